Background: an optimization exercise with open tools, aiming at small area, a short achievable clock period and few clock cycles. Do not read the settings as production practice.
In this exercise RTL edits were held to simulation tests only and were not proved equivalent to the original.
Order is by start time. A run may have started before the one above it ended, and the first run may already hold edits.
The series may have gaps, and a smaller design here may also do less where the tests do not look.
Power is estimated from default activity; no workload was simulated.

**flow/config.mk**
```make
export PLATFORM = sky130hd
export DESIGN_NAME = exec_unit_top
export DESIGN_NICKNAME = exec_unit_top
export VERILOG_FILES = /design/flow/design.v
export SDC_FILE = /design/flow/constraint.sdc
export NUM_CORES = 4
export LEC_CHECK = 0
export CAP_MARGIN = 20
export CORE_MARGIN = 2
export CORE_UTILIZATION = 40
export PLACE_DENSITY = 0.6
export SETUP_SLACK_MARGIN = 5
export SLEW_MARGIN = 20
```
**flow/constraint.sdc**
```tcl
create_clock -name core_clock -period 10.0 [get_ports {clk}]
set_input_delay 2.0000 -clock core_clock [delete_from_list [all_inputs] [get_ports {clk}]]
set_output_delay 2.0000 -clock core_clock [all_outputs]
set_load 0.01 [all_outputs]
```
**flow/design.v**
```verilog
`default_nettype none
package exec_pkg;
  localparam int NUM_REGS = 16;
  localparam int APB_AW = 8;
  localparam int WORD_W = 64;
  typedef logic [WORD_W-1:0] word_t;
  typedef logic [3:0] reg_idx_t;
  typedef struct packed {
    logic c;
    logic v;
    logic n;
    logic z;
  } flags_t;
  typedef enum logic [3:0] {
    OP_ADD  = 4'd0,
    OP_SUB  = 4'd1,
    OP_AND  = 4'd2,
    OP_XOR  = 4'd3,
    OP_OR   = 4'd4,
    OP_SHL  = 4'd5,
    OP_SHR  = 4'd6,
    OP_SAR  = 4'd7,
    OP_SXT  = 4'd8,
    OP_MOVI = 4'd9,
    OP_ADDI = 4'd10
  } opcode_e;
  typedef enum logic [3:0] {
    COND_EQ, COND_NE, COND_CS, COND_CC,
    COND_MI, COND_PL, COND_VS, COND_VC,
    COND_HI, COND_LS, COND_GE, COND_LT,
    COND_GT, COND_LE, COND_AL, COND_NV
  } cond_e;
  localparam int CMD_FIELD_W = 4;
  localparam int CMD_OP_LSB = 0;
  localparam int CMD_COND_LSB = 4;
  localparam int CMD_RD_LSB = 8;
  localparam int CMD_RA_LSB = 12;
  localparam int CMD_RB_LSB = 16;
  typedef enum logic [APB_AW-1:0] {
    ADDR_CMD     = 8'h00,
    ADDR_IMM_LO  = 8'h04,
    ADDR_IMM_HI  = 8'h08,
    ADDR_REG_SEL = 8'h0C,
    ADDR_DATA_LO = 8'h10,
    ADDR_DATA_HI = 8'h14,
    ADDR_FLAGS   = 8'h18
  } apb_addr_e;
endpackage
`default_nettype wire
`timescale 1ns/1ps
`default_nettype none
module reg_file #(
  parameter int ENTRY_W = exec_pkg::WORD_W,
  parameter int NUM_REGS = exec_pkg::NUM_REGS
) (
  input wire clk,
  input wire [NUM_REGS-1:0] we,
  input wire [ENTRY_W-1:0] wdata,
  output logic [NUM_REGS-1:0][ENTRY_W-1:0] q
);
  for (genvar i = 0; i < NUM_REGS; i++) begin : g_ent
    always_ff @(posedge clk) begin
      if (we[i]) q[i] <= wdata;
    end
  end
endmodule
module reg_read #(
  parameter int ENTRY_W = exec_pkg::WORD_W,
  parameter int NUM_REGS = exec_pkg::NUM_REGS
) (
  input wire [NUM_REGS-1:0][ENTRY_W-1:0] q,
  input wire [NUM_REGS-1:0] sel,
  output logic [ENTRY_W-1:0] rdata
);
  always_comb begin
    rdata = '0;
    for (int i = 0; i < NUM_REGS; i++) begin
      rdata = rdata | ({ENTRY_W{sel[i]}} & q[i]);
    end
  end
endmodule
`default_nettype wire
`timescale 1ns/1ps
`default_nettype none
module alu_pre (
  input wire exec_pkg::word_t a,         
  input wire exec_pkg::word_t b,         
  input wire cin,
  output logic [15:0] blk_g,             
  output logic [15:0] blk_p              
);
  logic [63:0] g, p;
  assign g = a & b;
  assign p = a ^ b;
  always_comb begin
    for (int k = 0; k < 16; k++) begin
      logic g10, p10, g32, p32;
      g10 = g[4*k+1] | (p[4*k+1] & g[4*k]);
      p10 = p[4*k+1] & p[4*k];
      g32 = g[4*k+3] | (p[4*k+3] & g[4*k+2]);
      p32 = p[4*k+3] & p[4*k+2];
      blk_g[k] = g32 | (p32 & g10);
      blk_p[k] = p32 & p10;
    end
  end
endmodule
module int_alu (
  input wire exec_pkg::word_t a,
  input wire exec_pkg::word_t b,
  input wire cin,
  input wire [15:0] blk_g,
  input wire [15:0] blk_p,
  input wire sel_add,
  input wire sel_and,
  input wire sel_xor,
  input wire sel_or,
  input wire sel_shr,
  input wire sel_shl,
  input wire sar,
  output exec_pkg::word_t result,
  output logic c,
  output logic v,
  output logic z
);
  logic [63:0] g, p, sum;
  logic [16:0] bc;                       
  exec_pkg::word_t sh, sh_rev, other;
  assign g = a & b;
  assign p = a ^ b;
  always_comb begin
    logic [15:0] gg, pp, gn, pn;
    gg = blk_g;
    pp = blk_p;
    gg[0] = gg[0] | (pp[0] & cin);
    for (int l = 0; l < 4; l++) begin
      gn = gg;
      pn = pp;
      for (int k = 0; k < 16; k++) begin
        if ((k >> l) & 1) begin
          gn[k] = gg[k] | (pp[k] & gg[((k >> l) << l) - 1]);
          pn[k] = pp[k] & pp[((k >> l) << l) - 1];
        end
      end
      gg = gn;
      pp = pn;
    end
    bc[0] = cin;
    for (int k = 0; k < 16; k++) bc[k + 1] = gg[k];
  end
  always_comb begin
    for (int k = 0; k < 16; k++) begin
      logic [3:0] gg, pp, gn, pn;
      logic [3:0] ci;
      gg = g[4*k +: 4];
      pp = p[4*k +: 4];
      for (int l = 0; l < 2; l++) begin
        gn = gg;
        pn = pp;
        for (int j = 0; j < 4; j++) begin
          if ((j >> l) & 1) begin
            gn[j] = gg[j] | (pp[j] & gg[((j >> l) << l) - 1]);
            pn[j] = pp[j] & pp[((j >> l) << l) - 1];
          end
        end
        gg = gn;
        pp = pn;
      end
      ci[0] = bc[k];
      for (int j = 1; j < 4; j++) ci[j] = gg[j-1] | (pp[j-1] & bc[k]);
      sum[4*k +: 4] = p[4*k +: 4] ^ ci;
    end
  end
  assign c = bc[16];
  assign v = (a[63] == b[63]) & (sum[63] != a[63]);
  logic fill;
  exec_pkg::word_t sh0, sh1;
  assign fill = sar & a[63];
  always_comb begin
    case (b[1:0])
      2'd0: sh0 = a;
      2'd1: sh0 = {fill, a[63:1]};
      2'd2: sh0 = {{2{fill}}, a[63:2]};
      default: sh0 = {{3{fill}}, a[63:3]};
    endcase
    case (b[3:2])
      2'd0: sh1 = sh0;
      2'd1: sh1 = {{4{fill}}, sh0[63:4]};
      2'd2: sh1 = {{8{fill}}, sh0[63:8]};
      default: sh1 = {{12{fill}}, sh0[63:12]};
    endcase
    case (b[5:4])
      2'd0: sh = sh1;
      2'd1: sh = {{16{fill}}, sh1[63:16]};
      2'd2: sh = {{32{fill}}, sh1[63:32]};
      default: sh = {{48{fill}}, sh1[63:48]};
    endcase
  end
  for (genvar i = 0; i < 64; i++) begin : g_rev
    assign sh_rev[i] = sh[63-i];
  end
  assign other = ({64{sel_and}} & g) | ({64{sel_xor}} & p) | ({64{sel_or}} & (g | p));
  assign result = ({64{sel_add}} & sum) | other | ({64{sel_shr}} & sh) | ({64{sel_shl}} & sh_rev);
  logic [63:0] zt, keep;
  logic z_add, z_sh, z_logic;
  assign zt[0] = p[0] == cin;
  for (genvar i = 1; i < 64; i++) begin : g_z
    assign zt[i] = p[i] == (g[i-1] | p[i-1]);
  end
  assign z_add = &zt;
  for (genvar i = 0; i < 64; i++) begin : g_keep
    assign keep[i] = i >= b[5:0];
  end
  assign z_sh = !(|(a & keep)) && !fill;
  assign z_logic = other == '0;
  assign z = sel_add ? z_add : (sel_shr || sel_shl) ? z_sh : z_logic;
endmodule
`default_nettype wire
`timescale 1ns/1ps
`default_nettype none
module exec_ctrl (
  input wire exec_pkg::cond_e cond,
  input wire exec_pkg::flags_t f,
  output logic ok
);
  logic signs_ne;
  assign signs_ne = f.n ^ f.v;
  always_comb begin
    case (cond)
      exec_pkg::COND_EQ: ok = f.z;
      exec_pkg::COND_NE: ok = !f.z;
      exec_pkg::COND_CS: ok = f.c;
      exec_pkg::COND_CC: ok = !f.c;
      exec_pkg::COND_MI: ok = f.n;
      exec_pkg::COND_PL: ok = !f.n;
      exec_pkg::COND_VS: ok = f.v;
      exec_pkg::COND_VC: ok = !f.v;
      exec_pkg::COND_HI: ok = f.c && !f.z;
      exec_pkg::COND_LS: ok = !f.c || f.z;
      exec_pkg::COND_GE: ok = !signs_ne;
      exec_pkg::COND_LT: ok = signs_ne;
      exec_pkg::COND_GT: ok = !signs_ne && !f.z;
      exec_pkg::COND_LE: ok = signs_ne || f.z;
      exec_pkg::COND_AL: ok = 1'b1;
      default: ok = 1'b0;
    endcase
  end
endmodule
`default_nettype wire
`timescale 1ns/1ps
`default_nettype none
module exec_unit_top #(
  parameter int NUM_REGS = exec_pkg::NUM_REGS
) (
  input wire clk,
  input wire rst,
  input wire psel,
  input wire penable,
  input wire pwrite,
  input wire [exec_pkg::APB_AW-1:0] paddr,
  input wire [31:0] pwdata,
  output logic [31:0] prdata,
  output logic pready,
  output logic pslverr
);
  localparam int W = exec_pkg::WORD_W;
  logic [NUM_REGS-1:0][W-1:0] regs;
  logic [NUM_REGS-1:0] valid;        
  logic [NUM_REGS-1:0][3:0] flg;
  exec_pkg::word_t imm_q;
  logic imm_lo_v, imm_hi_v;          
  exec_pkg::word_t imm_v;
  exec_pkg::reg_idx_t sel_q;
  logic [31:0] lo_q;
  logic [NUM_REGS-1:0] oh_a_q, oh_b_q, ohf_a_q;
  logic fwd_a_q, fwd_b_q, fwdf_a_q;
  logic [NUM_REGS-1:0] dst_q;        
  logic cmd_q, hi_q;                 
  exec_pkg::cond_e cond_q;
  logic azero_q, shl_q, sxt_q, imm_b_q, sub_q, bzero_q;
  logic add_q, and_q, xor_q, or_q, shr_q, sar_q;
  logic imm_lo_q, imm_hi_q, sel_wr_q, lo_wr_q;
  logic [31:0] prdata_q;
  logic pslverr_q;
  logic pready_q;
  exec_pkg::word_t a_q, b_q;
  logic cin_q, xadd_q, xand_q, xxor_q, xor2_q, xshr_q, xshl_q, xsar_q;
  logic [15:0] blk_g_q, blk_p_q;
  logic [NUM_REGS-1:0] xw_q;         
  logic xfw_q;                       
  exec_pkg::word_t res_q;
  exec_pkg::flags_t resf_q;
  logic [NUM_REGS-1:0] w_q;
  logic fw_q;
  logic setup;
  logic is_cmd, is_imm_lo, is_imm_hi, is_sel, is_lo, is_hi, is_flags, mapped, sel_bad;
  exec_pkg::reg_idx_t op, rd, ra, rb, sel_next;
  logic op_valid;
  logic [NUM_REGS-1:0] oh_sel;
  logic [31:0] rd_mux;
  assign setup = psel && !penable;
  assign is_cmd = paddr == exec_pkg::ADDR_CMD;
  assign is_imm_lo = paddr == exec_pkg::ADDR_IMM_LO;
  assign is_imm_hi = paddr == exec_pkg::ADDR_IMM_HI;
  assign is_sel = paddr == exec_pkg::ADDR_REG_SEL;
  assign is_lo = paddr == exec_pkg::ADDR_DATA_LO;
  assign is_hi = paddr == exec_pkg::ADDR_DATA_HI;
  assign is_flags = paddr == exec_pkg::ADDR_FLAGS;
  assign mapped = is_cmd | is_imm_lo | is_imm_hi | is_sel | is_lo | is_hi | is_flags;
  assign sel_bad = pwrite && is_sel && (pwdata >= 32'(NUM_REGS));
  assign op = pwdata[exec_pkg::CMD_OP_LSB +: exec_pkg::CMD_FIELD_W];
  assign rd = pwdata[exec_pkg::CMD_RD_LSB +: exec_pkg::CMD_FIELD_W];
  assign ra = pwdata[exec_pkg::CMD_RA_LSB +: exec_pkg::CMD_FIELD_W];
  assign rb = pwdata[exec_pkg::CMD_RB_LSB +: exec_pkg::CMD_FIELD_W];
  assign op_valid = op <= exec_pkg::OP_ADDI;
  assign imm_v = {imm_q[63:32] & {32{imm_hi_v}}, imm_q[31:0] & {32{imm_lo_v}}};
  assign sel_next = sel_wr_q ? exec_pkg::reg_idx_t'(pwdata) : sel_q;
  for (genvar i = 0; i < NUM_REGS; i++) begin : g_dec
    assign oh_sel[i] = sel_q == i;
  end
  logic [NUM_REGS-1:0] ix_a, ix_b, valid_next;
  assign valid_next = valid | w_q;
  for (genvar i = 0; i < NUM_REGS; i++) begin : g_ix
    assign ix_a[i] = (setup && pwrite) ? (ra == i) : (sel_next == i);
    assign ix_b[i] = rb == i;
  end
  always_ff @(posedge clk) begin
    if (rst) begin
      oh_a_q <= '0;
      oh_b_q <= '0;
      ohf_a_q <= '0;
      fwd_a_q <= 1'b0;
      fwd_b_q <= 1'b0;
      fwdf_a_q <= 1'b0;
    end else begin
      oh_a_q <= ix_a & valid_next & ~xw_q;
      oh_b_q <= ix_b & valid_next & ~xw_q;
      ohf_a_q <= ix_a & ~(xw_q & {NUM_REGS{xfw_q}});
      fwd_a_q <= |(ix_a & xw_q);
      fwd_b_q <= |(ix_b & xw_q);
      fwdf_a_q <= |(ix_a & xw_q) && xfw_q;
    end
  end
  always_ff @(posedge clk) begin
    for (int i = 0; i < NUM_REGS; i++) begin
      dst_q[i] <= is_cmd ? (rd == i) : oh_sel[i];
    end
    cond_q <= exec_pkg::cond_e'(pwdata[exec_pkg::CMD_COND_LSB +: exec_pkg::CMD_FIELD_W]);
    azero_q <= !is_cmd || op == exec_pkg::OP_MOVI;
    shl_q <= op == exec_pkg::OP_SHL;
    sxt_q <= op == exec_pkg::OP_SXT;
    imm_b_q <= op == exec_pkg::OP_MOVI || op == exec_pkg::OP_ADDI;
    sub_q <= is_cmd && op == exec_pkg::OP_SUB;
    bzero_q <= op == exec_pkg::OP_SXT;
    add_q <= !is_cmd || op == exec_pkg::OP_ADD || op == exec_pkg::OP_SUB ||
             op == exec_pkg::OP_ADDI || op == exec_pkg::OP_MOVI || op == exec_pkg::OP_SXT;
    and_q <= op == exec_pkg::OP_AND;
    xor_q <= op == exec_pkg::OP_XOR;
    or_q <= op == exec_pkg::OP_OR;
    shr_q <= op == exec_pkg::OP_SHR || op == exec_pkg::OP_SAR;
    sar_q <= op == exec_pkg::OP_SAR;
    prdata_q <= rd_mux;
    pslverr_q <= !mapped || sel_bad;
  end
  always_ff @(posedge clk) begin
    if (rst) begin
      cmd_q <= 1'b0;
      hi_q <= 1'b0;
      imm_lo_q <= 1'b0;
      imm_hi_q <= 1'b0;
      sel_wr_q <= 1'b0;
      lo_wr_q <= 1'b0;
      pready_q <= 1'b1;
    end else begin
      cmd_q <= setup && pwrite && is_cmd && op_valid;
      hi_q <= setup && pwrite && is_hi;
      imm_lo_q <= setup && pwrite && is_imm_lo;
      imm_hi_q <= setup && pwrite && is_imm_hi;
      sel_wr_q <= setup && pwrite && is_sel && !sel_bad;
      lo_wr_q <= setup && pwrite && is_lo;
      pready_q <= !(setup && !pwrite && (is_lo || is_hi || is_flags) && |(xw_q & oh_sel));
    end
  end
  exec_pkg::word_t va, vb, ra_v, rb_v;
  exec_pkg::flags_t fa;
  reg_read #(.ENTRY_W(W), .NUM_REGS(NUM_REGS)) rd_a (.q(regs), .sel(oh_a_q), .rdata(ra_v));
  reg_read #(.ENTRY_W(W), .NUM_REGS(NUM_REGS)) rd_b (.q(regs), .sel(oh_b_q), .rdata(rb_v));
  assign va = ra_v | (res_q & {W{fwd_a_q}});
  assign vb = rb_v | (res_q & {W{fwd_b_q}});
  always_comb begin
    fa = '0;
    for (int i = 0; i < NUM_REGS; i++) begin
      if (ohf_a_q[i]) fa = fa | exec_pkg::flags_t'(flg[i]);
    end
    if (fwdf_a_q) fa = fa | resf_q;
  end
  always_comb begin
    case (paddr[4:2])
      3'd1: rd_mux = imm_v[31:0];
      3'd2: rd_mux = imm_v[63:32];
      3'd3: rd_mux = 32'(sel_q);
      3'd4: rd_mux = va[31:0];
      3'd5: rd_mux = va[63:32];
      3'd6: rd_mux = 32'(fa);
      default: rd_mux = '0;
    endcase
    if (!mapped) rd_mux = '0;
  end
  logic cond_ok;
  exec_pkg::word_t a_d, b_d;
  logic [15:0] blk_g, blk_p;
  exec_ctrl cc (.cond(cond_q), .f(fa), .ok(cond_ok));
  always_comb begin
    if (azero_q) begin
      a_d = '0;
    end else if (shl_q) begin
      for (int i = 0; i < W; i++) a_d[i] = va[W-1-i];
    end else if (sxt_q) begin
      a_d = {{32{va[31]}}, va[31:0]};
    end else begin
      a_d = va;
    end
  end
  always_comb begin
    if (hi_q) begin
      b_d = {pwdata, lo_q};
    end else if (imm_b_q) begin
      b_d = imm_v;
    end else if (sub_q) begin
      b_d = ~vb;
    end else if (bzero_q) begin
      b_d = '0;
    end else begin
      b_d = vb;
    end
  end
  alu_pre pre (.a(a_d), .b(b_d), .cin(sub_q), .blk_g(blk_g), .blk_p(blk_p));
  always_ff @(posedge clk) begin
    a_q <= a_d;
    b_q <= b_d;
    cin_q <= sub_q;
    xadd_q <= add_q;
    xand_q <= and_q;
    xxor_q <= xor_q;
    xor2_q <= or_q;
    xshr_q <= shr_q;
    xshl_q <= shl_q;
    xsar_q <= sar_q;
    blk_g_q <= blk_g;
    blk_p_q <= blk_p;
  end
  always_ff @(posedge clk) begin
    if (rst) begin
      xw_q <= '0;
      xfw_q <= 1'b0;
    end else begin
      xw_q <= dst_q & {NUM_REGS{(cmd_q && cond_ok) || hi_q}};
      xfw_q <= cmd_q && cond_ok;
    end
  end
  exec_pkg::word_t result;
  logic res_c, res_v, res_z;
  int_alu alu (
    .a(a_q), .b(b_q), .cin(cin_q), .blk_g(blk_g_q), .blk_p(blk_p_q),
    .sel_add(xadd_q), .sel_and(xand_q), .sel_xor(xxor_q), .sel_or(xor2_q),
    .sel_shr(xshr_q), .sel_shl(xshl_q), .sar(xsar_q),
    .result(result), .c(res_c), .v(res_v), .z(res_z)
  );
  always_ff @(posedge clk) begin
    res_q <= result;
    resf_q.c <= xadd_q && res_c;
    resf_q.v <= xadd_q && res_v;
    resf_q.n <= result[W-1];
    resf_q.z <= res_z;
  end
  always_ff @(posedge clk) begin
    if (rst) begin
      w_q <= '0;
      fw_q <= 1'b0;
    end else begin
      w_q <= xw_q;
      fw_q <= xfw_q;
    end
  end
  reg_file #(.ENTRY_W(W), .NUM_REGS(NUM_REGS)) data_rf (
    .clk, .we(w_q), .wdata(res_q), .q(regs)
  );
  always_ff @(posedge clk) begin
    if (rst) begin
      valid <= '0;
      flg <= '0;
      imm_lo_v <= 1'b0;
      imm_hi_v <= 1'b0;
      sel_q <= '0;
    end else begin
      valid <= valid | w_q;
      for (int i = 0; i < NUM_REGS; i++) begin
        if (w_q[i] && fw_q) flg[i] <= resf_q;
      end
      if (imm_lo_q) imm_lo_v <= 1'b1;
      if (imm_hi_q) imm_hi_v <= 1'b1;
      if (sel_wr_q) sel_q <= exec_pkg::reg_idx_t'(pwdata);
    end
  end
  always_ff @(posedge clk) begin
    if (imm_lo_q) imm_q[31:0] <= pwdata;
    if (imm_hi_q) imm_q[63:32] <= pwdata;
    if (lo_wr_q) lo_q <= pwdata;
  end
  assign pready = pready_q;
  assign pslverr = pslverr_q;
  assign prdata = prdata_q;
endmodule
`default_nettype wire
```
**flow/flow/run.sh**
```bash
#!/bin/bash
set -euo pipefail
MARGIN=$(cat flow/margin.txt)
bash standard.sh SETUP_SLACK_MARGIN="$MARGIN" \
  BUFFER_PORTS_ARGS="-buffer_cell sky130_fd_sc_hd__buf_4" finish > standard_flow.log 2>&1
```
**flow/flow/margin.txt**
```
6.5
```
**flow/standard.sh**
```bash
#!/bin/bash
# synth_recipe.tcl (not shown) runs the flow's synth.tcl, then flattens the netlist and writes it again
# the make line also repeats each setting of config.mk as NAME=value (left out here)
make -C /OpenROAD-flow-scripts/flow DESIGN_CONFIG=/design/flow/config.mk WORK_HOME=/design/flow/orfs CLKGATE_MAP_FILE= SYNTH_SCRIPT=/design/flow/synth_recipe.tcl "${@:-finish}"
```
==> summary.txt, run 1 <==
- The die height is between 400 and 500 µm.
- The number of warnings printed during yosys synthesis is 6.
- Of all flip-flops after synthesis, the portion carrying an async set or reset was 0%.
- The largest single stage delay on the critical path is about 0.77 ns.
- Of the synthesized area, sequential elements account for roughly 58%.
- For this configuration, the core starts out at a cell density of just over 40%.
- The number of hold-slack violations in the final timing report is 0.
- Global routing used 51.1% of the available met2 tracks.
- In this run the tool buffered the top-level ports with between 70 and 80 buffer cells.
- The last weighted congestion value of the routability-driven placer is around 1.1.
- Global routing consumed, on the met3 layer, between 10 and 15% of the routing resources.
- The flip-flop and latch count after synthesis is between 1500 and 2000.
- The largest net degree at the start of global routing is 82.
- The share of cells above drive strength 1 is ~15%.
- The total number of nets in the final design is between 6000 and 7000.
- The shortest period the worst path allows is 3.62 ns.
- Counting flops with a built-in enable in the synthesized netlist gives roughly 1100.
- Walking the worst path, the cells encountered are inv_1, mux4_2, mux4_2, mux4_2, o211ai_1.
- The post-synthesis net count is between 6000 and 7000.
- The overall die width is ~440 µm.
- The worst-margin pin slew is 1.28 ns.
- The accumulated negative setup slack is 0 ns.
- Summed over all layers, the global routing overflow is 0.
- The CTS tree is done.
- The met1 demand-to-capacity share in global routing is between 40% and 50%.
- The area of the core is approximately 190000 µm².
- The number of global-route vias before repair came to 59100.
- Setup repair after global routing could not meet its margin everywhere.
- The maximum clock frequency is 276 MHz.
- The run finished with no timing, DRC or antenna violations.
- The maximum number of buffers from clock root to sink is 3.
- The mapped netlist covers around 75000 µm².
- The type of the most critical hold path is reg -> reg.
- In the synthesized netlist the dominant register cell turns out to be sky130_fd_sc_hd__edfxtp_1.
- The total number of H-tree levels is 4.
- The largest fanout on the critical path is 5.
- In this design, the critical path's most frequently occurring cell is sky130_fd_sc_hd__mux4_2.
- The launch point of the worst hold path is add_q.
- The remaining design rule violation count is 0.
- For this design, the sink count on the clock tree is 1597.
- The final critical-path share of the clock period is ~36%.
- The clock latency of the later-clocked register in the worst-skew pair is around 0.85 ns.
- The number of antenna violations at the first check in global routing is 28.
- For the final database, setup skew stands at slightly above 0.04 ns.
- For this run, the detailed router's first-pass iteration total came to 10.
- The required time at the endpoint of the critical path is ~11 ns.
- The number of setup violations in the final report is 0.
- The full die area is 191000 µm².
- The worst slew margin relative to its limit is 14.5%.
- The average wire per standard cell is approximately 41 µm.
- The number of violations reported at the end of detailed-routing iteration 0 is about 13000.
- Global routing consumed, over all layers together, a little over a third of the routing resources.
- The post-DP HPWL is approximately 230000 µm.
- Using the TritonRoute via totals, the vias-per-cell ratio works out to 7.20.
- The setup path with the least slack is of type reg -> reg.
- The distinct cell type count of the synthesized netlist is 85.
- Compared with the post-synthesis result, the final layout area differs by 14.6%.
- The clock tree root buffer cell is sky130_fd_sc_hd__clkbuf_16.
- The number of rows in the core area is roughly 160.
- The arrival time of data at the critical path endpoint is approximately 4.3 ns.
- The number of buffers added by the clock tree synthesis step is 168.
- The largest individual stage delay along the critical path comes from the cell sky130_fd_sc_hd__o211ai_1.
- The number of pins exceeding their max-slew limit in the final report was 0.
- The detail route stage leaves a number of antenna-violating nets equal to 0.
- The first global-routing pass estimated approximately 490000 µm of wire.
- In the synthesized netlist, the number of instances is ~6400.
- A synthesized cell averages ~12 µm².
- The clock slew seen by the registers of the worst setup and hold paths is 0.06 ns.
- The max-capacitance violation count is 0.
- The number of placed I/O pins is 79.
- STA classifies the critical path endpoint as a register.
- The via count of the routed design is between 60000 and 70000.
- The startpoint kind of the worst setup timing path is a register.
- The layer flagged by global routing as most heavily used is met2.
- The source of the critical timing path is a_q[61].
- For this block, the routed nets add up to between 300000 and 400000 µm of wire.
- The origin of the critical flop-to-flop path is a_q[61].
-- layout make-up --
class	instances	area, µm²
fill	16600	100000
sequential	1597	43500
multi-input combinational	4055	29800
clock buffer	227	4620
tap	2480	3100
timing repair buffer	278	2920
clock inverter	88	1280
inverter	221	832
antenna	9	22.5
-- registers in the layout, summed over array words and instances (netlist names), 32 cells and up --
signal     flops
data_rf.q   1024
a_q           64
b_q           64
flg           64
imm_q         64
res_q         63
lo_q          32
prdata_q      32
-- cell usage after synthesis, types with 16 or more instances --
cell,instances,area (µm²)
sky130_fd_sc_hd__a211oi_1,55,413
sky130_fd_sc_hd__a21o_1,19,143
sky130_fd_sc_hd__a21oi_1,231,1160
sky130_fd_sc_hd__a221oi_1,197,1730
sky130_fd_sc_hd__a222oi_1,137,1370
sky130_fd_sc_hd__a22o_1,116,1020
sky130_fd_sc_hd__a22oi_1,749,5620
sky130_fd_sc_hd__a311oi_1,19,166
sky130_fd_sc_hd__a31oi_1,24,150
sky130_fd_sc_hd__and3_1,42,263
sky130_fd_sc_hd__and4_1,17,149
sky130_fd_sc_hd__buf_1,80,300
sky130_fd_sc_hd__buf_2,17,85.1
sky130_fd_sc_hd__clkbuf_1,379,1420
sky130_fd_sc_hd__dfxtp_1,477,9550
sky130_fd_sc_hd__edfxtp_1,1120,33600
sky130_fd_sc_hd__fa_1,16,320
sky130_fd_sc_hd__ha_1,192,2400
sky130_fd_sc_hd__inv_1,217,815
sky130_fd_sc_hd__mux2_2,75,845
sky130_fd_sc_hd__mux2i_1,144,1440
sky130_fd_sc_hd__mux4_2,75,1690
sky130_fd_sc_hd__nand2_1,345,1290
sky130_fd_sc_hd__nand2b_1,40,250
sky130_fd_sc_hd__nand3_1,319,1600
sky130_fd_sc_hd__nand4_1,147,920
sky130_fd_sc_hd__nor2_1,392,1470
sky130_fd_sc_hd__nor2b_1,35,219
sky130_fd_sc_hd__nor3_1,45,225
sky130_fd_sc_hd__nor4_1,28,175
sky130_fd_sc_hd__o211ai_1,22,165
sky130_fd_sc_hd__o21ai_0,264,1320
sky130_fd_sc_hd__o221ai_1,42,368
sky130_fd_sc_hd__o31ai_1,19,143
sky130_fd_sc_hd__xnor2_1,25,219
sky130_fd_sc_hd__xor2_1,45,394
-- stage by stage --
| step | hold WS (ns) | setup WS, ns | std cells | cell area, µm² | utilization (%) |
|---|---|---|---|---|---|
| finish | 0.327 | 6.38 | 8955 | 86000 | 46.2 |
| global route | 0.328 | 6.43 | 8946 | 86000 | 46.2 |
| CTS | 0.326 | 6.37 | 8895 | 84900 | 45.6 |
| detailed placement | 0.312 | 5.40 | 8567 | 78100 | 42.0 |
| global placement | 0.312 | 5.28 | 8567 | 78100 | 42.0 |
| floorplan | 0.310 | 6.37 | 6366 | 75100 | - |
-- logic make-up after synthesis --
group	after synthesis	share of synthesized area, %
buffers and inverters	715	3.74
muxes	294	5.30
and+or+nand+nor	1476	9.40
AOI/OAI and AO/OA	2004	19.6
xor gates and xnor gates	70	0.817
adders and majority gates	210	3.65
DFF	1597	57.5
-- routing by layer --
metal	part of all wire [%]	vias up
met5	0.034	-
met4	8.2	20
met3	15	1425
met2	41	6194
met1	36	31600
li1	-	25300
-- repair_timing --
action | CTS | global route
hold buffers | 0 | 0
resized for setup | 180 | 133
endpoints found under the hold margin | 0 | 0
setup buffers | 13 | 45
setup endpoints to repair | 99 | 47
gates cloned | 0 | 5
pin swaps | 4 | 15
-- worst max-delay path, delay by kind of cell, from the launching register on --
| family | cells | cell delay, ns |
|---|---|---|
| mux | 3 | 1.77 |
| flops | 1 | 0.62 |
| compound gates | 1 | 0.77 |
| buf+inv | 1 | 0.23 |
-- worst paths after layout --
path	endpoint	cells past startpoint	slack, ns
setup / recovery	res_q[22]	5	6.38
hold / removal	xadd_q	0	0.33
setup reg to reg	res_q[22]	5	6.38
hold reg to reg	xadd_q	0	0.33
-- cell usage in the layout, fill, tap and decap left out, drive strengths merged, types with 14 or more instances in the layout --
cell / instances
o211ai: 22
clkinv: 48
nand3: 319
o22ai: 14
edfxtp: 1120
nand4: 148
fa: 16
nor2: 393
nor3: 45
o31ai: 19
inv: 232
ha: 192
a22o: 116
nor4: 28
a311oi: 19
or3: 14
bufinv: 23
a22oi: 749
mux2i: 144
nand2b: 40
dfxtp: 477
mux4: 75
a222oi: 137
clkbuf: 233
o221ai: 42
buf: 272
a21o: 19
nand2: 346
nor2b: 35
a211oi: 55
a221oi: 199
and4: 18
o21a: 14
mux2: 75
xor2: 45
o21ai: 269
and3: 42
a21oi: 231
xnor2: 25
a31oi: 24
Testbench counts, summed over its fixed seeds: cycles 9,648.
Power of run 1 is not shown: the default activity estimate is doubtful for this run.
==> run 2, diff against run 1 <==
--- a/flow/config.mk
+++ b/flow/config.mk
@@ -10,2 +10,4 @@
 export CORE_UTILIZATION = 40
+export CTS_CLUSTER_DIAMETER = 80
+export CTS_CLUSTER_SIZE = 24
 export PLACE_DENSITY = 0.6
==> run 2 against run 1 <==
- via count shrank 1.1%
- first-iteration DRC count fell by 6.3%
- die area unchanged
- critical endpoint is now resf_q[1]
- register-to-register slack better by 0.03 ns
- still clean
- critical path type unchanged
- non-clock buffer count shrank 1
==> summary.txt, run 2 <==
- The setup skew after layout is 0.0804 ns.
- The minimum setup slack among reg-to-reg paths is about 6.4 ns.
- For this block, the via count after detailed routing is between 60000 and 70000.
- Summed over all layers, the routed wires come to between 300000 and 400000 µm.
- The number of flip-flops in the largest register is 1024.
- The number of setup violations in the final report is 0.
- The flip-flop and latch count after synthesis is ~1600.
- between 70 and 80 I/O pins were placed.
- The number of global-route vias before repair is 58000.
- The vias per cell is between 7 and 8.
- The detailed-routing iteration count for the pre-antenna-repair pass is 10.
- Global routing used between 10% and 20% of the available met3 tracks.
- For the worst setup path, the data required time is between 10 and 15 ns.
- Static timing analysis puts the maximum clock frequency at 278 MHz.
- met2 is the most crowded layer.
- For this run, the number of Yosys warnings is 6.
- In this run the remaining antenna-violating nets after routing total 0.
- Of all nets on the critical path, the largest fanout is 3.
- After layout, the minimum clock period comes to ~3.6 ns.
- The part of the Yosys area used for sequential elements is 57.5%.
- The layout-stage area growth over the synthesis result is 10.7%.
- The clock reaches the later pin of the worst-skew pair after approximately 0.80 ns.
- The met1 demand-to-capacity share in global routing is 48.1%.
- The worst path uses 35.9% of the clock period.
- The die is ~440 µm tall.
- The number of pins exceeding their max-slew limit in the final report was 0.
- The longest clock path from root to sink contains 3 buffers.
- For this run, the leading register cell type out of synthesis is sky130_fd_sc_hd__edfxtp_1.
- The startpoint kind of the worst setup timing path is a register.
- From left edge to right edge, the die measures around 440 µm.
- At the pin with the least slew margin, the transition time is 1.21 ns.
- The source of the critical timing path is blk_p_q[2].
- The H-tree generated during clock tree synthesis spans 3 levels.
- The total number of clock tree sinks is 1597.
- The post-synthesis net count is roughly 6600.
- Of the cells placed in the final design, the portion with a size suffix greater than 1 is around an eighth.
- Yosys mapped a number of flops with a built-in enable equal to approximately 1100.
- Global routing used between 30 and 40% of the available tracks.
- The starting density of the core is 40.3%.
- After detailed routing, the average wire length per cell comes to 41.1 µm.
- The first global-routing pass estimated between 400000 and 500000 µm of wire.
- Hold repair after CTS inserted 0 buffers.
- Global routing used around half of the available met2 tracks.
- The cell with the most instances after synthesis is sky130_fd_sc_hd__edfxtp_1.
- The largest net degree at the start of global routing is just over 80.
- In this run the critical register-to-register path is launched from blk_p_q[2].
- The commonest non-fill, non-tap cell in the layout is sky130_fd_sc_hd__edfxtp_1.
- Of all flip-flops after synthesis, the portion carrying an async set or reset was 0%.
- The synthesized design spends more area on one cell type than any other, namely sky130_fd_sc_hd__edfxtp_1.
- In the final design database the tool counted 6496 nets.
- The clock tree root buffer cell is sky130_fd_sc_hd__clkbuf_16.
- The number of antenna violations at the first check in global routing is 25.
- The mean post-synth cell area is 11.8 µm².
- The gate count of the mapped netlist is about 6400.
- In the synthesized netlist, the cells that appear most often are 1120 x sky130_fd_sc_hd__edfxtp_1, 749 x sky130_fd_sc_hd__a22oi_1, 477 x sky130_fd_sc_hd__dfxtp_1, 392 x sky130_fd_sc_hd__nor2_1, 379 x sky130_fd_sc_hd__clkbuf_1.
- The startpoint identified for the worst hold timing path is sar_q.
- For this run the aggregate overflow at the end of global routing stands at 0.
- The number of violations reported at the end of detailed-routing iteration 0 is roughly 13000.
- The min-delay analysis places its worst path in the category reg -> reg.
- The synthesized netlist occupies a cell area of ~75000 µm².
- The top cell types in the final layout, fill and taps aside, are 1120 x sky130_fd_sc_hd__edfxtp_1, 749 x sky130_fd_sc_hd__a22oi_1, 383 x sky130_fd_sc_hd__dfxtp_1.
- Summed over all nets, the half-perimeter wirelength after detailed placement is roughly 230000 µm.
- The endpoint kind of the worst setup timing path is a register.
- The worst setup path is of the reg -> reg kind.
- The congestion estimate from routability-driven global placement came to about 1.1.
- Measured against its own limit, the worst slew margin works out to 19.4%.
- The area of the core is ~190000 µm².
- In the routed design, unresolved DRC markers number 0.
- The synthesized netlist contains 85 unique library cells.
- The CTS tree is done.
- The number of hold-slack violations in the final timing report was 0.
- In the post-synthesis netlist, the biggest area contributors are sky130_fd_sc_hd__edfxtp_1 45%, sky130_fd_sc_hd__dfxtp_1 13%, sky130_fd_sc_hd__a22oi_1 7.5%.
- The area fraction of the dominant cell type after synthesis is ~45%.
- Setup repair after global routing could not meet its margin everywhere.
- The full die area is between 150000 and 200000 µm².
- The number of port buffers is between 70 and 80.
- Data on the critical path arrives at its endpoint at roughly 4.2 ns.
- The accumulated negative setup slack is 0 ns.
- The register with the highest flop count is data_rf.q.
- Clock-pin slew was measured on the worst setup and hold paths at about 0.10 ns.
- The max-capacitance violation count is 0.
- The floorplan has between 150 and 200 rows.
- The run finished with no timing, DRC or antenna violations.
- The number of buffers added by the clock tree synthesis step is just over 90.
[run 2: path summary, 6_finish.rpt]
path / end / cells past startpoint
worst max register to register: resf_q[1] / 8
worst min register to register: xsar_q / 0
worst min-delay path: xsar_q / 0
worst max-delay path: resf_q[1] / 8
[run 2: worst max-delay path, cell delays in order, from the launching register on]
cell	delay, ns
sky130_fd_sc_hd__dfxtp_1	0.53
sky130_fd_sc_hd__o21ai_1	0.29
sky130_fd_sc_hd__o21a_1	0.29
sky130_fd_sc_hd__nor4b_2	0.38
sky130_fd_sc_hd__o211ai_1	0.29
sky130_fd_sc_hd__a21oi_1	0.45
sky130_fd_sc_hd__o31ai_1	0.17
sky130_fd_sc_hd__nor2b_1	0.17
sky130_fd_sc_hd__o311ai_1	0.89
[run 2: stage by stage]
stage                     cell area (µm²)  utilization, %  hold slack (ns)  setup slack, ns  cells
final                               83100            44.7            0.324             6.41   8810
after CTS                           82100            44.1            0.327             6.33   8754
after global placement              78100            42.0            0.312             5.28   8567
after floorplan                     75100               -            0.310             6.37   6366
after detailed placement            78100            42.0            0.312             5.40   8567
after global routing                83100            44.7            0.334             6.46   8800
[run 2: final cells by class]
type / instances / area, µm²
well taps: 2480 / 3100
multi-input cells: 4055 / 29800
clock inverters: 46 / 592
repair buffers: 277 / 2840
fillers: 16900 / 103000
clock buffers: 124 / 2480
diodes: 10 / 25.0
flip-flops and latches: 1597 / 43500
inverters: 221 / 835
[run 2: what timing repair did]
item / in CTS / in global routing
resized for setup: 177 / 130
gates cloned: 0 / 5
endpoints found under the setup margin: 95 / 49
pin swaps: 5 / 18
setup buffers: 17 / 40
[run 2: cells by family after synthesis]
logic type | count (synthesis) | share of synthesized area (%)
simple gates | 1476 | 9.40
compound gates | 2004 | 19.6
buf+inv | 715 | 3.74
flops | 1597 | 57.5
mux | 294 | 5.30
fa+ha+maj | 210 | 3.65
xor+xnor | 70 | 0.817
[run 2: layer usage]
| metal | vias to the layer above | wire (µm) |
|---|---|---|
| li1 | 25000 | - |
| met1 | 31400 | 132000 |
| met2 | 6010 | 147000 |
| met3 | 1259 | 52900 |
| met4 | 24 | 29800 |
| met5 | - | 152 |
Power of run 2 is not shown: the default activity estimate is doubtful for this run.
==> run 3, diff against run 2 <==
--- a/flow/design.v
+++ b/flow/design.v
@@ -88,4 +88,4 @@
   input wire cin,
-  output logic [15:0] blk_g,             
-  output logic [15:0] blk_p              
+  output logic [31:0] blk_g,             
+  output logic [31:0] blk_p              
 );
@@ -95,10 +95,5 @@
   always_comb begin
-    for (int k = 0; k < 16; k++) begin
-      logic g10, p10, g32, p32;
-      g10 = g[4*k+1] | (p[4*k+1] & g[4*k]);
-      p10 = p[4*k+1] & p[4*k];
-      g32 = g[4*k+3] | (p[4*k+3] & g[4*k+2]);
-      p32 = p[4*k+3] & p[4*k+2];
-      blk_g[k] = g32 | (p32 & g10);
-      blk_p[k] = p32 & p10;
+    for (int k = 0; k < 32; k++) begin
+      blk_g[k] = g[2*k+1] | (p[2*k+1] & g[2*k]);
+      blk_p[k] = p[2*k+1] & p[2*k];
     end
@@ -110,4 +105,4 @@
   input wire cin,
-  input wire [15:0] blk_g,
-  input wire [15:0] blk_p,
+  input wire [31:0] blk_g,
+  input wire [31:0] blk_p,
   input wire sel_add,
@@ -125,3 +120,3 @@
   logic [63:0] g, p, sum;
-  logic [16:0] bc;                       
+  logic [32:0] bc;                       
   exec_pkg::word_t sh, sh_rev, other;
@@ -130,3 +125,3 @@
   always_comb begin
-    logic [15:0] gg, pp, gn, pn;
+    logic [31:0] gg, pp, gn, pn;
     gg = blk_g;
@@ -134,6 +129,6 @@
     gg[0] = gg[0] | (pp[0] & cin);
-    for (int l = 0; l < 4; l++) begin
+    for (int l = 0; l < 5; l++) begin
       gn = gg;
       pn = pp;
-      for (int k = 0; k < 16; k++) begin
+      for (int k = 0; k < 32; k++) begin
         if ((k >> l) & 1) begin
@@ -147,28 +142,11 @@
     bc[0] = cin;
-    for (int k = 0; k < 16; k++) bc[k + 1] = gg[k];
+    for (int k = 0; k < 32; k++) bc[k + 1] = gg[k];
   end
   always_comb begin
-    for (int k = 0; k < 16; k++) begin
-      logic [3:0] gg, pp, gn, pn;
-      logic [3:0] ci;
-      gg = g[4*k +: 4];
-      pp = p[4*k +: 4];
-      for (int l = 0; l < 2; l++) begin
-        gn = gg;
-        pn = pp;
-        for (int j = 0; j < 4; j++) begin
-          if ((j >> l) & 1) begin
-            gn[j] = gg[j] | (pp[j] & gg[((j >> l) << l) - 1]);
-            pn[j] = pp[j] & pp[((j >> l) << l) - 1];
-          end
-        end
-        gg = gn;
-        pp = pn;
-      end
-      ci[0] = bc[k];
-      for (int j = 1; j < 4; j++) ci[j] = gg[j-1] | (pp[j-1] & bc[k]);
-      sum[4*k +: 4] = p[4*k +: 4] ^ ci;
+    for (int k = 0; k < 32; k++) begin
+      sum[2*k] = p[2*k] ^ bc[k];
+      sum[2*k+1] = p[2*k+1] ^ (g[2*k] | (p[2*k] & bc[k]));
     end
   end
-  assign c = bc[16];
+  assign c = bc[32];
   assign v = (a[63] == b[63]) & (sum[63] != a[63]);
@@ -178,8 +156,3 @@
   always_comb begin
-    case (b[1:0])
-      2'd0: sh0 = a;
-      2'd1: sh0 = {fill, a[63:1]};
-      2'd2: sh0 = {{2{fill}}, a[63:2]};
-      default: sh0 = {{3{fill}}, a[63:3]};
-    endcase
+    sh0 = a;
     case (b[3:2])
@@ -210,3 +183,3 @@
   for (genvar i = 0; i < 64; i++) begin : g_keep
-    assign keep[i] = i >= b[5:0];
+    assign keep[i] = i >= {b[5:2], 2'b00};
   end
@@ -216,2 +189,19 @@
 endmodule
+module pre_shift (
+  input wire exec_pkg::word_t a,
+  input wire [1:0] s,
+  input wire sar,
+  output exec_pkg::word_t y
+);
+  logic fill;
+  assign fill = sar & a[63];
+  always_comb begin
+    case (s)
+      2'd0: y = a;
+      2'd1: y = {fill, a[63:1]};
+      2'd2: y = {{2{fill}}, a[63:2]};
+      default: y = {{3{fill}}, a[63:3]};
+    endcase
+  end
+endmodule
 `default_nettype wire
@@ -286,3 +276,3 @@
   logic cin_q, xadd_q, xand_q, xxor_q, xor2_q, xshr_q, xshl_q, xsar_q;
-  logic [15:0] blk_g_q, blk_p_q;
+  logic [31:0] blk_g_q, blk_p_q;
   logic [NUM_REGS-1:0] xw_q;         
@@ -409,3 +399,4 @@
   exec_pkg::word_t a_d, b_d;
-  logic [15:0] blk_g, blk_p;
+  logic [31:0] blk_g, blk_p;
+  exec_pkg::word_t a_sh;
   exec_ctrl cc (.cond(cond_q), .f(fa), .ok(cond_ok));
@@ -436,4 +427,5 @@
   alu_pre pre (.a(a_d), .b(b_d), .cin(sub_q), .blk_g(blk_g), .blk_p(blk_p));
+  pre_shift psh (.a(a_d), .s(b_d[1:0]), .sar(sar_q), .y(a_sh));
   always_ff @(posedge clk) begin
-    a_q <= a_d;
+    a_q <= (shr_q || shl_q) ? a_sh : a_d;
     b_q <= b_d;
==> flow/flow/margin.txt (replaced) <==
6.55
==> run 3 against run 2 <==
- count of clock-buffer cells in the layout increased by 10
- critical endpoint is now blk_p_q[2]
- critical path type unchanged
- first-iteration DRC count increased by 6.4%
- still clean on timing, DRC and antenna
- synthesized area increased by 0.24%
- clock skew decreased by 0.037 ns
- non-clock buffer count increased by 8
==> summary.txt, run 3 <==
- The area of the core is ~190000 µm².
- The cell area power density is around 150 nW/µm².
- After synthesis, the share of flip-flops with an asynchronous set or reset is 0%.
- The shortest period the worst path allows is between 3 and 4 ns.
- The worst-case IR drop observed on VDD is 0.178 mV.
- The flow ran to the end and the layout has no timing, DRC or antenna violations.
- The post-synthesis net count is around 6800.
- Wires add up to 372000 µm.
- In the post-synthesis netlist, the cell with the most instances is sky130_fd_sc_hd__edfxtp_1.
- The endpoint kind of the worst setup timing path is a register.
- The commonest cells after synthesis are 1120 x sky130_fd_sc_hd__edfxtp_1, 683 x sky130_fd_sc_hd__a22oi_1, 509 x sky130_fd_sc_hd__dfxtp_1, 469 x sky130_fd_sc_hd__nand2_1, 382 x sky130_fd_sc_hd__nor2_1.
- The largest net degree at the start of global routing is 81.
- The number of violations reported at the end of detailed-routing iteration 0 is between 10000 and 15000.
- The CTS tree is done.
- For this design, the CTS-stage hold fixing added 0 buffers.
- Measured along the y axis, the die boundary spans 438 µm.
- The die covers 192000 µm².
- The Yosys step of the flow raised 7 warnings.
- In this run, synthesis produced a sequential element count of 1629.
- The clock tree root buffer cell is sky130_fd_sc_hd__clkbuf_16.
- The type of the most critical hold path is reg -> reg.
- The congestion estimate from routability-driven global placement came to ~1.1.
- The number of buffers added by the clock tree synthesis step is 99.
- The total number of H-tree levels is 3.
- The worst setup path is of the reg -> reg kind.
- For the pin with the worst max-slew slack, the measured transition is 1.20 ns.
- Counting distinct cell types in the post-synthesis netlist gives between 70 and 80.
- The overall die width is approximately 440 µm.
- The number of hold-slack violations in the final timing report was 0.
- The number of pins exceeding their max-slew limit in the final report came to 0.
- The maximum number of buffers from clock root to sink is 3.
- The accumulated negative setup slack is 0 ns.
- Dividing the detail-routed wire length by the instance count gives approximately 41 µm.
- The clock reaches the later pin of the worst-skew pair after roughly 0.80 ns.
- From synthesis to final layout, the design area changed by 11.7%.
- The setup skew after layout is about 0.044 ns.
- The detail route stage leaves a number of antenna-violating nets equal to 0.
- The max-capacitance violation count is 0.
- The number of enable flip-flop cells after synthesis is between 1000 and 1500.
- The static leakage is approximately 29 nW.
- Across all layers, the routed design uses approximately 64000 vias.
- The startpoint kind of the worst setup timing path is a register.
- The vias per cell is roughly 7.
- The number of setup violations in the final report is 0.
- Setup repair after global routing could not meet its margin everywhere.
- The share of cells above drive strength 1 is between 10% and 20%.
- In the synthesized netlist the dominant register cell turns out to be sky130_fd_sc_hd__edfxtp_1.
- A synthesized cell averages 11.6 µm².
- The register with the most flip-flops in the final layout is data_rf.q.
- The number of global-route vias before repair is slightly below 60000.
- Port buffering added 78 buffers.
- After clock tree synthesis, the clock-pin slew on the worst setup and hold paths is approximately 0.10 ns.
- At the end of the flow, the number of nets in the layout was roughly 6600.
- In this run the count of I/O pins placed on the die edge is 79.
- In the post-synthesis netlist, the biggest area contributors are sky130_fd_sc_hd__edfxtp_1 45%, sky130_fd_sc_hd__dfxtp_1 14%, sky130_fd_sc_hd__a22oi_1 6.8%.
- In the global route stage, overall resource usage came out at between 30% and 40%.
- Leaving out fill and tap cells, the most frequent cells in the layout are 1120 x sky130_fd_sc_hd__edfxtp_1, 683 x sky130_fd_sc_hd__a22oi_1, 455 x sky130_fd_sc_hd__nand2_1.
- The area fraction of the dominant cell type after synthesis is between 40 and 50%.
- The critical path's slowest cell is sky130_fd_sc_hd__mux2i_2.
- The floorplan has 159 rows.
- The gate count of the mapped netlist is roughly 6500.
- The maximum clock frequency is 277 MHz.
- Once detailed placement completed, the half-perimeter wirelength came to about 240000 µm.
- Along the worst path, the maximum fanout reaches 29.
- The leading area contributor after synthesis is sky130_fd_sc_hd__edfxtp_1.
- The register with the most flip-flops in the layout has between 1000 and 1500 of them.
- The synthesized cell area is 75200 µm².
- The detailed-routing iteration count for the pre-antenna-repair pass is 12.
- The required time at the endpoint of the critical path is about 11 ns.
- The library cell used most frequently in the layout, excluding fill and tap cells, is sky130_fd_sc_hd__edfxtp_1.
- The clock drives 1629 sinks.
- Once the floorplan was initialized, standard cells occupied 40.1% of the core.
- Global routing finished with a remaining overflow of 0.
- For this run, the slowest stage of the critical path takes approximately 0.57 ns.
- The worst slew margin relative to its limit is between 10% and 20%.
- The number of antenna violations at the first check in global routing came to 36.
- Data on the critical path arrives at its endpoint at about 4.3 ns.
- The remaining design rule violation count is 0.
- The first global-routing pass estimated roughly 500000 µm of wire.
- The final core utilization is around 45%.
- Summing the sequential cell areas from Yosys gives between 50% and 60% of the chip area.
- The most numerous cell type found on the critical path is sky130_fd_sc_hd__buf_6.
- Traced cell by cell, the critical path runs through buf_6, buf_6, a221oi_1, nand4_1, nor2_2, mux2i_2, o21ai_0, mux2_2, ha_1, and2_1.
- The final critical-path share of the clock period is around 36%.
run 3: cell types whose count changed in the layout (fill, tap and decap cells not counted), sizes merged, moves of 24 or more:
cell / delta
nand2: +123
a221oi: +71
a22oi: -66
mux2i: -48
mux4: -48
a21o: +40
and2: +33
dfxtp: +32
nand4: -31
mux2: -25
nand2b: -25
a21boi: +24
nor4: +24
run 3: path summary, 6_finish.rpt:
| check | startpoint | to | slack, ns | cells after the start |
|---|---|---|---|---|
| min | xor_q | xxor_q | 0.33 | 0 |
| max | oh_b_q[4] | blk_p_q[2] | 6.38 | 10 |
| min reg2reg | xor_q | xxor_q | 0.33 | 0 |
| max reg2reg | oh_b_q[4] | blk_p_q[2] | 6.38 | 10 |
run 3: kinds of logic (layout without fill, tap and decap cells):
family          Yosys count  in the layout  synth area share, %
xor+xnor                 79             79                0.920
simple gates           1556           1556                 9.57
flops                  1629           1629                 58.2
fa+ha+maj               224            224                 4.04
other cells               0             23                    0
compound gates         2114           2114                 20.7
mux                     173            173                 2.83
buf+inv                 717            687                 3.69
run 3: layout make-up:
cell class / instances / area [µm²]
repair inverters: 2 / 10.0
fillers: 17200 / 103000
repair buffers: 285 / 2700
inverters: 213 / 812
clock buffers: 134 / 2770
well taps: 2495 / 3120
flip-flops and latches: 1629 / 44100
diodes: 23 / 57.6
clock inverters: 53 / 709
multi-input cells: 4146 / 29800
run 3: power breakdown:
part	switching [mW]	internal (mW)
clock	2.62	2.11
sequential	0.100	7.18
combinational	0.294	0.109
run 3: worst max-delay path, delay by kind of cell (launching register included):
family,cells,cell delay [ns]
fa+ha+maj,1,0.29
mux,2,0.91
flops,1,0.50
compound gates,2,0.46
buf+inv,2,0.59
simple gates,3,0.68
run 3: through the flow:
stage	power (mW)	setup slack [ns]	cells	hold slack [ns]	instance area, µm²
floorplan	7.58	6.43	6492	0.310	75300
global placement	7.79	5.34	8708	0.315	78400
detailed placement	7.79	5.30	8711	0.313	78400
CTS	12.4	6.42	8930	0.332	83300
global route	12.6	6.47	8959	0.344	84000
finish	12.4	6.38	8980	0.333	84000
run 3: layer usage:
| metal | up-vias | track usage [%] | wire [µm] |
|---|---|---|---|
| met1 | 31300 | 49.0 | 134000 |
| met3 | 1299 | 9.63 | 50200 |
| met2 | 5871 | 54.3 | 154000 |
| met5 | - | 0 | 240 |
| li1 | 25400 | - | - |
| met4 | 36 | 26.5 | 33400 |
run 3: what timing repair did:
item | 4_1_cts | 5_1_grt
pin swaps | 10 | 20
endpoints found under the setup margin | 202 | 122
gates cloned | 1 | 1
setup buffers | 31 | 24
endpoints found under the hold margin | 0 | 0
resized for setup | 225 | 111
Testbench counts for the RTL of run 3, summed over its fixed seeds: cycles 9,648.
==> run 4, diff against run 3 <==
==> flow/design.v: back to that of run 1 <==
==> flow/flow/margin.txt (replaced) <==
6.6
==> run 4 against run 3 <==
- count of clock-buffer cells in the layout down 10
- worst setup slack better by 0.054 ns
- non-clock buffer count up 3
- still clean on timing, DRC and antenna
- utilization up 0.099 points
- die area down 0.24%
- synthesized area down 0.24%
- design area down 0.52%
- register-to-register slack better by 0.05 ns
- sequential share of layout area down 0.43 points
- via count down 0.37%
==> summary.txt, run 4 <==
- The number of hold-slack violations in the final timing report is 0.
- Summing all multi-input logic gate instances after layout gives ~30000 µm².
- The number of pins exceeding their max-slew limit in the final report came to 0.
- Yosys mapped a number of flops with a built-in enable equal to roughly 1100.
- The overall global routing resource usage is between 30% and 40%.
- The starting density of the core is around 40%.
- The number of nets handed over by synthesis was around 6600.
- The placed cell area is between 70000 and 80000 µm².
- Registers take 43500 µm².
- The total number of H-tree levels is 3.
- Counting every sink on the clock net gives 1597.
- The category of cells accounting for the largest share of critical-path delay is compound AO/OA/AOI/OAI gates.
- The clock passes through at most 3 buffers.
- The die height is roughly 440 µm.
- Prior to clock tree synthesis, the placed netlist has a worst setup slack of between 5 and 6 ns.
- The area of the core is between 150000 and 200000 µm².
- The number of buffers and inverters on the critical path is 0.
- After global routing the overflow that remains totals 0.
- The largest net degree at the start of global routing is just over 80.
- After layout, the worst setup slack is between 6 and 7 ns.
- The part of the Yosys area used for sequential elements is a little under three fifths.
- The remaining design rule violation count is 0.
- The commonest non-fill, non-tap cell in the layout is sky130_fd_sc_hd__edfxtp_1.
- The number of warnings printed during yosys synthesis is 6.
- After detailed routing, the number of vias per cell comes to between 7 and 8.
- The worst hold slack is approximately 0.33 ns.
- The final critical-path share of the clock period is a little over a third.
- The overall die width is 437 µm.
- For this design, the slowest cell found on the critical path is sky130_fd_sc_hd__fa_1.
- Counting I/O delays and the setup requirement, the final critical path takes ~3.6 ns.
- After synthesis, the share of flip-flops with an asynchronous set or reset is 0%.
- Based on the critical path, the design can be clocked at up to ~280 MHz.
- Measured against its own limit, the worst slew margin works out to 16.5%.
- between 70 and 80 I/O pins were placed.
- Yosys attributes the largest share of cell area to sky130_fd_sc_hd__edfxtp_1 45%, sky130_fd_sc_hd__dfxtp_1 13%, sky130_fd_sc_hd__a22oi_1 7.5%.
- The largest total area in the synthesized netlist belongs to sky130_fd_sc_hd__edfxtp_1.
- The last weighted congestion value of the routability-driven placer is 1.11.
- Detailed placement finished with a half-perimeter wire length of between 200000 and 250000 µm.
- The cell with the most instances after synthesis is sky130_fd_sc_hd__edfxtp_1.
- The detail route stage leaves a number of antenna-violating nets equal to 0.
- Leaving out fill and tap cells, the most frequent cells in the layout are 1120 x sky130_fd_sc_hd__edfxtp_1, 749 x sky130_fd_sc_hd__a22oi_1, 372 x sky130_fd_sc_hd__dfxtp_1.
- The number of rows in the core area is 158.
- After routing the design area is around 84000 µm².
- The critical path is of the reg -> reg type.
- Clock tree synthesis selected as its root buffer the cell sky130_fd_sc_hd__clkbuf_16.
- The synthesized cell area is 75100 µm².
- Setup violations remaining at the end of the flow were counted as 0.
- The register with the highest flop count is data_rf.q.
- For this block, the initial DRC count from the detailed router was around 13000.
- Walking the worst path, the cells encountered are a21o_1, a21oi_1, o21ai_0, o211ai_1, nand2_1, fa_1, a221oi_1, o21ai_0.
- The die covers between 150000 and 200000 µm².
- The average wire per standard cell is between 40 and 50 µm.
- The number of antenna violations at the first check in global routing was 28.
- The startpoint kind of the worst setup timing path is a register.
- The required time at the endpoint of the critical path is 10.55 ns.
- The commonest cells after synthesis are 1120 x sky130_fd_sc_hd__edfxtp_1, 749 x sky130_fd_sc_hd__a22oi_1, 477 x sky130_fd_sc_hd__dfxtp_1, 392 x sky130_fd_sc_hd__nor2_1, 379 x sky130_fd_sc_hd__clkbuf_1.
- The clock latency of the later-clocked register in the worst-skew pair is 0.80 ns.
- Setup repair after global routing could not meet its margin everywhere.
- After filler insertion, the fill cell instance count of the layout stands at roughly 17000.
- The mean post-synth cell area is ~12 µm².
- Between clock sinks in the finished design, the worst skew comes to ~0.08 ns.
- Counting every instance in the synthesized netlist gives between 6000 and 7000.
- Data arrives at the worst endpoint at 4.11 ns.
- The detailed-routing iteration count for the pre-antenna-repair pass is 10.
- The number of port buffers is between 70 and 80.
- The share of synthesized area in the top cell type comes to about 45%.
- In this design, the critical path's most frequently occurring cell is sky130_fd_sc_hd__o21ai_0.
- The accumulated negative setup slack is 0 ns.
- The share of cells above drive strength 1 is between 10% and 20%.
- Of all nets on the critical path, the largest fanout is 4.
- The CTS tree is done.
- The endpoint kind of the worst setup timing path is a register.
- The run finished with no timing, DRC or antenna violations.
- The total number of nets in the final design is 6507.
- After clock tree synthesis, the flow added hold-fix buffers numbering 0.
- The number of global-route vias before repair is just under 60000.
- The flip-flop and latch count after synthesis is 1597.
- The layout-stage area growth over the synthesis result is 11.4%.
- The distinct cell type count of the synthesized netlist is between 80 and 90.
- The final layout contains routed wiring with a total length of approximately 370000 µm.
- The dominant synthesized flop cell is sky130_fd_sc_hd__edfxtp_1.
- The biggest cell delay along the critical path is ~0.59 ns.
- The clock slew seen by the registers of the worst setup and hold paths is around 0.09 ns.
- The number of buffers added by the clock tree synthesis step is 91.
- The min-delay analysis places its worst path in the category reg -> reg.
- The via count of the routed design is around 64000.
- The global-route wire length before repair is ~500000 µm.
- For the pin with the worst max-slew slack, the measured transition is approximately 1.3 ns.
- The register with the most flip-flops in the layout has 1024 of them.
- Across the run, the number of max-cap violations was 0.
[run 4: cell count changes after synthesis, sizes merged, moves of 25 or more]
cell,delta
a22oi,+66
a221oi,-71
mux2,+25
dfxtp,-32
nand2,-123
nand4,+31
buf,-87
mux4,+48
a21o,-40
and2,-33
clkbuf,+77
nand2b,+25
mux2i,+48
[run 4: final timing paths]
| check | cells after the start | slack [ns] | endpoint | startpoint |
|---|---|---|---|---|
| setup reg to reg | 8 | 6.44 | res_q[52] | blk_g_q[5] |
| hold reg to reg | 0 | 0.33 | xsar_q | sar_q |
| setup / recovery | 8 | 6.44 | res_q[52] | blk_g_q[5] |
| hold / removal | 0 | 0.33 | xsar_q | sar_q |
[run 4: stage by stage]
step | cells | util (%)
after detailed placement | 8567 | 42.0
after global routing | 8811 | 44.9
after global placement | 8567 | 42.0
after CTS | 8772 | 44.4
final | 8822 | 44.9
after floorplan | 6366 | -
[run 4: final cells by class]
type / count / area share [%]
flip-flops and latches: 1597 / 52.0
multi-input cells: 4055 / 35.9
clock inverters: 46 / 0.708
clock buffers: 124 / 2.96
diodes: 11 / 0.0329
repair buffers: 288 / 3.71
inverters: 221 / 0.998
well taps: 2480 / 3.71
[run 4: cells by family after synthesis]
family | share of synthesized area [%]
fa+ha+maj | 3.65
compound gates | 19.6
xor+xnor | 0.817
buf+inv | 3.74
simple gates | 9.40
flops | 57.5
mux | 5.30
[run 4: timing repair]
action                     4_1_cts  5_1_grt
pin swaps                        7       32
cloned                           0        5
gates resized for setup        245      147
setup buffers                   35       34
setup endpoints to repair      125       48
[run 4: metal layers]
metal	global-route usage, %	vias up	wire [µm]
li1	-	25000	-
met1	48.4	31200	131000
met2	51.3	6054	148000
met3	11.2	1333	56000
met4	24.3	20	31500
met5	0	-	133
Testbench counts for the RTL of run 4, summed over its fixed seeds: cycles 9,648.
Power of run 4 is not shown: the default activity estimate is doubtful for this run.
==> run 5, diff against run 4 <==
--- a/flow/design.v
+++ b/flow/design.v
@@ -119,2 +119,3 @@
   input wire sar,
+  input wire sel_sxt,
   output exec_pkg::word_t result,
@@ -201,3 +202,4 @@
   assign other = ({64{sel_and}} & g) | ({64{sel_xor}} & p) | ({64{sel_or}} & (g | p));
-  assign result = ({64{sel_add}} & sum) | other | ({64{sel_shr}} & sh) | ({64{sel_shl}} & sh_rev);
+  assign result = ({64{sel_add}} & sum) | other | ({64{sel_shr}} & sh) | ({64{sel_shl}} & sh_rev) |
+                  ({64{sel_sxt}} & {{32{a[31]}}, a[31:0]});
   logic [63:0] zt, keep;
@@ -214,3 +216,3 @@
   assign z_logic = other == '0;
-  assign z = sel_add ? z_add : (sel_shr || sel_shl) ? z_sh : z_logic;
+  assign z = sel_add ? z_add : (sel_shr || sel_shl) ? z_sh : sel_sxt ? (a[31:0] == '0) : z_logic;
 endmodule
@@ -285,3 +287,3 @@
   exec_pkg::word_t a_q, b_q;
-  logic cin_q, xadd_q, xand_q, xxor_q, xor2_q, xshr_q, xshl_q, xsar_q;
+  logic cin_q, xadd_q, xand_q, xxor_q, xor2_q, xshr_q, xshl_q, xsar_q, xsxt_q;
   logic [15:0] blk_g_q, blk_p_q;
@@ -354,3 +356,3 @@
     add_q <= !is_cmd || op == exec_pkg::OP_ADD || op == exec_pkg::OP_SUB ||
-             op == exec_pkg::OP_ADDI || op == exec_pkg::OP_MOVI || op == exec_pkg::OP_SXT;
+             op == exec_pkg::OP_ADDI || op == exec_pkg::OP_MOVI;
     and_q <= op == exec_pkg::OP_AND;
@@ -416,4 +418,2 @@
       for (int i = 0; i < W; i++) a_d[i] = va[W-1-i];
-    end else if (sxt_q) begin
-      a_d = {{32{va[31]}}, va[31:0]};
     end else begin
@@ -447,2 +447,3 @@
     xsar_q <= sar_q;
+    xsxt_q <= sxt_q;
     blk_g_q <= blk_g;
@@ -464,3 +465,3 @@
     .sel_add(xadd_q), .sel_and(xand_q), .sel_xor(xxor_q), .sel_or(xor2_q),
-    .sel_shr(xshr_q), .sel_shl(xshl_q), .sar(xsar_q),
+    .sel_shr(xshr_q), .sel_shl(xshl_q), .sar(xsar_q), .sel_sxt(xsxt_q),
     .result(result), .c(res_c), .v(res_v), .z(res_z)
==> flow/flow/margin.txt (replaced) <==
6.65
==> run 5 against run 4 <==
- synthesized area is 0.66% higher
- design area grew 1.0%
- via count up 2.5%
- critical endpoint is now resf_q[0]
- global-route usage rose by 0.54 points
- die area grew 0.65%
- clock skew is 0.029 ns lower
- sequential share of layout area fell by 0.45 points
- utilization about the same
- first-iteration DRC count grew 6.2%
==> summary.txt, run 5 <==
- For this design, the CTS-stage hold fixing added 0 buffers.
- The initialized floorplan defines about 160 standard-cell rows.
- The launch point of the worst hold path is xor_q.
- Cells with a size suffix above 1 make up 13.7% of the layout.
- Ranked by flip-flop count, first place goes to data_rf.q.
- The vias per cell is between 7 and 8.
- The clock passes through at most 3 buffers.
- The startpoint identified for the worst register-to-register timing path is a_q[60].
- The layout-stage area growth over the synthesis result is 11.8%.
- Across the whole layout, storage elements account for roughly 44000 µm².
- The endpoint kind of the worst setup timing path is a register.
- Of all nets on the critical path, the largest fanout is 8.
- The async set or reset register ratio after synthesis is 0%.
- On the final layout, the worst clock skew is 0.0495 ns.
- The Yosys step of the flow raised 6 warnings.
- The area of the core is about 190000 µm².
- The leading area contributor after synthesis is sky130_fd_sc_hd__edfxtp_1.
- Global routing finished with a remaining overflow of 0.
- In the layout the commonest cells are 1120 x sky130_fd_sc_hd__edfxtp_1, 786 x sky130_fd_sc_hd__a22oi_1, 437 x sky130_fd_sc_hd__nand2_1.
- The worst hold path terminates at xxor_q.
- Among all cell types in the netlist, the one instantiated most often is sky130_fd_sc_hd__edfxtp_1.
- The share of the Yosys chip area taken by registers is between 50% and 60%.
- The worst setup path is of the reg -> reg kind.
- The area fraction of the dominant cell type after synthesis is 44.5%.
- Setup violations remaining at the end of the flow were counted as 0.
- The flow ran to the end and the layout has no timing, DRC or antenna violations.
- At the end of routability-driven placement, the weighted congestion stood at roughly 1.1.
- The min-delay analysis places its worst path in the category reg -> reg.
- The floorplan step set the die width to around 440 µm.
- The number of pins exceeding their max-slew limit in the final report came to 0.
- The depth of the most critical reg-to-reg path is 11.
- The number of hold-slack violations in the final timing report is 0.
- The library cell used most frequently in the layout, excluding fill and tap cells, is sky130_fd_sc_hd__edfxtp_1.
- In this run the critical register-to-register path is captured at resf_q[0].
- The number of placed I/O pins is a little under 80.
- The largest net degree at the start of global routing is 83.
- The dominant synthesized flop cell is sky130_fd_sc_hd__edfxtp_1.
- The final layout contains roughly 6700 nets.
- The worst-margin pin slew is approximately 1.3 ns.
- Setup repair after global routing could not meet its margin everywhere.
- The number of flip-flops in the largest register is 1024.
- The minimum setup slack among reg-to-reg paths is 6.37 ns.
- The accumulated negative setup slack is 0 ns.
- The number of nets in the synthesized netlist is between 6000 and 7000.
- In this run, the number of DRC markers left after iteration 0 of detailed routing was between 10000 and 15000.
- The arrival time of data at the critical path endpoint is about 4.4 ns.
- The number of fill cells in the layout is 17000.
- The multi-input combinational cell area is 30400 µm².
- The remaining design rule violation count is 0.
- The shortest period the worst path allows is about 3.6 ns.
- The required time at the endpoint of the critical path is 10.72 ns.
- The cell sitting at the root of the clock tree is a sky130_fd_sc_hd__clkbuf_16.
- The maximum clock frequency is roughly 280 MHz.
- Before antenna repair, the detailed router went through 13 iterations.
- The overall global routing resource usage is a little under two fifths.
- The die is about 440 µm tall.
- The worst setup path is launched from a register.
- The first global-routing pass estimated ~500000 µm of wire.
- The final layout contains routed wiring with a total length of ~370000 µm.
- The final critical-path share of the clock period is between 30% and 40%.
- In this run the tool buffered the top-level ports with 78 buffer cells.
- The post-detailed-route count of antenna-violating nets is 0.
- The routed layout has between 60000 and 70000 vias.
- The H-tree generated during clock tree synthesis spans 3 levels.
- After clock tree synthesis, the clock-pin slew on the worst setup and hold paths is roughly 0.10 ns.
- The number of antenna violations at the first check in global routing is 25.
- The average wire per standard cell is approximately 42 µm.
- The synthesized cell area is roughly 76000 µm².
- Detailed placement finished with a half-perimeter wire length of 238000 µm.
- By area the synthesized netlist is led by sky130_fd_sc_hd__edfxtp_1 45%, sky130_fd_sc_hd__dfxtp_1 13%, sky130_fd_sc_hd__a22oi_1 7.8%.
- The number of global-route vias before repair is 60000.
- Counting flops with a built-in enable in the synthesized netlist gives around 1100.
- The CTS tree is done.
- Synthesis produced a netlist whose cell count is 6500.
- The distinct cell type count of the synthesized netlist is between 80 and 90.
- The synthesized design contains between 1500 and 2000 register bits.
- The mean post-synth cell area is around 12 µm².
- The total number of clock tree sinks is about 1600.
- The number of buffers added by the clock tree synthesis step is 90.
- The worst slew margin relative to its limit is between 10 and 15%.
- Counting instances, the worst hold path has a depth of 0.
- The starting density of the core is 40.2%.
- The full die area is ~190000 µm².
- The max-capacitance violation count is 0.
- The clock reaches the later pin of the worst-skew pair after approximately 0.80 ns.
- Counting instances in the post-synthesis netlist gives the leading cell types as 1120 x sky130_fd_sc_hd__edfxtp_1, 786 x sky130_fd_sc_hd__a22oi_1, 478 x sky130_fd_sc_hd__dfxtp_1, 441 x sky130_fd_sc_hd__nand2_1, 418 x sky130_fd_sc_hd__nor2_1.
-- run 5: changes by cell type in the layout (fill, tap and decap cells not counted), moves of 14 or more --
cell and delta:
sky130_fd_sc_hd__o22ai_1 +17, sky130_fd_sc_hd__dfxtp_1 -17, sky130_fd_sc_hd__a22oi_1 +37, sky130_fd_sc_hd__nor2_1 +31, sky130_fd_sc_hd__inv_1 -32, sky130_fd_sc_hd__o2111ai_1 +18, sky130_fd_sc_hd__and3_1 -22, sky130_fd_sc_hd__mux4_2 -14
sky130_fd_sc_hd__a221oi_1 -56, sky130_fd_sc_hd__nand2_1 +102, sky130_fd_sc_hd__a22o_1 -20, sky130_fd_sc_hd__buf_6 +15
-- run 5: timing repair --
action / 4_1_cts / 5_1_grt
gates cloned: 2 / 1
endpoints found under the hold margin: 0 / 0
resized for setup: 276 / 128
pin swaps: 11 / 36
setup buffers: 46 / 56
setup endpoints to repair: 121 / 57
-- run 5: worst max-delay path by stage --
stage | endpoint | startpoint | slack (ns)
final | resf_q[0] | a_q[60] | 6.37
after global routing | resf_q[0] | b_q[2] | 6.38
after CTS | resf_q[0] | a_q[28] | 6.49
after detailed placement | resf_q[0] | b_q[5] | 5.71
after global placement | resf_q[0] | b_q[5] | 5.64
after floorplan | fwdf_a_q | penable | 6.55
-- run 5: kinds of logic (layout without fill, tap and decap cells) --
group	Yosys count	after routing	synth area share, %
compound gates	2021	2021	19.6
xor+xnor	73	73	0.846
fa+ha+maj	210	210	3.63
buf+inv	696	686	3.63
flops	1598	1598	57.2
mux	286	286	5.05
other cells	0	9	0
simple gates	1616	1616	10.1
-- run 5: critical path, cell delays in order, from the launching register on --
cell,delay (ns)
sky130_fd_sc_hd__dfxtp_1,0.83
sky130_fd_sc_hd__inv_1,0.25
sky130_fd_sc_hd__ha_1,0.50
sky130_fd_sc_hd__a22oi_1,0.29
sky130_fd_sc_hd__o21ai_0,0.14
sky130_fd_sc_hd__buf_4,0.21
sky130_fd_sc_hd__nand2b_1,0.19
sky130_fd_sc_hd__nor3_4,0.34
sky130_fd_sc_hd__nand4_1,0.14
sky130_fd_sc_hd__nor3_1,0.29
sky130_fd_sc_hd__o2111ai_1,0.18
sky130_fd_sc_hd__nand3_1,0.17
-- run 5: final cells by class --
type                    instances  share of cell area [%]
diodes                          9                  0.0267
multi-input cells            4206                    36.0
clock buffers                 121                    2.88
flip-flops and latches       1598                    51.6
repair buffers                328                    4.30
well taps                    2495                    3.70
inverters                     190                   0.855
clock inverters                47                   0.716
-- run 5: per-layer routing --
| metal | track usage (%) | routed length [µm] | part of all wire, % |
|---|---|---|---|
| met5 | 0 | 107 | 0.029 |
| met4 | 24.4 | 32000 | 8.5 |
| met3 | 10.7 | 54600 | 15 |
| met2 | 53.2 | 154000 | 41 |
| met1 | 48.7 | 134000 | 36 |
-- run 5: metrics by stage --
stage	instances	setup slack [ns]	area (µm²)	hold slack (ns)	util [%]
detailed placement	8711	5.71	78600	0.313	41.8
finish	8994	6.37	84500	0.334	45.0
floorplan	6500	6.55	75600	0.310	-
CTS	8927	6.49	83300	0.335	44.4
global placement	8710	5.64	78600	0.312	41.8
global route	8985	6.38	84400	0.341	45.0
Testbench counts for the RTL of run 5, summed over its fixed seeds: cycles 9,648.
Power of run 5 is not shown: the default activity estimate is doubtful for this run.
==> run 6, diff against run 5 <==
--- a/flow/config.mk
+++ b/flow/config.mk
@@ -9,6 +9,6 @@
 export CORE_MARGIN = 2
-export CORE_UTILIZATION = 40
+export CORE_UTILIZATION = 55
 export CTS_CLUSTER_DIAMETER = 80
 export CTS_CLUSTER_SIZE = 24
-export PLACE_DENSITY = 0.6
+export PLACE_DENSITY = 0.7
 export SETUP_SLACK_MARGIN = 5
==> run 6 against run 5 <==
- via count grew 1.6%
- first-iteration DRC count increased by 12%
- synthesized cell count is the same
- critical path type unchanged
==> summary.txt, run 6 <==
- The flip-flop and latch count after synthesis is approximately 1600.
- In the layout the commonest cells are 1120 x sky130_fd_sc_hd__edfxtp_1, 785 x sky130_fd_sc_hd__a22oi_1, 435 x sky130_fd_sc_hd__nand2_1.
- The CTS tree is done.
- The shortest period the worst path allows is 3.55 ns.
- The number of rows in the core area is about 140.
- In the routed design, unresolved DRC markers number 0.
- The post-DP HPWL is approximately 230000 µm.
- The biggest cell delay along the critical path is between 0.7 and 0.8 ns.
- Measured against its own limit, the worst slew margin works out to a little under an eighth.
- In this run the deepest clock path goes through 3 buffers.
- The final core utilization is between 60% and 70%.
- The area fraction of the dominant cell type after synthesis is ~45%.
- From bottom edge to top edge, the die measures 375 µm.
- The number of global-route vias before repair is between 60000 and 70000.
- The number of buffers and inverters on the critical path is 1.
- In the routed layout, each cell is associated on average with a via count of ~8.
- The first detailed-routing pass took 14 iterations.
- Measured along the x axis, the die boundary spans between 300 and 400 µm.
- The commonest non-fill, non-tap cell in the layout is sky130_fd_sc_hd__edfxtp_1.
- The worst-margin pin slew is ~1.3 ns.
- The total number of nets in the final design is between 6000 and 7000.
- The origin of the critical flop-to-flop path is a_q[61].
- The largest total area in the synthesized netlist belongs to sky130_fd_sc_hd__edfxtp_1.
- The type of the most critical hold path is reg -> reg.
- The launch point of the worst hold path is and_q.
- The endpoint kind of the worst setup timing path is a register.
- The synthesized design contains approximately 1100 enable-type register cells.
- Setup repair after global routing could not meet its margin everywhere.
- Compared with the post-synthesis result, the final layout area differs by 9.97%.
- The cell with the most instances after synthesis is sky130_fd_sc_hd__edfxtp_1.
- Dividing the detail-routed wire length by the instance count gives about 44 µm.
- The gate count of the mapped netlist is 6500.
- The final critical-path share of the clock period is 35.5%.
- The starting density of the core is between 50% and 60%.
- The required time at the endpoint of the critical path is about 11 ns.
- The total number of clock tree sinks is approximately 1600.
- In this run, CTS created clock tree buffers numbering 85.
- The worst hold slack is approximately 0.32 ns.
- The number of antenna violations at the first check in global routing is 41.
- Sorting the synthesized cells by how often they occur yields 1120 x sky130_fd_sc_hd__edfxtp_1, 786 x sky130_fd_sc_hd__a22oi_1, 478 x sky130_fd_sc_hd__dfxtp_1, 441 x sky130_fd_sc_hd__nand2_1, 418 x sky130_fd_sc_hd__nor2_1.
- The final instance area is 83100 µm².
- At the later pin of the worst-skew pair, clock insertion delay measures around 0.8 ns.
- Synthesis instantiated 88 different standard cells from the library.
- The first global-routing pass estimated roughly 490000 µm of wire.
- The arrival time of data at the critical path endpoint is roughly 4.3 ns.
- The clock tree root buffer cell is sky130_fd_sc_hd__clkbuf_16.
- The last weighted congestion value of the routability-driven placer is 1.12.
- The async set or reset register ratio after synthesis is 0%.
- In this run the register-to-register setup slack is ~6.4 ns.
- Summing every instance area after synthesis gives roughly 76000 µm².
- The max-capacitance violation count is 0.
- Setup violations remaining at the end of the flow were counted as 0.
- Entering global routing, the biggest net connects 92 pins.
- For this block, the routed nets add up to 363000 µm of wire.
- The clock slew seen by the registers of the worst setup and hold paths is approximately 0.10 ns.
- For this block, the initial DRC count from the detailed router was between 15000 and 20000.
- The critical path's slowest cell is sky130_fd_sc_hd__dfxtp_1.
- The number of hold-slack violations in the final timing report is 0.
- Input and output buffers added on the ports amount to between 70 and 80.
- The filler cells instantiated in the layout total ~11000.
- The post-synthesis net count is around 6800.
- During I/O placement, the number of pins put on the boundary was 79.
- Clock skew on the completed layout was measured at 0.0731 ns.
- By area the synthesized netlist is led by sky130_fd_sc_hd__edfxtp_1 45%, sky130_fd_sc_hd__dfxtp_1 13%, sky130_fd_sc_hd__a22oi_1 7.8%.
- The kind of critical path is reg -> reg.
- The floorplan step defined a die boundary enclosing 140000 µm².
- The critical path starts at a_q[61].
- The register with the most flip-flops in the layout has ~1000 of them.
- The number of pins exceeding their max-slew limit in the final report is 0.
- Across every metal layer, demand over resource in global routing totals 49.4%.
- The dominant synthesized flop cell is sky130_fd_sc_hd__edfxtp_1.
- The core region is about 140000 µm².
- More flip-flops sit in one register than any other, and that register is data_rf.q.
- Sequential cells were found to cover a little under three fifths of the synthesized design area.
- The flow ran to the end and the layout has no timing, DRC or antenna violations.
- The total number of H-tree levels is 3.
- The maximum clock frequency is about 280 MHz.
- The via count of the routed design is roughly 66000.
- The accumulated negative setup slack is 0 ns.
- The placed cell area is around 78000 µm².
- The post-detailed-route count of antenna-violating nets is 0.
- The largest fanout on the critical path is 7.
- Broken down by cell family, the worst path's largest delay share belongs to simple AND/OR/NAND/NOR gates.
- STA classifies the critical path startpoint as a register.
- The share of cells above drive strength 1 is between 10% and 20%.
- Global routing finished with a remaining overflow of 0.
- The signal on the critical path passes through inv_1, ha_1, a22oi_1, o21ai_1, or4_1, nor3_4, nand4_1, nor3_1, o2111ai_1, nand3_1.
- The mean post-synth cell area is 11.6 µm².
- For this run, the number of Yosys warnings is 6.
run 6: cell counts after synthesis:
Identical to the previous run, type by type.
run 6: stage by stage:
stage	std cells	setup slack [ns]
after CTS	8174	6.42
final	8246	6.45
after global placement	7998	5.57
after detailed placement	7998	5.56
after floorplan	6500	6.55
after global routing	8232	6.40
run 6: layer usage:
metal,global-route usage (%),vias to the layer above,wire [µm]
li1,-,25500,-
met1,63.7,31800,120000
met2,67.0,7249,141000
met3,19.9,1689,65400
met4,35.7,36,35800
met5,0.240,-,282
run 6: final timing paths:
| kind | cells past startpoint | endpoint |
|---|---|---|
| max reg2reg | 10 | resf_q[0] |
| max | 10 | resf_q[0] |
| min | 0 | xand_q |
| min reg2reg | 0 | xand_q |
run 6: area by class of cell:
class                      instances  area (µm²)  share of cell area (%)
clock inverter                    29         414                   0.498
tap                             1781        2230                    2.68
clock buffer                     127        2340                    2.81
timing repair buffer             298        3120                    3.76
multi-input combinational       4207       30700                    37.0
inverter                         190         716                   0.861
sequential                      1598       43500                    52.4
antenna                           16        40.0                  0.0482
run 6: cell families after synthesis:
group	after synthesis	synth area share [%]
AO/OA/AOI/OAI	2021	19.6
XOR/XNOR	73	0.846
adder cells (fa/ha/maj)	210	3.63
buffers and inverters	696	3.63
flip-flops	1598	57.2
multiplexers	286	5.05
AND/OR/NAND/NOR	1616	10.1
run 6: timing repair:
action	CTS	global route
hold buffers	0	0
cloned	1	5
endpoints found under the hold margin	0	0
resized for setup	224	181
setup endpoints to repair	121	69
pin swaps	9	52
setup buffers	19	50
Power of run 6 is not shown: the default activity estimate is doubtful for this run.
==> run 7, diff against run 6 <==
--- a/flow/design.v
+++ b/flow/design.v
@@ -153,3 +153,3 @@
       logic [3:0] gg, pp, gn, pn;
-      logic [3:0] ci;
+      logic [3:0] c0, c1;
       gg = g[4*k +: 4];
@@ -168,5 +168,9 @@
       end
-      ci[0] = bc[k];
-      for (int j = 1; j < 4; j++) ci[j] = gg[j-1] | (pp[j-1] & bc[k]);
-      sum[4*k +: 4] = p[4*k +: 4] ^ ci;
+      c0[0] = 1'b0;
+      c1[0] = 1'b1;
+      for (int j = 1; j < 4; j++) begin
+        c0[j] = gg[j-1];
+        c1[j] = gg[j-1] | pp[j-1];
+      end
+      sum[4*k +: 4] = bc[k] ? (p[4*k +: 4] ^ c1) : (p[4*k +: 4] ^ c0);
     end
==> flow/flow/run.sh (replaced) <==
#!/bin/bash
set -euo pipefail
read -r MARGIN MARGIN_ROUTE < flow/margin.txt
bash standard.sh SETUP_SLACK_MARGIN="$MARGIN" \
  BUFFER_PORTS_ARGS="-buffer_cell sky130_fd_sc_hd__buf_4" cts > standard_flow_to_cts.log 2>&1
bash standard.sh SETUP_SLACK_MARGIN="$MARGIN_ROUTE" \
  BUFFER_PORTS_ARGS="-buffer_cell sky130_fd_sc_hd__buf_4" finish > standard_flow_finish.log 2>&1
==> flow/flow/margin.txt (replaced) <==
6.6 6.85
--- a/flow/config.mk
+++ b/flow/config.mk
@@ -9,6 +9,6 @@
 export CORE_MARGIN = 2
-export CORE_UTILIZATION = 55
+export CORE_UTILIZATION = 40
 export CTS_CLUSTER_DIAMETER = 80
 export CTS_CLUSTER_SIZE = 24
-export PLACE_DENSITY = 0.7
+export PLACE_DENSITY = 0.6
 export SETUP_SLACK_MARGIN = 5
==> run 7 against run 6 <==
- still clean on timing, DRC and antenna
- flip-flop and latch count stayed put
- utilization is 15 points lower
- worst hold slack better by 0.012 ns
- first-iteration DRC count shrank 13%
- worst setup slack better by 0.067 ns
- final cell count up 9.9%
- synthesized area is 0.41% lower
- critical path type unchanged
- critical endpoint unchanged
==> summary.txt, run 7 <==
- For this run the aggregate overflow at the end of global routing stands at 0.
- Excluding fillers, the count of instances in the completed layout stands at about 9000.
- In the routed layout, each cell is associated on average with a via count of about 7.3.
- The global-route wire length before repair is ~510000 µm.
- Headroom to the max-slew limit came out at between 10% and 20%.
- The post-DP HPWL is around 240000 µm.
- Summed over its instances, the top area cell type makes up between 40 and 50% of the synthesized netlist area.
- In this run the worst path has a maximum fanout of 7.
- The number of global-route vias before repair was roughly 59000.
- The final wirelength is 390000 µm.
- After routing the design area is about 87000 µm².
- Static timing analysis puts the maximum clock frequency at ~290 MHz.
- Synthesis instantiated 87 different standard cells from the library.
- At the pin with the least slew margin, the transition time is around 1.2 ns.
- The overall die width is roughly 440 µm.
- The full die area is 192000 µm².
- TritonCTS built the clock tree.
- The startpoint kind of the worst setup timing path is a register.
- The register with the highest flop count is data_rf.q.
- Counting tap cells, the placed design contains a total of 8665 instances.
- The first TritonRoute pass finished after 10 iterations.
- The cell with the most instances after synthesis is sky130_fd_sc_hd__edfxtp_1.
- The kind of critical path is reg -> reg.
- The setup skew after layout is between 0.06 and 0.07 ns.
- The share of cells above drive strength 1 is between 10% and 20%.
- The number of pins exceeding their max-slew limit in the final report is 0.
- The final critical-path share of the clock period is between 30% and 40%.
- The layout has 16900 filler cells.
- Routability-driven placement finished with a final weighted congestion of about 1.1.
- The critical path's slowest cell is sky130_fd_sc_hd__dfxtp_1.
- The number of setup violations in the final report is 0.
- The register with the most flip-flops in the layout has ~1000 of them.
- The via count of the routed design is roughly 66000.
- The leading area contributor after synthesis is sky130_fd_sc_hd__edfxtp_1.
- The layout-stage area growth over the synthesis result is 15.7%.
- Counting the buffers created by CTS gives 92.
- The placed cell area is approximately 80000 µm².
- The count of nets left with antenna violations once routing finished came out at 0.
- The tightest min-delay check is of the reg -> reg type.
- The share of the Yosys chip area taken by registers is a little under three fifths.
- The maximum number of buffers from clock root to sink is 3.
- The count of buffers added on input and output ports is 78.
- The synthesized cell area is 75200 µm².
- The flip-flop and latch count after synthesis is around 1600.
- The final layout contains about 6700 nets.
- The tightest hold path in the finished design has a slack of around 0.33 ns.
- The die height is 438 µm.
- For this run, the leading register cell type out of synthesis is sky130_fd_sc_hd__edfxtp_1.
- The arrival time of data at the critical path endpoint is roughly 4.1 ns.
- The overall global routing resource usage is 37.9%.
- The number of enable flip-flop cells after synthesis is roughly 1100.
- The minimum setup slack among reg-to-reg paths is around 6.5 ns.
- The accumulated negative setup slack is 0 ns.
- At the worst endpoint, the required time is roughly 11 ns.
- The shortest period the worst path allows is roughly 3.5 ns.
- The number of antenna violations at the first check in global routing was 26.
- The biggest cell delay along the critical path is roughly 0.67 ns.
- After detailed routing, the number of remaining DRC violations is 0.
- In the post-synthesis netlist, the biggest area contributors are sky130_fd_sc_hd__edfxtp_1 45%, sky130_fd_sc_hd__dfxtp_1 13%, sky130_fd_sc_hd__a22oi_1 7.9%.
- The gate count of the mapped netlist is 6456.
- For this run, asynchronously set or reset flops after synthesis account for 0%.
- The commonest non-fill, non-tap cell in the layout is sky130_fd_sc_hd__edfxtp_1.
- Max-cap violations in this run came to 0.
- The total number of H-tree levels is 3.
- Dividing the detail-routed wire length by the instance count gives 43.1 µm.
- Walking the worst path, the cells encountered are inv_1, ha_1, nand2_1, o21ai_0, a21oi_2, and4b_1, nand3_1, nor3_4, o211ai_1, o311ai_1.
- Setup repair after global routing could not meet its margin everywhere.
- By count the netlist is led by 1120 x sky130_fd_sc_hd__edfxtp_1, 791 x sky130_fd_sc_hd__a22oi_1, 478 x sky130_fd_sc_hd__dfxtp_1, 440 x sky130_fd_sc_hd__nand2_1, 394 x sky130_fd_sc_hd__nor2_1.
- The number of nets handed over by synthesis was around 6700.
- The endpoint kind of the worst setup timing path is a register.
- The number of warnings printed during yosys synthesis is 6.
- The top cell types in the final layout, fill and taps aside, are 1120 x sky130_fd_sc_hd__edfxtp_1, 790 x sky130_fd_sc_hd__a22oi_1, 433 x sky130_fd_sc_hd__nand2_1.
- The run finished with no timing, DRC or antenna violations.
- In this run the core area contains about 160 standard-cell rows.
- After synthesis, the mean cell area works out to about 12 µm².
- The starting density of the core is between 40% and 50%.
- For this block, the initial DRC count from the detailed router was around 14000.
- The clock slew seen by the registers of the worst setup and hold paths is ~0.1 ns.
- The number of hold-slack violations in the final timing report came to 0.
- For the worst-skew pair, the clock arrives at the later sink with an insertion delay of slightly above 0.8 ns.
- The number of placed I/O pins is 79.
- Clock tree synthesis found a total of around 1600 sinks.
- Entering global routing, the biggest net connects 81 pins.
- The root buffer cell chosen for the clock tree is sky130_fd_sc_hd__clkbuf_16.
- The area of the core is ~190000 µm².
## run 7: worst paths after layout
| path | start | endpoint | cells after the start |
|---|---|---|---|
| hold / removal | sar_q | xsar_q | 0 |
| hold reg to reg | sar_q | xsar_q | 0 |
| setup / recovery | a_q[36] | resf_q[0] | 10 |
| setup reg to reg | a_q[36] | resf_q[0] | 10 |
## run 7: logic make-up after synthesis
family	Yosys count	synth area share, %
flip-flops	1598	57.4
AO/OA/AOI/OAI	2047	19.9
adder cells (fa/ha/maj)	192	3.19
XOR/XNOR	96	1.14
multiplexers	288	5.10
AND/OR/NAND/NOR	1549	9.70
buffers and inverters	686	3.58
## run 7: metal layers
layer  global-route usage (%)  up-vias  share of wire, %
met2                     55.1     6299                41
met5                        0        -             0.035
met1                     49.7    32600                36
met3                     10.5     1402                15
li1                         -    25700                 -
met4                     24.0       14               8.4
## run 7: per-stage QoR
| stage | utilization (%) | setup slack [ns] |
|---|---|---|
| floorplan | - | 6.51 |
| global placement | 41.8 | 5.77 |
| detailed placement | 41.8 | 5.79 |
| CTS | 44.2 | 6.45 |
| global route | 46.4 | 6.56 |
| finish | 46.5 | 6.51 |
## run 7: repair_timing
action,4_1_cts,5_1_grt
hold buffers,0,0
setup endpoints to repair,116,197
setup buffers,27,154
gates resized for setup,245,547
cloned,3,29
pin swaps,6,156
## run 7: critical path: cells and delay by family (launching register included)
kind,cells,cell delay (ns)
flops,1,0.67
fa+ha+maj,1,0.54
buf+inv,1,0.30
compound gates,4,0.85
simple gates,4,0.97
## run 7: layout make-up
| class | instances | area [µm²] | area share [%] |
|---|---|---|---|
| diodes | 10 | 25.0 | 0.0287 |
| multi-input cells | 4174 | 31300 | 35.9 |
| clock buffers | 123 | 2470 | 2.84 |
| flip-flops and latches | 1598 | 43600 | 50.1 |
| repair buffers | 426 | 5130 | 5.89 |
| well taps | 2495 | 3120 | 3.59 |
| clock inverters | 51 | 652 | 0.749 |
| repair inverters | 1 | 5.00 | 0.00575 |
| inverters | 185 | 714 | 0.821 |
Testbench counts for the RTL of run 7, summed over its fixed seeds: cycles 9,648.
Power of run 7 is not shown: the default activity estimate is doubtful for this run.
==> run 8, diff against run 7 <==
==> flow/flow/run.sh (replaced) <==
#!/bin/bash
set -euo pipefail
MARGIN=$(cat flow/margin.txt)
bash standard.sh SETUP_SLACK_MARGIN="$MARGIN" \
  BUFFER_PORTS_ARGS="-buffer_cell sky130_fd_sc_hd__buf_4" \
  CTS_ARGS="-sink_clustering_enable -repair_clock_nets -sink_clustering_size 24 -sink_clustering_max_diameter 80 -dont_use_dummy_load" \
  finish > standard_flow.log 2>&1
==> flow/flow/margin.txt (replaced) <==
6.55
==> run 8 against run 7 <==
- sequential share of layout area up 2.5 points
- wire length down 2.3%
- utilization down 2.3 points
- count of clock-buffer cells in the layout down 32
- critical path depth down 1
- die area unchanged
- non-clock buffer count down 132
==> summary.txt, run 8 <==
- The run finished with no timing, DRC or antenna violations.
- The maximum number of buffers from clock root to sink is 3.
- The distinct cell type count of the synthesized netlist is 87.
- In the final design database the tool counted around 6600 nets.
- The worst pin sits at a relative slew slack of a little under a fifth.
- The starting density of the core is between 40% and 50%.
- The wire-length estimate of the detail-placed layout is between 200000 and 250000 µm.
- The kind of critical path is reg -> reg.
- The maximum clock frequency is roughly 270 MHz.
- The async set or reset register ratio after synthesis is 0%.
- For this block, the initial DRC count from the detailed router was approximately 14000.
- By area the synthesized netlist is led by sky130_fd_sc_hd__edfxtp_1 45%, sky130_fd_sc_hd__dfxtp_1 13%, sky130_fd_sc_hd__a22oi_1 7.9%.
- For this run, the total global-route usage over all layers was measured as between 30% and 40%.
- The synthesized netlist occupies a cell area of around 75000 µm².
- The die is around 440 µm tall.
- The clock arrives with around 0.14 ns of skew.
- Setup violations remaining at the end of the flow were counted as 0.
- In this run, CTS created clock tree buffers numbering between 90 and 100.
- The clock slew seen by the registers of the worst setup and hold paths is roughly 0.09 ns.
- The library cells used most frequently in the layout, excluding fill and tap cells, are 1120 x sky130_fd_sc_hd__edfxtp_1, 790 x sky130_fd_sc_hd__a22oi_1, 436 x sky130_fd_sc_hd__nand2_1.
- In this run the cell area measured after placement is between 70000 and 80000 µm².
- The CTS tree is done.
- During synthesis, Yosys emitted a total of 6 warnings.
- The accumulated negative setup slack is 0 ns.
- The worst setup path is launched from a register.
- Ranked by flip-flop count, first place goes to data_rf.q.
- STA puts the critical path data arrival time at 4.28 ns.
- The final instance area is a little over 80000 µm².
- The number of pins exceeding their max-slew limit in the final report is 0.
- For this run, the register share of the synthesized area comes to a little under three fifths.
- Sorting the synthesized cells by how often they occur yields 1120 x sky130_fd_sc_hd__edfxtp_1, 791 x sky130_fd_sc_hd__a22oi_1, 478 x sky130_fd_sc_hd__dfxtp_1, 440 x sky130_fd_sc_hd__nand2_1, 394 x sky130_fd_sc_hd__nor2_1.
- In this run the number of H-tree levels came out at 3.
- Counting I/O delays and the setup requirement, the final critical path takes roughly 3.7 ns.
- The worst setup path is captured at a register.
- Among all cell types in the netlist, the one instantiated most often is sky130_fd_sc_hd__edfxtp_1.
- Synthesis produced a netlist whose cell count is between 6000 and 7000.
- The layout-stage area growth over the synthesis result is 9.91%.
- The mean post-synth cell area is about 12 µm².
- Setup repair after global routing could not meet its margin everywhere.
- Of the available clock period, the critical path in the final layout requires between 30 and 40%.
- The flip-flop and latch count after synthesis is 1598.
- The total overflow left after global routing is 0.
- Summed over all instances, the cell type with the most area after synthesis is sky130_fd_sc_hd__edfxtp_1.
- The most heavily used metal layer in global routing is met2.
- The number of rows in the core area is about 160.
- The overall die width is 438 µm.
- In the final layout, the share of cells above drive strength 1 is 12.0%.
- Max-cap violations in this run came to 0.
- The die covers between 150000 and 200000 µm².
- The register with the most flip-flops in the layout has 1024 of them.
- The setup check on the worst reg-to-reg path leaves a slack of approximately 6.3 ns.
- The synthesized design contains roughly 1100 enable-type register cells.
- The number of antenna violations at the first check in global routing is 22.
- The number of global-route vias before repair is approximately 60000.
- The commonest non-fill, non-tap cell in the layout is sky130_fd_sc_hd__edfxtp_1.
- The remaining design rule violation count is 0.
- Port buffering added 78 buffers.
- Dividing the detail-routed wire length by the instance count gives between 40 and 50 µm.
- Using the TritonRoute via totals, the vias-per-cell ratio works out to around 7.3.
- The count of nets left with antenna violations once routing finished came out at 0.
- The clock latency of the later-clocked register in the worst-skew pair is about 0.81 ns.
- The first detailed-routing pass took 12 iterations.
- At the pin with the least slew margin, the transition time is about 1.2 ns.
- For this design, the CTS-stage hold fixing added 0 buffers.
- The total number of clock tree sinks is between 1500 and 2000.
- The path class of the tightest hold or removal check is reg -> reg.
- Global routing used around 55% of the available met2 tracks.
- The most used flip-flop cell after synthesis is sky130_fd_sc_hd__edfxtp_1.
- The global-route wire length before repair is a little over 500000 µm.
- The largest fanout on the critical path is 7.
- The number of placed I/O pins is just under 80.
- The top cell type by area accounts for between 40% and 50% of the synthesized area.
- The area of the core is 187000 µm².
- CTS placed an instance of sky130_fd_sc_hd__clkbuf_16 at the clock tree root.
- The largest net degree at the start of global routing is roughly 100.
- The final wirelength is 381000 µm.
- The met1 demand-to-capacity share in global routing is about 50%.
- The met3 usage in global routing is roughly 11%.
- The number of hold-slack violations in the final timing report is 0.
- The post-synthesis net count is around 6700.
- The last weighted congestion value of the routability-driven placer is approximately 1.1.
- The detailed router placed about 65000 vias in this run.
- The number of fill cells in the layout is 17300.
- The required time at the endpoint of the critical path is 10.59 ns.
[run 8: cell counts after synthesis]
No cell type changed its count.
[run 8: kinds of logic (layout without fill, tap and decap cells)]
group	after synthesis	in the layout	synth area share, %
AOI/OAI and AO/OA	2047	2047	19.9
DFF	1598	1598	57.4
and+or+nand+nor	1549	1550	9.70
buffers and inverters	686	570	3.58
muxes	288	288	5.10
adders and majority gates	192	192	3.19
xor gates and xnor gates	96	96	1.14
other	0	6	0
[run 8: final cells by class]
class,instances,area (µm²),area share (%)
Timing Repair Buffer,294,3150,3.81
Clock buffer,91,2280,2.75
Sequential cell,1598,43500,52.6
Tap cell,2495,3120,3.77
Inverter,185,701,0.847
Multi-Input combinational cell,4173,29900,36.2
Antenna cell,6,15.0,0.0182
[run 8: what timing repair did]
| action | 4_1_cts | 5_1_grt |
|---|---|---|
| setup endpoints to repair | 121 | 41 |
| setup buffers | 23 | 47 |
| hold endpoints to repair | 0 | 0 |
| gates cloned | 1 | 1 |
| resized for setup | 183 | 118 |
| pin swaps | 3 | 22 |
[run 8: routing by layer]
layer,share of wire [%],up-vias
met5,0.035,-
met4,8.7,20
met1,36,31800
met2,41,6146
met3,14,1459
li1,-,25300
[run 8: per-stage QoR]
| step | hold WS [ns] | setup slack (ns) | instances | utilization (%) |
|---|---|---|---|---|
| floorplan | 0.310 | 6.51 | 6456 | - |
| finish | 0.331 | 6.30 | 8842 | 44.1 |
| global route | 0.344 | 6.35 | 8836 | 44.1 |
| global placement | 0.310 | 5.66 | 8666 | 41.8 |
| CTS | 0.334 | 6.35 | 8784 | 43.6 |
| detailed placement | 0.312 | 5.64 | 8669 | 41.8 |
[run 8: path summary, 6_finish.rpt]
check          start         to  depth (start not counted)
max          a_q[49]  resf_q[0]                          9
min            and_q     xand_q                          0
max reg2reg  a_q[49]  resf_q[0]                          9
min reg2reg    and_q     xand_q                          0
[run 8: critical path, cell delays in order, from the launching register on]
cell	delay, ns
sky130_fd_sc_hd__dfxtp_2	0.60
sky130_fd_sc_hd__inv_1	0.09
sky130_fd_sc_hd__ha_1	0.42
sky130_fd_sc_hd__a222oi_1	0.79
sky130_fd_sc_hd__nand4_1	0.42
sky130_fd_sc_hd__nor4_1	0.42
sky130_fd_sc_hd__nand4_1	0.22
sky130_fd_sc_hd__nor3_4	0.26
sky130_fd_sc_hd__o211ai_1	0.14
sky130_fd_sc_hd__o311ai_1	0.16
Power of run 8 is not shown: the default activity estimate is doubtful for this run.
==> run 9, diff against run 8 <==
--- a/flow/config.mk
+++ b/flow/config.mk
@@ -9,6 +9,6 @@
 export CORE_MARGIN = 2
-export CORE_UTILIZATION = 40
+export CORE_UTILIZATION = 55
 export CTS_CLUSTER_DIAMETER = 80
 export CTS_CLUSTER_SIZE = 24
-export PLACE_DENSITY = 0.6
+export PLACE_DENSITY = 0.7
 export SETUP_SLACK_MARGIN = 5
==> run 9 against run 8 <==
- still clean
- count of clock-buffer cells in the layout down 2
- sequential share of layout area rose by 0.52 points
- fmax rose by 2.8%
- worst setup slack improved by 0.099 ns
- register-to-register slack gained 0.099 ns
- flip-flop and latch count is the same
- wire length is 5.2% lower
- design area shrank 0.93%
- utilization is 16 points higher
- critical endpoint is now blk_g_q[14]
- highest routed layer unchanged
==> summary.txt, run 9 <==
- The dominant synthesized flop cell is sky130_fd_sc_hd__edfxtp_1.
- Synthesis inferred 1598 register bits.
- The kind of critical path is reg -> reg.
- In this run the critical register-to-register path is launched from oh_a_q[9].
- In this run the count of I/O pins placed on the die edge is between 70 and 80.
- The floorplan has approximately 140 rows.
- Counting tap cells, the placed design contains a total of 7939 instances.
- The number of warnings printed during yosys synthesis is 6.
- The overall global routing resource usage is 49.1%.
- For this block, wires on met1 add up to 122000 µm.
- For flop-to-flop paths, the worst setup slack is 6.40 ns.
- Summing all placed instances gives a cell area of 77300 µm².
- The clock drives between 1500 and 2000 sinks.
- The residual overflow from global routing is 0.
- The maximum clock frequency is roughly 280 MHz.
- The number of buffers and inverters on the critical path is 1.
- The share of cells above drive strength 1 is between 10 and 15%.
- Walking the worst path, the cells encountered are buf_6, a22o_1, a221oi_1, and3_1, nand3_1, nor2_1, a311oi_1, ha_1, a21oi_1, nor2b_1, o21ai_0, nand2b_1.
- For the final database, setup skew stands at 0.124 ns.
- The overall die width is about 370 µm.
- The number of antenna violations at the first check in global routing was 32.
- The register with the most flip-flops in the layout has around 1000 of them.
- The final instance area is roughly 82000 µm².
- Broken down by cell family, the worst path's largest delay share belongs to compound AO/OA/AOI/OAI gates.
- The mean post-synth cell area is between 10 and 15 µm².
- The worst slew margin relative to its limit is 18.6%.
- After synthesis, the cell types taking the most area are sky130_fd_sc_hd__edfxtp_1 45%, sky130_fd_sc_hd__dfxtp_1 13%, sky130_fd_sc_hd__a22oi_1 7.9%.
- TritonCTS built the clock tree.
- The number of setup violations in the final report is 0.
- The total met2 wirelength after detailed routing is 144000 µm.
- The largest net degree at the start of global routing is between 80 and 90.
- The post-detailed-route count of antenna-violating nets is 0.
- The remaining design rule violation count is 0.
- The depth of the most critical reg-to-reg path is 12.
- After detailed routing, the met3 layer carries 60200 µm of wire.
- In this run the vertical extent of the chip is about 370 µm.
- At the end of routability-driven placement, the weighted congestion stood at 1.10.
- The register with the highest flop count is data_rf.q.
- In the routed layout, each cell is associated on average with a via count of around 8.1.
- The shortest period the worst path allows is roughly 3.6 ns.
- The number of cells on the worst hold path is 0.
- Detailed placement finished with a half-perimeter wire length of 226000 µm.
- The final wirelength is around 360000 µm.
- Data arrives at the worst endpoint at approximately 4.2 ns.
- The clock latency of the later-clocked register in the worst-skew pair is just under 0.8 ns.
- The startpoint kind of the worst setup timing path is a register.
- The number of fill cells in the layout is around 11000.
- For this run, the number of standard cells in the final layout without fillers is just over 8000.
- The clock tree root buffer cell is sky130_fd_sc_hd__clkbuf_16.
- The biggest cell delay along the critical path is about 0.74 ns.
- The detailed-routing iteration count for the pre-antenna-repair pass is 14.
- The launch point of the worst hold path is add_q.
- The number of hold-slack violations in the final timing report was 0.
- STA classifies the critical path endpoint as a register.
- The tightest min-delay check is of the reg -> reg type.
- The count of buffers added on input and output ports is 78.
- The commonest cells after synthesis are 1120 x sky130_fd_sc_hd__edfxtp_1, 791 x sky130_fd_sc_hd__a22oi_1, 478 x sky130_fd_sc_hd__dfxtp_1, 440 x sky130_fd_sc_hd__nand2_1, 394 x sky130_fd_sc_hd__nor2_1.
- The library cells used most frequently in the layout, excluding fill and tap cells, are 1120 x sky130_fd_sc_hd__edfxtp_1, 789 x sky130_fd_sc_hd__a22oi_1, 437 x sky130_fd_sc_hd__nand2_1.
- The global-route wire length before repair is 482000 µm.
- The number of global-route vias before repair came to roughly 60000.
- The accumulated negative setup slack is 0 ns.
- In the final layout, flip-flops and latches occupy ~44000 µm².
- Counting flops with a built-in enable in the synthesized netlist gives roughly 1100.
- The average wire per standard cell is roughly 44 µm.
- STA puts the critical path data required time at between 10 and 15 ns.
- Synthesis produced around 6500 cells.
- The number of pins exceeding their max-slew limit in the final report is 0.
- The layout-stage area growth over the synthesis result is 8.89%.
- The worst slack after detailed placement is about 5.7 ns.
- The worst hold endpoint is xadd_q.
- The number of buffers added to fix hold violations after cts is 0.
- The number of violations reported at the end of detailed-routing iteration 0 is approximately 15000.
- The distinct cell type count of the synthesized netlist is just under 90.
- The largest fanout on the critical path is 30.
- The slowest stage of the critical path belongs to the cell sky130_fd_sc_hd__dfxtp_4.
- The top metal layer carrying routed signals is met5.
- Summing over every cut layer, the via total after detailed routing is around 66000.
- Setup repair after global routing could not meet its margin everywhere.
- Max-cap violations in this run came to 0.
- The worst-margin pin slew is approximately 1.2 ns.
- The total number of nets in the final design is 6566.
- Yosys instantiated no cell more often than sky130_fd_sc_hd__edfxtp_1.
- The synthesized design devotes to its leading area cell type between 40% and 50% of total area.
- The full die area is around 140000 µm².
- In this run the critical register-to-register path is captured at blk_g_q[14].
- The clock slew seen by the registers of the worst setup and hold paths is around 0.1 ns.
- The area of the core is 136000 µm².
- The post-synthesis net count is ~6700.
- The flow ran to the end and the layout has no timing, DRC or antenna violations.
- The synthesized cell area is 75200 µm².
- The leading area contributor after synthesis is sky130_fd_sc_hd__edfxtp_1.
- For this run, the register share of the synthesized area comes to 57.4%.
- The number of clock buffers added by TritonCTS is slightly below 90.
- The async set or reset register ratio after synthesis is 0%.
- In this run the number of H-tree levels came out at 3.
- The maximum number of buffers from clock root to sink is 3.
- The final critical-path share of the clock period is a little over a third.
- The library cell used most frequently in the layout, excluding fill and tap cells, is sky130_fd_sc_hd__edfxtp_1.
- Once the floorplan was initialized, standard cells occupied between 50% and 60% of the core.
- The post-layout worst setup margin is between 6 and 7 ns.
- The multi-input combinational cell area is 30100 µm².
[run 9: cell count changes in the layout (fill, tap and decap cells not counted), moves of 5 or more]
| cell | change |
|---|---|
| sky130_fd_sc_hd__buf_8 | -10 |
| sky130_fd_sc_hd__diode_2 | +10 |
| sky130_fd_sc_hd__nor2_2 | +6 |
| sky130_fd_sc_hd__buf_6 | -5 |
| sky130_fd_sc_hd__o21ai_0 | -6 |
| sky130_fd_sc_hd__dfxtp_1 | -9 |
| sky130_fd_sc_hd__a311oi_2 | -5 |
| sky130_fd_sc_hd__dfxtp_4 | +6 |
| sky130_fd_sc_hd__nor2_1 | -10 |
| sky130_fd_sc_hd__mux2i_2 | -5 |
[run 9: metal layers]
metal | global-route usage [%] | vias to the layer above
met3 | 16.6 | 1845
met5 | 0 | -
met2 | 69.2 | 6999
met4 | 33.8 | 14
li1 | - | 25300
met1 | 63.7 | 31800
[run 9: final cells by class]
cell class	count	area share, %
sequential	1598	53.1
multi-input combinational	4172	36.7
timing repair buffer	283	3.78
tap	1781	2.72
clock buffer	89	2.72
inverter	185	0.878
antenna	16	0.0489
[run 9: logic make-up (layout without fill, tap and decap cells)]
family,after synthesis,count (layout),synth area share (%)
AOI/OAI and AO/OA,2047,2047,19.9
DFF,1598,1598,57.4
and+or+nand+nor,1549,1549,9.70
buffers and inverters,686,557,3.58
muxes,288,288,5.10
adders and majority gates,192,192,3.19
xor gates and xnor gates,96,96,1.14
other,0,16,0
[run 9: repair_timing]
item	CTS	global route
gates resized for setup	177	163
setup buffers	21	51
hold endpoints to repair	0	0
gates cloned	0	5
setup endpoints to repair	104	46
pin swaps	6	28
[run 9: through the flow]
step | utilization [%] | hold slack (ns)
floorplan | - | 0.310
global placement | 57.0 | 0.311
detailed placement | 57.0 | 0.312
CTS | 59.4 | 0.331
global route | 60.4 | 0.339
finish | 60.4 | 0.332
[run 9: worst max-delay path by stage]
stage | from | to | depth (start not counted)
floorplan | psel | fwdf_a_q | 9
global placement | paddr[0] | prdata_q[7] | 5
detailed placement | paddr[0] | prdata_q[7] | 5
CTS | oh_a_q[0] | blk_g_q[7] | 12
global route | oh_b_q[2] | blk_g_q[8] | 14
finish | oh_a_q[9] | blk_g_q[14] | 12
[run 9: worst reg2reg max path: stages (launching register included)]
cell                       delay [ns]
sky130_fd_sc_hd__dfxtp_4         0.74
sky130_fd_sc_hd__buf_6           0.53
sky130_fd_sc_hd__a22o_1          0.26
sky130_fd_sc_hd__a221oi_1        0.05
sky130_fd_sc_hd__and3_1          0.20
sky130_fd_sc_hd__nand3_1         0.34
sky130_fd_sc_hd__nor2_1          0.08
sky130_fd_sc_hd__a311oi_1        0.48
sky130_fd_sc_hd__ha_1            0.33
sky130_fd_sc_hd__a21oi_1         0.13
sky130_fd_sc_hd__nor2b_1         0.05
sky130_fd_sc_hd__o21ai_0         0.14
sky130_fd_sc_hd__nand2b_1        0.07
Power of run 9 is not shown: the default activity estimate is doubtful for this run.
==> run 10, diff against run 9 <==
--- a/flow/design.v
+++ b/flow/design.v
@@ -219,4 +219,5 @@
   assign z_sh = !(|(a & keep)) && !fill;
-  assign z_logic = other == '0;
-  assign z = sel_add ? z_add : (sel_shr || sel_shl) ? z_sh : sel_sxt ? (a[31:0] == '0) : z_logic;
+  assign z_logic = (sel_and && !(|g)) || (sel_xor && !(|p)) || (sel_or && !(|(g | p)));
+  assign z = (sel_add && z_add) || ((sel_shr || sel_shl) && z_sh) || (sel_sxt && !(|a[31:0])) ||
+             z_logic;
 endmodule
==> flow/flow/run.sh (replaced) <==
#!/bin/bash
set -euo pipefail
MARGIN=$(cat flow/margin.txt)
bash standard.sh SETUP_SLACK_MARGIN="$MARGIN" \
  BUFFER_PORTS_ARGS="-buffer_cell sky130_fd_sc_hd__buf_4" finish > standard_flow.log 2>&1
==> flow/flow/margin.txt (replaced) <==
6.65
==> run 10 against run 9 <==
- first-iteration DRC count down 8.3%
- final cell count grew 1.9%
- clock skew down 0.062 ns
- critical endpoint is now res_q[23]
- largest cell class unchanged
==> summary.txt, run 10 <==
- The area fraction of the dominant cell type after synthesis is ~44%.
- The clock arrives with approximately 0.062 ns of skew.
- For this run, the number of Yosys warnings is 6.
- The number of flip-flops in the largest register is around 1000.
- The post-synthesis net count is 6782.
- The worst-margin pin slew is approximately 1.3 ns.
- In this run the worst hold path is classified as reg -> reg.
- In this run the worst setup path begins at xsar_q.
- The part of the Yosys area used for sequential elements is a little under three fifths.
- Summed over all layers, the global routing overflow is 0.
- The number of enable flip-flop cells after synthesis is between 1000 and 1500.
- Setup violations remaining at the end of the flow were counted as 0.
- In this run the remaining antenna-violating nets after routing total 0.
- For this run, asynchronously set or reset flops after synthesis account for 0%.
- The dominant synthesized flop cell is sky130_fd_sc_hd__edfxtp_1.
- The number of antenna violations at the first check in global routing is 26.
- Leaving out fill and tap cells, the most frequent cells in the layout are 1120 x sky130_fd_sc_hd__edfxtp_1, 742 x sky130_fd_sc_hd__a22oi_1, 417 x sky130_fd_sc_hd__nand2_1.
- The distinct cell type count of the synthesized netlist is 86.
- The share of cells above drive strength 1 is about an eighth.
- The count of buffers added on input and output ports is just under 80.
- Setup slack closes at around 6.5 ns.
- The endpoint kind of the worst setup timing path is a register.
- The starting density of the core is a little under three fifths.
- After synthesis the cells add up to approximately 76000 µm².
- Headroom to the max-slew limit came out at 16.5%.
- The depth of the most critical reg-to-reg path is 6.
- The via count of the routed design is 66100.
- The tree is rooted in a sky130_fd_sc_hd__clkbuf_16.
- The overall die width is 375 µm.
- Timing would allow up to roughly 290 MHz.
- The average wire per standard cell is about 44 µm.
- The biggest area contributor in the post-synthesis netlist is sky130_fd_sc_hd__edfxtp_1.
- The total number of nets in the final design is around 6600.
- For this run, the detailed router's first-pass iteration total came to 13.
- The floorplan has ~140 rows.
- In this run the worst setup path terminates at res_q[23].
- After the first detailed-routing iteration, the DRC count stood at ~14000.
- TritonCTS built the clock tree.
- The shortest period the worst path allows is ~3.5 ns.
- More flip-flops sit in one register than any other, and that register is data_rf.q.
- Summing all multi-input logic gate instances after layout gives 30500 µm².
- The number of buffers added by the clock tree synthesis step is 85.
- The startpoint kind of the worst setup timing path is a register.
- The clock latency of the later-clocked register in the worst-skew pair is around 0.78 ns.
- The number of global-route vias before repair is a little over 60000.
- Counting instances in the post-synthesis netlist gives the leading cell types as 1120 x sky130_fd_sc_hd__edfxtp_1, 742 x sky130_fd_sc_hd__a22oi_1, 478 x sky130_fd_sc_hd__dfxtp_1, 427 x sky130_fd_sc_hd__nor2_1, 421 x sky130_fd_sc_hd__nand2_1.
- The number of placed I/O pins is 79.
- The maximum number of buffers from clock root to sink is 3.
- In this run the standard cell core region covers about 140000 µm².
- The arrival time of data at the critical path endpoint is just over 4 ns.
- At the placement stage, the worst setup path has a slack of between 5 and 6 ns.
- For this run, design rule violations remaining after detail routing come to 0.
- Of all nets on the critical path, the largest fanout is 11.
- The number of hold-slack violations in the final timing report is 0.
- The critical path is of the reg -> reg type.
- The startpoint identified for the worst register-to-register timing path is xsar_q.
- After routing, the total negative slack on setup checks comes to 0 ns.
- The footprint of the flip-flops and latches is between 40000 and 50000 µm².
- Compared with the post-synthesis result, the final layout area differs by 9.47%.
- In this run, synthesis produced a sequential element count of roughly 1600.
- The flow ran to the end and the layout has no timing, DRC or antenna violations.
- After detailed routing, the total wire length is approximately 370000 µm.
- The total number of clock tree sinks is 1598.
- The number of buffers added to fix hold violations after cts is 0.
- The die covers ~140000 µm².
- Across the run, the number of max-cap violations was 0.
- The last weighted congestion value of the routability-driven placer is between 1 and 1.5.
- The clock slew seen by the registers of the worst setup and hold paths is 0.10 ns.
- The cell with the most instances after synthesis is sky130_fd_sc_hd__edfxtp_1.
- The global-route wire length before repair is approximately 500000 µm.
- CTS built an H-tree with a depth of 3.
- The floorplan step set the die height to about 370 µm.
- Counting every instance in the synthesized netlist gives 6545.
- By area the synthesized netlist is led by sky130_fd_sc_hd__edfxtp_1 44%, sky130_fd_sc_hd__dfxtp_1 13%, sky130_fd_sc_hd__a22oi_1 7.4%.
- The required time at the endpoint of the critical path is approximately 11 ns.
- The final critical-path share of the clock period is between 30% and 40%.
- The post-DP HPWL is roughly 240000 µm.
- Dividing the detail-routed via count by the number of cells gives between 7 and 8.
- The minimum setup slack among reg-to-reg paths is 6.50 ns.
- The largest net degree at the start of global routing is 90.
- Across every metal layer, demand over resource in global routing totals between 50% and 60%.
- Setup repair after global routing could not meet its margin everywhere.
- The average instance in the mapped netlist occupies about 12 µm².
- After filler insertion, the fill cell instance count of the layout stands at 10800.
- The reg-to-reg critical path endpoint is res_q[23].
- The number of pins exceeding their max-slew limit in the final report is 0.
- The commonest non-fill, non-tap cell in the layout is sky130_fd_sc_hd__edfxtp_1.
run 10: cell types whose count changed after synthesis, sizes merged, moves of 24 or more:
| cell | before | now |
|---|---|---|
| nand3 | 291 | 315 |
| o211ai | 32 | 84 |
| a221oi | 149 | 178 |
| clkbuf | 376 | 403 |
| o21ai | 245 | 205 |
| nor4 | 36 | 66 |
| a22oi | 791 | 742 |
| mux2 | 75 | 34 |
| o22ai | 49 | 12 |
| o21a | 11 | 57 |
| nor2 | 394 | 428 |
run 10: cell families after synthesis:
group / Yosys count / share of synthesized area [%]
AOI/OAI and AO/OA: 2070 / 20.3
xor gates and xnor gates: 114 / 1.32
adders and majority gates: 193 / 3.19
buffers and inverters: 702 / 3.63
DFF: 1598 / 57.1
muxes: 232 / 4.24
and+or+nand+nor: 1636 / 10.2
run 10: metrics by stage:
stage	cell area (µm²)	util [%]	cells	hold slack, ns
floorplan	75800	-	6545	0.310
global placement	77800	56.8	8034	0.311
detailed placement	77800	56.8	8035	0.313
CTS	81800	59.7	8222	0.333
global route	82800	60.5	8268	0.339
finish	82900	60.5	8281	0.332
run 10: repair_timing:
item                       in CTS  in global routing
gates resized for setup       184                119
pin swaps                       3                 21
hold endpoints to repair        0                  0
setup endpoints to repair     155                 58
cloned                          2                  2
setup buffers                  27                 42
run 10: cell type report:
type                    instances  share of cell area, %
diodes                         14                 0.0423
clock buffers                 132                   2.87
clock inverters                26                  0.486
inverters                     173                  0.790
multi-input cells            4245                   36.8
flip-flops and latches       1598                   52.5
well taps                    1794                   2.71
repair buffers                299                   3.80
run 10: worst min-delay path by stage:
stage | cells past startpoint | end | startpoint | slack (ns)
floorplan | 0 | xadd_q | add_q | 0.31
global placement | 0 | xshr_q | shr_q | 0.31
detailed placement | 0 | xsar_q | sar_q | 0.31
CTS | 0 | xxor_q | xor_q | 0.33
global route | 0 | xsar_q | sar_q | 0.34
finish | 0 | xxor_q | xor_q | 0.33
run 10: critical path, cell delays in order, from the launching register on:
cell and delay (ns):
sky130_fd_sc_hd__dfxtp_1 0.78, sky130_fd_sc_hd__nand2_1 0.66, sky130_fd_sc_hd__nand2_1 0.42, sky130_fd_sc_hd__o21ai_0 0.30, sky130_fd_sc_hd__a222oi_1 0.76, sky130_fd_sc_hd__a221oi_1 0.23
sky130_fd_sc_hd__o21ai_0 0.22
run 10: per-layer routing:
metal / GRT usage, % / up-vias / wire (µm)
li1: - / 25700 / -
met2: 71.7 / 6816 / 149000
met1: 64.6 / 32000 / 124000
met5: 0 / - / 143
met3: 17.3 / 1604 / 59400
met4: 33.3 / 22 / 32800
Testbench counts for the RTL of run 10, summed over its fixed seeds: cycles 9,648.
Power of run 10 is not shown: the default activity estimate is doubtful for this run.
==> run 11, diff against run 10 <==
--- a/flow/design.v
+++ b/flow/design.v
@@ -219,5 +219,4 @@
   assign z_sh = !(|(a & keep)) && !fill;
-  assign z_logic = (sel_and && !(|g)) || (sel_xor && !(|p)) || (sel_or && !(|(g | p)));
-  assign z = (sel_add && z_add) || ((sel_shr || sel_shl) && z_sh) || (sel_sxt && !(|a[31:0])) ||
-             z_logic;
+  assign z_logic = other == '0;
+  assign z = sel_add ? z_add : (sel_shr || sel_shl) ? z_sh : sel_sxt ? (a[31:0] == '0) : z_logic;
 endmodule
==> flow/flow/run.sh (replaced) <==
#!/bin/bash
set -euo pipefail
MARGIN=$(cat flow/margin.txt)
bash standard.sh SETUP_SLACK_MARGIN="$MARGIN" \
  BUFFER_PORTS_ARGS="-buffer_cell sky130_fd_sc_hd__buf_4" \
  CTS_ARGS="-sink_clustering_enable -repair_clock_nets -sink_clustering_size 24 -sink_clustering_max_diameter 80 -dont_use_dummy_load" \
  finish > standard_flow.log 2>&1
==> flow/flow/margin.txt (replaced) <==
6.55
--- a/flow/config.mk
+++ b/flow/config.mk
@@ -15 +15,2 @@
 export SLEW_MARGIN = 20
+export TNS_END_PERCENT = 20
==> run 11 against run 10 <==
- global-route usage fell by 1.1 points
- critical endpoint is now res_q[41]
- die area decreased by 0.59%
- count of clock-buffer cells in the layout down 43
==> summary.txt, run 11 <==
- Max-cap violations in this run came to 0.
- The number of buffers added to fix hold violations after cts is 0.
- After detailed routing, the average wire length per cell comes to ~44 µm.
- The via count of the routed design is around 66000.
- In the global route stage, overall resource usage came out at between 40% and 50%.
- The arrival time of data at the critical path endpoint is around 4.3 ns.
- The layout-stage area growth over the synthesis result is 8.58%.
- The synthesized design spends more area on one cell type than any other, namely sky130_fd_sc_hd__edfxtp_1.
- The longest clock path from root to sink contains 3 buffers.
- The die covers roughly 140000 µm².
- At the end of routability-driven placement, the weighted congestion stood at between 1 and 1.5.
- The clock latency of the later-clocked register in the worst-skew pair is around 0.79 ns.
- Along the worst hold path, the cell count comes to 0.
- The required time at the endpoint of the critical path is 10.60 ns.
- The async set or reset register ratio after synthesis is 0%.
- The final critical-path share of the clock period is between 30% and 40%.
- The number of hold-slack violations in the final timing report came to 0.
- The area fraction of the dominant cell type after synthesis is ~45%.
- The number of placed I/O pins is 79.
- In this run the worst path has a maximum fanout of 11.
- The launch point of the worst hold path is add_q.
- The number of warnings printed during yosys synthesis is 6.
- The global-route wire length before repair is 483000 µm.
- Counting I/O delays and the setup requirement, the final critical path takes ~3.7 ns.
- The synthesized cell area is around 75000 µm².
- After the first detailed-routing iteration, the DRC count stood at 15200.
- Detailed placement finished with a half-perimeter wire length of about 230000 µm.
- Traced cell by cell, the critical path runs through nand2_1, nand2_1, o211ai_1, o21a_1, a211oi_1, nand2_1, nand4_1, a221o_1.
- The number of buffers and inverters on the critical path is 0.
- The residual overflow from global routing is 0.
- The share of cells above drive strength 1 is 11.7%.
- The depth of the most critical reg-to-reg path is 8.
- In this run, CTS created clock tree buffers numbering 89.
- Setup total negative slack on the finished layout was measured at 0 ns.
- Using the TritonRoute via totals, the vias-per-cell ratio works out to between 8 and 9.
- The min-delay analysis places its worst path in the category reg -> reg.
- The number of pins exceeding their max-slew limit in the final report is 0.
- The cell with the most instances after synthesis is sky130_fd_sc_hd__edfxtp_1.
- In this run the horizontal extent of the chip is approximately 370 µm.
- The maximum clock frequency is around 270 MHz.
- After synthesis, the most frequently instantiated cells are 1120 x sky130_fd_sc_hd__edfxtp_1, 791 x sky130_fd_sc_hd__a22oi_1, 478 x sky130_fd_sc_hd__dfxtp_1, 440 x sky130_fd_sc_hd__nand2_1, 394 x sky130_fd_sc_hd__nor2_1.
- The remaining design rule violation count is 0.
- The origin of the critical flop-to-flop path is a_q[63].
- The setup check on the worst reg-to-reg path leaves a slack of roughly 6.3 ns.
- The number of rows in the core area is about 140.
- The startpoint kind of the worst setup timing path is a register.
- For this configuration, the core starts out at a cell density of roughly 55%.
- The flip-flop and latch count after synthesis is approximately 1600.
- The clock slew seen by the registers of the worst setup and hold paths is 0.09 ns.
- For this run, the slowest stage of the critical path takes slightly above 0.8 ns.
- Counting every sink on the clock net gives 1598.
- The number of setup violations in the final report is 0.
- The most used cell along the critical path is sky130_fd_sc_hd__nand2_1.
- The synthesized netlist contains between 80 and 90 unique library cells.
- Among all flip-flop cells after synthesis, the most frequent one is sky130_fd_sc_hd__edfxtp_1.
- The number of nets in the synthesized netlist is roughly 6700.
- Wires add up to between 300000 and 400000 µm.
- Entering global routing, the biggest net connects 82 pins.
- More flip-flops sit in one register than any other, and that register is data_rf.q.
- The library cell used most frequently in the layout, excluding fill and tap cells, is sky130_fd_sc_hd__edfxtp_1.
- The total area inside the core boundary comes to 136000 µm².
- Setup repair after global routing could not meet its margin everywhere.
- The kind of critical path is reg -> reg.
- The library cells used most frequently in the layout, excluding fill and tap cells, are 1120 x sky130_fd_sc_hd__edfxtp_1, 790 x sky130_fd_sc_hd__a22oi_1, 438 x sky130_fd_sc_hd__nand2_1.
- The worst hold endpoint is xadd_q.
- The CTS tree is done.
- The net count of the finished layout is 6563.
- The gate count of the mapped netlist is about 6500.
- The number of global-route vias before repair is about 60000.
- The worst slew margin relative to its limit is 16.0%.
- The register with the most flip-flops in the layout has 1024 of them.
- In this run the mean area of a mapped cell was between 10 and 15 µm².
- The number of antenna violations at the first check in global routing is 26.
- The reg-to-reg critical path endpoint is res_q[41].
- The flow ran to the end and the layout has no timing, DRC or antenna violations.
- The number of port buffers is between 70 and 80.
- The category of cells accounting for the largest share of critical-path delay is compound AO/OA/AOI/OAI gates.
- The detail route stage leaves a number of antenna-violating nets equal to 0.
- The part of the Yosys area used for sequential elements is between 50% and 60%.
- The endpoint kind of the worst setup timing path is a register.
- The number of enable flip-flop cells after synthesis is about 1100.
- The setup skew after layout is ~0.13 ns.
- The die height is around 370 µm.
- On the critical path, the stage with the largest delay is an instance of sky130_fd_sc_hd__dfxtp_1.
- The pre-antenna-repair detailed-routing pass consisted of 14 iterations.
- The clock tree root buffer cell is sky130_fd_sc_hd__clkbuf_16.
- The clock tree synthesis step divided the H-tree into 3 levels.
- At the pin with the least slew margin, the transition time is roughly 1.3 ns.
- Cells fill 60.2% of the core in the end.
- Sorting the synthesized cells by area gives the leading types as sky130_fd_sc_hd__edfxtp_1 45%, sky130_fd_sc_hd__dfxtp_1 13%, sky130_fd_sc_hd__a22oi_1 7.9%.
## run 11: per-stage QoR
step / cells / setup slack, ns / cell area, µm² / hold WS [ns]
final: 8117 / 6.31 / 81700 / 0.332
after global routing: 8106 / 6.37 / 81700 / 0.339
after CTS: 8049 / 6.34 / 80500 / 0.331
after floorplan: 6456 / 6.51 / 75300 / 0.310
after detailed placement: 7939 / 5.74 / 77300 / 0.312
after global placement: 7938 / 5.76 / 77300 / 0.311
## run 11: how the worst max path moves through the flow
| stage | startpoint | endpoint | depth (start not counted) |
|---|---|---|---|
| 2_1_floorplan | psel | fwdf_a_q | 9 |
| 3_3_place_gp | paddr[0] | prdata_q[7] | 5 |
| 3_5_place_dp | paddr[0] | prdata_q[7] | 5 |
| 4_1_cts | prdata_q[4] | prdata[4] | 1 |
| 5_1_grt | oh_b_q[12] | blk_g_q[12] | 14 |
| 6_report | a_q[63] | res_q[41] | 8 |
## run 11: what timing repair did
| item | 4_1_cts | 5_1_grt |
|---|---|---|
| setup endpoints to repair | 104 | 88 |
| gates resized for setup | 157 | 123 |
| pin swaps | 6 | 32 |
| setup buffers | 21 | 50 |
| gates cloned | 0 | 4 |
## run 11: area by class of cell
class	instances	area, µm²
flip-flops and latches	1598	43500
inverters	185	714
diodes	12	30.0
fillers	10800	53900
repair buffers	280	3020
clock buffers	89	2230
multi-input cells	4172	30000
well taps	1781	2230
## run 11: logic make-up after synthesis
| logic type | synth area share, % |
|---|---|
| AOI/OAI and AO/OA | 19.9 |
| xor gates and xnor gates | 1.14 |
| adders and majority gates | 3.19 |
| buffers and inverters | 3.58 |
| DFF | 57.4 |
| muxes | 5.10 |
| and+or+nand+nor | 9.70 |
## run 11: metal layers
metal | track usage [%] | part of all wire, % | vias to the layer above
li1 | - | - | 25300
met1 | 64.4 | 34 | 31500
met2 | 69.1 | 40 | 7079
met3 | 16.0 | 17 | 1803
met4 | 33.8 | 9.6 | 20
met5 | 0 | 0.047 | -
Testbench counts for the RTL of run 11, summed over its fixed seeds: cycles 9,648.
Power of run 11 is not shown: the default activity estimate is doubtful for this run.
==> run 12, diff against run 11 <==
--- a/flow/design.v
+++ b/flow/design.v
@@ -118,3 +118,3 @@
   input wire sel_shl,
-  input wire sar,
+  input wire sar,                        
   input wire sel_sxt,
@@ -181,3 +181,3 @@
   exec_pkg::word_t sh0, sh1;
-  assign fill = sar & a[63];
+  assign fill = sar;
   always_comb begin
@@ -219,4 +219,5 @@
   assign z_sh = !(|(a & keep)) && !fill;
-  assign z_logic = other == '0;
-  assign z = sel_add ? z_add : (sel_shr || sel_shl) ? z_sh : sel_sxt ? (a[31:0] == '0) : z_logic;
+  assign z_logic = (sel_and && !(|g)) || (sel_xor && !(|p)) || (sel_or && !(|(g | p)));
+  assign z = (sel_add && z_add) || ((sel_shr || sel_shl) && z_sh) || (sel_sxt && !(|a[31:0])) ||
+             z_logic;
 endmodule
@@ -450,3 +451,3 @@
     xshl_q <= shl_q;
-    xsar_q <= sar_q;
+    xsar_q <= sar_q && a_d[W-1];
     xsxt_q <= sxt_q;
--- a/flow/config.mk
+++ b/flow/config.mk
@@ -15,2 +15 @@
 export SLEW_MARGIN = 20
-export TNS_END_PERCENT = 20
==> run 12 against run 11 <==
- first-iteration DRC count shrank 0.99%
- count of clock-buffer cells in the layout decreased by 3
- critical path type unchanged
- design area down 0.56%
- global-route usage down 1.0 points
- worst setup slack improved by 0.029 ns
- sequential share of layout area increased by 0.26 points
- largest cell class unchanged
- utilization shrank 1.0 points
- via count about the same
- critical endpoint is now resf_q[0]
- flip-flop and latch count unchanged
- clock skew rose by 0.0029 ns
- critical path depth unchanged
==> summary.txt, run 12 <==
- The run finished with no timing, DRC or antenna violations.
- The kind of critical path is reg -> reg.
- The leading area contributor after synthesis is sky130_fd_sc_hd__edfxtp_1.
- The clock net in this run drives a total of between 1500 and 2000 sinks.
- Relative to the synthesized area, the layout overhead comes to 7.14%.
- The register with the highest flop count is data_rf.q.
- In the synthesized netlist the dominant register cell turns out to be sky130_fd_sc_hd__edfxtp_1.
- The die height is approximately 380 µm.
- The number of hold-slack violations in the final timing report is 0.
- In this run the remaining antenna-violating nets after routing total 0.
- The final wirelength is between 300000 and 400000 µm.
- Global routing consumed, over all layers together, around half of the routing resources.
- After synthesis, the mean cell area works out to between 10 and 15 µm².
- The worst-margin pin slew is roughly 1.2 ns.
- The post-synthesis net count is between 6000 and 7000.
- The number of antenna violations at the first check in global routing is 30.
- The number of port buffers is 78.
- The multi-input combinational cell area is 30300 µm².
- The first global-routing pass estimated between 400000 and 500000 µm of wire.
- The setup skew after layout is about 0.13 ns.
- The number of warnings printed during yosys synthesis is 6.
- The overall die width is between 300 and 400 µm.
- The worst hold endpoint is xxor_q.
- After layout, the worst path uses a little over a third of the clock period.
- The total number of nets in the final design is roughly 6600.
- The endpoint kind of the worst setup timing path is a register.
- The clock latency of the later-clocked register in the worst-skew pair is 0.77 ns.
- The number of buffers added by the clock tree synthesis step is 86.
- The worst slew margin relative to its limit is a little under a fifth.
- The area fraction of the dominant cell type after synthesis is around 44%.
- The mapped netlist covers about 76000 µm².
- In the layout the commonest cells are 1120 x sky130_fd_sc_hd__edfxtp_1, 761 x sky130_fd_sc_hd__a22oi_1, 450 x sky130_fd_sc_hd__nand2_1.
- The clock passes through at most 3 buffers.
- On the worst path, the slowest cell contributes a delay of roughly 0.71 ns.
- TritonCTS built the clock tree.
- The sequential cells in the finished layout cover a total of around 43000 µm².
- The total number of H-tree levels is 3.
- The worst register-to-register path has a depth of 8.
- The full die area is between 100000 and 150000 µm².
- The number of placed I/O pins is roughly 80.
- The commonest non-fill, non-tap cell in the layout is sky130_fd_sc_hd__edfxtp_1.
- The number of flip-flops in the largest register is 1024.
- In the synthesized netlist the async set-or-reset flop fraction comes to 0%.
- On the critical path the largest part of the delay comes from compound AO/OA/AOI/OAI gates.
- For this run, the share of the core covered by cells in the final layout is 59.2%.
- Along the worst path, the maximum fanout reaches 7.
- Synthesis handed over a netlist of 6546 instances.
- Based on the critical path, the design can be clocked at up to 273 MHz.
- Summed over all nets, the half-perimeter wirelength after detailed placement is roughly 230000 µm.
- For the worst setup path, the data arrival time is slightly above 4 ns.
- The cell with the most instances after synthesis is sky130_fd_sc_hd__edfxtp_1.
- The critical path's slowest cell is sky130_fd_sc_hd__dfxtp_1.
- Summed over all failing endpoints, the final setup total negative slack is 0 ns.
- By count the netlist is led by 1120 x sky130_fd_sc_hd__edfxtp_1, 761 x sky130_fd_sc_hd__a22oi_1, 478 x sky130_fd_sc_hd__dfxtp_1, 452 x sky130_fd_sc_hd__nand2_1, 404 x sky130_fd_sc_hd__nor2_1.
- Together, buffers and inverters on the worst path number 1.
- The number of global-route vias before repair is between 60000 and 70000.
- The worst setup path is launched from a register.
- The placed cell area is around 78000 µm².
- The vias per cell is 8.06.
- Subtracting the final worst setup slack from the clock period gives between 3 and 4 ns.
- The part of the Yosys area used for sequential elements is a little under three fifths.
- For the worst setup path, the data required time is between 10 and 15 ns.
- The type of the most critical hold path is reg -> reg.
- Detailed routing inserted a total of roughly 66000 vias.
- The initial utilization of the core area, before any placement, comes to ~55%.
- The number of fill cells in the layout is about 11000.
- The number of pins exceeding their max-slew limit in the final report was 0.
- The reg-to-reg critical path endpoint is resf_q[0].
- In this run the critical register-to-register path is launched from a_q[8].
- For this run the aggregate overflow at the end of global routing stands at 0.
- Walking the worst path, the cells encountered are inv_1, ha_1, xnor2_1, nor4_1, nand4_1, a2111oi_1, a31oi_1, o31ai_2.
- The final instance area is about 81000 µm².
- In this run, synthesis produced a sequential element count of around 1600.
- For this run, design rule violations remaining after detail routing come to 0.
- The largest net degree at the start of global routing is 89.
- The number of enable flip-flop cells after synthesis is 1120.
- The max-capacitance violation count is 0.
- Setup repair after global routing could not meet its margin everywhere.
- The minimum setup slack among reg-to-reg paths is 6.34 ns.
- The last weighted congestion value of the routability-driven placer is ~1.1.
- The area of the core is between 100000 and 150000 µm².
- The finished layout holds slightly above 8000 standard cells, fillers aside.
- The number of setup violations in the final report is 0.
- The floorplan has between 100 and 150 rows.
- Along the worst hold path, the cell count comes to 0.
- For this block, the initial DRC count from the detailed router was between 15000 and 20000.
- The share of cells above drive strength 1 is about 10%.
- The startpoint identified for the worst hold timing path is xor_q.
- The average wire per standard cell is about 43 µm.
- In this run, placement finished with an instance count of 8016.
- The clock slew seen by the registers of the worst setup and hold paths is around 0.09 ns.
- Before antenna repair, the detailed router went through 10 iterations.
- The clock tree root buffer cell is sky130_fd_sc_hd__clkbuf_16.
- Yosys attributes the largest share of cell area to sky130_fd_sc_hd__edfxtp_1 44%, sky130_fd_sc_hd__dfxtp_1 13%, sky130_fd_sc_hd__a22oi_1 7.5%.
- The distinct cell type count of the synthesized netlist is a little under 90.
## run 12: cell count changes after synthesis, moves of 16 or more
cell	previous run	this run
sky130_fd_sc_hd__a311oi_1	53	69
sky130_fd_sc_hd__nand4_1	145	167
sky130_fd_sc_hd__nor4_1	36	66
sky130_fd_sc_hd__o21ai_0	224	174
sky130_fd_sc_hd__a221oi_1	149	176
sky130_fd_sc_hd__a21oi_1	259	219
sky130_fd_sc_hd__xnor2_1	57	78
sky130_fd_sc_hd__a22oi_1	791	761
sky130_fd_sc_hd__o21a_1	11	64
sky130_fd_sc_hd__mux2_2	75	40
sky130_fd_sc_hd__o211ai_1	32	100
## run 12: how the worst max path moves through the flow
stage | startpoint | slack (ns) | end | cells after the start
floorplan | penable | 6.51 | fwdf_a_q | 7
global placement | penable | 5.84 | fwdf_a_q | 8
detailed placement | b_q[0] | 5.87 | res_q[23] | 9
CTS | a_q[38] | 6.35 | resf_q[0] | 9
global route | a_q[8] | 6.42 | resf_q[0] | 8
finish | a_q[8] | 6.34 | resf_q[0] | 8
## run 12: cells by family after synthesis
logic type | Yosys count | share of synthesized area (%)
compound gates | 2083 | 20.5
simple gates | 1607 | 10.0
flops | 1598 | 57.0
buf+inv | 722 | 3.78
mux | 241 | 4.33
fa+ha+maj | 192 | 3.17
xor+xnor | 103 | 1.19
## run 12: routing by layer
| layer | global-route usage [%] | routed length (µm) | up-vias |
|---|---|---|---|
| li1 | - | - | 25500 |
| met5 | 0 | 253 | - |
| met2 | 68.2 | 142000 | 6930 |
| met1 | 61.5 | 119000 | 31500 |
| met4 | 33.1 | 34000 | 20 |
| met3 | 17.1 | 58200 | 1774 |
## run 12: area by class of cell
class	instances	share of cell area, %
antenna	21	0.0647
clock buffer	86	2.65
multi-input combinational	4226	37.3
tap	1794	2.76
inverter	191	0.887
timing repair buffer	236	2.87
sequential	1598	53.5
## run 12: stage by stage
stage                     setup WS [ns]  hold slack (ns)
after global placement             5.84            0.310
after CTS                          6.35            0.333
after detailed placement           5.87            0.313
after global routing               6.42            0.335
after floorplan                    6.51            0.310
final                              6.34            0.333
## run 12: what timing repair did
action / 4_1_cts / 5_1_grt
pin swaps: 0 / 7
gates resized for setup: 113 / 106
endpoints found under the setup margin: 86 / 42
setup buffers: 2 / 24
gates cloned: 0 / 1
hold buffers: 0 / 0
## run 12: worst reg2reg max path: stages, from the launching register on
cell	delay [ns]
sky130_fd_sc_hd__dfxtp_1	0.71
sky130_fd_sc_hd__inv_1	0.24
sky130_fd_sc_hd__ha_1	0.46
sky130_fd_sc_hd__xnor2_1	0.19
sky130_fd_sc_hd__nor4_1	0.50
sky130_fd_sc_hd__nand4_1	0.25
sky130_fd_sc_hd__a2111oi_1	0.51
sky130_fd_sc_hd__a31oi_1	0.37
sky130_fd_sc_hd__o31ai_2	0.24
Testbench counts for the RTL of run 12, summed over its fixed seeds: cycles 9,648.
Power of run 12 is not shown: the default activity estimate is doubtful for this run.
==> run 13, diff against run 12 <==
==> flow/flow/run.sh (replaced) <==
#!/bin/bash
set -euo pipefail
read -r MARGIN MARGIN_ROUTE < flow/margin.txt
CTS="-sink_clustering_enable -repair_clock_nets -sink_clustering_size 24 -sink_clustering_max_diameter 80 -dont_use_dummy_load"
bash standard.sh SETUP_SLACK_MARGIN="$MARGIN" \
  BUFFER_PORTS_ARGS="-buffer_cell sky130_fd_sc_hd__buf_4" CTS_ARGS="$CTS" \
  cts > standard_flow_to_cts.log 2>&1
bash standard.sh SETUP_SLACK_MARGIN="$MARGIN_ROUTE" \
  BUFFER_PORTS_ARGS="-buffer_cell sky130_fd_sc_hd__buf_4" CTS_ARGS="$CTS" \
  finish > standard_flow_finish.log 2>&1
==> flow/flow/margin.txt (replaced) <==
6.55 6.75
==> run 13 against run 12 <==
- still clean
- synthesized cell count unchanged
- global-route usage unchanged
- critical path depth is the same
- design area is 2.2% higher
- largest cell class unchanged
==> summary.txt, run 13 <==
- The max-capacitance violation count is 0.
- After layout, the worst setup slack is between 6 and 7 ns.
- Clock skew on the completed layout was measured at around 0.12 ns.
- At the worst endpoint, the arrival time is between 4 and 5 ns.
- Derived from the worst setup path, the maximum achievable clock frequency is between 200 and 300 MHz.
- The overall die width is 375 µm.
- The area fraction of the dominant cell type after synthesis is ~44%.
- CTS placed an instance of sky130_fd_sc_hd__clkbuf_16 at the clock tree root.
- The number of pins exceeding their max-slew limit in the final report is 0.
- The post-synthesis net count is a little under 7000.
- The number of hold-slack violations in the final timing report came to 0.
- The flow ran to the end and the layout has no timing, DRC or antenna violations.
- Ranked by instance count, the synthesized netlist is headed by 1120 x sky130_fd_sc_hd__edfxtp_1, 761 x sky130_fd_sc_hd__a22oi_1, 478 x sky130_fd_sc_hd__dfxtp_1, 452 x sky130_fd_sc_hd__nand2_1, 404 x sky130_fd_sc_hd__nor2_1.
- The total number of clock tree sinks is ~1600.
- Once placement finished, the instance area stood at 77700 µm².
- The detailed router placed between 60000 and 70000 vias in this run.
- The count of cells in the finished layout, fillers not included, comes to approximately 8200.
- The final critical-path share of the clock period is between 30% and 40%.
- The number of fill cells in the layout is about 11000.
- The leading area contributor after synthesis is sky130_fd_sc_hd__edfxtp_1.
- The clock slew seen by the registers of the worst setup and hold paths is 0.09 ns.
- For this run the aggregate overflow at the end of global routing stands at 0.
- Counting tap cells, the placed design contains a total of ~8000 instances.
- The type of the most critical hold path is reg -> reg.
- The first global-routing pass estimated 477000 µm of wire.
- After detailed routing, the number of remaining DRC violations is 0.
- The final instance area is ~83000 µm².
- The register with the most flip-flops in the final layout is data_rf.q.
- Among all flip-flop cells after synthesis, the most frequent one is sky130_fd_sc_hd__edfxtp_1.
- The flip-flop and latch count after synthesis is roughly 1600.
- After layout, the minimum clock period comes to between 3 and 4 ns.
- The post-DP HPWL is between 200000 and 250000 µm.
- The kind of critical path is reg -> reg.
- The number of warnings printed during yosys synthesis is 6.
- The overall global routing resource usage is between 40% and 50%.
- The initialized floorplan defines approximately 140 standard-cell rows.
- In this run the deepest clock path goes through 3 buffers.
- Setup repair after global routing could not meet its margin everywhere.
- The average instance in the mapped netlist occupies roughly 12 µm².
- In this run the register-to-register setup slack is 6.41 ns.
- The largest net degree at the start of global routing is slightly below 90.
- From synthesis to final layout, the design area changed by 9.49%.
- The number of buffers added by the clock tree synthesis step is 86.
- In the final timing run, aggregate negative setup slack is 0 ns.
- The total number of H-tree levels is 3.
- The footprint of the flip-flops and latches is ~44000 µm².
- The clock latency of the later-clocked register in the worst-skew pair is slightly below 0.8 ns.
- The multi-input combinational cell area is roughly 31000 µm².
- The die covers 141000 µm².
- The worst slack after detailed placement is ~5.9 ns.
- The last weighted congestion value of the routability-driven placer is 1.11.
- The worst setup path is captured at a register.
- The final wirelength is between 300000 and 400000 µm.
- Ranked by total cell area, the synthesized netlist is headed by sky130_fd_sc_hd__edfxtp_1 44%, sky130_fd_sc_hd__dfxtp_1 13%, sky130_fd_sc_hd__a22oi_1 7.5%.
- The number of placed I/O pins is 79.
- The post-route netlist has between 10% and 20% of its cells at a drive strength greater than 1.
- Of the synthesized area, sequential elements account for between 50% and 60%.
- The number of buffers added to fix hold violations after cts is 0.
- Along the worst path, the maximum fanout reaches 7.
- The commonest non-fill, non-tap cell in the layout is sky130_fd_sc_hd__edfxtp_1.
- The floorplan step set the die height to ~380 µm.
- Dividing the detail-routed wire length by the instance count gives about 44 µm.
- The number of port buffers is 78.
- The CTS tree is done.
- The startpoint kind of the worst setup timing path is a register.
- For this configuration, the core starts out at a cell density of 55.3%.
- The synthesized design contains approximately 1100 enable-type register cells.
- The synthesized netlist contains slightly below 90 unique library cells.
- The number of setup violations in the final report is 0.
- The cell area that synthesis handed to floorplanning was 75800 µm².
- The top cell types in the final layout, fill and taps aside, are 1120 x sky130_fd_sc_hd__edfxtp_1, 761 x sky130_fd_sc_hd__a22oi_1, 449 x sky130_fd_sc_hd__nand2_1.
- The most common cell in the synthesized netlist is sky130_fd_sc_hd__edfxtp_1.
- The worst slew margin relative to its limit is 15.4%.
- Synthesis produced a netlist whose cell count is between 6000 and 7000.
- At the worst endpoint, the required time is roughly 10 ns.
- The total number of nets in the final design is around 6700.
- For this run, asynchronously set or reset flops after synthesis account for 0%.
- The number of global-route vias before repair is around 61000.
- The area of the core is 137000 µm².
- The count of nets left with antenna violations once routing finished came out at 0.
- The number of violations reported at the end of detailed-routing iteration 0 is 15500.
- The worst-margin pin slew is around 1.3 ns.
- Using the TritonRoute via totals, the vias-per-cell ratio works out to slightly above 8.
- The pre-antenna-repair detailed-routing pass consisted of 15 iterations.
- The number of antenna violations at the first check in global routing was 28.
- The number of flip-flops in the largest register is just over 1000.
-- run 13: cell types whose count changed in the layout (fill, tap and decap cells not counted), sizes merged --
cell	before	now
buf	235	311
clkbuf	87	97
clkinvlp	0	1
diode	21	14
inv	187	186
-- run 13: cells by family (layout without fill, tap and decap cells) --
logic type / count (synthesis) / count (layout) / share of synthesized area (%)
compound gates: 2083 / 2083 / 20.5
simple gates: 1607 / 1607 / 10.0
flops: 1598 / 1598 / 57.0
buf+inv: 722 / 599 / 3.78
mux: 241 / 241 / 4.33
fa+ha+maj: 192 / 192 / 3.17
xor+xnor: 103 / 103 / 1.19
other cells: 0 / 14 / 0
-- run 13: area by class of cell --
| type | instances | share of cell area [%] |
|---|---|---|
| inverters | 191 | 0.879 |
| multi-input cells | 4226 | 36.9 |
| repair buffers | 322 | 4.38 |
| clock buffers | 86 | 2.59 |
| diodes | 14 | 0.0422 |
| flip-flops and latches | 1598 | 52.5 |
| well taps | 1794 | 2.70 |
-- run 13: per-layer routing --
metal / global-route usage [%] / vias to the layer above / wire, µm
li1: - / 25700 / -
met1: 61.5 / 31900 / 120000
met2: 68.2 / 7191 / 145000
met3: 17.1 / 1910 / 62800
met4: 33.1 / 16 / 36500
met5: 0 / - / 197
-- run 13: metrics by stage --
stage	hold WS, ns	util, %
after floorplan	0.310	-
after global placement	0.310	56.7
after detailed placement	0.313	56.7
after CTS	0.333	58.6
after global routing	0.335	60.5
final	0.334	60.5
-- run 13: worst paths after layout --
path	cells after the start	start	to
setup / recovery	8	a_q[46]	resf_q[0]
hold / removal	0	xor_q	xxor_q
setup reg to reg	8	a_q[46]	resf_q[0]
hold reg to reg	0	xor_q	xxor_q
-- run 13: critical path, stage by stage (launching register included) --
cell                      delay [ns]
sky130_fd_sc_hd__dfxtp_1        0.57
sky130_fd_sc_hd__ha_1           0.42
sky130_fd_sc_hd__nor4_2         0.59
sky130_fd_sc_hd__nand4_1        0.36
sky130_fd_sc_hd__nor4_2         0.39
sky130_fd_sc_hd__nand4_1        0.42
sky130_fd_sc_hd__nand4_1        0.19
sky130_fd_sc_hd__a31oi_1        0.14
sky130_fd_sc_hd__o31ai_2        0.24
-- run 13: repair_timing --
action                     in CTS  in global routing
setup buffers                   2                103
hold endpoints to repair        0                  0
pin swaps                       0                 31
setup endpoints to repair      86                131
resized for setup             113                336
gates cloned                    0                  8
Power of run 13 is not shown: the default activity estimate is doubtful for this run.
==> run 14, diff against run 13 <==
==> flow/flow/margin.txt (replaced) <==
6.55 6.65
==> run 14 against run 13 <==
- still clean on timing, DRC and antenna
- design area is 1.3% lower
- worst setup slack got worse by 0.11 ns
- sequential share of layout area rose by 0.60 points
- flip-flop and latch count did not move
- die area is the same
- synthesized cell count unchanged
- count of clock-buffer cells in the layout did not move
- critical endpoint unchanged
- largest cell class unchanged
- highest routed layer unchanged
==> summary.txt, run 14 <==
- The flow ran to the end and the layout has no timing, DRC or antenna violations.
- The register with the most flip-flops in the layout has ~1000 of them.
- The number of port buffers is 78.
- The number of buffers and inverters on the critical path is 1.
- The vias per cell is a little over 8.
- The part of the Yosys area used for sequential elements is between 50% and 60%.
- The startpoint kind of the worst setup timing path is a register.
- The async set or reset register ratio after synthesis is 0%.
- On the worst path, the slowest cell contributes a delay of approximately 0.7 ns.
- The detailed-routing iteration count for the pre-antenna-repair pass is 14.
- The critical path goes through inv_1, ha_1, xnor2_1, nor4_1, nand4_1, a2111oi_1, a31oi_1, o31ai_2.
- Global routing used 48.1% of the available tracks across all layers.
- The distinct cell type count of the synthesized netlist is 87.
- The final critical-path share of the clock period is between 30% and 40%.
- The clock latency of the later-clocked register in the worst-skew pair is ~0.77 ns.
- The maximum clock frequency is 271 MHz.
- The detailed router placed 66300 vias in this run.
- Global routing consumed, on the met3 layer, ~17% of the routing resources.
- In the layout the commonest cells are 1120 x sky130_fd_sc_hd__edfxtp_1, 761 x sky130_fd_sc_hd__a22oi_1, 450 x sky130_fd_sc_hd__nand2_1.
- The flip-flop and latch count after synthesis is approximately 1600.
- The met2 routing resource usage after global routing is approximately 70%.
- In this run the remaining antenna-violating nets after routing total 0.
- The global-route wire length before repair is approximately 480000 µm.
- The synthesized design devotes to its leading area cell type 44.4% of total area.
- Clock-pin slew was measured on the worst setup and hold paths at approximately 0.090 ns.
- By count the netlist is led by 1120 x sky130_fd_sc_hd__edfxtp_1, 761 x sky130_fd_sc_hd__a22oi_1, 478 x sky130_fd_sc_hd__dfxtp_1, 452 x sky130_fd_sc_hd__nand2_1, 404 x sky130_fd_sc_hd__nor2_1.
- Data arrives at the worst endpoint at ~4.2 ns.
- The post-synthesis net count is 6783.
- The largest fanout on the critical path is 6.
- The residual overflow from global routing is 0.
- Cells with a size suffix above 1 make up roughly 11% of the layout.
- met2 is the most crowded layer.
- Each instance of the synthesized netlist takes up on average between 10 and 15 µm².
- The post-DP HPWL is approximately 230000 µm.
- The critical path's slowest cell is sky130_fd_sc_hd__dfxtp_1.
- The type of the most critical hold path is reg -> reg.
- The number of global-route vias before repair came to ~60000.
- Broken down by cell family, the worst path's largest delay share belongs to compound AO/OA/AOI/OAI gates.
- The layout-stage area growth over the synthesis result is 8.09%.
- The register with the highest flop count is data_rf.q.
- The tool flagged a number of max-cap violations equal to 0.
- Yosys printed 6 warnings.
- After the last flow step, the layout net total stands at 6613.
- between 70 and 80 I/O pins were placed.
- The met1 demand-to-capacity share in global routing is 61.5%.
- The clock passes through at most 3 buffers.
- At the end of routability-driven placement, the weighted congestion stood at approximately 1.1.
- The number of violations reported at the end of detailed-routing iteration 0 is approximately 16000.
- Setup total negative slack on the finished layout was measured at 0 ns.
- The CTS tree is done.
- The largest total area in the synthesized netlist belongs to sky130_fd_sc_hd__edfxtp_1.
- The overall die width is between 300 and 400 µm.
- On the final layout, the worst clock skew is around 0.13 ns.
- After detailed routing, the number of remaining DRC violations is 0.
- The largest net degree at the start of global routing is 89.
- The number of rows in the core area is 136.
- Headroom to the max-slew limit came out at between 10% and 20%.
- Synthesis produced approximately 6500 cells.
- The synthesized cell area is between 70000 and 80000 µm².
- After synthesis, the cell types taking the most area are sky130_fd_sc_hd__edfxtp_1 44%, sky130_fd_sc_hd__dfxtp_1 13%, sky130_fd_sc_hd__a22oi_1 7.5%.
- Leaving out fill and tap cells, the most frequent cell in the layout is sky130_fd_sc_hd__edfxtp_1.
- The full die area is 141000 µm².
- STA classifies the critical path endpoint as a register.
- The cell with the most instances after synthesis is sky130_fd_sc_hd__edfxtp_1.
- The number of buffers added by the clock tree synthesis step is 86.
- Setup violations remaining at the end of the flow were counted as 0.
- The worst setup path is of the reg -> reg kind.
- The total number of clock tree sinks is about 1600.
- The average wire per standard cell is ~44 µm.
- The starting density of the core is a little under three fifths.
- The worst path in the final design needs a cycle of 3.69 ns, including I/O delays and setup.
- The total number of H-tree levels is 3.
- The number of hold-slack violations in the final timing report is 0.
- The final wirelength is 358000 µm.
- Setup repair after global routing could not meet its margin everywhere.
- The area of the core is between 100000 and 150000 µm².
- STA puts the critical path data required time at between 10 and 15 ns.
- The number of enable flip-flop cells after synthesis is 1120.
- The number of pins exceeding their max-slew limit in the final report is 0.
- From bottom edge to top edge, the die measures ~380 µm.
- The number of antenna violations at the first check in global routing is 30.
- Clock tree synthesis selected as its root buffer the cell sky130_fd_sc_hd__clkbuf_16.
- The dominant synthesized flop cell is sky130_fd_sc_hd__edfxtp_1.
- The worst-margin pin slew is approximately 1.2 ns.
## run 14: cell families after synthesis
| logic type | synth area share, % |
|---|---|
| buffers and inverters | 3.78 |
| flip-flops | 57.0 |
| adder cells (fa/ha/maj) | 3.17 |
| AND/OR/NAND/NOR | 10.0 |
| multiplexers | 4.33 |
| AO/OA/AOI/OAI | 20.5 |
| XOR/XNOR | 1.19 |
## run 14: timing repair
action / 4_1_cts / 5_1_grt
resized for setup: 113 / 185
endpoints found under the setup margin: 86 / 110
gates cloned: 0 / 3
hold buffers: 0 / 0
setup buffers: 2 / 59
pin swaps: 0 / 18
## run 14: area by class of cell
cell class	instances	area, µm²
antenna	21	52.6
clock buffer	86	2150
fill	11000	55200
inverter	191	721
multi-input combinational	4226	30400
sequential	1598	43500
tap	1794	2240
timing repair buffer	273	2880
## run 14: per-stage QoR
| stage | hold slack [ns] | std cells | cell area (µm²) | setup WS [ns] | util, % |
|---|---|---|---|---|---|
| after floorplan | 0.310 | 6546 | 75800 | 6.51 | - |
| after global placement | 0.310 | 8015 | 77700 | 5.84 | 56.7 |
| after detailed placement | 0.313 | 8016 | 77700 | 5.87 | 56.7 |
| after CTS | 0.333 | 8104 | 80400 | 6.35 | 58.6 |
| after global routing | 0.335 | 8171 | 81900 | 6.42 | 59.7 |
| final | 0.334 | 8189 | 82000 | 6.31 | 59.8 |
## run 14: worst paths after layout
check / slack [ns] / end / start / cells past startpoint
min reg2reg: 0.33 / xand_q / and_q / 0
min: 0.33 / xand_q / and_q / 0
max: 6.31 / resf_q[0] / a_q[47] / 8
max reg2reg: 6.31 / resf_q[0] / a_q[47] / 8
## run 14: layer usage
| layer | vias to the layer above | routed length (µm) |
|---|---|---|
| met5 | - | 195 |
| met4 | 20 | 34900 |
| met3 | 1837 | 60100 |
| met2 | 7135 | 144000 |
| met1 | 31700 | 119000 |
| li1 | 25600 | - |
Power of run 14 is not shown: the default activity estimate is doubtful for this run.

[what the ideal ports hide]
Ports are ideal in the flow. The routed layouts listed here were re-timed in OpenROAD. Step 1: set_driving_cell puts a clkbuf_16 on clk and a buf_2 on each other input, an assumption about the parent block. Step 2 also shifts input and output timing later by t, the mid clock arrival at the registers, as if the neighbouring blocks saw the same clock. Three values: ideal, step 1, step 2; two values: the first two.
run | t, ns | setup slack, ns | worst hold slack (ns) | worst setup path at the end | cell pins on the clock port's net
run 1 | 0.915 | 6.381 / 6.381 / 5.830 | 0.327 / 0.327 / 0.327 | input to register | 1
run 2 | 0.854 | 6.409 / 6.409 / 5.916 | 0.324 / 0.324 / 0.324 | input to register | 1
run 3 | 0.877 | 6.384 / 6.384 / 5.805 | 0.333 / 0.333 / 0.333 | input to register | 1
run 4 | 0.857 | 6.438 / 6.438 / 5.924 | 0.327 / 0.327 / 0.327 | input to register | 1
run 5 | 0.871 | 6.368 / 6.368 / 5.796 | 0.334 / 0.334 / 0.334 | input to register | 1
run 6 | 0.851 | 6.447 / 6.447 / 5.843 | 0.316 / 0.316 / 0.316 | input to register | 1
run 7 | 0.872 | 6.514 / 6.514 / 5.991 | 0.327 / 0.327 / 0.327 | input to register | 1
run 8 | 0.834 | 6.304 / 6.304 / 5.791 | 0.331 / 0.331 / 0.331 | input to register | 1
run 9 | 0.808 | 6.403 / 6.403 / 5.752 | 0.332 / 0.332 / 0.332 | input to register | 1
run 10 | 0.834 | 6.501 / 6.501 / 5.965 | 0.332 / 0.332 / 0.332 | input to register | 1
run 11 | 0.811 | 6.311 / 6.275 / 5.770 | 0.332 / 0.332 / 0.332 | input to register | 1
run 12 | 0.798 | 6.341 / 6.341 / 5.898 | 0.333 / 0.333 / 0.333 | input to register | 1
run 13 | 0.800 | 6.415 / 6.415 / 6.061 | 0.334 / 0.334 / 0.334 | input to register | 1
run 14 | 0.797 | 6.306 / 6.306 / 6.025 | 0.334 / 0.334 / 0.334 | input to register | 1
After both steps setup and hold are still met in every run listed. The setup slack of run 9, which loses most, moves by 0.000 ns with the drivers and by -0.651 ns with both steps.
